This is an optimization exercise on Yosys and OpenROAD, whose aim is small area, not a production implementation. At most, simulation tests tie the RTL to the original design; equivalence was not proved. The runs stand in the order in which they began. Some may have run side by side, so a run need not build on the results above it, and the first need not be the original design. The series may have gaps, and a smaller design here may also do less where the tests do not look. For run 10, only the layout was checked, not whether the RTL still works. Power is estimated from default activity; no workload was simulated.

==> flow/design.v <==
module pipeline_id_hazard #(
  parameter int XLEN   = 32,
  parameter int BYPASS = 1,
  parameter int HAZARD = 1
) (
  input  logic            clk,
  input  logic            reset,
  input  logic            if_valid,
  input  logic [31:0]     if_instr,
  input  logic [XLEN-1:0] if_pcplus4,
  input  logic            ex_flush,
  input  logic            wb_en,
  input  logic [4:0]      wb_reg,
  input  logic [XLEN-1:0] wb_data,
  output logic            id_stall,
  output logic            ex_valid,
  output logic            ex_regwrite,
  output logic            ex_memtoreg,
  output logic            ex_memwrite,
  output logic            ex_branch,
  output logic            ex_nez,
  output logic            ex_alusrc,
  output logic            ex_jump,
  output logic            ex_link,
  output logic            ex_jumptoreg,
  output logic            ex_shiftl16,
  output logic            ex_illegal,
  output logic [1:0]      ex_aluop,
  output logic [5:0]      ex_funct,
  output logic [4:0]      ex_rs,
  output logic [4:0]      ex_rt,
  output logic [4:0]      ex_dst,
  output logic [XLEN-1:0] ex_rega,
  output logic [XLEN-1:0] ex_regb,
  output logic [XLEN-1:0] ex_imm,
  output logic [XLEN-1:0] ex_pcplus4
);
  localparam logic [5:0] OP_RTYPE = 6'b000000;
  localparam logic [5:0] OP_LW    = 6'b100011;
  localparam logic [5:0] OP_SW    = 6'b101011;
  localparam logic [5:0] OP_BEQ   = 6'b000100;
  localparam logic [5:0] OP_BNE   = 6'b000101;
  localparam logic [5:0] OP_ADDI  = 6'b001000;
  localparam logic [5:0] OP_ORI   = 6'b001101;
  localparam logic [5:0] OP_LUI   = 6'b001111;
  localparam logic [5:0] OP_J     = 6'b000010;
  localparam logic [5:0] OP_JAL   = 6'b000011;
  localparam logic [5:0] FN_JR    = 6'b001000;
  typedef struct packed {
    logic            valid;
    logic            regwrite;
    logic            memtoreg;
    logic            memwrite;
    logic            branch;
    logic            nez;
    logic            alusrc;
    logic            jump;
    logic            link;
    logic            jumptoreg;
    logic            shiftl16;
    logic            illegal;
    logic [1:0]      aluop;
    logic [5:0]      funct;
    logic [4:0]      rs;
    logic [4:0]      rt;
    logic [4:0]      dst;
    logic [XLEN-1:0] rega;
    logic [XLEN-1:0] regb;
    logic [XLEN-1:0] imm;
    logic [XLEN-1:0] pcplus4;
  } id_ex_t;
  logic [5:0] opcode;
  logic [5:0] funct;
  logic [4:0] rs;
  logic [4:0] rt;
  logic [4:0] rd;
  assign opcode = if_instr[31:26];
  assign rs     = if_instr[25:21];
  assign rt     = if_instr[20:16];
  assign rd     = if_instr[15:11];
  assign funct  = if_instr[5:0];
  logic [31:0][XLEN-1:0] regs_q;
  logic [31:0][XLEN-1:0] regs_d;
  logic            wb_hit;
  assign wb_hit = wb_en && (wb_reg != 5'd0);
  always_comb begin
    regs_d = regs_q;
    if (wb_hit) regs_d[wb_reg] = wb_data;
  end
  always_ff @(posedge clk) begin
    if (reset) begin
      for (int i = 0; i < 32; i++) regs_q[i] <= '0;
    end else begin
      regs_q <= regs_d;
    end
  end
  logic [XLEN-1:0] rd_a;
  logic [XLEN-1:0] rd_b;
  always_comb begin
    rd_a = '0;
    rd_b = '0;
    if (rs != 5'd0) begin
      if ((BYPASS != 0) && wb_hit && (wb_reg == rs)) rd_a = wb_data;
      else                                           rd_a = regs_q[rs];
    end
    if (rt != 5'd0) begin
      if ((BYPASS != 0) && wb_hit && (wb_reg == rt)) rd_b = wb_data;
      else                                           rd_b = regs_q[rt];
    end
  end
  id_ex_t dec;
  logic   signext;
  logic   rs_used;
  logic   rt_used;
  always_comb begin
    dec     = '0;
    signext = 1'b0;
    rs_used = 1'b0;
    rt_used = 1'b0;
    case (opcode)
      OP_RTYPE: begin
        rs_used   = 1'b1;
        rt_used   = 1'b1;
        dec.aluop = 2'b10;
        if (funct == FN_JR) begin
          dec.jumptoreg = 1'b1;
        end else begin
          dec.regwrite = 1'b1;
          dec.dst      = rd;
        end
      end
      OP_LW: begin
        rs_used      = 1'b1;
        signext      = 1'b1;
        dec.regwrite = 1'b1;
        dec.memtoreg = 1'b1;
        dec.alusrc   = 1'b1;
        dec.dst      = rt;
      end
      OP_SW: begin
        rs_used      = 1'b1;
        rt_used      = 1'b1;
        signext      = 1'b1;
        dec.memwrite = 1'b1;
        dec.alusrc   = 1'b1;
      end
      OP_BEQ: begin
        rs_used    = 1'b1;
        rt_used    = 1'b1;
        signext    = 1'b1;
        dec.branch = 1'b1;
        dec.aluop  = 2'b01;
      end
      OP_BNE: begin
        rs_used    = 1'b1;
        rt_used    = 1'b1;
        signext    = 1'b1;
        dec.branch = 1'b1;
        dec.nez    = 1'b1;
        dec.aluop  = 2'b01;
      end
      OP_ADDI: begin
        rs_used      = 1'b1;
        signext      = 1'b1;
        dec.regwrite = 1'b1;
        dec.alusrc   = 1'b1;
        dec.dst      = rt;
      end
      OP_ORI: begin
        rs_used      = 1'b1;
        dec.regwrite = 1'b1;
        dec.alusrc   = 1'b1;
        dec.aluop    = 2'b11;
        dec.dst      = rt;
      end
      OP_LUI: begin
        dec.regwrite = 1'b1;
        dec.alusrc   = 1'b1;
        dec.shiftl16 = 1'b1;
        dec.aluop    = 2'b11;
        dec.dst      = rt;
      end
      OP_J: begin
        dec.jump = 1'b1;
      end
      OP_JAL: begin
        dec.jump     = 1'b1;
        dec.link     = 1'b1;
        dec.regwrite = 1'b1;
        dec.dst      = 5'd31;
      end
      default: begin
        dec.illegal = 1'b1;
      end
    endcase
    dec.valid   = 1'b1;
    dec.funct   = funct;
    dec.rs      = rs;
    dec.rt      = rt;
    dec.rega    = rd_a;
    dec.regb    = rd_b;
    dec.pcplus4 = if_pcplus4;
    dec.imm     = signext ? {{(XLEN-16){if_instr[15]}}, if_instr[15:0]}
                          : {{(XLEN-16){1'b0}}, if_instr[15:0]};
  end
  id_ex_t id_ex_q;
  id_ex_t id_ex_d;
  logic   load_use;
  always_comb begin
    load_use = if_valid && id_ex_q.valid && id_ex_q.memtoreg &&
               (id_ex_q.dst != 5'd0) &&
               ((rs_used && (rs == id_ex_q.dst)) ||
                (rt_used && (rt == id_ex_q.dst)));
  end
  assign id_stall = (HAZARD != 0) && load_use && !ex_flush;
  always_comb begin
    if (ex_flush || id_stall || !if_valid) id_ex_d = '0;
    else                                   id_ex_d = dec;
  end
  always_ff @(posedge clk) begin
    if (reset) id_ex_q <= '0;
    else       id_ex_q <= id_ex_d;
  end
  assign ex_valid     = id_ex_q.valid;
  assign ex_regwrite  = id_ex_q.regwrite;
  assign ex_memtoreg  = id_ex_q.memtoreg;
  assign ex_memwrite  = id_ex_q.memwrite;
  assign ex_branch    = id_ex_q.branch;
  assign ex_nez       = id_ex_q.nez;
  assign ex_alusrc    = id_ex_q.alusrc;
  assign ex_jump      = id_ex_q.jump;
  assign ex_link      = id_ex_q.link;
  assign ex_jumptoreg = id_ex_q.jumptoreg;
  assign ex_shiftl16  = id_ex_q.shiftl16;
  assign ex_illegal   = id_ex_q.illegal;
  assign ex_aluop     = id_ex_q.aluop;
  assign ex_funct     = id_ex_q.funct;
  assign ex_rs        = id_ex_q.rs;
  assign ex_rt        = id_ex_q.rt;
  assign ex_dst       = id_ex_q.dst;
  assign ex_rega      = id_ex_q.rega;
  assign ex_regb      = id_ex_q.regb;
  assign ex_imm       = id_ex_q.imm;
  assign ex_pcplus4   = id_ex_q.pcplus4;
endmodule
==> flow/run.sh <==
#!/bin/bash
# synth_recipe.tcl (not shown) runs the flow's synth.tcl, then flattens the netlist and writes it again
# the make line also repeats each setting of config.mk as NAME=value (left out here)
make -C /OpenROAD-flow-scripts/flow DESIGN_CONFIG=/design/flow/config.mk WORK_HOME=/design/flow/orfs CLKGATE_MAP_FILE= SYNTH_SCRIPT=/design/flow/synth_recipe.tcl finish
==> flow/config.mk <==
export PLATFORM = sky130hd
export DESIGN_NAME = pipeline_id_hazard
export DESIGN_NICKNAME = pipeline_id_hazard
export VERILOG_FILES = /design/flow/design.v
export SDC_FILE = /design/flow/constraint.sdc
export NUM_CORES = 4
export LEC_CHECK = 0
export CAP_MARGIN = 20
export CORE_MARGIN = 2
export CORE_UTILIZATION = 35
export PLACE_DENSITY = 0.5
export SLEW_MARGIN = 20
==> flow/constraint.sdc <==
create_clock -name core_clock -period 7.0 [get_ports {clk}]
set_input_delay 1.4000 -clock core_clock [delete_from_list [all_inputs] [get_ports {clk}]]
set_output_delay 1.4000 -clock core_clock [all_outputs]
set_load 0.01 [all_outputs]
==> run summary, run 1 <==
WL per Instance: 28.6 µm
Adder-Cell Fraction of Synth Area: 0.000445
First-pass detailed-route iteration total: 6
CP Data Arrival Time: 4.15 ns
Setup crit end kind: output pin
Simple-gate share of the synthesized area: 0.142
CTS tree: done
# resized after CTS: 0
Clock Latency Late Sink: 0.78 ns
EDFF count, synth: 0
Site row count: 147
Maximum clock frequency: 180 MHz
Leak pwr: 21.6 nW
Post-CTS Repair Setup Buffers: 0
Ys Warns: 1
Kind of critical path: primary input to output pin
Inst Count DP: 7576
Hold WS: 0.462 ns
Clock Skew: 0.0229 ns
Initial antenna violation count: 8
Flops & latches, synth: 1166
WL final: 224000 µm
Largest net degree at the start of global routing: 203
Comb power frac: 0.090
Vias in the first global route: 43.5k
Filler cell count: 15.4k
Max-slew headroom: 0.142
Max clock buf depth: 3
Share of post-route cells with drive strength above 1: 0.170
Startpoint Class: primary input
Sw Pwr: 3.96 mW
Max-cap violations: 0
PD cells: 238 nW/µm²
Die Y: 405 µm
Clock slew at reported path FFs: 0.06 ns
Antenna-violating nets left: 0
Fraction of the mapped netlist area in compound gates: 0.0819
Tcrit/Tclk final: 0.793
Num CTS Buffers: 139
Hpwl dp: 134000 µm
Hold buffers post-CTS: 0
Initial core utilization: 0.352
GRT Overall Usage: 0.267
Non-Filler Instances: 7825
Most used flip-flop cell after synthesis: dfxtp_1
Post-synthesis area per instance: 9.89 µm²
Syn Std Cell Area: 56300 µm²
Post-synthesis xor/xnor area fraction: 0.00358
Setup TNS: 0 ns
Vias: 45.7k
Total grt overflow: 0
1st-iter DRT viols: 5445
Pint: 11.5 mW
Root buf cell: clkbuf_16
Tmin final: 5.55 ns
Pwr Total: 15.5 mW
CP Launch Point: if_instr[24]
Critical Path RT: 5.60 ns
Top Ports: 270
Status: no timing/DRC/antenna violations
Clock sinks: 1166
Die Wd: 405 µm
Input/output buffers: 269
Fin util: 0.407
Mapped Cells: 5692
Worst min-delay path class: flip-flop to flip-flop
IR drop worst, VDD: 0.242 mV
Synth unique cells: 57
Sw Share: 0.255
Htree depth: 4
Final hold viol count: 0
Final setup vio count: 0
RSZ-0062 raised after global routing: false
DIE AREA: 164000 µm²
Largest family of logic cells by synthesized area: multiplexers
CP max FO: 13
Sequential power share: 0.437
Ys async rst share: 0
Clock share of power: 0.473
Post-route DRC: 0
Routed vias/inst: 5.84
# nets final: 5739
Mux cell area share after synthesis: 0.306
Syn-to-layout area delta: 15.7%
RR Startpoint: id_ex_q[128]
Placer congestion estimate: 0.850
Register area share after synthesis: 0.415
First-pass GRT wire length: 319000 µm
Slew at the pin with the worst max-slew slack: 1.29 ns
Final Max Tran Viols: 0
Core Region: 160000 µm²
Min-Delay Startpoint: regs_q[220]
## cell families (layout without fill, tap and decap cells)
group,after synthesis,after routing
multiplexers,1128,1128
AND/OR/NAND/NOR,1903,1903
adder cells (fa/ha/maj),2,2
AO/OA/AOI/OAI,816,816
XOR/XNOR,23,23
flip-flops,1166,1166
other,0,2
buffers and inverters,654,699
## final timing paths
path,slack (ns),depth (start not counted),to
min,0.46,2,regs_q[220]
max,1.45,6,id_stall
min reg2reg,0.46,2,regs_q[220]
max reg2reg,4.37,6,id_ex_q[82]
## cell usage after synthesis (all sizes together), types with 2 or more instances
| master | number | area share |
|---|---|---|
| mux2 | 47 | 0.0094 |
| or2 | 9 | 0.0010 |
| o21ai | 24 | 0.0022 |
| a22oi | 23 | 0.0031 |
| a21oi | 520 | 0.046 |
| nor3 | 86 | 0.0092 |
| a221o | 23 | 0.0041 |
| ha | 2 | 0.00044 |
| nor2 | 541 | 0.036 |
| buf | 265 | 0.025 |
| a221oi | 5 | 0.00078 |
| inv | 11 | 0.00073 |
| mux4 | 468 | 0.19 |
| and2 | 59 | 0.0066 |
| clkbuf | 378 | 0.025 |
| o22ai | 205 | 0.023 |
| nor4 | 71 | 0.0082 |
| dfxtp | 1166 | 0.41 |
| xor2 | 18 | 0.0028 |
| nand2b | 12 | 0.0013 |
| nand3b | 7 | 0.00093 |
| a31oi | 2 | 0.00022 |
| nand4b | 3 | 0.00047 |
| mux2i | 613 | 0.11 |
| o31a | 2 | 0.00031 |
| nor2b | 36 | 0.0040 |
| a211oi | 3 | 0.00040 |
| o2111ai | 3 | 0.00080 |
| and3b | 2 | 0.00031 |
| nand3 | 8 | 0.00071 |
| nor4b | 3 | 0.00047 |
| or3b | 8 | 0.0012 |
| nand2 | 1038 | 0.069 |
| nand4 | 5 | 0.00056 |
| nor3b | 3 | 0.00040 |
| xnor2 | 5 | 0.00078 |
| or3 | 9 | 0.0010 |
## metrics by stage
step | setup WS [ns] | instance area, µm²
4_1_cts | 1.51 | 65100
2_1_floorplan | 2.75 | 56300
5_1_grt | 1.37 | 65100
3_3_place_gp | 1.26 | 60500
6_report | 1.45 | 65100
3_5_place_dp | 1.23 | 60500
## routing by layer
layer	global-route usage	up-vias	wire length, µm
li1	-	20100	-
met3	0.0559	435	20000
met2	0.405	2264	98700
met1	0.372	22900	96500
met5	0	-	60
met4	0.102	8	8710
## power by group through the flow
stage	clock [mW]	combinational, mW	sequential [mW]
2_1_floorplan	0	0.796	6.92
3_3_place_gp	0	1.38	6.91
3_5_place_dp	0	1.38	6.92
4_1_cts	7.44	1.38	6.77
5_1_grt	7.70	1.46	6.78
6_report	7.33	1.40	6.77
## cell usage in the layout, fill, tap and decap left out, types with 5 or more instances in the layout
cell type and count:
a21oi_1 518, a221o_1 23, a221oi_1 5, a22oi_1 23, and2_1 58, buf_12 19
buf_2 5, buf_4 154, buf_8 5, bufinv_16 7, clkbuf_1 40, clkbuf_16 145
clkbuf_8 28, clkdlybuf4s50_1 258, clkinv_2 18, dfxtp_1 1166, inv_1 11, inv_6 6
mux2_2 47, mux2i_1 613, mux4_2 468, nand2_1 1036, nand2b_1 5, nand2b_2 7
nand3_1 7, nand3b_1 7, nand4_1 5, nor2_1 525, nor2_4 16, nor2b_1 36
nor3_1 69, nor3_4 16, nor4_1 70, o21ai_0 23, o22ai_1 205, or2_2 9
or3_1 6, or3b_2 6, xnor2_1 5, xor2_1 18
## final cells by class
class                           count  area, µm²  share of cell area
Multi-Input combinational cell   3872      30300               0.466
Antenna cell                        2       5.00           0.0000769
Sequential cell                  1166      23300               0.359
Timing Repair Buffer              441       4220              0.0648
Clock buffer                      213       4160              0.0640
Clock inverter                     34        394             0.00605
Tap cell                         2086       2610              0.0401
Inverter                           11       41.3            0.000634
## critical path, cell delays in order
cell	delay (ns)
clkdlybuf4s50_1	1.05
xnor2_1	0.49
nand3_1	0.11
o31a_1	0.31
nor3_1	0.20
clkdlybuf4s50_1	0.58
## sequential cells by signal, indices dropped and copies added (netlist names)
name,cells
regs_q,1024
id_ex_q,142
==> inputs of run 2 (changes only) <==
==> flow/design.v (replaced) <==
module pipeline_id_hazard #(
  parameter int XLEN   = 32,
  parameter int BYPASS = 1,
  parameter int HAZARD = 1
) (
  input  logic            clk,
  input  logic            reset,
  input  logic            if_valid,
  input  logic [31:0]     if_instr,
  input  logic [XLEN-1:0] if_pcplus4,
  input  logic            ex_flush,
  input  logic            wb_en,
  input  logic [4:0]      wb_reg,
  input  logic [XLEN-1:0] wb_data,
  output logic            id_stall,
  output logic            ex_valid,
  output logic            ex_regwrite,
  output logic            ex_memtoreg,
  output logic            ex_memwrite,
  output logic            ex_branch,
  output logic            ex_nez,
  output logic            ex_alusrc,
  output logic            ex_jump,
  output logic            ex_link,
  output logic            ex_jumptoreg,
  output logic            ex_shiftl16,
  output logic            ex_illegal,
  output logic [1:0]      ex_aluop,
  output logic [5:0]      ex_funct,
  output logic [4:0]      ex_rs,
  output logic [4:0]      ex_rt,
  output logic [4:0]      ex_dst,
  output logic [XLEN-1:0] ex_rega,
  output logic [XLEN-1:0] ex_regb,
  output logic [XLEN-1:0] ex_imm,
  output logic [XLEN-1:0] ex_pcplus4
);
  localparam logic [5:0] OP_RTYPE = 6'b000000;
  localparam logic [5:0] OP_LW    = 6'b100011;
  localparam logic [5:0] OP_SW    = 6'b101011;
  localparam logic [5:0] OP_BEQ   = 6'b000100;
  localparam logic [5:0] OP_BNE   = 6'b000101;
  localparam logic [5:0] OP_ADDI  = 6'b001000;
  localparam logic [5:0] OP_ORI   = 6'b001101;
  localparam logic [5:0] OP_LUI   = 6'b001111;
  localparam logic [5:0] OP_J     = 6'b000010;
  localparam logic [5:0] OP_JAL   = 6'b000011;
  localparam logic [5:0] FN_JR    = 6'b001000;
  localparam logic [3:0] C_BUB  = 4'd0;
  localparam logic [3:0] C_R    = 4'd1;
  localparam logic [3:0] C_JR   = 4'd2;
  localparam logic [3:0] C_LW   = 4'd3;
  localparam logic [3:0] C_SW   = 4'd4;
  localparam logic [3:0] C_BEQ  = 4'd5;
  localparam logic [3:0] C_BNE  = 4'd6;
  localparam logic [3:0] C_ADDI = 4'd7;
  localparam logic [3:0] C_ORI  = 4'd8;
  localparam logic [3:0] C_LUI  = 4'd9;
  localparam logic [3:0] C_J    = 4'd10;
  localparam logic [3:0] C_JAL  = 4'd11;
  localparam logic [3:0] C_ILL  = 4'd12;
  logic [5:0] opcode;
  logic [5:0] funct;
  logic [4:0] rs;
  logic [4:0] rt;
  assign opcode = if_instr[31:26];
  assign rs     = if_instr[25:21];
  assign rt     = if_instr[20:16];
  assign funct  = if_instr[5:0];
  logic [3:0]      cls_q;
  logic [4:0]      rs_q;
  logic [4:0]      rt_q;
  logic [15:0]     imm_q;
  logic [XLEN-1:0] pc_q;
  logic [31:1][XLEN-1:0] regs_q;
  logic [XLEN-1:0]       wr_data;
  assign wr_data = reset ? '0 : wb_data;
  always_ff @(posedge clk) begin
    for (int i = 1; i < 32; i++)
      if (reset || (wb_en && (wb_reg == i[4:0]))) regs_q[i] <= wr_data;
  end
  always_comb begin
    ex_rega = '0;
    ex_regb = '0;
    for (int i = 1; i < 32; i++) begin
      if (rs_q == i[4:0]) ex_rega = regs_q[i];
      if (rt_q == i[4:0]) ex_regb = regs_q[i];
    end
  end
  logic [3:0] cls;
  logic       rs_used;
  logic       rt_used;
  always_comb begin
    rs_used = 1'b0;
    rt_used = 1'b0;
    case (opcode)
      OP_RTYPE: begin cls = (funct == FN_JR) ? C_JR : C_R; rs_used = 1'b1; rt_used = 1'b1; end
      OP_LW:    begin cls = C_LW;   rs_used = 1'b1; end
      OP_SW:    begin cls = C_SW;   rs_used = 1'b1; rt_used = 1'b1; end
      OP_BEQ:   begin cls = C_BEQ;  rs_used = 1'b1; rt_used = 1'b1; end
      OP_BNE:   begin cls = C_BNE;  rs_used = 1'b1; rt_used = 1'b1; end
      OP_ADDI:  begin cls = C_ADDI; rs_used = 1'b1; end
      OP_ORI:   begin cls = C_ORI;  rs_used = 1'b1; end
      OP_LUI:   cls = C_LUI;
      OP_J:     cls = C_J;
      OP_JAL:   cls = C_JAL;
      default:  cls = C_ILL;
    endcase
  end
  logic load_use;
  logic kill;
  assign load_use = if_valid && (cls_q == C_LW) && (rt_q != 5'd0) &&
                    ((rs_used && (rs == rt_q)) || (rt_used && (rt == rt_q)));
  assign id_stall = load_use && !ex_flush;
  assign kill = reset || ex_flush || !if_valid || load_use;
  always_ff @(posedge clk) begin
    if (kill) begin
      cls_q <= C_BUB;
      rs_q  <= '0;
      rt_q  <= '0;
      imm_q <= '0;
      pc_q  <= '0;
    end else begin
      cls_q <= cls;
      rs_q  <= rs;
      rt_q  <= rt;
      imm_q <= if_instr[15:0];
      pc_q  <= if_pcplus4;
    end
  end
  logic signext;
  always_comb begin
    ex_valid     = 1'b1;
    ex_regwrite  = 1'b0;
    ex_memtoreg  = 1'b0;
    ex_memwrite  = 1'b0;
    ex_branch    = 1'b0;
    ex_nez       = 1'b0;
    ex_alusrc    = 1'b0;
    ex_jump      = 1'b0;
    ex_link      = 1'b0;
    ex_jumptoreg = 1'b0;
    ex_shiftl16  = 1'b0;
    ex_illegal   = 1'b0;
    ex_aluop     = 2'b00;
    ex_dst       = 5'd0;
    signext      = 1'b0;
    case (cls_q)
      C_BUB:  ex_valid = 1'b0;
      C_R:    begin ex_regwrite = 1'b1; ex_aluop = 2'b10; ex_dst = imm_q[15:11]; end
      C_JR:   begin ex_jumptoreg = 1'b1; ex_aluop = 2'b10; end
      C_LW:   begin ex_regwrite = 1'b1; ex_memtoreg = 1'b1; ex_alusrc = 1'b1; ex_dst = rt_q; signext = 1'b1; end
      C_SW:   begin ex_memwrite = 1'b1; ex_alusrc = 1'b1; signext = 1'b1; end
      C_BEQ:  begin ex_branch = 1'b1; ex_aluop = 2'b01; signext = 1'b1; end
      C_BNE:  begin ex_branch = 1'b1; ex_nez = 1'b1; ex_aluop = 2'b01; signext = 1'b1; end
      C_ADDI: begin ex_regwrite = 1'b1; ex_alusrc = 1'b1; ex_dst = rt_q; signext = 1'b1; end
      C_ORI:  begin ex_regwrite = 1'b1; ex_alusrc = 1'b1; ex_aluop = 2'b11; ex_dst = rt_q; end
      C_LUI:  begin ex_regwrite = 1'b1; ex_alusrc = 1'b1; ex_shiftl16 = 1'b1; ex_aluop = 2'b11; ex_dst = rt_q; end
      C_J:    ex_jump = 1'b1;
      C_JAL:  begin ex_jump = 1'b1; ex_link = 1'b1; ex_regwrite = 1'b1; ex_dst = 5'd31; end
      default: ex_illegal = 1'b1;
    endcase
  end
  assign ex_funct   = imm_q[5:0];
  assign ex_rs      = rs_q;
  assign ex_rt      = rt_q;
  assign ex_imm     = {{(XLEN-16){signext & imm_q[15]}}, imm_q};
  assign ex_pcplus4 = pc_q;
endmodule
==> run 2 against run 1 <==
Still clean on timing, DRC and antenna. Via count grew 1.3%. Critical path depth increased by 4. Sequential cell count down 112. Power is 0.46% higher. Fmax down 19%. Count of clock-buffer cells in the layout down 81.
==> run summary, run 2 <==
Die Y: 387 µm (was 405 µm)
Area leader, netlist: edfxtp_1 (was dfxtp_1)
Largest Register: regs_q (unchanged)
Hold buffers post-CTS: 0 (unchanged)
Hpwl dp: 193000 µm (was 134000 µm)
Critical Path RT: 5.60 ns (about the same)
Leak pwr: 19.9 nW (was 21.6 nW)
# nets final: 4785 (was 5739)
Vias in the first global route: 43.6k (was 43.5k)
Root buf cell: clkbuf_16 (unchanged)
Placer congestion estimate: 1.03 (was 0.850)
Setup crit end kind: output pin (unchanged)
Num CTS Buffers: 116 (was 139)
Maximum clock frequency: 147 MHz (was 180 MHz)
Synth unique cells: 100 (was 57)
Top Ports: 270 (unchanged)
Ys async rst share: 0 (unchanged)
Share of post-route cells with drive strength above 1: 0.141 (was 0.170)
First-pass detailed-route iteration total: 8 (was 6)
WL per Instance: 41.0 µm (was 28.6 µm)
Tcrit/Tclk final: 0.975 (was 0.793)
Met3 wire length: 37100 µm (was 20000 µm)
Input/output buffers: 269 (unchanged)
First-pass GRT wire length: 367000 µm (was 319000 µm)
Synth area leaders: edfxtp_1 58%, o21ai_0 3.6%, a21oi_1 3.4%, mux2i_1 2.8%, o22ai_1 2.6% (was dfxtp_1 41%, mux4_2 19%, mux2i_1 11%, nand2_1 6.9%, a21oi_1 4.6%)
Max clock buf depth: 3 (unchanged)
Syn Std Cell Area: 51300 µm² (was 56300 µm²)
Routed vias/inst: 6.91 (was 5.84)
Placed Area: 57200 µm² (was 60500 µm²)
Final setup vio count: 0 (unchanged)
Largest net degree at the start of global routing: 103 (was 203)
Non-Filler Instances: 6707 (was 7825)
Clock slew at reported path FFs: 0.06 ns (about the same)
1st-iter DRT viols: 9087 (was 5445)
Highest routed metal layer: met5 (unchanged)
Flops & latches, synth: 1054 (was 1166)
Post-route DRC: 0 (unchanged)
CP max FO: 22 (was 13)
Initial core utilization: 0.353 (was 0.352)
Tmin final: 6.82 ns (was 5.55 ns)
WL final: 275000 µm (was 224000 µm)
DIE AREA: 150000 µm² (was 164000 µm²)
Commonest cells in the netlist: 992 x edfxtp_1, 372 x o21ai_0, 350 x a21oi_1 (was 1166 x dfxtp_1, 1038 x nand2_1, 613 x mux2i_1)
Startpoint Class: flip-flop (was primary input)
Commonest non-fill, non-tap cells in the layout: 992 x edfxtp_1, 363 x o21ai_0, 349 x a21oi_1, 298 x nor2_1, 279 x buf_4 (was 1166 x dfxtp_1, 1036 x nand2_1, 613 x mux2i_1, 525 x nor2_1, 518 x a21oi_1)
Final Max Tran Viols: 0 (unchanged)
RSZ-0062 raised after global routing: false (unchanged)
Site row count: 140 (was 147)
Clock Skew: 0.00900 ns (was 0.0229 ns)
Max reg flops: 992 (was 1024)
Syn-to-layout area delta: 19.2% (was 15.7%)
Max-slew headroom: 0.216 (was 0.142)
Pre-CTS setup slack: 1.16 ns (was 1.23 ns)
Setup slack after layout: 0.177 ns (was 1.45 ns)
Clock sinks: 1054 (was 1166)
Max-cap violations: 0 (unchanged)
Status: no timing/DRC/antenna violations (unchanged)
Initial antenna violation count: 24 (was 8)
Core Region: 146000 µm² (was 160000 µm²)
Antenna-violating nets left: 0 (unchanged)
Largest registers: regs_q (992), pc_q (32), imm_q (16) (was regs_q (1024), id_ex_q (142))
Routed met2 length: 117000 µm (was 98700 µm)
Ys Warns: 1 (unchanged)
Die Wd: 387 µm (was 405 µm)
Total grt overflow: 0 (unchanged)
Fin util: 0.420 (was 0.407)
# resized after CTS: 0 (unchanged)
Mapped Cells: 4362 (was 5692)
CTS tree: done (unchanged)
EDFF count, synth: 992 (was 0)
Most common cell after layout, fill and taps aside: edfxtp_1 (was dfxtp_1)
Post-synthesis area per instance: 11.8 µm² (was 9.89 µm²)
Htree depth: 3 (was 4)
CP Data Arrival Time: 5.42 ns (was 4.15 ns)
Slew at the pin with the worst max-slew slack: 1.17 ns (was 1.29 ns)
IR drop worst, VDD: 0.231 mV (was 0.242 mV)
Vias: 46.3k (was 45.7k)
GRT Overall Usage: 0.353 (was 0.267)
Register area share after synthesis: 0.605 (was 0.415)
Post-CTS Repair Setup Buffers: 0 (unchanged)
M1 WL: 98300 µm (was 96500 µm)
Share of the synthesized area in the top cell type: 0.580 (was 0.415)
Inst Count DP: 6477 (was 7576)
Worst min-delay path class: primary input to flip-flop (was flip-flop to flip-flop)
Most used flip-flop cell after synthesis: edfxtp_1 (was dfxtp_1)
Final hold viol count: 0 (unchanged)
Setup TNS: 0 ns (unchanged)
Clock Latency Late Sink: 0.76 ns (was 0.78 ns)
Post-route design area: 61100 µm² (was 65100 µm²)
Top-count cell post-synth: edfxtp_1 (was dfxtp_1)
Kind of critical path: flip-flop to output pin (was primary input to output pin)
PD cells: 255 nW/µm² (was 238 nW/µm²)
[run 2: cell types whose count changed in the layout (fill, tap and decap cells not counted), sizes merged, moves of 220 or more]
cell    before  now
mux4       468    7
dfxtp     1166   62
mux2i      613  144
nor2       541  321
o21ai       24  388
nand2     1038  275
edfxtp       0  992
[run 2: through the flow]
step	hold WS [ns]	power (mW)
finish	1.20	15.6
global placement	1.48	9.26
global route	1.19	15.9
CTS	1.15	15.5
floorplan	1.13	8.40
detailed placement	1.49	9.25
[run 2: cell families after synthesis]
family                 count (synthesis)  synth area share
AO/OA/AOI/OAI                       1637             0.208
AND/OR/NAND/NOR                     1090             0.107
flip-flops                          1054             0.605
buffers and inverters                383            0.0399
multiplexers                         187            0.0391
XOR/XNOR                              11           0.00188
[run 2: routing by layer]
layer | up-vias | track usage
li1 | 17900 | -
met1 | 23000 | 0.446
met2 | 4279 | 0.522
met3 | 1076 | 0.105
met4 | 22 | 0.240
met5 | - | 0
[run 2: layout make-up]
class                           count  area [µm²]
Inverter                           24        91.3
Clock buffer                      132        2980
Multi-Input combinational cell   2925       18700
Timing Repair Buffer              558        4980
Clock inverter                     81         906
Sequential cell                  1054       31100
Antenna cell                       16        40.0
Fill cell                       13600       84400
Tap cell                         1917        2400
[run 2: path summary, 6_finish.rpt]
| kind | from | to | slack (ns) | cells after the start |
|---|---|---|---|---|
| worst max-delay path | rs_q[3] | ex_rega[31] | 0.18 | 10 |
| worst min-delay path | if_pcplus4[4] | pc_q[4] | 1.20 | 2 |
| worst max register to register | rt_q[1] | rs_q[3] | 3.83 | 7 |
| worst min register to register | cls_q[2] | cls_q[2] | 1.49 | 5 |
[run 2: worst max-delay path, stage by stage, from the launching register on]
cell and delay [ns]:
dfxtp_2 0.66, buf_4 0.41, or3b_1 0.66, nor2_2 0.85, buf_4 0.36, a22oi_1 0.11, o211ai_1 0.29, a311oi_1 0.27
o21a_1 0.26, nor2_1 0.18, clkdlybuf4s50_1 0.58
[run 2: report_power, final]
group          leakage, nW  switching (mW)  internal [mW]
clock                 1.86            2.81           3.57
sequential            10.1           0.375           7.48
combinational         7.98           0.919          0.420
total                 19.9            4.11           11.5
==> inputs of run 3 (changes only) <==
--- a/flow/design.v
+++ b/flow/design.v
@@ -79,13 +79,21 @@
     for (int i = 1; i < 32; i++)
       if (reset || (wb_en && (wb_reg == i[4:0]))) regs_q[i] <= wr_data;
   end
+  logic [31:1] sel_a;
+  logic [31:1] sel_b;
   always_comb begin
-    ex_rega = '0;
-    ex_regb = '0;
     for (int i = 1; i < 32; i++) begin
-      if (rs_q == i[4:0]) ex_rega = regs_q[i];
-      if (rt_q == i[4:0]) ex_regb = regs_q[i];
+      sel_a[i] = (rs_q == i[4:0]);
+      sel_b[i] = (rt_q == i[4:0]);
     end
+  end
+  for (genvar b = 0; b < XLEN; b++) begin : g_rd
+    logic [31:1] col;
+    for (genvar i = 1; i < 32; i++) begin : g_col
+      assign col[i] = regs_q[i][b];
+    end
+    id_rf_rdmux u_a (.sel(sel_a), .d(col), .y(ex_rega[b]));
+    id_rf_rdmux u_b (.sel(sel_b), .d(col), .y(ex_regb[b]));
   end
   logic [3:0] cls;
   logic       rs_used;
@@ -167,3 +175,21 @@
   assign ex_imm     = {{(XLEN-16){signext & imm_q[15]}}, imm_q};
   assign ex_pcplus4 = pc_q;
 endmodule
+module id_rf_rdmux (
+  input  logic [31:1] sel,
+  input  logic [31:1] d,
+  output logic        y
+);
+  logic [10:1] t;
+  for (genvar k = 0; k < 10; k++) begin : g_t
+    id_aoi222 u_t (.a1(sel[3*k+1]), .b1(d[3*k+1]), .a2(sel[3*k+2]), .b2(d[3*k+2]),
+                   .a3(sel[3*k+3]), .b3(d[3*k+3]), .y(t[k+1]));
+  end
+  assign y = ~(&t) | (sel[31] & d[31]);
+endmodule
+module id_aoi222 (
+  input  logic a1, b1, a2, b2, a3, b3,
+  output logic y
+);
+  assign y = ~((a1 & b1) | (a2 & b2) | (a3 & b3));
+endmodule
--- a/flow/config.mk
+++ b/flow/config.mk
@@ -10,3 +10,4 @@
 export CORE_UTILIZATION = 35
 export PLACE_DENSITY = 0.5
 export SLEW_MARGIN = 20
+export SYNTH_HIERARCHICAL = 1
==> run 3 against run 2 <==
Clock skew grew 0.0049 ns. Critical path depth shrank 4. Combinational power shrank about 40%. Register-to-register slack gained 0.06 ns. Non-clock buffer count shrank 180. Via count shrank 33%. Worst setup slack gained 0.92 ns. Still clean on timing, DRC and antenna. Sequential power shrank 2%. Cell count shrank 34%. Sequential cell count is the same. Synthesized area shrank 19%. Sequential share of layout area grew 9.7 points.
==> run summary, run 3 <==
Placed Area: 47500 µm² (was 57200 µm²)
Post-route DRC: 0 (unchanged)
Largest Register: regs_q (unchanged)
Top-count cell post-synth: edfxtp_1 (unchanged)
PD cells: 282 nW/µm² (was 255 nW/µm²)
Clock Latency Late Sink: 0.69 ns (was 0.76 ns)
Max-slew headroom: 0.199 (was 0.216)
Initial core utilization: 0.353 (about the same)
First-pass detailed-route iteration total: 11 (was 8)
Die Wd: 349 µm (was 387 µm)
Synth area leaders: edfxtp_1 71%, a222oi_1 15%, dfxtp_1 3.0%, nand4_1 1.9%, a2111o_1 1.7% (was edfxtp_1 58%, o21ai_0 3.6%, a21oi_1 3.4%, mux2i_1 2.8%, o22ai_1 2.6%)
Hpwl dp: 97800 µm (was 193000 µm)
Most used flip-flop cell after synthesis: edfxtp_1 (unchanged)
Top Ports: 270 (unchanged)
Max-cap violations: 0 (unchanged)
Routed vias/inst: 7.01 (was 6.91)
Kind of critical path: flip-flop to output pin (unchanged)
Tmin final: 5.90 ns (was 6.82 ns)
Antenna-violating nets left: 0 (unchanged)
EDFF count, synth: 992 (unchanged)
Ys Warns: 7 (was 1)
Post-CTS Repair Setup Buffers: 0 (unchanged)
Share of post-route cells with drive strength above 1: 0.146 (was 0.141)
Pwr Total: 14.4 mW (was 15.6 mW)
Ys async rst share: 0 (unchanged)
Final hold viol count: 0 (unchanged)
Commonest non-fill, non-tap cells in the layout: 992 x edfxtp_1, 640 x a222oi_1, 268 x clkdlybuf4s50_1, 129 x nand4_1, 115 x clkbuf_16 (was 992 x edfxtp_1, 363 x o21ai_0, 349 x a21oi_1, 298 x nor2_1, 279 x buf_4)
1st-iter DRT viols: 7201 (was 9087)
Core Region: 118000 µm² (was 146000 µm²)
Htree depth: 3 (unchanged)
RSZ-0062 raised after global routing: false (unchanged)
Vias in the first global route: 29.7k (was 43.6k)
Worst min-delay path class: flip-flop to flip-flop (was primary input to flip-flop)
WL final: 164000 µm (was 275000 µm)
Tcrit/Tclk final: 0.843 (was 0.975)
Area leader, netlist: edfxtp_1 (unchanged)
Clock sinks: 1054 (unchanged)
Post-synthesis area per instance: 17.7 µm² (was 11.8 µm²)
CP Data Arrival Time: 4.50 ns (was 5.42 ns)
CP max FO: 32 (was 22)
Startpoint Class: flip-flop (unchanged)
Setup crit end kind: output pin (unchanged)
# nets final: 2897 (was 4785)
Hold WS: 1.12 ns (was 1.20 ns)
Placer congestion estimate: 0.872 (was 1.03)
WL per Instance: 37.1 µm (was 41.0 µm)
Slew at the pin with the worst max-slew slack: 1.20 ns (was 1.17 ns)
# resized after CTS: 0 (unchanged)
Syn Std Cell Area: 41700 µm² (was 51300 µm²)
Die Y: 349 µm (was 387 µm)
Maximum clock frequency: 169 MHz (was 147 MHz)
Slowest cell on the critical path: nor2_4 (was nor2_2)
Syn-to-layout area delta: 22.9% (was 19.2%)
Pre-CTS setup slack: 1.98 ns (was 1.16 ns)
GRT Overall Usage: 0.260 (was 0.353)
Status: no timing/DRC/antenna violations (unchanged)
Final setup vio count: 0 (unchanged)
Post-route design area: 51300 µm² (was 61100 µm²)
CTS tree: done (unchanged)
Largest registers: regs_q (992), pc_q (32), imm_q (16) (unchanged)
Synth unique cells: 52 (was 100)
Register area share after synthesis: 0.744 (was 0.605)
Max reg flops: 992 (unchanged)
Share of the synthesized area in the top cell type: 0.714 (was 0.580)
Total grt overflow: 0 (unchanged)
Mapped Cells: 2359 (was 4362)
Final Max Tran Viols: 0 (unchanged)
Setup slack after layout: 1.10 ns (was 0.177 ns)
Root buf cell: clkbuf_16 (unchanged)
Setup TNS: 0 ns (unchanged)
Critical Path RT: 5.60 ns (about the same)
DIE AREA: 122000 µm² (was 150000 µm²)
Crit-path max cell delay: 1.00 ns (was 0.85 ns)
Hold buffers post-CTS: 0 (unchanged)
Max clock buf depth: 3 (unchanged)
Site row count: 126 (was 140)
Commonest cells in the netlist: 992 x edfxtp_1, 640 x a222oi_1, 129 x nand4_1 (was 992 x edfxtp_1, 372 x o21ai_0, 350 x a21oi_1)
Num CTS Buffers: 112 (was 116)
Clock Skew: 0.0139 ns (was 0.00900 ns)
Clock slew at reported path FFs: 0.07 ns (was 0.06 ns)
Input/output buffers: 269 (unchanged)
IR drop worst, VDD: 0.200 mV (was 0.231 mV)
Most common cell after layout, fill and taps aside: edfxtp_1 (unchanged)
Largest net degree at the start of global routing: 63 (was 103)
Flops & latches, synth: 1054 (unchanged)
Initial antenna violation count: 5 (was 24)
Vias: 31.1k (was 46.3k)
Leak pwr: 16.8 nW (was 19.9 nW)
Crit-path cells: nand2_1 -> nor2_4 -> a222oi_1 -> nand4_1 -> a2111o_1 -> clkdlybuf4s50_1 (was buf_4 -> or3b_1 -> nor2_2 -> buf_4 -> a22oi_1 -> o211ai_1 -> a311oi_1 -> o21a_1 -> nor2_1 -> clkdlybuf4s50_1)
First-pass GRT wire length: 225000 µm (was 367000 µm)
[run 3: cell count changes after synthesis, moves of 85 or more]
cell      delta
o22ai_1    -212
buf_2      -141
nor2_1     -238
a22oi_1    -149
mux2i_1    -144
clkbuf_1    -85
o21ai_0    -351
nand4_1    +113
nand2_1    -173
a222oi_1   +615
a21oi_1    -345
[run 3: cell families (layout without fill, tap and decap cells)]
family,count (synthesis),after routing,synth area share
buf+inv,71,602,0.0114
xor+xnor,12,12,0.00252
other cells,0,4,0
flops,1054,1054,0.744
compound gates,764,764,0.182
simple gates,458,458,0.0609
[run 3: path summary, 6_finish.rpt]
kind	from	slack, ns	endpoint	cells after the start
worst min-delay path	rt_q[0]	1.12	cls_q[2]	4
worst min register to register	rt_q[0]	1.12	cls_q[2]	4
worst max-delay path	rs_q[0]	1.10	ex_rega[24]	6
worst max register to register	rt_q[3]	3.89	pc_q[30]	6
[run 3: worst max-delay path, delay by kind of cell, from the launching register on]
kind | cells | cell delay [ns]
and+or+nand+nor | 3 | 1.80
DFF | 1 | 0.81
AOI/OAI and AO/OA | 2 | 0.58
buffers and inverters | 1 | 0.57
[run 3: routing by layer]
layer,vias up,wire [µm],global-route usage,part of all wire
met2,2651,74300,0.406,0.45
met5,-,20,0,0.00012
met4,4,5730,0.0896,0.035
met3,332,23000,0.0730,0.14
met1,15800,61100,0.346,0.37
li1,12300,-,-,-
[run 3: per-module statistics from Yosys (local to each module, per instance)]
module,flip-flops and latches,copies in the design,area (µm²),cells inside
pipeline_id_hazard,1054,1,33600,1463
id_rf_rdmux,0,64,27.5,4
id_aoi222,0,640,10.0,1
[run 3: area by class of cell]
cell class	count	area [µm²]
Clock buffer	137	2980
Fill cell	10400	67000
Multi-Input combinational cell	1234	11100
Sequential cell	1054	31000
Clock inverter	76	674
Antenna cell	4	10.0
Tap cell	1536	1920
Timing Repair Buffer	378	3550
Inverter	11	41.3
[run 3: report_power, final]
group	total [mW]	leakage, nW	internal (mW)	switching [mW]
clock	5.90	1.75	3.36	2.53
sequential	7.74	10.1	7.48	0.263
combinational	0.799	4.95	0.262	0.537
total	14.4	16.8	11.1	3.33
[run 3: per-stage QoR]
step	util	instances
global route	0.434	4426
detailed placement	0.402	4212
CTS	0.433	4425
global placement	0.401	4211
floorplan	-	2359
finish	0.434	4430
==> inputs of run 4 (changes only) <==
==> flow/flow/run.sh (new file) <==
#!/bin/bash
# Standard ORFS layout with smaller port buffers and a lighter clock tree.
set -uo pipefail
bash standard.sh \
  "BUFFER_PORTS_ARGS=-buffer_cell sky130_fd_sc_hd__buf_1" \
  "CTS_ARGS=-sink_clustering_enable -repair_clock_nets -buf_list sky130_fd_sc_hd__clkbuf_8 -sink_clustering_size 20 -sink_clustering_max_diameter 60 -dont_use_dummy_load" \
  finish > flow_make.log 2>&1
==> flow/standard.sh (new file) <==
#!/bin/bash
# synth_recipe.tcl (not shown) runs the flow's synth.tcl, then flattens the netlist and writes it again
# the make line also repeats each setting of config.mk as NAME=value (left out here)
make -C /OpenROAD-flow-scripts/flow DESIGN_CONFIG=/design/flow/config.mk WORK_HOME=/design/flow/orfs CLKGATE_MAP_FILE= SYNTH_SCRIPT=/design/flow/synth_recipe.tcl "${@:-finish}"
removed: flow/run.sh
==> run 4 against run 3 <==
First-iteration DRC count rose by 8.3%. Sequential share of layout area rose by 4.8 points. Sequential cell count did not move. Clock power fell by 47%. Via count fell by 1.3%. Count of clock-buffer cells in the layout fell by 46. Power fell by 20%. Register-to-register slack improved by 0.05 ns. Synthesized area did not move. Synthesized cell count did not move.
==> run summary, run 4 <==
Max-cap violations: 0 (unchanged)
Hold buffers post-CTS: 0 (unchanged)
Num CTS Buffers: 91 (was 112)
CP Launch Point: rt_q[1] (was rs_q[0])
Vias: 30.7k (was 31.1k)
Largest net degree at the start of global routing: 63 (unchanged)
Root buf cell: clkbuf_8 (was clkbuf_16)
Setup TNS: 0 ns (unchanged)
Leak pwr: 15.1 nW (was 16.8 nW)
Syn Std Cell Area: 41700 µm² (unchanged)
R2R setup slack: 3.94 ns (was 3.89 ns)
Top Ports: 270 (unchanged)
First-pass detailed-route iteration total: 11 (unchanged)
PD cells: 243 nW/µm² (was 282 nW/µm²)
Worst min-delay path class: primary input to flip-flop (was flip-flop to flip-flop)
Vias in the first global route: 29.5k (was 29.7k)
WL final: 163000 µm (was 164000 µm)
CTS tree: done (unchanged)
M2 GR Usage: 0.407 (was 0.406)
WL per Instance: 37.9 µm (was 37.1 µm)
Final Max Tran Viols: 0 (unchanged)
Antenna-violating nets left: 0 (unchanged)
GR Layer Usage met1: 0.343 (was 0.346)
Syn-to-layout area delta: 13.9% (was 22.9%)
# nets final: 2883 (was 2897)
Tcrit/Tclk final: 0.798 (was 0.843)
Placer congestion estimate: 0.874 (was 0.872)
CP Data Arrival Time: 4.18 ns (was 4.50 ns)
Status: no timing/DRC/antenna violations (unchanged)
Die Y: 349 µm (unchanged)
Commonest non-fill, non-tap cells in the layout: 992 x edfxtp_1, 640 x a222oi_1, 268 x buf_1, 129 x nand4_1, 95 x buf_4 (was 992 x edfxtp_1, 640 x a222oi_1, 268 x clkdlybuf4s50_1, 129 x nand4_1, 115 x clkbuf_16)
Maximum clock frequency: 179 MHz (was 169 MHz)
CP max FO: 24 (was 32)
Final hold viol count: 0 (unchanged)
Setup crit end kind: output pin (unchanged)
RR Startpoint: rt_q[3] (unchanged)
Slowest cell on the critical path: nand2_1 (was nor2_4)
Max-slew headroom: 0.184 (was 0.199)
Routed vias/inst: 7.11 (was 7.01)
Initial core utilization: 0.353 (unchanged)
Site row count: 126 (unchanged)
Most used flip-flop cell after synthesis: edfxtp_1 (unchanged)
First-pass GRT wire length: 225000 µm (about the same)
Largest registers: regs_q (992), pc_q (32), imm_q (16) (unchanged)
Commonest cells in the netlist: 992 x edfxtp_1, 640 x a222oi_1, 129 x nand4_1 (unchanged)
Post-route DRC: 0 (unchanged)
Htree depth: 3 (unchanged)
Slew at the pin with the worst max-slew slack: 1.22 ns (was 1.20 ns)
1st-iter DRT viols: 7799 (was 7201)
Crit-path max cell delay: 0.59 ns (was 1.00 ns)
Share of post-route cells with drive strength above 1: 0.127 (was 0.146)
# resized after CTS: 0 (unchanged)
Most common cell after layout, fill and taps aside: edfxtp_1 (unchanged)
Register area share after synthesis: 0.744 (unchanged)
Crit Reg-Reg Endpoint: imm_q[8] (was pc_q[30])
Kind of critical path: flip-flop to output pin (unchanged)
Clock slew at reported path FFs: 0.09 ns (was 0.07 ns)
Max reg flops: 992 (unchanged)
Busiest metal layer after global routing: met2 (unchanged)
Initial antenna violation count: 11 (was 5)
DIE AREA: 122000 µm² (unchanged)
Synth area leaders: edfxtp_1 71%, a222oi_1 15%, dfxtp_1 3.0%, nand4_1 1.9%, a2111o_1 1.7% (unchanged)
Total grt overflow: 0 (unchanged)
Largest Register: regs_q (unchanged)
Clock sinks: 1054 (unchanged)
Ys Warns: 7 (unchanged)
Share of the synthesized area in the top cell type: 0.714 (unchanged)
Area leader, netlist: edfxtp_1 (unchanged)
RSZ-0062 raised after global routing: false (unchanged)
Input/output buffers: 269 (unchanged)
Flops & latches, synth: 1054 (unchanged)
Tmin final: 5.58 ns (was 5.90 ns)
Post-synthesis area per instance: 17.7 µm² (unchanged)
EDFF count, synth: 992 (unchanged)
Mapped Cells: 2359 (unchanged)
Crit-path cells: inv_1 -> nand2_1 -> nor2_4 -> buf_4 -> a222oi_1 -> nand4_1 -> a2111o_1 -> buf_1 (was nand2_1 -> nor2_4 -> a222oi_1 -> nand4_1 -> a2111o_1 -> clkdlybuf4s50_1)
Pwr Total: 11.6 mW (was 14.4 mW)
Startpoint Class: flip-flop (unchanged)
Met3 Use GR: 0.0657 (was 0.0730)
Max clock buf depth: 3 (unchanged)
CP endpoint: ex_regb[14] (was ex_rega[24])
GRT Overall Usage: 0.258 (was 0.260)
Post-CTS Repair Setup Buffers: 0 (unchanged)
Critical Path RT: 5.60 ns (about the same)
Clock Skew: 0.0550 ns (was 0.0139 ns)
Clock Latency Late Sink: 0.73 ns (was 0.69 ns)
Ys async rst share: 0 (unchanged)
Hpwl dp: 97400 µm (was 97800 µm)
Die Wd: 349 µm (unchanged)
Core Region: 118000 µm² (unchanged)
IR drop worst, VDD: 0.137 mV (was 0.200 mV)
FF-to-FF path depth: 6 (unchanged)
Top-count cell post-synth: edfxtp_1 (unchanged)
Filler cell count: 10.7k (was 10.4k)
Final setup vio count: 0 (unchanged)
Synth unique cells: 52 (unchanged)
-- run 4: cell counts after synthesis --
No cell type changed its count.
-- run 4: worst min path at each step --
stage                end  depth (start not counted)            from  slack, ns
6_report        pc_q[18]                          2  if_pcplus4[18]       0.89
3_3_place_gp    imm_q[5]                          4         rt_q[2]       1.23
2_1_floorplan  imm_q[15]                          5        cls_q[0]       0.90
5_1_grt         imm_q[9]                          2     if_instr[9]       0.82
4_1_cts         pc_q[18]                          2  if_pcplus4[18]       0.82
3_5_place_dp    cls_q[1]                          4        cls_q[2]       1.30
-- run 4: per-stage QoR --
step | area, µm² | std cells | utilization | hold slack [ns] | worst slack [ns]
after global routing | 47500 | 4313 | 0.402 | 0.822 | 1.24
after floorplan | 41700 | 2359 | - | 0.898 | 1.33
final | 47500 | 4315 | 0.402 | 0.887 | 1.42
after detailed placement | 46100 | 4215 | 0.390 | 1.30 | 2.27
after CTS | 47400 | 4306 | 0.401 | 0.815 | 1.43
after global placement | 45700 | 4199 | 0.387 | 1.23 | 2.19
-- run 4: per-layer routing --
layer	up-vias	share of wire
li1	12100	-
met1	15400	0.37
met2	2671	0.45
met3	447	0.13
met4	6	0.044
met5	-	0.00023
-- run 4: critical path: cells and delay by family, from the launching register on --
kind	cells	cell delay, ns
buffers and inverters	3	0.63
DFF	1	0.50
AOI/OAI and AO/OA	2	1.03
and+or+nand+nor	3	1.26
-- run 4: Yosys stat by module, one instance, submodules excluded --
module / copies in the design / cells / cell area, µm²
id_aoi222: 640 / 1 / 10.0
id_rf_rdmux: 64 / 4 / 27.5
pipeline_id_hazard: 1 / 1463 / 33600
-- run 4: area by class of cell --
cell class	count	area, µm²	area share
antenna	4	10.0	0.000211
multi-input combinational	1234	11000	0.232
timing repair buffer	385	2230	0.0469
clock buffer	91	1250	0.0264
inverter	11	41.3	0.000869
sequential	1054	31000	0.653
tap	1536	1920	0.0404
-- run 4: cell families (layout without fill, tap and decap cells) --
kind of cell    count (synthesis)  after routing  synth area share
other cells                     0              4                 0
flops                        1054           1054             0.744
compound gates                764            764             0.182
xor+xnor                       12             12           0.00252
simple gates                  458            458            0.0609
buf+inv                        71            487            0.0114
-- run 4: power by group --
group	internal [mW]	switching [mW]
Clock	1.16	1.97
Sequential	7.47	0.264
Combinational	0.169	0.533
==> inputs of run 5 (changes only) <==
==> flow/flow/run.sh (replaced) <==
#!/bin/bash
# Standard ORFS layout with smaller port buffers and a lighter clock tree.
set -uo pipefail
bash standard.sh \
  "BUFFER_PORTS_ARGS=-buffer_cell sky130_fd_sc_hd__buf_1" \
  "CTS_ARGS=-sink_clustering_enable -repair_clock_nets -buf_list sky130_fd_sc_hd__clkbuf_16 -sink_clustering_size 30 -sink_clustering_max_diameter 80 -dont_use_dummy_load" \
  finish > flow_make.log 2>&1
==> run 5 against run 4 <==
Routed wire length shrank 0.73%. Highest routed layer unchanged. Worst hold slack gained 0.072 ns. Count of clock-buffer cells in the layout shrank 39. Fmax grew 1.1%. First-iteration DRC count grew 0.21%. Sequential cell count is the same. Die area is the same. Synthesized cell count is the same. Cell count shrank 0.97%. Power grew 1.1%. Clock skew shrank 0.038 ns. Non-clock buffer count is the same.
==> run summary, run 5 <==
Status: no timing/DRC/antenna violations (unchanged)
Placer congestion estimate: 0.874 (unchanged)
Setup crit end kind: output pin (unchanged)
Hold buffers post-CTS: 0 (unchanged)
Largest net degree at the start of global routing: 63 (unchanged)
IR drop worst, VDD: 0.207 mV (was 0.137 mV)
GRT Overall Usage: 0.256 (was 0.258)
Post-route DRC: 0 (unchanged)
Commonest non-fill, non-tap cells in the layout: 992 x edfxtp_1, 640 x a222oi_1, 268 x buf_1, 129 x nand4_1, 95 x buf_4 (unchanged)
First-pass detailed-route iteration total: 12 (was 11)
Critical Path RT: 5.60 ns (about the same)
Highest routed metal layer: met5 (unchanged)
Filler cell count: 10.7k (about the same)
Most common cell after layout, fill and taps aside: edfxtp_1 (unchanged)
Share of post-route cells with drive strength above 1: 0.114 (was 0.127)
Final Max Tran Viols: 0 (unchanged)
Final setup vio count: 0 (unchanged)
Placed Area: 46100 µm² (unchanged)
Setup TNS: 0 ns (unchanged)
Initial antenna violation count: 9 (was 11)
# nets final: 2844 (was 2883)
Crit-path cells: inv_1 -> nand2_1 -> nor2_4 -> buf_4 -> a222oi_1 -> nand4_1 -> a2111o_1 -> buf_1 (unchanged)
Total grt overflow: 0 (unchanged)
CP Launch Point: rt_q[1] (unchanged)
WL per Instance: 38.0 µm (was 37.9 µm)
Top Ports: 270 (unchanged)
# resized after CTS: 0 (unchanged)
Initial core utilization: 0.353 (unchanged)
Die Wd: 349 µm (unchanged)
Top-count cell post-synth: edfxtp_1 (unchanged)
Mapped Cells: 2359 (unchanged)
Worst min-delay path class: primary input to flip-flop (unchanged)
Ys async rst share: 0 (unchanged)
Final hold viol count: 0 (unchanged)
Commonest cells in the netlist: 992 x edfxtp_1, 640 x a222oi_1, 129 x nand4_1 (unchanged)
Tmin final: 5.52 ns (was 5.58 ns)
Post-route design area: 47600 µm² (was 47500 µm²)
Vias: 30.4k (was 30.7k)
Slowest cell on the critical path: nand2_1 (unchanged)
Most used flip-flop cell after synthesis: edfxtp_1 (unchanged)
Clock Latency Late Sink: 0.67 ns (was 0.73 ns)
Area leader, netlist: edfxtp_1 (unchanged)
Num CTS Buffers: 52 (was 91)
Antenna-violating nets left: 0 (unchanged)
First-pass GRT wire length: 223000 µm (was 225000 µm)
Vias in the first global route: 29.1k (was 29.5k)
Leak pwr: 15.1 nW (about the same)
Maximum clock frequency: 181 MHz (was 179 MHz)
Die Y: 349 µm (unchanged)
Tcrit/Tclk final: 0.789 (was 0.798)
Syn Std Cell Area: 41700 µm² (unchanged)
Kind of critical path: flip-flop to output pin (unchanged)
Post-CTS Repair Setup Buffers: 0 (unchanged)
Met3 wire length: 22100 µm (was 22000 µm)
Slew at the pin with the worst max-slew slack: 1.22 ns (about the same)
Startpoint Class: flip-flop (unchanged)
EDFF count, synth: 992 (unchanged)
Synth area leaders: edfxtp_1 71%, a222oi_1 15%, dfxtp_1 3.0%, nand4_1 1.9%, a2111o_1 1.7% (unchanged)
1st-iter DRT viols: 7815 (was 7799)
Clock Skew: 0.0169 ns (was 0.0550 ns)
Pre-CTS setup slack: 2.27 ns (unchanged)
Buf/Inv on CP: 3 (unchanged)
Routed vias/inst: 7.12 (was 7.11)
Max-cap violations: 0 (unchanged)
Register area share after synthesis: 0.744 (unchanged)
Post-synthesis area per instance: 17.7 µm² (unchanged)
Delay-heaviest family, CP: simple AND/OR/NAND/NOR gates (unchanged)
Core Region: 118000 µm² (unchanged)
Htree depth: 2 (was 3)
Share of the synthesized area in the top cell type: 0.714 (unchanged)
WL final: 162000 µm (was 163000 µm)
Max-slew headroom: 0.188 (was 0.184)
Largest registers: regs_q (992), pc_q (32), imm_q (16) (unchanged)
Max clock buf depth: 3 (unchanged)
Input/output buffers: 269 (unchanged)
PD cells: 246 nW/µm² (was 243 nW/µm²)
Hpwl dp: 97400 µm (unchanged)
Clock slew at reported path FFs: 0.08 ns (was 0.09 ns)
Site row count: 126 (unchanged)
CTS tree: done (unchanged)
Synth unique cells: 52 (unchanged)
Root buf cell: clkbuf_16 (was clkbuf_8)
DIE AREA: 122000 µm² (unchanged)
Crit-path max cell delay: 0.59 ns (about the same)
Syn-to-layout area delta: 14.0% (was 13.9%)
CP Data Arrival Time: 4.12 ns (was 4.18 ns)
Routed met2 length: 73700 µm (was 73400 µm)
RR Startpoint: rt_q[3] (unchanged)
Ys Warns: 7 (unchanged)
RSZ-0062 raised after global routing: false (unchanged)
Clock sinks: 1054 (unchanged)
Min-Delay Startpoint: if_pcplus4[18] (unchanged)
CP max FO: 24 (unchanged)
Setup slack after layout: 1.48 ns (was 1.42 ns)
Largest Register: regs_q (unchanged)
Max reg flops: 992 (unchanged)
M1 WL: 60100 µm (was 60700 µm)
Flops & latches, synth: 1054 (unchanged)
[run 5: cell counts after synthesis]
No cell type changed its count.
[run 5: where the power goes]
| group | leakage (nW) | internal [mW] | total [mW] | switching [mW] |
|---|---|---|---|---|
| clock network | 0.641 | 1.32 | 3.26 | 1.94 |
| registers | 10.1 | 7.47 | 7.73 | 0.264 |
| logic | 4.38 | 0.170 | 0.702 | 0.532 |
[run 5: layout make-up]
class,count,area [µm²],share of cell area
clock buffers,52,1300,0.0274
diodes,1,2.50,0.0000526
well taps,1536,1920,0.0404
multi-input cells,1234,11000,0.232
inverters,11,41.3,0.000868
repair buffers,385,2230,0.0468
flip-flops and latches,1054,31000,0.652
[run 5: kinds of logic (layout without fill, tap and decap cells)]
kind of cell	Yosys count	in the layout	synth area share
simple gates	458	458	0.0609
compound gates	764	764	0.182
buf+inv	71	448	0.0114
xor+xnor	12	12	0.00252
flops	1054	1054	0.744
other cells	0	1	0
[run 5: final timing paths]
path                       to  slack (ns)  cells after the start
setup / recovery  ex_regb[15]        1.48                      8
setup reg to reg     imm_q[8]        3.96                      6
hold / removal       pc_q[18]        0.96                      2
hold reg to reg      cls_q[1]        1.19                      4
[run 5: stage by stage]
step	std cells	total power, mW	util	hold WS (ns)
2_1_floorplan	2359	8.11	-	0.898
3_3_place_gp	4199	8.51	0.387	1.23
3_5_place_dp	4215	8.56	0.390	1.30
4_1_cts	4267	11.7	0.401	0.918
5_1_grt	4273	12.0	0.402	0.949
6_report	4273	11.7	0.402	0.959
[run 5: layer usage]
layer	vias to the layer above	track usage
met1	15300	0.343
li1	12000	-
met2	2691	0.409
met5	-	0
met3	363	0.0594
met4	6	0.0891
[run 5: worst register-to-register path, stage by stage, from the launching register on]
cell and delay (ns):
dfxtp_1 0.50, inv_1 0.13, nand2_1 0.61, o2111ai_4 0.27
o31ai_4 0.69, buf_4 0.49, nor3b_1 0.19
[run 5: modules after synthesis, one instance, submodules excluded]
| module | area [µm²] | flip-flops and latches | cells | copies in the design |
|---|---|---|---|---|
| pipeline_id_hazard | 33600 | 1054 | 1463 | 1 |
| id_rf_rdmux | 27.5 | 0 | 4 | 64 |
| id_aoi222 | 10.0 | 0 | 1 | 640 |
==> inputs of run 6 (changes only) <==
--- a/flow/flow/run.sh
+++ b/flow/flow/run.sh
@@ -4,4 +4,5 @@
 bash standard.sh \
   "BUFFER_PORTS_ARGS=-buffer_cell sky130_fd_sc_hd__buf_1" \
   "CTS_ARGS=-sink_clustering_enable -repair_clock_nets -buf_list sky130_fd_sc_hd__clkbuf_16 -sink_clustering_size 30 -sink_clustering_max_diameter 80 -dont_use_dummy_load" \
+  RECOVER_POWER=100 \
   finish > flow_make.log 2>&1
==> run 6 against run 5 <==
The layout now fails its checks (capacitance limit, slew limit). Combinational power down 3%. Non-clock buffer count did not move. Cell count barely moved. Critical endpoint unchanged. Largest power group unchanged.
==> run summary, run 6 <==
Crit-path cells: nand2_1 -> nor2_2 -> a222oi_1 -> nand4_1 -> a2111o_1 -> buf_1 (was inv_1 -> nand2_1 -> nor2_4 -> buf_4 -> a222oi_1 -> nand4_1 -> a2111o_1 -> buf_1)
Largest registers: regs_q (992), pc_q (32), imm_q (16) (unchanged)
FF+latch area: 31000 µm² (unchanged)
RSZ-0062 raised after global routing: false (unchanged)
First-pass detailed-route iteration total: 13 (was 12)
Synth unique cells: 52 (unchanged)
Most used flip-flop cell after synthesis: edfxtp_1 (unchanged)
Clock Skew: 0.0172 ns (was 0.0169 ns)
Sw Share: 0.233 (was 0.234)
Setup crit end kind: output pin (unchanged)
Hold buffers post-CTS: 0 (unchanged)
Clock sinks: 1054 (unchanged)
GRT Overall Usage: 0.256 (unchanged)
Max reg flops: 992 (unchanged)
Area leader, netlist: edfxtp_1 (unchanged)
Root buf cell: clkbuf_16 (unchanged)
Setup slack after layout: 0.954 ns (was 1.48 ns)
Input/output buffers: 269 (unchanged)
Clock slew at reported path FFs: 0.08 ns (about the same)
Register area share after synthesis: 0.744 (unchanged)
Syn-to-layout area delta: 13.1% (was 14.0%)
Startpoint Class: flip-flop (unchanged)
Max clock buf depth: 3 (unchanged)
Non-Filler Instances: 4274 (was 4273)
Hold WS: 0.959 ns (about the same)
Clock share of power: 0.278 (was 0.279)
Kind of critical path: flip-flop to output pin (unchanged)
Largest net degree at the start of global routing: 63 (unchanged)
Initial antenna violation count: 9 (unchanged)
Max-cap violations: 53 (was 0)
IR drop worst, VDD: 0.207 mV (about the same)
Slew at the pin with the worst max-slew slack: 3.26 ns (was 1.22 ns)
Ys async rst share: 0 (unchanged)
Inst Count DP: 4215 (unchanged)
Post-route DRC: 0 (unchanged)
Multi-input gate area: 10900 µm² (was 11000 µm²)
Crit-path max cell delay: 1.68 ns (was 0.59 ns)
WL per Instance: 38.0 µm (about the same)
Leak pwr: 14.9 nW (was 15.1 nW)
Top-count cell post-synth: edfxtp_1 (unchanged)
Setup TNS: 0 ns (unchanged)
Fin util: 0.399 (was 0.402)
# resized after CTS: 0 (unchanged)
Num CTS Buffers: 52 (unchanged)
Post-route design area: 47200 µm² (was 47600 µm²)
Largest Register: regs_q (unchanged)
CTS tree: done (unchanged)
Pint: 8.97 mW (was 8.96 mW)
Max-slew headroom: -1.17 (was 0.188)
CP max FO: 32 (was 24)
1st-iter DRT viols: 7927 (was 7815)
Pre-CTS setup slack: 2.27 ns (unchanged)
Flops & latches, synth: 1054 (unchanged)
Synth area leaders: edfxtp_1 71%, a222oi_1 15%, dfxtp_1 3.0%, nand4_1 1.9%, a2111o_1 1.7% (unchanged)
Placed Area: 46100 µm² (unchanged)
Maximum clock frequency: 165 MHz (was 181 MHz)
Most common cell after layout, fill and taps aside: edfxtp_1 (unchanged)
SO Viols: capacitance limit, slew limit
First-pass GRT wire length: 223000 µm (unchanged)
Clock Latency Late Sink: 0.67 ns (about the same)
Pwr Total: 11.7 mW (about the same)
Commonest non-fill, non-tap cells in the layout: 992 x edfxtp_1, 640 x a222oi_1, 264 x buf_1, 129 x nand4_1, 91 x nand2_1 (was 992 x edfxtp_1, 640 x a222oi_1, 268 x buf_1, 129 x nand4_1, 95 x buf_4)
Share of the synthesized area in the top cell type: 0.714 (unchanged)
PD cells: 248 nW/µm² (was 246 nW/µm²)
Share of post-route cells with drive strength above 1: 0.0866 (was 0.114)
Worst min-delay path class: primary input to flip-flop (unchanged)
Sequential power share: 0.663 (was 0.661)
Final setup vio count: 0 (unchanged)
Total grt overflow: 0 (unchanged)
Ys Warns: 7 (unchanged)
Filler cell count: 10.7k (about the same)
Final Max Tran Viols: 1670 (was 0)
EDFF count, synth: 992 (unchanged)
Top Ports: 270 (unchanged)
Status: finished with violations (was no timing/DRC/antenna violations)
Tmin final: 6.05 ns (was 5.52 ns)
Initial core utilization: 0.353 (unchanged)
Syn Std Cell Area: 41700 µm² (unchanged)
Mapped Cells: 2359 (unchanged)
DIE AREA: 122000 µm² (unchanged)
Critical Path RT: 5.60 ns (about the same)
Vias: 30.4k (about the same)
Post-CTS Repair Setup Buffers: 0 (unchanged)
Post-synthesis area per instance: 17.7 µm² (unchanged)
Final hold viol count: 0 (unchanged)
Comb power frac: 0.058 (was 0.060)
Hpwl dp: 97400 µm (unchanged)
WL final: 163000 µm (was 162000 µm)
Die Y: 349 µm (unchanged)
Delay-heaviest family, CP: simple AND/OR/NAND/NOR gates (unchanged)
Buf/Inv on CP: 1 (was 3)
Core Region: 118000 µm² (unchanged)
Commonest cells in the netlist: 992 x edfxtp_1, 640 x a222oi_1, 129 x nand4_1 (unchanged)
Slowest cell on the critical path: nor2_2 (was nand2_1)
CP Data Arrival Time: 4.65 ns (was 4.12 ns)
Placer congestion estimate: 0.874 (unchanged)
Sw Pwr: 2.73 mW (about the same)
Die Wd: 349 µm (unchanged)
Vias in the first global route: 29.1k (unchanged)
Tcrit/Tclk final: 0.864 (was 0.789)
# nets final: 2844 (unchanged)
Htree depth: 2 (unchanged)
Antenna-violating nets left: 0 (unchanged)
Routed vias/inst: 7.12 (about the same)
Site row count: 126 (unchanged)
## run 6: kinds of logic (layout without fill, tap and decap cells)
family,after synthesis,in the layout,synth area share
buf+inv,71,448,0.0114
compound gates,764,764,0.182
flops,1054,1054,0.744
xor+xnor,12,12,0.00252
simple gates,458,458,0.0609
other cells,0,2,0
## run 6: final timing paths
check | start | end | slack [ns] | cells past startpoint
hold / removal | if_pcplus4[18] | pc_q[18] | 0.96 | 2
setup / recovery | rt_q[3] | ex_regb[15] | 0.95 | 6
setup reg to reg | rt_q[3] | rs_q[0] | 2.25 | 6
hold reg to reg | rt_q[0] | cls_q[1] | 1.19 | 4
## run 6: power groups by stage
stage	clock network [mW]	registers (mW)	logic (mW)
global route	3.51	7.81	0.713
floorplan	0	7.79	0.320
CTS	3.32	7.72	0.697
finish	3.26	7.76	0.684
global placement	0	7.83	0.680
detailed placement	0	7.86	0.697
## run 6: metal layers
| metal | vias up | routed length [µm] | GRT usage |
|---|---|---|---|
| met5 | - | 44 | 0 |
| met3 | 381 | 22200 | 0.0594 |
| met1 | 15300 | 60100 | 0.343 |
| met2 | 2650 | 73800 | 0.409 |
| li1 | 12000 | - | - |
| met4 | 6 | 6340 | 0.0891 |
## run 6: cell type report
class                           instances  share of cell area
Clock buffer                           52              0.0276
Inverter                               11            0.000875
Tap cell                             1536              0.0407
Timing Repair Buffer                  385              0.0426
Antenna cell                            2            0.000106
Sequential cell                      1054               0.657
Multi-Input combinational cell       1234               0.231
## run 6: per-module statistics from Yosys, one instance, submodules excluded
module | cells inside | area [µm²]
id_aoi222 | 1 | 10.0
id_rf_rdmux | 4 | 27.5
pipeline_id_hazard | 1463 | 33600
==> inputs of run 7 (changes only) <==
--- a/flow/flow/run.sh
+++ b/flow/flow/run.sh
@@ -4,5 +4,4 @@
 bash standard.sh \
   "BUFFER_PORTS_ARGS=-buffer_cell sky130_fd_sc_hd__buf_1" \
   "CTS_ARGS=-sink_clustering_enable -repair_clock_nets -buf_list sky130_fd_sc_hd__clkbuf_16 -sink_clustering_size 30 -sink_clustering_max_diameter 80 -dont_use_dummy_load" \
-  RECOVER_POWER=100 \
   finish > flow_make.log 2>&1
--- a/flow/config.mk
+++ b/flow/config.mk
@@ -7,7 +7,7 @@
 export LEC_CHECK = 0
 export CAP_MARGIN = 20
 export CORE_MARGIN = 2
-export CORE_UTILIZATION = 35
-export PLACE_DENSITY = 0.5
+export CORE_UTILIZATION = 50
+export PLACE_DENSITY = 0.65
 export SLEW_MARGIN = 20
 export SYNTH_HIERARCHICAL = 1
==> run 7 against run 6 <==
Highest routed layer unchanged. The run now finishes clean. Design area decreased by 1.3%. Critical endpoint is now ex_rega[7]. Sequential cell count unchanged. Clock power decreased by 5%. Critical path type unchanged.
==> run summary, run 7 <==
Status: no timing/DRC/antenna violations (was finished with violations)
Final setup vio count: 0 (unchanged)
Tcrit/Tclk final: 0.760 (was 0.864)
Most used flip-flop cell after synthesis: edfxtp_1 (unchanged)
Final hold viol count: 0 (unchanged)
Site row count: 105 (was 126)
RR Startpoint: rt_q[1] (was rt_q[3])
Inst Count DP: 3738 (was 4215)
Pre-CTS setup slack: 2.51 ns (was 2.27 ns)
Largest Register: regs_q (unchanged)
Setup TNS: 0 ns (unchanged)
Setup slack after layout: 1.68 ns (was 0.954 ns)
Top-count cell post-synth: edfxtp_1 (unchanged)
Input/output buffers: 269 (unchanged)
Max reg flops: 992 (unchanged)
Initial antenna violation count: 6 (was 9)
FF-to-FF path depth: 6 (unchanged)
Area leader, netlist: edfxtp_1 (unchanged)
Clock slew at reported path FFs: 0.09 ns (was 0.08 ns)
Vias in the first global route: 30.7k (was 29.1k)
Post-route DRC: 0 (unchanged)
Leak pwr: 15.0 nW (was 14.9 nW)
First-pass detailed-route iteration total: 12 (was 13)
Ys Warns: 7 (unchanged)
Max clock buf depth: 3 (unchanged)
Hold depth: 2 (unchanged)
Hold Path End: pc_q[6] (was pc_q[18])
Vias: 31.7k (was 30.4k)
Min-Delay Startpoint: if_pcplus4[6] (was if_pcplus4[18])
Synth area leaders: edfxtp_1 71%, a222oi_1 15%, dfxtp_1 3.0%, nand4_1 1.9%, a2111o_1 1.7% (unchanged)
DIE AREA: 85800 µm² (was 122000 µm²)
Synth unique cells: 52 (unchanged)
CTS tree: done (unchanged)
# resized after CTS: 0 (unchanged)
R2R setup slack: 4.28 ns (was 2.25 ns)
Share of the synthesized area in the top cell type: 0.714 (unchanged)
WL per Instance: 42.7 µm (was 38.0 µm)
Clock Skew: 0.0416 ns (was 0.0172 ns)
Largest registers: regs_q (992), pc_q (32), imm_q (16) (unchanged)
Htree depth: 2 (unchanged)
Filler cell count: 6370 (was 10.7k)
Max-slew headroom: 0.150 (was -1.17)
Die Y: 293 µm (was 349 µm)
EDFF count, synth: 992 (unchanged)
Maximum clock frequency: 188 MHz (was 165 MHz)
# nets final: 2825 (was 2844)
Crit Reg-Reg Endpoint: rs_q[0] (unchanged)
Antenna-violating nets left: 0 (unchanged)
1st-iter DRT viols: 8417 (was 7927)
CP max FO: 22 (was 32)
Top Ports: 270 (unchanged)
Slew at the pin with the worst max-slew slack: 1.27 ns (was 3.26 ns)
Non-Filler Instances: 3792 (was 4274)
Total grt overflow: 0 (unchanged)
GRT Overall Usage: 0.367 (was 0.256)
IR drop worst, VDD: 0.189 mV (was 0.207 mV)
Final Max Tran Viols: 0 (was 1670)
Register area share after synthesis: 0.744 (unchanged)
Post-CTS Repair Setup Buffers: 0 (unchanged)
WL final: 162000 µm (was 163000 µm)
Flops & latches, synth: 1054 (unchanged)
CP Data Arrival Time: 3.92 ns (was 4.65 ns)
Largest net degree at the start of global routing: 63 (unchanged)
Share of post-route cells with drive strength above 1: 0.108 (was 0.0866)
Clock sinks: 1054 (unchanged)
Hold buffers post-CTS: 0 (unchanged)
Hpwl dp: 90400 µm (was 97400 µm)
Die Wd: 293 µm (was 349 µm)
Hold WS: 0.993 ns (was 0.959 ns)
Syn-to-layout area delta: 11.7% (was 13.1%)
Commonest non-fill, non-tap cells in the layout: 992 x edfxtp_1, 640 x a222oi_1, 268 x buf_1, 129 x nand4_1, 95 x buf_4 (was 992 x edfxtp_1, 640 x a222oi_1, 264 x buf_1, 129 x nand4_1, 91 x nand2_1)
Kind of critical path: flip-flop to output pin (unchanged)
Placer congestion estimate: 0.923 (was 0.874)
Core Region: 82400 µm² (was 118000 µm²)
Syn Std Cell Area: 41700 µm² (unchanged)
Setup crit end kind: output pin (unchanged)
Routed vias/inst: 8.35 (was 7.12)
Startpoint Class: flip-flop (unchanged)
Post-synthesis area per instance: 17.7 µm² (unchanged)
Initial core utilization: 0.507 (was 0.353)
RSZ-0062 raised after global routing: false (unchanged)
Most common cell after layout, fill and taps aside: edfxtp_1 (unchanged)
Num CTS Buffers: 48 (was 52)
PD cells: 248 nW/µm² (about the same)
Commonest cells in the netlist: 992 x edfxtp_1, 640 x a222oi_1, 129 x nand4_1 (unchanged)
Tmin final: 5.32 ns (was 6.05 ns)
Mapped Cells: 2359 (unchanged)
Root buf cell: clkbuf_16 (unchanged)
First-pass GRT wire length: 222000 µm (was 223000 µm)
Critical Path RT: 5.60 ns (about the same)
Worst min-delay path class: primary input to flip-flop (unchanged)
Clock Latency Late Sink: 0.63 ns (was 0.67 ns)
Pwr Total: 11.6 mW (was 11.7 mW)
Ys async rst share: 0 (unchanged)
Max-cap violations: 0 (was 53)
==> run 7: cells by family (layout without fill, tap and decap cells) <==
family                    Yosys count  count (layout)  synth area share
AOI/OAI and AO/OA                 764             764             0.182
xor gates and xnor gates           12              12           0.00252
buffers and inverters              71             429            0.0114
DFF                              1054            1054             0.744
other                               0               5                 0
and+or+nand+nor                   458             458            0.0609
==> run 7: where the power goes <==
group	internal (mW)	switching (mW)	leakage, nW
Clock	1.23	1.88	0.592
Combinational	0.164	0.552	4.28
Sequential	7.47	0.268	10.1
==> run 7: critical path, stage by stage, from the launching register on <==
cell	delay (ns)
dfxtp_1	0.79
nand3b_1	0.40
nor2_4	1.06
buf_4	0.41
a222oi_1	0.14
nand4_1	0.17
a2111o_1	0.15
buf_1	0.16
==> run 7: cell type report <==
type	count	area [µm²]	share of cell area
Timing Repair Buffer	370	1870	0.0402
Inverter	11	41.3	0.000886
Clock buffer	48	1200	0.0258
Sequential cell	1054	31000	0.666
Antenna cell	5	12.5	0.000268
Multi-Input combinational cell	1234	11100	0.238
Tap cell	1070	1340	0.0287
==> run 7: how the worst max path moves through the flow <==
stage	slack, ns	depth (start not counted)	startpoint	to
global route	1.67	8	rt_q[1]	ex_regb[13]
global placement	2.50	7	rt_q[1]	ex_regb[10]
CTS	1.83	8	rt_q[1]	ex_regb[13]
detailed placement	2.51	8	rt_q[1]	ex_regb[13]
floorplan	1.33	3	wb_reg[0]	regs_q[512]
finish	1.68	7	rs_q[0]	ex_rega[7]
==> run 7: modules after synthesis, one instance, submodules excluded <==
module / flops+latches / times used
id_aoi222: 0 / 640
pipeline_id_hazard: 1054 / 1
id_rf_rdmux: 0 / 64
==> run 7: metrics by stage <==
step,util,area [µm²]
2_1_floorplan,-,41700
3_3_place_gp,0.548,45100
3_5_place_dp,0.550,45300
4_1_cts,0.564,46500
5_1_grt,0.566,46600
6_report,0.566,46600
==> run 7: metal layers <==
layer	part of all wire	vias to the layer above	GRT usage	wire (µm)
met5	0.00078	-	0.00851	127
met4	0.060	6	0.185	9640
met3	0.19	547	0.152	30200
met2	0.43	3389	0.540	69000
met1	0.33	15700	0.468	52700
li1	-	12000	-	-
==> inputs of run 8 (changes only) <==
==> flow/flow/run.sh (replaced) <==
#!/bin/bash
# Standard ORFS layout with smaller port buffers, a lighter clock tree and
# synthesis' gates reset to their smallest drive before placement.
set -uo pipefail
HERE=$(pwd)
bash standard.sh \
  "BUFFER_PORTS_ARGS=-buffer_cell sky130_fd_sc_hd__buf_1" \
  "CTS_ARGS=-sink_clustering_enable -repair_clock_nets -buf_list sky130_fd_sc_hd__clkbuf_16 -sink_clustering_size 30 -sink_clustering_max_diameter 80 -dont_use_dummy_load" \
  REMOVE_ABC_BUFFERS=1 \
  "POST_FLOORPLAN_TCL=$HERE/flow/downsize.tcl" \
  finish > flow_make.log 2>&1
==> flow/flow/downsize.tcl (new file) <==
# Set every combinational cell from synthesis to its smallest drive strength
# of the same function; repair_design re-buffers and resizes where the
# slew and capacitance limits call for it.
set db [ord::get_db]
set block [ord::get_db_block]
set n 0
foreach inst [$block getInsts] {
  set master [$inst getMaster]
  set m [$master getName]
  if {![regexp {^(sky130_fd_sc_hd__[a-z0-9]+)_(\d+)$} $m -> base sz]} { continue }
  if {[regexp {__(df|edf|sdf|dl|buf|clk|inv|tap|conb|fill|decap|diode)} $base]} { continue }
  set best $master
  foreach s {0 1 2} {
    set cand [$db findMaster ${base}_$s]
    if {$cand eq "NULL"} { continue }
    if {[$cand getWidth] < [[set best] getWidth]} { set best $cand }
  }
  if {$best ne $master} {
    replace_cell [$inst getName] [$best getName]
    incr n
  }
}
puts "downsize: resized $n instances"
==> run 8 against run 7 <==
Routed wire length is 0.51% lower. Global-route usage fell by 0.27 points. Sequential cell count unchanged. Clock power decreased by 4%. Combinational power decreased by 0.8%.
==> run summary, run 8 <==
Ys async rst share: 0 (unchanged)
Clock sinks: 1054 (unchanged)
1st-iter DRT viols: 9130 (was 8417)
Crit-path max cell delay: 0.84 ns (was 1.06 ns)
Post-CTS Repair Setup Buffers: 0 (unchanged)
Sw Share: 0.232 (was 0.233)
Comb power frac: 0.062 (about the same)
Commonest non-fill, non-tap cells in the layout: 992 x edfxtp_1, 640 x a222oi_1, 268 x buf_1, 129 x nand4_1, 99 x buf_4 (was 992 x edfxtp_1, 640 x a222oi_1, 268 x buf_1, 129 x nand4_1, 95 x buf_4)
Final Max Tran Viols: 0 (unchanged)
Share of post-route cells with drive strength above 1: 0.102 (was 0.108)
Setup crit end kind: output pin (unchanged)
CP max FO: 21 (was 22)
Input/output buffers: 269 (unchanged)
Die Y: 293 µm (unchanged)
Critical Path RT: 5.60 ns (about the same)
Clock Skew: 0.0469 ns (was 0.0416 ns)
First-pass GRT wire length: 220000 µm (was 222000 µm)
Max-slew headroom: 0.199 (was 0.150)
Vias: 31.7k (about the same)
RSZ-0062 raised after global routing: false (unchanged)
Slowest cell on the critical path: dfxtp_1 (was nor2_4)
Mapped Cells: 2359 (unchanged)
Antenna-violating nets left: 0 (unchanged)
Syn Std Cell Area: 41700 µm² (unchanged)
Htree depth: 2 (unchanged)
Non-Filler Instances: 3792 (unchanged)
Hold WS: 0.993 ns (about the same)
Top-count cell post-synth: edfxtp_1 (unchanged)
Max clock buf depth: 3 (unchanged)
Register area share after synthesis: 0.744 (unchanged)
Max reg flops: 992 (unchanged)
CTS tree: done (unchanged)
First-pass detailed-route iteration total: 13 (was 12)
Clock Latency Late Sink: 0.63 ns (about the same)
Final setup vio count: 0 (unchanged)
# resized after CTS: 0 (unchanged)
Core Region: 82400 µm² (unchanged)
Post-route DRC: 0 (unchanged)
Leak pwr: 14.9 nW (was 15.0 nW)
Tcrit/Tclk final: 0.770 (was 0.760)
Hold buffers post-CTS: 0 (unchanged)
Setup slack after layout: 1.61 ns (was 1.68 ns)
Area leader, netlist: edfxtp_1 (unchanged)
Hpwl dp: 90000 µm (was 90400 µm)
WL final: 161000 µm (was 162000 µm)
Syn-to-layout area delta: 11.2% (was 11.7%)
Synth area leaders: edfxtp_1 71%, a222oi_1 15%, dfxtp_1 3.0%, nand4_1 1.9%, a2111o_1 1.7% (unchanged)
Largest registers: regs_q (992), pc_q (32), imm_q (16) (unchanged)
Ys Warns: 7 (unchanged)
Worst min-delay path class: primary input to flip-flop (unchanged)
Vias in the first global route: 30.6k (was 30.7k)
Largest net degree at the start of global routing: 63 (unchanged)
Routed vias/inst: 8.35 (about the same)
Clock slew at reported path FFs: 0.11 ns (was 0.09 ns)
Die Wd: 293 µm (unchanged)
Largest Register: regs_q (unchanged)
Top Ports: 270 (unchanged)
Slew at the pin with the worst max-slew slack: 1.20 ns (was 1.27 ns)
Placer congestion estimate: 0.890 (was 0.923)
Delay-heaviest family, CP: simple AND/OR/NAND/NOR gates (unchanged)
Share of the synthesized area in the top cell type: 0.714 (unchanged)
Fin util: 0.563 (was 0.566)
Buf/Inv on CP: 2 (unchanged)
Num CTS Buffers: 45 (was 48)
Setup TNS: 0 ns (unchanged)
Kind of critical path: flip-flop to output pin (unchanged)
Commonest cells in the netlist: 992 x edfxtp_1, 640 x a222oi_1, 129 x nand4_1 (unchanged)
Final hold viol count: 0 (unchanged)
Total grt overflow: 0 (unchanged)
GRT Overall Usage: 0.364 (was 0.367)
Startpoint Class: flip-flop (unchanged)
Maximum clock frequency: 185 MHz (was 188 MHz)
Crit-path cells: nand3b_1 -> nor2_4 -> buf_4 -> a222oi_1 -> nand4_1 -> a2111o_1 -> buf_1 (unchanged)
Pre-CTS setup slack: 2.37 ns (was 2.51 ns)
Inst Count DP: 3738 (unchanged)
Max-cap violations: 0 (unchanged)
Synth unique cells: 52 (unchanged)
CP Data Arrival Time: 3.99 ns (was 3.92 ns)
Flops & latches, synth: 1054 (unchanged)
Initial core utilization: 0.507 (unchanged)
Pint: 8.79 mW (was 8.86 mW)
Most used flip-flop cell after synthesis: edfxtp_1 (unchanged)
Initial antenna violation count: 5 (was 6)
Sequential power share: 0.676 (was 0.669)
Most common cell after layout, fill and taps aside: edfxtp_1 (unchanged)
Sw Pwr: 2.65 mW (was 2.70 mW)
EDFF count, synth: 992 (unchanged)
Status: no timing/DRC/antenna violations (unchanged)
IR drop worst, VDD: 0.194 mV (was 0.189 mV)
# nets final: 2823 (was 2825)
DIE AREA: 85800 µm² (unchanged)
Clock share of power: 0.262 (was 0.269)
PD cells: 246 nW/µm² (was 248 nW/µm²)
Post-synthesis area per instance: 17.7 µm² (unchanged)
Site row count: 105 (unchanged)
Tmin final: 5.39 ns (was 5.32 ns)
WL per Instance: 42.4 µm (was 42.7 µm)
Filler cell count: 6408 (was 6370)
Root buf cell: clkbuf_16 (unchanged)
==> run 8: cell counts after synthesis <==
Identical to the previous run, type by type.
==> run 8: logic make-up after synthesis <==
family / count (synthesis) / synth area share
DFF: 1054 / 0.744
xor gates and xnor gates: 12 / 0.00252
AOI/OAI and AO/OA: 764 / 0.182
buffers and inverters: 71 / 0.0114
and+or+nand+nor: 458 / 0.0609
==> run 8: path summary, 6_finish.rpt <==
| check | cells after the start | endpoint | slack [ns] | start |
|---|---|---|---|---|
| setup / recovery | 7 | ex_rega[1] | 1.61 | rs_q[0] |
| hold / removal | 2 | pc_q[31] | 0.99 | if_pcplus4[31] |
| setup reg to reg | 6 | pc_q[25] | 4.10 | rt_q[3] |
| hold reg to reg | 5 | cls_q[1] | 1.37 | rt_q[3] |
==> run 8: Yosys stat by module, one instance, submodules excluded <==
module              cell area [µm²]  flip-flops and latches  copies in the design
id_aoi222                      10.0                       0                   640
id_rf_rdmux                    27.5                       0                    64
pipeline_id_hazard            33600                    1054                     1
==> run 8: cell type report <==
class	count	area, µm²	share of cell area
antenna	7	17.5	0.000377
clock buffer	45	1130	0.0243
inverter	11	41.3	0.000890
multi-input combinational	1234	11000	0.238
sequential	1054	31000	0.669
tap	1070	1340	0.0289
timing repair buffer	371	1820	0.0392
==> run 8: power by group through the flow <==
stage / logic, mW / registers (mW) / clock network (mW)
after global placement: 0.661 / 7.82 / 0
after global routing: 0.724 / 7.78 / 3.18
final: 0.711 / 7.74 / 2.99
after detailed placement: 0.676 / 7.86 / 0
after CTS: 0.677 / 7.72 / 2.98
after floorplan: 0.303 / 7.80 / 0
==> run 8: per-layer routing <==
metal  part of all wire  wire [µm]  global-route usage
met1               0.32      51700               0.473
met2               0.43      69100               0.543
met3               0.18      29000               0.113
met4              0.069      11100               0.211
met5           0.000081         13                   0
==> run 8: metrics by stage <==
stage,total power [mW],cell area (µm²)
6_report,11.4,46400
5_1_grt,11.7,46400
4_1_cts,11.4,46200
3_5_place_dp,8.54,45100
3_3_place_gp,8.48,45100
2_1_floorplan,8.10,41300
==> inputs of run 9 (changes only) <==
--- a/flow/config.mk
+++ b/flow/config.mk
@@ -7,7 +7,7 @@
 export LEC_CHECK = 0
 export CAP_MARGIN = 20
 export CORE_MARGIN = 2
-export CORE_UTILIZATION = 50
-export PLACE_DENSITY = 0.65
+export CORE_UTILIZATION = 65
+export PLACE_DENSITY = 0.8
 export SLEW_MARGIN = 20
 export SYNTH_HIERARCHICAL = 1
==> run 9 against run 8 <==
Still clean. Worst hold slack worse by 0.011 ns. Cell count down 5.9%. Die area down 23%. Routed wire length down 2.8%. Global-route usage up 9.7 points. Synthesized cell count unchanged. Design area down 0.81%. Register-to-register slack worse by 0.29 ns. Sequential power about the same. Count of clock-buffer cells in the layout down 2. Fmax down 0.89%. Critical path type unchanged. Largest cell class unchanged.
==> run summary, run 9 <==
Status: no timing/DRC/antenna violations (unchanged)
Ys async rst share: 0 (unchanged)
Die Wd: 257 µm (was 293 µm)
RR Startpoint: rt_q[3] (unchanged)
Vias in the first global route: 31.8k (was 30.6k)
Tmin final: 5.44 ns (was 5.39 ns)
Htree depth: 2 (unchanged)
Ys Warns: 7 (unchanged)
Commonest non-fill, non-tap cells in the layout: 992 x edfxtp_1, 640 x a222oi_1, 268 x buf_1, 129 x nand4_1, 105 x buf_4 (was 992 x edfxtp_1, 640 x a222oi_1, 268 x buf_1, 129 x nand4_1, 99 x buf_4)
Share of post-route cells with drive strength above 1: 0.101 (was 0.102)
Syn Std Cell Area: 41700 µm² (unchanged)
Placer congestion estimate: 0.933 (was 0.890)
M2 GR Usage: 0.646 (was 0.543)
1st-iter DRT viols: 10.2k (was 9130)
First-pass GRT wire length: 215000 µm (was 220000 µm)
Largest net degree at the start of global routing: 63 (unchanged)
Hpwl dp: 87100 µm (was 90000 µm)
Clock Latency Late Sink: 0.64 ns (was 0.63 ns)
Die Y: 257 µm (was 293 µm)
Busiest metal layer after global routing: met2 (unchanged)
CTS tree: done (unchanged)
Filler cell count: 3862 (was 6408)
Max-cap violations: 0 (unchanged)
Clock share of power: 0.258 (was 0.262)
Hold depth: 2 (unchanged)
Simple-gate share of the synthesized area: 0.0609 (unchanged)
Critical Path RT: 5.60 ns (about the same)
WL final: 156000 µm (was 161000 µm)
Input/output buffers: 269 (unchanged)
Sw Pwr: 2.66 mW (was 2.65 mW)
Syn-to-layout area delta: 10.3% (was 11.2%)
Mapped Cells: 2359 (unchanged)
IR drop worst, VDD: 0.229 mV (was 0.194 mV)
Antenna-violating nets left: 0 (unchanged)
Slew at the pin with the worst max-slew slack: 1.30 ns (was 1.20 ns)
CP max FO: 20 (was 21)
Max reg flops: 992 (unchanged)
# nets final: 2828 (was 2823)
Comb power frac: 0.062 (about the same)
DIE AREA: 66200 µm² (was 85800 µm²)
Met3 Use GR: 0.222 (was 0.113)
Most used flip-flop cell after synthesis: edfxtp_1 (unchanged)
Clock slew at reported path FFs: 0.10 ns (was 0.11 ns)
FF-to-FF path depth: 6 (unchanged)
Initial core utilization: 0.659 (was 0.507)
CP Data Arrival Time: 4.04 ns (was 3.99 ns)
Commonest cells in the netlist: 992 x edfxtp_1, 640 x a222oi_1, 129 x nand4_1 (unchanged)
Post-synthesis area per instance: 17.7 µm² (unchanged)
Largest family of logic cells by synthesized area: compound AO/OA/AOI/OAI gates (unchanged)
Mux cell area share after synthesis: 0 (unchanged)
Max clock buf depth: 3 (unchanged)
Clock sinks: 1054 (unchanged)
Synth unique cells: 52 (unchanged)
Clock Skew: 0.0412 ns (was 0.0469 ns)
Post-CTS Repair Setup Buffers: 0 (unchanged)
Most common cell after layout, fill and taps aside: edfxtp_1 (unchanged)
CP endpoint: ex_rega[17] (was ex_rega[1])
Kind of critical path: flip-flop to output pin (unchanged)
GR Layer Usage met1: 0.565 (was 0.473)
Setup crit end kind: output pin (unchanged)
Pint: 8.74 mW (was 8.79 mW)
EDFF count, synth: 992 (unchanged)
Post-route DRC: 0 (unchanged)
Post-synthesis xor/xnor area fraction: 0.00252 (unchanged)
Leak pwr: 14.9 nW (about the same)
Top-count cell post-synth: edfxtp_1 (unchanged)
WL per Instance: 43.8 µm (was 42.4 µm)
Top Ports: 270 (unchanged)
Final setup vio count: 0 (unchanged)
Startpoint Class: flip-flop (unchanged)
PD cells: 248 nW/µm² (was 246 nW/µm²)
Num CTS Buffers: 43 (was 45)
Vias: 32.6k (was 31.7k)
First-pass detailed-route iteration total: 17 (was 13)
Largest registers: regs_q (992), pc_q (32), imm_q (16) (unchanged)
R2R setup slack: 3.81 ns (was 4.10 ns)
Crit Reg-Reg Endpoint: imm_q[1] (was pc_q[25])
Sequential power share: 0.680 (was 0.676)
Worst min-delay path class: primary input to flip-flop (unchanged)
Total grt overflow: 0 (unchanged)
Root buf cell: clkbuf_16 (unchanged)
Routed vias/inst: 9.14 (was 8.35)
Fraction of the mapped netlist area in compound gates: 0.182 (unchanged)
Setup TNS: 0 ns (unchanged)
Non-Filler Instances: 3570 (was 3792)
Largest Register: regs_q (unchanged)
Core Region: 63300 µm² (was 82400 µm²)
Site row count: 92 (was 105)
# resized after CTS: 0 (unchanged)
GRT Overall Usage: 0.461 (was 0.364)
Adder-Cell Fraction of Synth Area: 0 (unchanged)
Final hold viol count: 0 (unchanged)
Flops & latches, synth: 1054 (unchanged)
Synth area leaders: edfxtp_1 71%, a222oi_1 15%, dfxtp_1 3.0%, nand4_1 1.9%, a2111o_1 1.7% (unchanged)
Inst Count DP: 3519 (was 3738)
Max-slew headroom: 0.134 (was 0.199)
CP Launch Point: rs_q[0] (unchanged)
Tcrit/Tclk final: 0.777 (was 0.770)
Final Max Tran Viols: 0 (unchanged)
Register area share after synthesis: 0.744 (unchanged)
Area leader, netlist: edfxtp_1 (unchanged)
Initial antenna violation count: 7 (was 5)
Maximum clock frequency: 184 MHz (was 185 MHz)
Share of the synthesized area in the top cell type: 0.714 (unchanged)
Hold buffers post-CTS: 0 (unchanged)
RSZ-0062 raised after global routing: false (unchanged)
Sw Share: 0.233 (was 0.232)
run 9: cell types whose count changed in the layout (fill, tap and decap cells not counted), sizes merged:
| cell | change |
|---|---|
| inv | -1 |
| buf | +7 |
| diode | -3 |
| clkinv | +1 |
| clkbuf | -2 |
run 9: worst max-delay path, cell delays in order, from the launching register on:
cell and delay, ns:
dfxtp_1 0.78, nand2_1 0.41, nor3_4 0.74, buf_4 0.58, a222oi_1 0.22, nand4_1 0.13
a2111o_1 0.34, buf_1 0.20
run 9: cell type report:
cell class	instances	area, µm²	share of cell area
Inverter	11	41.3	0.000897
Sequential cell	1054	31000	0.674
Antenna cell	4	10.0	0.000217
Timing Repair Buffer	378	1880	0.0408
Multi-Input combinational cell	1234	10900	0.238
Tap cell	846	1060	0.0230
Clock buffer	43	1080	0.0234
run 9: modules after synthesis (local to each module, per instance):
module,times used,cell area [µm²],cells,flops+latches
id_rf_rdmux,64,27.5,4,0
id_aoi222,640,10.0,1,0
pipeline_id_hazard,1,33600,1463,1054
run 9: cell families (layout without fill, tap and decap cells):
family	after synthesis	count (layout)
compound gates	764	764
xor+xnor	12	12
simple gates	458	458
other cells	0	4
flops	1054	1054
buf+inv	71	432
run 9: power by group through the flow:
stage	sequential (mW)	clock, mW	combinational (mW)
2_1_floorplan	7.80	0	0.303
3_3_place_gp	7.81	0	0.645
3_5_place_dp	7.87	0	0.662
4_1_cts	7.73	2.87	0.664
5_1_grt	7.79	3.07	0.712
6_report	7.75	2.93	0.711
run 9: worst min-delay path by stage:
stage                         startpoint   endpoint  slack, ns
after floorplan                 cls_q[2]    pc_q[0]       1.10
after global placement           rt_q[2]  imm_q[12]       1.21
after CTS                 if_pcplus4[16]   pc_q[16]       0.97
after detailed placement         rt_q[2]    rs_q[3]       1.24
final                     if_pcplus4[16]   pc_q[16]       0.98
after global routing       if_pcplus4[8]    pc_q[8]       0.99
run 9: stage by stage:
stage | hold WS (ns) | cell area, µm² | total power, mW | setup slack, ns | util
final | 0.982 | 46000 | 11.4 | 1.56 | 0.727
after global routing | 0.986 | 46000 | 11.6 | 1.50 | 0.727
after CTS | 0.974 | 45900 | 11.3 | 1.73 | 0.724
after detailed placement | 1.24 | 44800 | 8.53 | 2.41 | 0.707
after global placement | 1.21 | 44800 | 8.46 | 2.47 | 0.707
after floorplan | 1.10 | 41300 | 8.10 | 1.52 | -
run 9: routing by layer:
layer / part of all wire / up-vias
li1: - / 12000
met1: 0.29 / 15300
met2: 0.41 / 4236
met3: 0.21 / 1079
met4: 0.084 / 29
met5: 0.0042 / -
==> inputs of run 10 (changes only) <==
--- a/flow/design.v
+++ b/flow/design.v
@@ -74,26 +74,62 @@
   logic [XLEN-1:0] pc_q;
   logic [31:1][XLEN-1:0] regs_q;
   logic [XLEN-1:0]       wr_data;
-  assign wr_data = reset ? '0 : wb_data;
+  logic [3:0] wpl_n;
+  logic [7:0] wph_n;
+  logic       reset_n;
+  always_comb begin
+    for (int j = 0; j < 4; j++) wpl_n[j] = ~(wb_en && (wb_reg[1:0] == j[1:0]));
+    for (int k = 0; k < 8; k++) wph_n[k] = ~(wb_reg[4:2] == k[2:0]);
+  end
+  assign reset_n = ~reset;
+  logic [XLEN-1:0] wr_data_hi;
+  for (genvar b = 0; b < XLEN; b++) begin : g_wd
+    id_andn u_wd_lo (.a(wb_data[b]), .b(reset), .y(wr_data[b]));
+    id_andn u_wd_hi (.a(wb_data[b]), .b(reset), .y(wr_data_hi[b]));
+  end
+  logic [31:1] wr_en_lo;
+  logic [31:1] wr_en_hi;
+  for (genvar i = 1; i < 32; i++) begin : g_we
+    id_o21ai u_we_lo (.a1(wpl_n[i%4]), .a2(wph_n[i/4]), .b1(reset_n), .y(wr_en_lo[i]));
+    id_o21ai u_we_hi (.a1(wpl_n[i%4]), .a2(wph_n[i/4]), .b1(reset_n), .y(wr_en_hi[i]));
+  end
   always_ff @(posedge clk) begin
-    for (int i = 1; i < 32; i++)
-      if (reset || (wb_en && (wb_reg == i[4:0]))) regs_q[i] <= wr_data;
-  end
-  logic [31:1] sel_a;
-  logic [31:1] sel_b;
-  always_comb begin
-    for (int i = 1; i < 32; i++) begin
-      sel_a[i] = (rs_q == i[4:0]);
-      sel_b[i] = (rt_q == i[4:0]);
-    end
+    for (int i = 1; i < 16; i++) begin
+      if (wr_en_lo[i]) regs_q[i][15:0]  <= wr_data[15:0];
+      if (wr_en_hi[i]) regs_q[i][31:16] <= wr_data[31:16];
+    end
+    for (int i = 16; i < 32; i++) begin
+      if (wr_en_lo[i]) regs_q[i][15:0]  <= wr_data_hi[15:0];
+      if (wr_en_hi[i]) regs_q[i][31:16] <= wr_data_hi[31:16];
+    end
+  end
+  logic [31:1] sel_a, sel_a_hi;
+  logic [31:1] sel_b, sel_b_hi;
+  logic [3:0] al_n, bl_n;
+  logic [7:0] ah_n, bh_n;
+  always_comb begin
+    for (int j = 0; j < 4; j++) begin
+      al_n[j] = ~(rs_q[1:0] == j[1:0]);
+      bl_n[j] = ~(rt_q[1:0] == j[1:0]);
+    end
+    for (int k = 0; k < 8; k++) begin
+      ah_n[k] = ~(rs_q[4:2] == k[2:0]);
+      bh_n[k] = ~(rt_q[4:2] == k[2:0]);
+    end
+  end
+  for (genvar i = 1; i < 32; i++) begin : g_sel
+    id_nor2 u_sa    (.a(al_n[i%4]), .b(ah_n[i/4]), .y(sel_a[i]));
+    id_nor2 u_sb    (.a(bl_n[i%4]), .b(bh_n[i/4]), .y(sel_b[i]));
+    id_nor2 u_sa_hi (.a(al_n[i%4]), .b(ah_n[i/4]), .y(sel_a_hi[i]));
+    id_nor2 u_sb_hi (.a(bl_n[i%4]), .b(bh_n[i/4]), .y(sel_b_hi[i]));
   end
   for (genvar b = 0; b < XLEN; b++) begin : g_rd
     logic [31:1] col;
     for (genvar i = 1; i < 32; i++) begin : g_col
       assign col[i] = regs_q[i][b];
     end
-    id_rf_rdmux u_a (.sel(sel_a), .d(col), .y(ex_rega[b]));
-    id_rf_rdmux u_b (.sel(sel_b), .d(col), .y(ex_regb[b]));
+    id_rf_rdmux u_a (.sel(b < 16 ? sel_a : sel_a_hi), .d(col), .y(ex_rega[b]));
+    id_rf_rdmux u_b (.sel(b < 16 ? sel_b : sel_b_hi), .d(col), .y(ex_regb[b]));
   end
   logic [3:0] cls;
   logic       rs_used;
@@ -193,3 +229,21 @@
 );
   assign y = ~((a1 & b1) | (a2 & b2) | (a3 & b3));
 endmodule
+module id_andn (
+  input  logic a, b,
+  output logic y
+);
+  assign y = a & ~b;
+endmodule
+module id_o21ai (
+  input  logic a1, a2, b1,
+  output logic y
+);
+  assign y = ~((a1 | a2) & b1);
+endmodule
+module id_nor2 (
+  input  logic a, b,
+  output logic y
+);
+  assign y = ~(a | b);
+endmodule
--- a/flow/config.mk
+++ b/flow/config.mk
@@ -7,7 +7,7 @@
 export LEC_CHECK = 0
 export CAP_MARGIN = 20
 export CORE_MARGIN = 2
-export CORE_UTILIZATION = 65
-export PLACE_DENSITY = 0.8
+export CORE_UTILIZATION = 50
+export PLACE_DENSITY = 0.65
 export SLEW_MARGIN = 20
 export SYNTH_HIERARCHICAL = 1
==> run 10 against run 9 <==
Power increased by 1.3%. Largest cell class unchanged. Sequential cell count unchanged. Global-route usage decreased by 10 points. Sequential share of layout area decreased by 1.4 points.
==> run summary, run 10 <==
Crit-path max cell delay: 0.83 ns (was 0.78 ns)
Syn Std Cell Area: 42500 µm² (was 41700 µm²)
Clock sinks: 1054 (unchanged)
Mux cell area share after synthesis: 0 (unchanged)
Antenna-violating nets left: 0 (unchanged)
Pint: 8.85 mW (was 8.74 mW)
Flops & latches, synth: 1054 (unchanged)
Leak pwr: 15.4 nW (was 14.9 nW)
CTS tree: done (unchanged)
First-pass detailed-route iteration total: 13 (was 17)
Synth area leaders: edfxtp_1 70%, a222oi_1 15%, dfxtp_1 2.9%, nor2b_4 2.1%, nand4_1 1.9% (was edfxtp_1 71%, a222oi_1 15%, dfxtp_1 3.0%, nand4_1 1.9%, a2111o_1 1.7%)
Core Region: 84000 µm² (was 63300 µm²)
Final setup vio count: 0 (unchanged)
Multi-input gate area: 11000 µm² (was 10900 µm²)
Largest family of logic cells by synthesized area: compound AO/OA/AOI/OAI gates (unchanged)
Post-synthesis area per instance: 16.9 µm² (was 17.7 µm²)
Routed met2 length: 70600 µm (was 64200 µm)
Largest Register: regs_q (unchanged)
Vias in the first global route: 29.8k (was 31.8k)
Area leader, netlist: edfxtp_1 (unchanged)
Post-route DRC: 0 (unchanged)
CP max FO: 16 (was 20)
Max reg flops: 992 (unchanged)
Die Wd: 296 µm (was 257 µm)
CP endpoint: ex_regb[12] (was ex_rega[17])
Post-synthesis xor/xnor area fraction: 0.00226 (was 0.00252)
Num CTS Buffers: 47 (was 43)
GRT Overall Usage: 0.356 (was 0.461)
Met3 wire length: 28500 µm (was 33400 µm)
Non-Filler Instances: 4089 (was 3570)
IR drop worst, VDD: 0.168 mV (was 0.229 mV)
Mapped Cells: 2515 (was 2359)
Delay-heaviest family, CP: simple AND/OR/NAND/NOR gates (unchanged)
Slew at the pin with the worst max-slew slack: 1.28 ns (was 1.30 ns)
Sw Pwr: 2.69 mW (was 2.66 mW)
Max-cap violations: 0 (unchanged)
Initial antenna violation count: 19 (was 7)
Tcrit/Tclk final: 0.794 (was 0.777)
Syn-to-layout area delta: 10.4% (was 10.3%)
Top-count cell post-synth: edfxtp_1 (unchanged)
Htree depth: 2 (unchanged)
Setup TNS: 0 ns (unchanged)
M1 WL: 54500 µm (was 45100 µm)
1st-iter DRT viols: 9088 (was 10.2k)
Adder-Cell Fraction of Synth Area: 0 (unchanged)
FF-to-FF path depth: 6 (unchanged)
Most used flip-flop cell after synthesis: edfxtp_1 (unchanged)
Highest routed metal layer: met5 (unchanged)
Crit Reg-Reg Endpoint: cls_q[1] (was imm_q[1])
Synth unique cells: 49 (was 52)
Setup crit end kind: output pin (unchanged)
EDFF count, synth: 992 (unchanged)
Inst Count DP: 4034 (was 3519)
Fraction of the mapped netlist area in compound gates: 0.181 (was 0.182)
Filler cell count: 6594 (was 3862)
FF+latch area: 31000 µm² (unchanged)
RSZ-0062 raised after global routing: false (unchanged)
R2R setup slack: 4.09 ns (was 3.81 ns)
Total grt overflow: 0 (unchanged)
Register area share after synthesis: 0.729 (was 0.744)
CP Data Arrival Time: 4.16 ns (was 4.04 ns)
Tmin final: 5.56 ns (was 5.44 ns)
Hpwl dp: 103000 µm (was 87100 µm)
Clock share of power: 0.264 (was 0.258)
Max clock buf depth: 3 (unchanged)
Input/output buffers: 269 (unchanged)
Post-CTS Repair Setup Buffers: 0 (unchanged)
Slowest cell on the critical path: nand2_1 (was dfxtp_1)
Hold buffers post-CTS: 0 (unchanged)
Status: no timing/DRC/antenna violations (unchanged)
DIE AREA: 87400 µm² (was 66200 µm²)
WP depth: 7 (unchanged)
Clock Skew: 0.0263 ns (was 0.0412 ns)
Worst min-delay path class: primary input to flip-flop (unchanged)
Largest net degree at the start of global routing: 63 (unchanged)
Final hold viol count: 0 (unchanged)
Commonest cells in the netlist: 992 x edfxtp_1, 640 x a222oi_1, 198 x nor2_1 (was 992 x edfxtp_1, 640 x a222oi_1, 129 x nand4_1)
Pre-CTS setup slack: 2.18 ns (was 2.41 ns)
Clock slew at reported path FFs: 0.10 ns (about the same)
Commonest non-fill, non-tap cells in the layout: 992 x edfxtp_1, 640 x a222oi_1, 268 x buf_1, 163 x buf_4, 136 x nand2_1 (was 992 x edfxtp_1, 640 x a222oi_1, 268 x buf_1, 129 x nand4_1, 105 x buf_4)
CP Launch Point: rt_q[1] (was rs_q[0])
WL per Instance: 39.4 µm (was 43.8 µm)
Ys Warns: 7 (unchanged)
Max-slew headroom: 0.146 (was 0.134)
Crit-path cells: inv_1 -> nand2_1 -> nor2_2 -> a222oi_1 -> nand4_1 -> a2111o_1 -> buf_1 (was nand2_1 -> nor3_4 -> buf_4 -> a222oi_1 -> nand4_1 -> a2111o_1 -> buf_1)
Ys async rst share: 0 (unchanged)
Top Ports: 270 (unchanged)
Most common cell after layout, fill and taps aside: edfxtp_1 (unchanged)
# nets final: 3059 (was 2828)
Initial core utilization: 0.507 (was 0.659)
Comb power frac: 0.066 (was 0.062)
PD cells: 246 nW/µm² (was 248 nW/µm²)
Site row count: 106 (was 92)
Placer congestion estimate: 0.953 (was 0.933)
Share of the synthesized area in the top cell type: 0.700 (was 0.714)
Sw Share: 0.233 (about the same)
RR Startpoint: rt_q[4] (was rt_q[3])
Root buf cell: clkbuf_16 (unchanged)
Routed vias/inst: 7.86 (was 9.14)
Setup slack after layout: 1.44 ns (was 1.56 ns)
Buf/Inv on CP: 2 (unchanged)
Maximum clock frequency: 180 MHz (was 184 MHz)
# resized after CTS: 0 (unchanged)
First-pass GRT wire length: 220000 µm (was 215000 µm)
Startpoint Class: flip-flop (unchanged)
Simple-gate share of the synthesized area: 0.0793 (was 0.0609)
WL final: 161000 µm (was 156000 µm)
Share of post-route cells with drive strength above 1: 0.113 (was 0.101)
Kind of critical path: flip-flop to output pin (unchanged)
Die Y: 296 µm (was 257 µm)
Final Max Tran Viols: 0 (unchanged)
Critical Path RT: 5.60 ns (about the same)
Largest registers: regs_q (992), pc_q (32), imm_q (16) (unchanged)
Sequential power share: 0.670 (was 0.680)
Clock Latency Late Sink: 0.62 ns (was 0.64 ns)
Vias: 32.1k (was 32.6k)
[run 10: cell count changes after synthesis, moves of 32 or more]
cell	change
nor2b_1	-32
nor3b_1	-46
nor2b_4	+64
nand2_1	+37
o21ai_1	+62
nor2_1	+126
[run 10: cell type report]
type | instances | area share
Sequential cell | 1054 | 0.661
Multi-Input combinational cell | 1407 | 0.235
Timing Repair Buffer | 436 | 0.0486
Tap cell | 1134 | 0.0302
Clock buffer | 47 | 0.0250
Inverter | 7 | 0.000586
Antenna cell | 4 | 0.000213
[run 10: stage by stage]
stage	util	area [µm²]	total power, mW	hold slack, ns
after floorplan	-	42200	8.12	1.34
after global placement	0.544	45600	8.53	1.41
after detailed placement	0.544	45700	8.59	1.42
after CTS	0.558	46900	11.5	0.920
after global routing	0.559	47000	11.8	0.953
final	0.560	47000	11.5	0.952
[run 10: cells by family (layout without fill, tap and decap cells)]
family | Yosys count | in the layout
xor gates and xnor gates | 11 | 11
AOI/OAI and AO/OA | 806 | 806
buffers and inverters | 54 | 490
and+or+nand+nor | 590 | 590
DFF | 1054 | 1054
other | 0 | 4
[run 10: metal layers]
layer / track usage / up-vias
met1: 0.489 / 16000
met3: 0.115 / 429
met2: 0.532 / 3129
met5: 0.0127 / -
li1: - / 12600
met4: 0.131 / 20
[run 10: worst register-to-register path: stages, from the launching register on]
cell,delay [ns]
dfxtp_1,0.75
or3_1,0.67
nor2_1,0.14
and4bb_1,0.31
o221a_2,0.18
buf_4,0.50
nor3_1,0.20
[run 10: worst min-delay path by stage]
stage | from | endpoint | slack, ns | depth (start not counted)
floorplan | rt_q[0] | cls_q[3] | 1.34 | 4
global placement | rt_q[1] | pc_q[27] | 1.41 | 6
detailed placement | rt_q[0] | pc_q[27] | 1.42 | 5
CTS | if_pcplus4[27] | pc_q[27] | 0.92 | 3
global route | if_pcplus4[23] | pc_q[23] | 0.95 | 3
finish | if_pcplus4[27] | pc_q[27] | 0.95 | 3
[run 10: Yosys stat by module (local to each module, per instance)]
module,flops+latches,cells,cell area (µm²),copies in the design
id_nor2,0,1,3.75,124
id_rf_rdmux,0,4,27.5,64
pipeline_id_hazard,1054,1369,32700,1
id_o21ai,0,1,5.00,62
id_andn,0,1,13.8,64
id_aoi222,0,1,10.0,640
[run 10: power by group through the flow]
stage	registers [mW]	logic (mW)	clock network (mW)
floorplan	7.78	0.335	0
global placement	7.82	0.711	0
detailed placement	7.86	0.728	0
CTS	7.72	0.729	3.05
global route	7.78	0.778	3.25
finish	7.73	0.764	3.04
==> inputs of run 11 (changes only) <==
==> flow/design.v: back to that of run 3 <==
--- a/flow/config.mk
+++ b/flow/config.mk
@@ -5,9 +5,10 @@
 export SDC_FILE = /design/flow/constraint.sdc
 export NUM_CORES = 4
 export LEC_CHECK = 0
-export CAP_MARGIN = 20
+export CAP_MARGIN = 12
 export CORE_MARGIN = 2
 export CORE_UTILIZATION = 50
+export GPL_TIMING_DRIVEN = 0
 export PLACE_DENSITY = 0.65
-export SLEW_MARGIN = 20
+export SLEW_MARGIN = 12
 export SYNTH_HIERARCHICAL = 1
==> run 11 against run 10 <==
Sequential cell count is the same. Critical path depth grew 2. Synthesized area shrank 1.9%. Routed wire length grew 4.9%. Cell count shrank 4.5%. Sequential power is essentially flat. Die area shrank 1.9%. Via count grew 2.4%. Clock skew shrank 0.0042 ns. Synthesized cell count shrank 6.2%. Count of clock-buffer cells in the layout shrank 1. Critical endpoint is now ex_rega[6].
==> run summary, run 11 <==
Vias: 32.9k (was 32.1k)
Startpoint Class: flip-flop (unchanged)
Syn-to-layout area delta: 18.0% (was 10.4%)
CP max FO: 17 (was 16)
Mapped Cells: 2359 (was 2515)
Max reg flops: 992 (unchanged)
Initial antenna violation count: 11 (was 19)
CP Data Arrival Time: 4.40 ns (was 4.16 ns)
Total grt overflow: 0 (unchanged)
Post-route DRC: 0 (unchanged)
Hold WS: 0.983 ns (was 0.952 ns)
Num CTS Buffers: 46 (was 47)
DIE AREA: 85800 µm² (was 87400 µm²)
Crit-path max cell delay: 0.91 ns (was 0.83 ns)
Clock slew at reported path FFs: 0.10 ns (about the same)
Buf/Inv on CP: 4 (was 2)
Max-slew headroom: 0.236 (was 0.146)
Hold buffers post-CTS: 0 (unchanged)
Htree depth: 2 (unchanged)
Commonest cells in the netlist: 992 x edfxtp_1, 640 x a222oi_1, 129 x nand4_1 (was 992 x edfxtp_1, 640 x a222oi_1, 198 x nor2_1)
Inst Count DP: 3856 (was 4034)
Max clock buf depth: 3 (unchanged)
Top Ports: 270 (unchanged)
Slew at the pin with the worst max-slew slack: 1.13 ns (was 1.28 ns)
Synth area leaders: edfxtp_1 71%, a222oi_1 15%, dfxtp_1 3.0%, nand4_1 1.9%, a2111o_1 1.7% (was edfxtp_1 70%, a222oi_1 15%, dfxtp_1 2.9%, nor2b_4 2.1%, nand4_1 1.9%)
Hpwl dp: 113000 µm (was 103000 µm)
Share of the synthesized area in the top cell type: 0.714 (was 0.700)
Input/output buffers: 269 (unchanged)
Die Y: 293 µm (was 296 µm)
Routed vias/inst: 8.43 (was 7.86)
# resized after CTS: 0 (unchanged)
Status: no timing/DRC/antenna violations (unchanged)
R2R setup slack: 3.88 ns (was 4.09 ns)
Largest net degree at the start of global routing: 33 (was 63)
Setup crit end kind: output pin (unchanged)
Synth unique cells: 52 (was 49)
1st-iter DRT viols: 9745 (was 9088)
Clock sinks: 1054 (unchanged)
Most used flip-flop cell after synthesis: edfxtp_1 (unchanged)
IR drop worst, VDD: 0.213 mV (was 0.168 mV)
Final hold viol count: 0 (unchanged)
Initial core utilization: 0.507 (about the same)
Leak pwr: 16.1 nW (was 15.4 nW)
Share of post-route cells with drive strength above 1: 0.139 (was 0.113)
Site row count: 105 (was 106)
Final Max Tran Viols: 0 (unchanged)
EDFF count, synth: 992 (unchanged)
Top-count cell post-synth: edfxtp_1 (unchanged)
Area leader, netlist: edfxtp_1 (unchanged)
Fin util: 0.598 (was 0.560)
Largest registers: regs_q (992), pc_q (32), imm_q (16) (unchanged)
Core Region: 82400 µm² (was 84000 µm²)
Cell repeated most along the worst path: buf_4
Largest Register: regs_q (unchanged)
Tcrit/Tclk final: 0.828 (was 0.794)
Kind of critical path: flip-flop to output pin (unchanged)
Commonest non-fill, non-tap cells in the layout: 992 x edfxtp_1, 640 x a222oi_1, 268 x buf_1, 129 x nand4_1, 91 x nand2_1 (was 992 x edfxtp_1, 640 x a222oi_1, 268 x buf_1, 163 x buf_4, 136 x nand2_1)
Maximum clock frequency: 172 MHz (was 180 MHz)
Placer congestion estimate: 0.918 (was 0.953)
WL per Instance: 43.3 µm (was 39.4 µm)
Filler cell count: 5955 (was 6594)
Root buf cell: clkbuf_16 (unchanged)
Max-cap violations: 0 (unchanged)
PD cells: 235 nW/µm² (was 246 nW/µm²)
Critical Path RT: 5.60 ns (about the same)
Crit-path cells: nand2_1 -> nor3_2 -> buf_6 -> buf_4 -> buf_4 -> a222oi_1 -> nand4_1 -> a2111o_1 -> buf_1 (was inv_1 -> nand2_1 -> nor2_2 -> a222oi_1 -> nand4_1 -> a2111o_1 -> buf_1)
Slowest cell on the critical path: dfxtp_1 (was nand2_1)
Flops & latches, synth: 1054 (unchanged)
Register area share after synthesis: 0.744 (was 0.729)
Most common cell after layout, fill and taps aside: edfxtp_1 (unchanged)
Pre-CTS setup slack: 2.16 ns (was 2.18 ns)
# nets final: 2940 (was 3059)
Post-route design area: 49200 µm² (was 47000 µm²)
Worst min-delay path class: primary input to flip-flop (unchanged)
Clock Skew: 0.0220 ns (was 0.0263 ns)
RSZ-0062 raised after global routing: false (unchanged)
First-pass GRT wire length: 230000 µm (was 220000 µm)
Post-synthesis area per instance: 17.7 µm² (was 16.9 µm²)
Setup slack after layout: 1.20 ns (was 1.44 ns)
Tmin final: 5.80 ns (was 5.56 ns)
Antenna-violating nets left: 0 (unchanged)
Non-Filler Instances: 3904 (was 4089)
Ys async rst share: 0 (unchanged)
Die Wd: 293 µm (was 296 µm)
Vias in the first global route: 31.9k (was 29.8k)
CTS tree: done (unchanged)
Placed Area: 48100 µm² (was 45700 µm²)
First-pass detailed-route iteration total: 13 (unchanged)
Delay-heaviest family, CP: simple AND/OR/NAND/NOR gates (unchanged)
Pwr Total: 11.6 mW (was 11.5 mW)
Syn Std Cell Area: 41700 µm² (was 42500 µm²)
Setup TNS: 0 ns (unchanged)
Clock Latency Late Sink: 0.64 ns (was 0.62 ns)
Post-CTS Repair Setup Buffers: 0 (unchanged)
Final setup vio count: 0 (unchanged)
Ys Warns: 7 (unchanged)
WL final: 169000 µm (was 161000 µm)
GRT Overall Usage: 0.382 (was 0.356)
[run 11: final timing paths]
| check | from | depth (start not counted) | to |
|---|---|---|---|
| setup / recovery | rs_q[0] | 9 | ex_rega[6] |
| hold / removal | if_pcplus4[20] | 2 | pc_q[20] |
| setup reg to reg | rt_q[3] | 6 | pc_q[25] |
| hold reg to reg | rt_q[3] | 4 | pc_q[29] |
[run 11: cell type report]
type | count | area [µm²] | area share
Sequential cell | 1054 | 31000 | 0.630
Multi-Input combinational cell | 1234 | 10900 | 0.222
Timing Repair Buffer | 487 | 4740 | 0.0963
Tap cell | 1070 | 1340 | 0.0272
Clock buffer | 46 | 1150 | 0.0234
Inverter | 11 | 42.5 | 0.000864
Antenna cell | 2 | 5.00 | 0.000102
[run 11: logic make-up (layout without fill, tap and decap cells)]
kind of cell              count (synthesis)  after routing  synth area share
AOI/OAI and AO/OA                       764            764             0.182
xor gates and xnor gates                 12             12           0.00252
buffers and inverters                    71            544            0.0114
DFF                                    1054           1054             0.744
other                                     0              2                 0
and+or+nand+nor                         458            458            0.0609
[run 11: routing by layer]
metal,GRT usage,vias to the layer above,wire (µm)
met5,0,-,93
met4,0.247,14,13400
met3,0.167,902,33700
met2,0.539,3900,69300
met1,0.480,15900,52500
li1,-,12200,-
[run 11: report_power, final]
part	total [mW]	switching (mW)	internal [mW]
combinational	0.823	0.584	0.238
clock	3.04	1.86	1.18
sequential	7.73	0.270	7.46
[run 11: modules after synthesis, one instance, submodules excluded]
module              times used  flops+latches  cells inside
pipeline_id_hazard           1           1054          1463
id_rf_rdmux                 64              0             4
id_aoi222                  640              0             1
==> inputs of run 12 (changes only) <==
--- a/flow/config.mk
+++ b/flow/config.mk
@@ -8,7 +8,6 @@
 export CAP_MARGIN = 12
 export CORE_MARGIN = 2
 export CORE_UTILIZATION = 50
-export GPL_TIMING_DRIVEN = 0
 export PLACE_DENSITY = 0.65
 export SLEW_MARGIN = 12
 export SYNTH_HIERARCHICAL = 1
==> run 12 against run 11 <==
Cell count down 2.9%. Fmax up 3.5%. Count of clock-buffer cells in the layout up 2. Design area down 5.8%. First-iteration DRC count down 2.7%. Clock power up 2%. Sequential cell count unchanged. Non-clock buffer count down 118. Critical path type unchanged. Largest cell class unchanged.
==> run summary, run 12 <==
First-pass GRT wire length: 223000 µm (was 230000 µm)
Syn-to-layout area delta: 11.1% (was 18.0%)
Initial core utilization: 0.507 (unchanged)
R2R setup slack: 3.98 ns (was 3.88 ns)
# nets final: 2824 (was 2940)
Clock Skew: 0.0724 ns (was 0.0220 ns)
Tmin final: 5.60 ns (was 5.80 ns)
Top-count cell post-synth: edfxtp_1 (unchanged)
First-pass detailed-route iteration total: 14 (was 13)
Setup TNS: 0 ns (unchanged)
Kind of critical path: flip-flop to output pin (unchanged)
Max clock buf depth: 3 (unchanged)
Max-cap violations: 0 (unchanged)
Syn Std Cell Area: 41700 µm² (unchanged)
CTS tree: done (unchanged)
Antenna-violating nets left: 0 (unchanged)
RSZ-0062 raised after global routing: false (unchanged)
Most common cell after layout, fill and taps aside: edfxtp_1 (unchanged)
Status: no timing/DRC/antenna violations (unchanged)
Final Max Tran Viols: 0 (unchanged)
Leak pwr: 14.9 nW (was 16.1 nW)
Vias in the first global route: 30.8k (was 31.9k)
Flops & latches, synth: 1054 (unchanged)
RR Startpoint: rt_q[3] (unchanged)
Max-slew headroom: 0.150 (was 0.236)
Register area share after synthesis: 0.744 (unchanged)
Top Ports: 270 (unchanged)
IR drop worst, VDD: 0.284 mV (was 0.213 mV)
Input/output buffers: 269 (unchanged)
Commonest cells in the netlist: 992 x edfxtp_1, 640 x a222oi_1, 129 x nand4_1 (unchanged)
1st-iter DRT viols: 9481 (was 9745)
Max reg flops: 992 (unchanged)
Htree depth: 2 (unchanged)
Share of the synthesized area in the top cell type: 0.714 (unchanged)
GRT Overall Usage: 0.368 (was 0.382)
Tcrit/Tclk final: 0.801 (was 0.828)
Hpwl dp: 90100 µm (was 113000 µm)
Largest net degree at the start of global routing: 63 (was 33)
CP Launch Point: rs_q[0] (unchanged)
DIE AREA: 85800 µm² (unchanged)
Die Wd: 293 µm (unchanged)
Clock Latency Late Sink: 0.66 ns (was 0.64 ns)
Initial antenna violation count: 11 (unchanged)
Setup crit end kind: output pin (unchanged)
EDFF count, synth: 992 (unchanged)
Worst min-delay path class: primary input to flip-flop (unchanged)
Mapped Cells: 2359 (unchanged)
Synth unique cells: 52 (unchanged)
Post-CTS Repair Setup Buffers: 0 (unchanged)
Synth area leaders: edfxtp_1 71%, a222oi_1 15%, dfxtp_1 3.0%, nand4_1 1.9%, a2111o_1 1.7% (unchanged)
Num CTS Buffers: 48 (was 46)
Critical Path RT: 5.60 ns (about the same)
Ys async rst share: 0 (unchanged)
Site row count: 105 (unchanged)
Total grt overflow: 0 (unchanged)
Post-synthesis area per instance: 17.7 µm² (unchanged)
Final hold viol count: 0 (unchanged)
FF-to-FF path depth: 6 (unchanged)
Most used flip-flop cell after synthesis: edfxtp_1 (unchanged)
Startpoint Class: flip-flop (unchanged)
Largest Register: regs_q (unchanged)
Share of post-route cells with drive strength above 1: 0.103 (was 0.139)
Ys Warns: 7 (unchanged)
Clock slew at reported path FFs: 0.11 ns (was 0.10 ns)
Post-route DRC: 0 (unchanged)
Core Region: 82400 µm² (unchanged)
WL final: 162000 µm (was 169000 µm)
Maximum clock frequency: 178 MHz (was 172 MHz)
Final setup vio count: 0 (unchanged)
Crit Reg-Reg Endpoint: imm_q[5] (was pc_q[25])
Commonest non-fill, non-tap cells in the layout: 992 x edfxtp_1, 640 x a222oi_1, 268 x buf_1, 129 x nand4_1, 98 x buf_4 (was 992 x edfxtp_1, 640 x a222oi_1, 268 x buf_1, 129 x nand4_1, 91 x nand2_1)
Placer congestion estimate: 0.890 (was 0.918)
PD cells: 249 nW/µm² (was 235 nW/µm²)
CP max FO: 21 (was 17)
WL per Instance: 42.8 µm (was 43.3 µm)
# resized after CTS: 0 (unchanged)
Area leader, netlist: edfxtp_1 (unchanged)
Routed vias/inst: 8.34 (was 8.43)
Root buf cell: clkbuf_16 (unchanged)
Hold WS: 0.951 ns (was 0.983 ns)
Vias: 31.6k (was 32.9k)
Hold buffers post-CTS: 0 (unchanged)
Die Y: 293 µm (unchanged)
Slew at the pin with the worst max-slew slack: 1.27 ns (was 1.13 ns)
Clock sinks: 1054 (unchanged)
CP endpoint: ex_rega[22] (was ex_rega[6])
Largest registers: regs_q (992), pc_q (32), imm_q (16) (unchanged)
CP Data Arrival Time: 4.20 ns (was 4.40 ns)
run 12: changes by cell type in the layout (fill, tap and decap cells not counted), sizes merged:
cell	previous run	this run
clkinv	1	0
diode	2	6
buf	487	368
clkbuf	46	49
inv	10	11
run 12: critical path, stage by stage, from the launching register on:
cell and delay [ns]:
dfxtp_1 0.85, nand2_1 0.45, nor2_4 1.01, buf_4 0.42, a222oi_1 0.18, nand4_1 0.26, a2111o_1 0.19, buf_1 0.18
run 12: layout make-up:
| class | instances | area (µm²) |
|---|---|---|
| fill | 6438 | 36000 |
| sequential | 1054 | 31000 |
| multi-input combinational | 1234 | 11000 |
| timing repair buffer | 369 | 1790 |
| tap | 1070 | 1340 |
| clock buffer | 48 | 1200 |
| inverter | 11 | 41.3 |
| antenna | 6 | 15.0 |
run 12: metal layers:
layer	vias to the layer above	track usage	share of wire
met3	714	0.125	0.19
met5	-	0	0.00049
met2	3640	0.544	0.42
met4	12	0.218	0.071
met1	15300	0.473	0.32
li1	12000	-	-
run 12: power by group:
| group | internal [mW] | switching [mW] |
|---|---|---|
| combinational | 0.159 | 0.550 |
| clock | 1.23 | 1.88 |
| sequential | 7.47 | 0.270 |
run 12: through the flow:
| step | cell area (µm²) | utilization | setup WS, ns | power, mW | cells |
|---|---|---|---|---|---|
| after global routing | 46400 | 0.563 | 1.42 | 11.8 | 3791 |
| after global placement | 45100 | 0.547 | 2.36 | 8.48 | 3736 |
| final | 46400 | 0.563 | 1.40 | 11.6 | 3792 |
| after floorplan | 41300 | - | 1.52 | 8.10 | 2299 |
| after detailed placement | 45100 | 0.547 | 2.25 | 8.54 | 3736 |
| after CTS | 46300 | 0.562 | 1.55 | 11.5 | 3784 |
run 12: worst min-delay path by stage:
stage | start | end | slack (ns) | cells after the start
final | if_instr[12] | imm_q[12] | 0.95 | 2
after global routing | if_instr[13] | imm_q[13] | 0.95 | 2
after CTS | if_instr[12] | imm_q[12] | 0.93 | 2
after detailed placement | rt_q[3] | cls_q[2] | 1.41 | 5
after global placement | rt_q[3] | cls_q[2] | 1.39 | 5
after floorplan | cls_q[2] | pc_q[0] | 1.10 | 4
run 12: Yosys stat by module (local to each module, per instance):
| module | cells inside | cell area (µm²) | copies in the design | flip-flops and latches |
|---|---|---|---|---|
| id_aoi222 | 1 | 10.0 | 640 | 0 |
| pipeline_id_hazard | 1463 | 33600 | 1 | 1054 |
| id_rf_rdmux | 4 | 27.5 | 64 | 0 |
run 12: cells by family after synthesis:
group                  count (synthesis)  share of synthesized area
flip-flops                          1054                      0.744
AO/OA/AOI/OAI                        764                      0.182
AND/OR/NAND/NOR                      458                     0.0609
buffers and inverters                 71                     0.0114
XOR/XNOR                              12                    0.00252
==> inputs of run 13 (changes only) <==
==> flow/flow/run.sh (replaced) <==
#!/bin/bash
# Standard ORFS layout with smaller port buffers, a lighter clock tree,
# synthesis' gates reset to their smallest drive before placement, and
# oversized drivers and buffers trimmed after placement repair.
set -uo pipefail
HERE=$(pwd)
bash standard.sh \
  "BUFFER_PORTS_ARGS=-buffer_cell sky130_fd_sc_hd__buf_1" \
  "CTS_ARGS=-sink_clustering_enable -repair_clock_nets -buf_list sky130_fd_sc_hd__clkbuf_16 -sink_clustering_size 30 -sink_clustering_max_diameter 80 -dont_use_dummy_load" \
  REMOVE_ABC_BUFFERS=1 \
  "POST_FLOORPLAN_TCL=$HERE/flow/downsize.tcl" \
  "POST_RESIZE_TCL=$HERE/flow/downsize2.tcl" \
  finish > flow_make.log 2>&1
==> flow/flow/downsize2.tcl (new file) <==
# After repair_design: a gate whose output now feeds only a few pins, or a
# buffer, may not need the drive it was sized up to; set it back to a small
# drive of its function, then let repair_design check the limits again.
set db [ord::get_db]
set block [ord::get_db_block]
set n 0
foreach inst [$block getInsts] {
  set m [[$inst getMaster] getName]
  if {![regexp {^(sky130_fd_sc_hd__[a-z0-9]+)_(\d+)$} $m -> base sz]} { continue }
  if {[regexp {__(df|edf|sdf|dl|clk|inv|tap|conb|fill|decap|diode)} $base]} { continue }
  set isbuf [regexp {__buf$} $base]
  set outnet ""
  set nout 0
  foreach it [$inst getITerms] {
    if {[$it isOutputSignal]} { set outnet [$it getNet]; incr nout }
  }
  if {$nout != 1 || $outnet eq "NULL" || $outnet eq ""} { continue }
  set nloads 0
  foreach it [$outnet getITerms] { if {[$it isInputSignal]} { incr nloads } }
  incr nloads [llength [$outnet getBTerms]]
  if {!$isbuf && $nloads > 3} { continue }
  set best [$inst getMaster]
  foreach s [expr {$isbuf ? {2 4} : {0 1 2}}] {
    set cand [$db findMaster ${base}_$s]
    if {$cand eq "NULL"} { continue }
    if {[$cand getWidth] < [$best getWidth]} { set best $cand }
  }
  if {[$best getName] ne $m} {
    replace_cell [$inst getName] [$best getName]
    incr n
  }
}
puts "downsize2: resized $n instances"
estimate_parasitics -placement
repair_design -slew_margin $::env(SLEW_MARGIN) -cap_margin $::env(CAP_MARGIN)
==> run 13 against run 12 <==
Core utilization is 0.82 points lower. Still clean. Power shrank 0.59%. Clock power decreased by 2%. Critical path type unchanged. Critical endpoint is now ex_rega[12]. Worst hold slack better by 0.030 ns. Global-route usage shrank 0.26 points. Sequential share of layout area is 0.99 points higher. Sequential cell count did not move. Critical path depth stayed put. Clock skew fell by 0.024 ns. Count of clock-buffer cells in the layout fell by 1. Sequential power about the same. Via count decreased by 0.19%.
==> run summary, run 13 <==
Input/output buffers: 269 (unchanged)
Setup TNS: 0 ns (unchanged)
Core Region: 82400 µm² (unchanged)
Die Wd: 293 µm (unchanged)
Top-count cell post-synth: edfxtp_1 (unchanged)
Sw Share: 0.232 (was 0.234)
Clock share of power: 0.267 (was 0.269)
Share of the synthesized area in the top cell type: 0.714 (unchanged)
Register area share after synthesis: 0.744 (unchanged)
Comb power frac: 0.059 (was 0.061)
Antenna-violating nets left: 0 (unchanged)
Setup slack after layout: 1.31 ns (was 1.40 ns)
Sw Pwr: 2.66 mW (was 2.70 mW)
Share of post-route cells with drive strength above 1: 0.0818 (was 0.103)
Pint: 8.82 mW (was 8.86 mW)
Hold buffers post-CTS: 0 (unchanged)
Final Max Tran Viols: 0 (unchanged)
Maximum clock frequency: 176 MHz (was 178 MHz)
Commonest cells in the netlist: 992 x edfxtp_1, 640 x a222oi_1, 129 x nand4_1 (unchanged)
Flops & latches, synth: 1054 (unchanged)
RSZ-0062 raised after global routing: false (unchanged)
DIE AREA: 85800 µm² (unchanged)
Sequential power share: 0.674 (was 0.670)
Mapped Cells: 2359 (unchanged)
Max clock buf depth: 3 (unchanged)
Post-synthesis xor/xnor area fraction: 0.00252 (unchanged)
CTS tree: done (unchanged)
Critical Path RT: 5.60 ns (about the same)
Site row count: 105 (unchanged)
Synth unique cells: 52 (unchanged)
Largest Register: regs_q (unchanged)
GRT Overall Usage: 0.365 (was 0.368)
First-pass GRT wire length: 221000 µm (was 223000 µm)
Num CTS Buffers: 47 (was 48)
Pwr Total: 11.5 mW (was 11.6 mW)
Adder-Cell Fraction of Synth Area: 0 (unchanged)
Status: no timing/DRC/antenna violations (unchanged)
Vias in the first global route: 30.6k (was 30.8k)
Filler cell count: 6512 (was 6438)
Vias: 31.6k (about the same)
Max-cap violations: 0 (unchanged)
Clock Latency Late Sink: 0.64 ns (was 0.66 ns)
Hpwl dp: 89400 µm (was 90100 µm)
# nets final: 2823 (was 2824)
Clock sinks: 1054 (unchanged)
Mux cell area share after synthesis: 0 (unchanged)
Hold WS: 0.981 ns (was 0.951 ns)
Kind of critical path: flip-flop to output pin (unchanged)
Tcrit/Tclk final: 0.813 (was 0.801)
Die Y: 293 µm (unchanged)
WL final: 161000 µm (was 162000 µm)
Initial core utilization: 0.507 (unchanged)
Ys Warns: 7 (unchanged)
CP max FO: 21 (unchanged)
Final hold viol count: 0 (unchanged)
1st-iter DRT viols: 9579 (was 9481)
EDFF count, synth: 992 (unchanged)
Startpoint Class: flip-flop (unchanged)
Post-synthesis area per instance: 17.7 µm² (unchanged)
Root buf cell: clkbuf_16 (unchanged)
IR drop worst, VDD: 0.291 mV (was 0.284 mV)
Syn-to-layout area delta: 9.51% (was 11.1%)
Synth area leaders: edfxtp_1 71%, a222oi_1 15%, dfxtp_1 3.0%, nand4_1 1.9%, a2111o_1 1.7% (unchanged)
Max reg flops: 992 (unchanged)
Routed vias/inst: 8.32 (was 8.34)
Most used flip-flop cell after synthesis: edfxtp_1 (unchanged)
Syn Std Cell Area: 41700 µm² (unchanged)
Placer congestion estimate: 0.890 (unchanged)
Simple-gate share of the synthesized area: 0.0609 (unchanged)
Area leader, netlist: edfxtp_1 (unchanged)
Total grt overflow: 0 (unchanged)
PD cells: 251 nW/µm² (was 249 nW/µm²)
Pre-CTS setup slack: 2.11 ns (was 2.25 ns)
Clock slew at reported path FFs: 0.12 ns (was 0.11 ns)
Post-route DRC: 0 (unchanged)
Fraction of the mapped netlist area in compound gates: 0.182 (unchanged)
Htree depth: 2 (unchanged)
Max-slew headroom: 0.0680 (was 0.150)
Worst min-delay path class: primary input to flip-flop (unchanged)
WL per Instance: 42.4 µm (was 42.8 µm)
CP Data Arrival Time: 4.29 ns (was 4.20 ns)
Ys async rst share: 0 (unchanged)
Setup crit end kind: output pin (unchanged)
Tmin final: 5.69 ns (was 5.60 ns)
First-pass detailed-route iteration total: 12 (was 14)
Clock Skew: 0.0488 ns (was 0.0724 ns)
Largest registers: regs_q (992), pc_q (32), imm_q (16) (unchanged)
Largest net degree at the start of global routing: 63 (unchanged)
Leak pwr: 14.8 nW (was 14.9 nW)
Most common cell after layout, fill and taps aside: edfxtp_1 (unchanged)
Commonest non-fill, non-tap cells in the layout: 992 x edfxtp_1, 640 x a222oi_1, 268 x buf_1, 129 x nand4_1, 97 x nand2_1 (was 992 x edfxtp_1, 640 x a222oi_1, 268 x buf_1, 129 x nand4_1, 98 x buf_4)
Post-CTS Repair Setup Buffers: 0 (unchanged)
Final setup vio count: 0 (unchanged)
Slew at the pin with the worst max-slew slack: 1.40 ns (was 1.27 ns)
Top Ports: 270 (unchanged)
# resized after CTS: 0 (unchanged)
Largest family of logic cells by synthesized area: compound AO/OA/AOI/OAI gates (unchanged)
Initial antenna violation count: 12 (was 11)
[run 13: cell counts after synthesis]
Identical to the previous run, type by type.
[run 13: path summary, 6_finish.rpt]
kind | start | endpoint | slack (ns) | cells past startpoint
setup / recovery | rs_q[2] | ex_rega[12] | 1.31 | 7
hold / removal | if_instr[12] | imm_q[12] | 0.98 | 2
hold reg to reg | rt_q[3] | rt_q[1] | 1.59 | 5
setup reg to reg | rt_q[2] | imm_q[5] | 3.88 | 6
[run 13: modules after synthesis, one instance, submodules excluded]
module	flops+latches	cell area [µm²]
pipeline_id_hazard	1054	33600
id_rf_rdmux	0	27.5
id_aoi222	0	10.0
[run 13: kinds of logic after synthesis]
| family | after synthesis |
|---|---|
| buffers and inverters | 71 |
| AO/OA/AOI/OAI | 764 |
| AND/OR/NAND/NOR | 458 |
| flip-flops | 1054 |
| XOR/XNOR | 12 |
[run 13: stage by stage]
step / area, µm² / std cells / util
finish: 45700 / 3794 / 0.555
global route: 45700 / 3790 / 0.555
CTS: 45600 / 3783 / 0.553
detailed placement: 44400 / 3736 / 0.539
global placement: 45100 / 3736 / 0.547
floorplan: 41300 / 2299 / -
[run 13: power by group through the flow]
stage	sequential [mW]	clock [mW]	combinational [mW]
6_report	7.74	3.06	0.681
5_1_grt	7.79	3.25	0.695
3_5_place_dp	7.87	0	0.649
4_1_cts	7.73	3.06	0.650
2_1_floorplan	7.80	0	0.303
3_3_place_gp	7.82	0	0.661
[run 13: critical path, stage by stage (launching register included)]
cell	delay, ns
dfxtp_1	0.36
nand2b_1	0.40
nor3_2	1.09
buf_2	0.83
a222oi_1	0.17
nand4_1	0.20
a2111o_1	0.21
buf_1	0.38
[run 13: layout make-up]
type	count	area (µm²)	area share
clock buffer	47	1180	0.0257
timing repair buffer	369	1570	0.0343
antenna	9	22.5	0.000493
tap	1070	1340	0.0293
inverter	11	41.3	0.000904
sequential	1054	31000	0.679
multi-input combinational	1234	10500	0.230
[run 13: routing by layer]
metal	track usage	vias to the layer above	routed length [µm]
met5	0	-	39
met4	0.211	6	11100
met3	0.126	701	29200
met2	0.539	3535	68600
met1	0.472	15300	52000
li1	-	12000	-
==> inputs of run 14 (changes only) <==
--- a/flow/flow/run.sh
+++ b/flow/flow/run.sh
@@ -6,7 +6,7 @@
 HERE=$(pwd)
 bash standard.sh \
   "BUFFER_PORTS_ARGS=-buffer_cell sky130_fd_sc_hd__buf_1" \
-  "CTS_ARGS=-sink_clustering_enable -repair_clock_nets -buf_list sky130_fd_sc_hd__clkbuf_16 -sink_clustering_size 30 -sink_clustering_max_diameter 80 -dont_use_dummy_load" \
+  "CTS_ARGS=-sink_clustering_enable -repair_clock_nets -buf_list {sky130_fd_sc_hd__clkbuf_8 sky130_fd_sc_hd__clkbuf_16} -sink_clustering_size 20 -sink_clustering_max_diameter 80 -dont_use_dummy_load" \
   REMOVE_ABC_BUFFERS=1 \
   "POST_FLOORPLAN_TCL=$HERE/flow/downsize.tcl" \
   "POST_RESIZE_TCL=$HERE/flow/downsize2.tcl" \
==> run 14 against run 13 <==
Clock skew decreased by 0.025 ns. Critical path type unchanged. Worst setup slack got worse by 0.051 ns. Die area unchanged. First-iteration DRC count decreased by 2.0%. Still clean. Non-clock buffer count decreased by 1.
==> run summary, run 14 <==
Vias in the first global route: 30.7k (was 30.6k)
Clock Skew: 0.0235 ns (was 0.0488 ns)
Site row count: 105 (unchanged)
Most used flip-flop cell after synthesis: edfxtp_1 (unchanged)
Share of post-route cells with drive strength above 1: 0.0858 (was 0.0818)
Slowest cell on the critical path: nor3_2 (unchanged)
Max reg flops: 992 (unchanged)
1st-iter DRT viols: 9386 (was 9579)
Routed vias/inst: 8.32 (about the same)
First-pass detailed-route iteration total: 14 (was 12)
FF-to-FF path depth: 6 (unchanged)
Max clock buf depth: 3 (unchanged)
Fin util: 0.558 (was 0.555)
Met3 Use GR: 0.128 (was 0.126)
Crit-path cells: nand2b_1 -> nor3_2 -> buf_2 -> a222oi_1 -> nand4_1 -> a2111o_1 -> buf_1 (unchanged)
Share of the synthesized area in the top cell type: 0.714 (unchanged)
Top-count cell post-synth: edfxtp_1 (unchanged)
Busiest metal layer after global routing: met2 (unchanged)
Syn Std Cell Area: 41700 µm² (unchanged)
Hold depth: 2 (unchanged)
CP Launch Point: rs_q[2] (unchanged)
Worst min-delay path class: primary input to flip-flop (unchanged)
Root buf cell: clkbuf_16 (unchanged)
RR Startpoint: rt_q[2] (unchanged)
Core Region: 82400 µm² (unchanged)
Hold WS: 0.961 ns (was 0.981 ns)
DIE AREA: 85800 µm² (unchanged)
RSZ-0062 raised after global routing: false (unchanged)
EDFF count, synth: 992 (unchanged)
Final hold viol count: 0 (unchanged)
Hold buffers post-CTS: 0 (unchanged)
Setup TNS: 0 ns (unchanged)
Most common cell after layout, fill and taps aside: edfxtp_1 (unchanged)
# resized after CTS: 0 (unchanged)
CP max FO: 21 (unchanged)
Vias: 31.6k (about the same)
Leak pwr: 15.0 nW (was 14.8 nW)
Area leader, netlist: edfxtp_1 (unchanged)
Tmin final: 5.74 ns (was 5.69 ns)
Top Ports: 270 (unchanged)
Die Wd: 293 µm (unchanged)
Clock slew at reported path FFs: 0.09 ns (was 0.12 ns)
CTS tree: done (unchanged)
PD cells: 259 nW/µm² (was 251 nW/µm²)
Flops & latches, synth: 1054 (unchanged)
Input/output buffers: 269 (unchanged)
Final Max Tran Viols: 0 (unchanged)
# nets final: 2835 (was 2823)
Initial core utilization: 0.507 (unchanged)
Num CTS Buffers: 60 (was 47)
Die Y: 293 µm (unchanged)
Final setup vio count: 0 (unchanged)
R2R setup slack: 3.90 ns (was 3.88 ns)
Ys async rst share: 0 (unchanged)
Max-cap violations: 0 (unchanged)
Crit Reg-Reg Endpoint: imm_q[2] (was imm_q[5])
IR drop worst, VDD: 0.259 mV (was 0.291 mV)
Max-slew headroom: 0.0707 (was 0.0680)
WL per Instance: 42.6 µm (was 42.4 µm)
Hpwl dp: 89400 µm (unchanged)
M2 GR Usage: 0.541 (was 0.539)
Status: no timing/DRC/antenna violations (unchanged)
Mapped Cells: 2359 (unchanged)
Synth area leaders: edfxtp_1 71%, a222oi_1 15%, dfxtp_1 3.0%, nand4_1 1.9%, a2111o_1 1.7% (unchanged)
CP endpoint: ex_rega[12] (unchanged)
Placed Area: 44400 µm² (unchanged)
Maximum clock frequency: 174 MHz (was 176 MHz)
GRT Overall Usage: 0.367 (was 0.365)
Post-route design area: 46000 µm² (was 45700 µm²)
Pwr Total: 11.9 mW (was 11.5 mW)
Total grt overflow: 0 (unchanged)
First-pass GRT wire length: 222000 µm (was 221000 µm)
Placer congestion estimate: 0.890 (unchanged)
Htree depth: 2 (unchanged)
Initial antenna violation count: 12 (unchanged)
Setup crit end kind: output pin (unchanged)
Tcrit/Tclk final: 0.821 (was 0.813)
Post-route DRC: 0 (unchanged)
Commonest non-fill, non-tap cells in the layout: 992 x edfxtp_1, 640 x a222oi_1, 268 x buf_1, 129 x nand4_1, 97 x nand2_1 (unchanged)
Largest net degree at the start of global routing: 63 (unchanged)
WL final: 162000 µm (was 161000 µm)
Synth unique cells: 52 (unchanged)
Slew at the pin with the worst max-slew slack: 1.39 ns (was 1.40 ns)
Post-CTS Repair Setup Buffers: 0 (unchanged)
Clock sinks: 1054 (unchanged)
Critical Path RT: 5.60 ns (about the same)
Largest Register: regs_q (unchanged)
Register area share after synthesis: 0.744 (unchanged)
CP Data Arrival Time: 4.34 ns (was 4.29 ns)
GR Layer Usage met1: 0.471 (was 0.472)
Ys Warns: 7 (unchanged)
Crit-path max cell delay: 1.12 ns (was 1.09 ns)
Largest registers: regs_q (992), pc_q (32), imm_q (16) (unchanged)
Syn-to-layout area delta: 10.2% (was 9.51%)
Clock Latency Late Sink: 0.66 ns (was 0.64 ns)
Kind of critical path: flip-flop to output pin (unchanged)
Startpoint Class: flip-flop (unchanged)
Antenna-violating nets left: 0 (unchanged)
Commonest cells in the netlist: 992 x edfxtp_1, 640 x a222oi_1, 129 x nand4_1 (unchanged)
Post-synthesis area per instance: 17.7 µm² (unchanged)
-- run 14: cell counts after synthesis --
No cell type changed its count.
-- run 14: logic make-up (layout without fill, tap and decap cells) --
| group | after synthesis | in the layout | synth area share |
|---|---|---|---|
| buffers and inverters | 71 | 439 | 0.0114 |
| xor gates and xnor gates | 12 | 12 | 0.00252 |
| and+or+nand+nor | 458 | 458 | 0.0609 |
| DFF | 1054 | 1054 | 0.744 |
| other | 0 | 5 | 0 |
| AOI/OAI and AO/OA | 764 | 764 | 0.182 |
-- run 14: area by class of cell --
class                      count  area (µm²)
fill                        6472       36400
sequential                  1054       31000
multi-input combinational   1234       10500
timing repair buffer         368        1540
clock buffer                  60        1500
tap                         1070        1340
inverter                      11        41.3
antenna                        5        12.5
-- run 14: per-module statistics from Yosys (local to each module, per instance) --
module              flip-flops and latches  copies in the design  area (µm²)  cells inside
pipeline_id_hazard                    1054                     1       33600          1463
id_aoi222                                0                   640        10.0             1
id_rf_rdmux                              0                    64        27.5             4
-- run 14: worst min path at each step --
stage / from / end / slack, ns
4_1_cts: if_instr[14] / imm_q[14] / 0.96
6_report: if_pcplus4[31] / pc_q[31] / 0.96
3_3_place_gp: rt_q[3] / cls_q[2] / 1.39
5_1_grt: if_instr[14] / imm_q[14] / 0.98
3_5_place_dp: rt_q[3] / cls_q[1] / 1.57
2_1_floorplan: cls_q[2] / pc_q[0] / 1.10
-- run 14: routing by layer --
| layer | routed length [µm] | vias up |
|---|---|---|
| met3 | 30200 | 721 |
| met4 | 11200 | 12 |
| met1 | 51600 | 15200 |
| met2 | 68700 | 3659 |
| met5 | 110 | - |
| li1 | - | 12000 |
-- run 14: power breakdown --
group	total, mW	switching (mW)	internal (mW)
logic	0.683	0.537	0.146
clock network	3.47	1.96	1.51
registers	7.74	0.268	7.47
total	11.9	2.76	9.13
-- run 14: worst max-delay path, delay by kind of cell (launching register included) --
kind                   cells  cell delay (ns)
AND/OR/NAND/NOR            3             1.72
AO/OA/AOI/OAI              2             0.37
buffers and inverters      2             1.21
flip-flops                 1             0.36
-- run 14: stage by stage --
step           std cells  setup slack, ns
6_report            3802             1.26
4_1_cts             3796             1.40
3_3_place_gp        3736             2.36
3_5_place_dp        3736             2.11
2_1_floorplan       2299             1.52
5_1_grt             3801             1.32

afterwards: timing with drivers on the ports:
How much do the figures lean on ideal ports? The routed layouts below were timed once more, with nothing changed but the port constraints.
Step 1 sets driving cells, clkbuf_16 on the clock port and buf_2 on the other inputs (assumed; they add their load-dependent delay and slew).
Step 2 times the ports against the registers' clock, not the clock port: input delays grow and output delays shrink by t, the midpoint of the rising clock arrivals with the driver on.
a / b / c = no drivers / after step 1 / after step 2; a / b = the first two.
run | t (ns) | setup slack, ns | latest minus earliest clock arrival (ns) | worst slew at a driven data input, ns
run 1 | 0.842 | 1.451 / 1.411 / 1.127 | 0.030 / 0.030 | 0.12
run 2 | 0.849 | 0.177 / 0.092 / 0.940 | 0.091 / 0.091 | 0.08
run 3 | 0.770 | 1.100 / 1.030 / 1.800 | 0.048 / 0.047 | 0.10
run 4 | 0.808 | 1.416 / 1.341 / 2.149 | 0.122 / 0.122 | 0.10
run 5 | 0.740 | 1.478 / 1.400 / 2.141 | 0.068 / 0.067 | 0.10
run 6 | 0.740 | 0.954 / 0.877 / 0.288 | 0.067 / 0.067 | 0.10
run 7 | 0.697 | 1.681 / 1.609 / 2.305 | 0.081 / 0.081 | 0.11
run 8 | 0.677 | 1.607 / 1.540 / 2.217 | 0.092 / 0.091 | 0.12
run 9 | 0.699 | 1.559 / 1.488 / 2.187 | 0.064 / 0.065 | 0.14
run 10 | 0.687 | 1.445 / 1.377 / 2.064 | 0.068 / 0.068 | 0.17
run 11 | 0.699 | 1.202 / 1.130 / 1.829 | 0.083 / 0.083 | 0.13
run 12 | 0.701 | 1.395 / 1.325 / 2.026 | 0.076 / 0.076 | 0.14
run 13 | 0.697 | 1.307 / 1.236 / 1.932 | 0.089 / 0.089 | 0.13
run 14 | 0.732 | 1.256 / 1.186 / 1.918 | 0.067 / 0.067 | 0.13
The setup slack of run 6, which loses most, moves by -0.077 ns with the drivers and by -0.666 ns with both steps.
